What follows belongs to an exercise in optimizing a design on an open flow for small area, a short achievable clock period and few clock cycles per item; a production flow would make more cautious choices.
RTL that was checked went through simulation tests only; none was proved equivalent to the original.
Runs are listed by start time; runs that overlapped did not see each other's results, and the first one shown may already differ from the original design.
Not every run is shown, and edits may drop behaviour that the tests do not exercise.
The RTL of runs 2 to 4 was laid out without a check of its function.
Power is estimated from default activity; no workload was simulated.

==> flow/design.v <==
module alu_decode_exec #(
    parameter int unsigned XLEN = 32
) (
    input  logic            clk,
    input  logic            reset,
    input  logic            in_valid,
    output logic            in_ready,
    input  logic [1:0]      ALUOp,
    input  logic [2:0]      funct3,
    input  logic [6:0]      funct7,
    input  logic [XLEN-1:0] a,
    input  logic [XLEN-1:0] b,
    output logic            out_valid,
    input  logic            out_ready,
    output logic [XLEN-1:0] result,
    output logic            zero,
    output logic            illegal,
    output logic            busy
);
    localparam int unsigned ShW = $clog2(XLEN);
    localparam logic [1:0] StIdle = 2'd0;
    localparam logic [1:0] StDone = 2'd1;
    localparam logic [1:0] StDiv  = 2'd2;
    localparam logic [3:0] OpIll  = 4'd0;
    localparam logic [3:0] OpAdd  = 4'd1;
    localparam logic [3:0] OpSub  = 4'd2;
    localparam logic [3:0] OpSll  = 4'd3;
    localparam logic [3:0] OpSlt  = 4'd4;
    localparam logic [3:0] OpSltu = 4'd5;
    localparam logic [3:0] OpXor  = 4'd6;
    localparam logic [3:0] OpSrl  = 4'd7;
    localparam logic [3:0] OpSra  = 4'd8;
    localparam logic [3:0] OpOr   = 4'd9;
    localparam logic [3:0] OpAnd  = 4'd10;
    localparam logic [3:0] OpMul  = 4'd11;
    localparam logic [3:0] OpDiv  = 4'd12;
    logic [1:0]      state_q, state_d;
    logic [XLEN-1:0] result_q, result_d;
    logic            zero_q, zero_d;
    logic            illegal_q, illegal_d;
    logic [3:0]      op;
    logic [XLEN-1:0] alu_res;
    logic [ShW-1:0]  shamt;
    logic            accept;
    assign shamt     = b[ShW-1:0];
    assign out_valid = (state_q == StDone);
    assign in_ready  = (state_q == StIdle) | (out_valid & out_ready);
    assign accept    = in_valid & in_ready;
    assign result    = result_q;
    assign zero      = zero_q;
    assign illegal   = illegal_q;
    always_comb begin
        op = OpIll;
        case (ALUOp)
            2'b00: op = OpAdd;
            2'b01: op = OpSub;
            2'b10: begin
                case (funct7)
                    7'b0000000: begin
                        case (funct3)
                            3'b000:  op = OpAdd;
                            3'b001:  op = OpSll;
                            3'b010:  op = OpSlt;
                            3'b011:  op = OpSltu;
                            3'b100:  op = OpXor;
                            3'b101:  op = OpSrl;
                            3'b110:  op = OpOr;
                            default: op = OpAnd;
                        endcase
                    end
                    7'b0100000: begin
                        if (funct3 == 3'b000)      op = OpSub;
                        else if (funct3 == 3'b101) op = OpSra;
                    end
                    7'b0000001: begin
                        if (funct3 == 3'b000) op = OpMul;
                        else if (funct3[2]) op = OpDiv;
                    end
                    default: op = OpIll;
                endcase
            end
            default: begin
                case (funct3)
                    3'b000: op = OpAdd;
                    3'b001: if (funct7 == 7'b0000000) op = OpSll;
                    3'b010: op = OpSlt;
                    3'b011: op = OpSltu;
                    3'b100: op = OpXor;
                    3'b101: begin
                        if (funct7 == 7'b0000000)      op = OpSrl;
                        else if (funct7 == 7'b0100000) op = OpSra;
                    end
                    3'b110:  op = OpOr;
                    default: op = OpAnd;
                endcase
            end
        endcase
    end
    always_comb begin
        alu_res = '0;
        case (op)
            OpAdd:   alu_res = a + b;
            OpSub:   alu_res = a - b;
            OpSll:   alu_res = a << shamt;
            OpSlt:   alu_res = {{(XLEN-1){1'b0}}, $signed(a) < $signed(b)};
            OpSltu:  alu_res = {{(XLEN-1){1'b0}}, a < b};
            OpXor:   alu_res = a ^ b;
            OpSrl:   alu_res = a >> shamt;
            OpSra:   alu_res = $signed(a) >>> shamt;
            OpOr:    alu_res = a | b;
            OpAnd:   alu_res = a & b;
            OpMul:   alu_res = a * b;
            default: alu_res = '0;
        endcase
    end
    logic [XLEN-1:0] quo_q, quo_d, rem_q, rem_d, dvs_q, dvs_d;
    logic [ShW-1:0]  cnt_q, cnt_d;
    logic            qneg_q, qneg_d, rneg_q, rneg_d, remop_q, remop_d;
    logic [XLEN:0]   div_tmp, div_diff;
    logic [XLEN-1:0] step_quo, step_rem, fin_quo, fin_rem;
    logic            a_neg, b_neg;
    assign busy  = (state_q == StDiv);
    assign a_neg = ~funct3[0] & a[XLEN-1];
    assign b_neg = ~funct3[0] & b[XLEN-1];
    always_comb begin
        div_tmp  = {rem_q, quo_q[XLEN-1]};
        div_diff = div_tmp - {1'b0, dvs_q};
        if (!div_diff[XLEN]) begin
            step_rem = div_diff[XLEN-1:0];
            step_quo = {quo_q[XLEN-2:0], 1'b1};
        end else begin
            step_rem = div_tmp[XLEN-1:0];
            step_quo = {quo_q[XLEN-2:0], 1'b0};
        end
        fin_quo = qneg_q ? -step_quo : step_quo;
        fin_rem = rneg_q ? -step_rem : step_rem;
    end
    always_comb begin
        state_d   = state_q;
        result_d  = result_q;
        zero_d    = zero_q;
        illegal_d = illegal_q;
        quo_d     = quo_q;
        rem_d     = rem_q;
        dvs_d     = dvs_q;
        cnt_d     = cnt_q;
        qneg_d    = qneg_q;
        rneg_d    = rneg_q;
        remop_d   = remop_q;
        case (state_q)
            StDiv: begin
                quo_d = step_quo;
                rem_d = step_rem;
                cnt_d = cnt_q + 1'b1;
                if (cnt_q == ShW'(XLEN - 1)) begin
                    result_d  = remop_q ? fin_rem : fin_quo;
                    zero_d    = (result_d == '0);
                    illegal_d = 1'b0;
                    state_d   = StDone;
                end
            end
            default: begin
                if (out_valid && out_ready) state_d = StIdle;
                if (accept) begin
                    if (op == OpDiv) begin
                        quo_d   = a_neg ? -a : a;
                        dvs_d   = b_neg ? -b : b;
                        rem_d   = '0;
                        cnt_d   = '0;
                        qneg_d  = (a_neg ^ b_neg) & (b != '0);
                        rneg_d  = a_neg;
                        remop_d = funct3[1];
                        state_d = StDiv;
                    end else
                    begin
                        result_d  = (op == OpIll) ? '0 : alu_res;
                        zero_d    = (result_d == '0);
                        illegal_d = (op == OpIll);
                        state_d   = StDone;
                    end
                end
            end
        endcase
    end
    always_ff @(posedge clk) begin
        if (reset) begin
            state_q   <= StIdle;
            result_q  <= '0;
            zero_q    <= 1'b1;
            illegal_q <= 1'b0;
            quo_q     <= '0;
            rem_q     <= '0;
            dvs_q     <= '0;
            cnt_q     <= '0;
            qneg_q    <= 1'b0;
            rneg_q    <= 1'b0;
            remop_q   <= 1'b0;
        end else begin
            state_q   <= state_d;
            result_q  <= result_d;
            zero_q    <= zero_d;
            illegal_q <= illegal_d;
            quo_q     <= quo_d;
            rem_q     <= rem_d;
            dvs_q     <= dvs_d;
            cnt_q     <= cnt_d;
            qneg_q    <= qneg_d;
            rneg_q    <= rneg_d;
            remop_q   <= remop_d;
        end
    end
endmodule
==> flow/run.sh <==
#!/bin/bash
# synth_recipe.tcl (not shown) runs the flow's synth.tcl, then flattens the netlist and writes it again
# the make line also repeats each setting of config.mk as NAME=value (left out here)
make -C /OpenROAD-flow-scripts/flow DESIGN_CONFIG=/design/flow/config.mk WORK_HOME=/design/flow/orfs CLKGATE_MAP_FILE= SYNTH_SCRIPT=/design/flow/synth_recipe.tcl finish
==> flow/config.mk <==
export PLATFORM = sky130hd
export DESIGN_NAME = alu_decode_exec
export DESIGN_NICKNAME = alu_decode_exec
export VERILOG_FILES = /design/flow/design.v
export SDC_FILE = /design/flow/constraint.sdc
export NUM_CORES = 4
export LEC_CHECK = 0
export CAP_MARGIN = 20
export CORE_MARGIN = 2
export CORE_UTILIZATION = 30
export SLEW_MARGIN = 20
==> flow/constraint.sdc <==
create_clock -name core_clock -period 12.0 [get_ports {clk}]
set_input_delay 2.4000 -clock core_clock [delete_from_list [all_inputs] [get_ports {clk}]]
set_output_delay 2.4000 -clock core_clock [all_outputs]
set_load 0.01 [all_outputs]
==> results of run 1 <==
==> kinds of logic after synthesis <==
kind of cell	Yosys count	synth area share [%]
xor gates and xnor gates	223	5.32
buffers and inverters	884	9.15
adders and majority gates	669	31.2
DFF	140	7.64
muxes	151	5.48
AOI/OAI and AO/OA	1121	20.8
and+or+nand+nor	1672	20.4
==> stage by stage <==
| stage | cell area [um2] | util, % | instances | hold WS, ns |
|---|---|---|---|---|
| detailed placement | 39900 | 32.8 | 6428 | 0.445 |
| global route | 40500 | 33.3 | 6460 | 0.479 |
| finish | 40500 | 33.3 | 6462 | 0.454 |
| floorplan | 36700 | - | 4860 | 0.432 |
| CTS | 40500 | 33.3 | 6460 | 0.454 |
| global placement | 39900 | 32.8 | 6428 | 0.440 |
==> worst min-delay path, stage by stage, from the launching register on <==
cell and delay [ns]:
dfxtp_1 0.31, nand2_1 0.05, a21oi_1 0.05
==> cells in the mapped netlist (22+ instances only) <==
| cell type | n |
|---|---|
| dfxtp_1 | 140 |
| a21oi_1 | 281 |
| nand2_1 | 490 |
| xnor2_1 | 167 |
| and2_1 | 26 |
| mux4_2 | 37 |
| buf_1 | 52 |
| nor2_1 | 684 |
| a211oi_1 | 95 |
| xor2_1 | 56 |
| or3_1 | 28 |
| o31ai_1 | 35 |
| or4_1 | 27 |
| o211ai_1 | 49 |
| nand4_1 | 41 |
| inv_1 | 514 |
| a21o_1 | 37 |
| nor3_1 | 81 |
| a31oi_1 | 61 |
| o22ai_1 | 22 |
| nand3_1 | 99 |
| nand2b_1 | 33 |
| mux2i_1 | 84 |
| buf_2 | 25 |
| ha_1 | 258 |
| nor4_1 | 40 |
| mux2_2 | 30 |
| o21ai_0 | 180 |
| a311oi_1 | 24 |
| fa_1 | 411 |
| clkbuf_1 | 265 |
| and3_1 | 26 |
==> cell type report <==
class                      count  area (um2)
tap                         1625        2030
clock inverter                14         145
antenna                        2        5.00
clock buffer                  18         439
inverter                     540        2030
multi-input combinational   3836       30600
fill                       13000       81000
timing repair buffer         287        2420
sequential                   140        2800
==> state kept, by name, indices dropped and copies added, names as in the netlist <==
register,flops
dvs_q,32
quo_q,32
rem_q,32
result_q,32
cnt_q,5
state_q,2
illegal_q,1
qneg_q,1
remop_q,1
rneg_q,1
zero_q,1
==> worst min-delay path by stage <==
stage                 startpoint      endpoint  slack (ns)  cells past startpoint
global placement    result_q[18]  result_q[18]        0.44                      2
floorplan              dvs_q[13]     dvs_q[13]        0.43                      2
global route        result_q[19]  result_q[19]        0.48                      2
finish               result_q[7]   result_q[7]        0.45                      2
detailed placement   result_q[7]   result_q[7]        0.44                      2
CTS                  result_q[7]   result_q[7]        0.45                      2
==> metal layers <==
layer | routed length [um] | track usage, %
met1 | 72200 | 37.6
met3 | 23100 | 8.03
met5 | 107 | 0
met4 | 10800 | 13.6
met2 | 74000 | 41.0
==> impl_results.md, run 1 <==
* Status: no timing/DRC/antenna violations
* Final HPWL from detailed placement at 141 mm
* Setup violators final at 0
* Total Routing Usage GR at 28.0%
* Max cap viols at 0
* Starting Density at 30.2%
* Commonest non-fill, non-tap cell in the layout: nor2_1
* CTS H-tree depth at 4
* Final setup TNS at 0 ns
* RSZ-0062 raised after global routing: false
* Antenna violations before repair at 11
* Worst path depth at 29
* Hold buffers post-CTS at 0
* Worst Setup SP: a[7]
* Final Hold Viols at 0
* Slew Limit Fails at 0
* Syn Std Cell Area at 36,700 um2
* Nature of the critical path endpoint: flop
* Share of cells above drive strength 1 at 7.40%
* DR WL/cell at 27.9 um
* P&R area growth vs syn at 10.4%
* Data arrival time of the critical path at 11.74 ns
* Top-area cell type share of the netlist area at 22.4%
* Final setup margin at 0.645 ns
* Total CTS buffers at 17
* Drt via density at 6.04
* GRT overflow at 0
* Worst setup endpoint: zero_q
* Row cnt at 128
* Dominant synthesized flop cell: dfxtp_1
* Achievable frequency at 0.0881 GHz
* CTS tree: done
* Cell family with most CP delay: adder cells
* Die area at 125,000 um2
* Die W at 354 um
* # port buffers at 116
* Yosys warning count at 1
* Kind of critical path: input pin to flop
* Worst reg-to-reg setup slack at 4.09 ns
* Skew final at 0.0137 ns
* Worst reg2reg path depth at 26
* Worst-Margin Slew at 1.28 ns
* Post-synth ARST share at 0%
* Worst-path maximum fanout at 15
* Seq cells post-synth at 140
* Worst slack at placement at 0.475 ns
* Hold Crit Class: flop to flop
* Final Cycle Share at 94.6%
* WL final at 180 mm
* CP peak stage delay at 0.74 ns
* Min Tclk post-route at 11.35 ns
* Buffers & Inverters on Critical Path at 4
* Required @ worst endpoint at 12.38 ns
* Clock Latency Late Sink at 0.45 ns
* Yosys top cell by area: fa_1
* Register area share after synthesis at 7.64%
* Most frequent cells in the layout: 682 x nor2_1, 511 x inv_1, 490 x nand2_1
* CTS resizes at 0
* Largest net degree at the start of global routing at 97
* Reg2reg start: quo_q[31]
* Placer Congestion at 1.06
* Cell variety after synth at 103
* Synth area leaders: fa_1 22%, ha_1 8.8%, dfxtp_1 7.6%
* Post-synth EDFFs at 0
* Fin nets at 5,571
* Post-Synthesis Cells at 4,860
* Postcts setup bufs at 0
* First-pass GRT wire length at 261 mm
* Mapped Nets at 5,609
* Ports at 117
* CTS sink count at 140
* First drt pass iteration count at 8
* Residual DRC at 0
* Reg-to-Reg End: zero_q
* Clk slew on worst S/H paths at 0.07 ns
* Vert. Die Dim at 354 um
* Syn Area/Cell at 7.55 um2
* Clk Tree Root Cell: clkbuf_16
* Routed Antenna Nets at 0
* Worst path most repeated cell: fa_1
* Maximum clock path buffer count at 2
* Core area at 122,000 um2
* Max transition margin at 13.9%
* DR vias at 39,000
* CP Launch Type: input pin
* Slowest CP cell: clkdlybuf4s50_1
* Vias in the first global route at 37,500
* DR iter-0 viols at 5,466
Testbench counts, summed over its fixed seeds: cycles 34,984, items 16,000.
Power of run 1 is not shown: the default activity estimate is doubtful for this run.
==> run 2: changes to the inputs <==
==> flow/design.v (replaced) <==
module alu_decode_exec #(
    parameter int unsigned XLEN = 32
) (
    input  logic            clk,
    input  logic            reset,
    input  logic            in_valid,
    output logic            in_ready,
    input  logic [1:0]      ALUOp,
    input  logic [2:0]      funct3,
    input  logic [6:0]      funct7,
    input  logic [XLEN-1:0] a,
    input  logic [XLEN-1:0] b,
    output logic            out_valid,
    input  logic            out_ready,
    output logic [XLEN-1:0] result,
    output logic            zero,
    output logic            illegal,
    output logic            busy
);
    localparam logic [3:0] KIll  = 4'd0;
    localparam logic [3:0] KAdd  = 4'd1;
    localparam logic [3:0] KSub  = 4'd2;
    localparam logic [3:0] KSlt  = 4'd3;
    localparam logic [3:0] KSltu = 4'd4;
    localparam logic [3:0] KXor  = 4'd5;
    localparam logic [3:0] KOr   = 4'd6;
    localparam logic [3:0] KAnd  = 4'd7;
    localparam logic [3:0] KSll  = 4'd8;
    localparam logic [3:0] KSrl  = 4'd9;
    localparam logic [3:0] KSra  = 4'd10;
    localparam logic [3:0] KMul  = 4'd11;
    localparam logic [3:0] KDiv  = 4'd12;
    logic [3:0] kin;
    always_comb begin
        kin = KIll;
        case (ALUOp)
            2'b00: kin = KAdd;
            2'b01: kin = KSub;
            2'b10: begin
                case (funct7)
                    7'b0000000: begin
                        case (funct3)
                            3'b000:  kin = KAdd;
                            3'b001:  kin = KSll;
                            3'b010:  kin = KSlt;
                            3'b011:  kin = KSltu;
                            3'b100:  kin = KXor;
                            3'b101:  kin = KSrl;
                            3'b110:  kin = KOr;
                            default: kin = KAnd;
                        endcase
                    end
                    7'b0100000: begin
                        if (funct3 == 3'b000)      kin = KSub;
                        else if (funct3 == 3'b101) kin = KSra;
                    end
                    7'b0000001: begin
                        if (funct3 == 3'b000) kin = KMul;
                        else if (funct3[2])   kin = KDiv;
                    end
                    default: kin = KIll;
                endcase
            end
            default: begin
                case (funct3)
                    3'b000: kin = KAdd;
                    3'b001: if (funct7 == 7'b0000000) kin = KSll;
                    3'b010: kin = KSlt;
                    3'b011: kin = KSltu;
                    3'b100: kin = KXor;
                    3'b101: begin
                        if (funct7 == 7'b0000000)      kin = KSrl;
                        else if (funct7 == 7'b0100000) kin = KSra;
                    end
                    3'b110:  kin = KOr;
                    default: kin = KAnd;
                endcase
            end
        endcase
    end
    logic            rdy_q;                  
    logic            v1_q;                   
    logic [3:0]      k1_q;
    logic [1:0]      f1_q;                   
    logic [31:0]     a1_q, b1_q;
    logic            v2_q;                   
    logic [31:0]     x_q, y_q;
    logic            cin_q, cmp_q, sgn_q, ill_q;
    logic [1:0]      dph_q;                  
    logic [4:0]      dcnt_q;
    logic            dsb_q, drem_q, dneg_q;
    logic            ov_q, oz_q, oi_q;       
    logic [31:0]     or_q;
    logic            kv_q, kz_q, ki_q;       
    logic [31:0]     kr_q;
    logic            busy_q;
    assign in_ready  = rdy_q;
    assign out_valid = ov_q;
    assign result    = or_q;
    assign zero      = oz_q;
    assign illegal   = oi_q;
    assign busy      = busy_q;
    logic [32:0] sum33;
    logic [31:0] sum;
    logic        cout, lt;
    logic [31:0] nres;
    logic        nzero;
    assign sum33 = {1'b0, x_q} + {1'b0, y_q} + {32'd0, cin_q};
    assign sum   = sum33[31:0];
    assign cout  = sum33[32];
    assign lt    = (sgn_q && (x_q[31] == y_q[31])) ? x_q[31] : ~cout;
    assign nres  = cmp_q ? {31'd0, lt} : sum;
    assign nzero = cmp_q ? ~lt : (sum == 32'd0);
    logic [31:0] ms, mc;
    mul_csa u_mul (.a(a1_q), .b(b1_q), .s(ms), .c(mc));
    logic [31:0] sh_in, sh_rev, sh_r, sh_out;
    logic [32:0] sh_w;
    logic [4:0]  sh_amt;
    logic        sh_left, sh_fill;
    always_comb begin
        for (int i = 0; i < 32; i++) sh_rev[i] = a1_q[31-i];
        sh_in = sh_left ? sh_rev : a1_q;
        sh_w  = $signed({sh_fill, sh_in}) >>> sh_amt;
        sh_r  = sh_w[31:0];
        for (int i = 0; i < 32; i++) sh_out[i] = sh_left ? sh_r[31-i] : sh_r[i];
    end
    logic        d_sa, d_sb, d_bz, d_exit;
    logic [31:0] d_ac, d_bc;
    logic [5:0]  d_bla, d_blb;
    logic [6:0]  d_s;
    assign d_sa  = ~f1_q[0] & a1_q[31];
    assign d_sb  = ~f1_q[0] & b1_q[31];
    assign d_ac  = a1_q ^ {32{d_sa}};        
    assign d_bc  = b1_q ^ {32{d_sb}};        
    assign d_bz  = (b1_q == 32'd0);
    logic [5:0]  d_la, d_lb;
    always_comb begin
        d_la = 6'd0;
        d_lb = 6'd0;
        for (int i = 0; i < 32; i++) begin
            if (d_ac[i]) d_la = i + 1;
            if (d_bc[i]) d_lb = i + 1;
        end
    end
    assign d_bla = d_la + {5'd0, d_sa & (((d_ac >> 1) & ~d_ac) == 32'd0)};
    assign d_blb = d_lb + {5'd0, d_sb & (((d_bc >> 1) & ~d_bc) == 32'd0)};
    assign d_s   = {1'b0, d_bla} - {1'b0, d_blb};
    assign d_exit = d_bz | d_s[6];
    logic [31:0] d_r, d_q;
    assign d_r = cout ? sum : x_q;
    assign d_q = {a1_q[30:0], cout};
    logic s1_norm, s1_div, s2_free, s1_go, d_c0;
    assign s1_div  = v1_q & (k1_q == KDiv) & (dph_q == 2'd0);
    assign s1_norm = v1_q & (k1_q != KDiv);
    assign s2_free = ~v2_q | ~kv_q;          
    assign s1_go   = s1_norm & s2_free;      
    assign d_c0    = s1_div & s2_free;       
    logic d_last;
    assign d_last  = (dph_q == 2'd2) & (dcnt_q == 5'd0);
    always_comb begin
        sh_left = 1'b0;
        sh_fill = 1'b0;
        sh_amt  = b1_q[4:0];
        if (dph_q == 2'd1) begin
            sh_left = 1'b1;
            sh_fill = ~dsb_q;
            sh_amt  = dcnt_q;
        end else begin
            sh_left = (k1_q == KSll);
            sh_fill = (k1_q == KSra) & a1_q[31];
        end
    end
    logic            v1_d, v2_d, rdy_d, ov_d, kv_d, busy_d;
    logic [3:0]      k1_d;
    logic [1:0]      f1_d, dph_d;
    logic [31:0]     a1_d, b1_d, x_d, y_d, or_d, kr_d;
    logic            cin_d, cmp_d, sgn_d, ill_d, oz_d, oi_d, kz_d, ki_d;
    logic [4:0]      dcnt_d;
    logic            dsb_d, drem_d, dneg_d;
    logic            s1_leaves, load1, o_free;
    always_comb begin
        v1_d = v1_q; k1_d = k1_q; f1_d = f1_q; a1_d = a1_q; b1_d = b1_q;
        v2_d = v2_q; x_d = x_q; y_d = y_q; cin_d = cin_q; cmp_d = cmp_q; sgn_d = sgn_q;
        ill_d = ill_q;
        dph_d = dph_q; dcnt_d = dcnt_q; dsb_d = dsb_q; drem_d = drem_q; dneg_d = dneg_q;
        ov_d = ov_q; or_d = or_q; oz_d = oz_q; oi_d = oi_q;
        kv_d = kv_q; kr_d = kr_q; kz_d = kz_q; ki_d = ki_q;
        s1_leaves = 1'b0;
        o_free = ~ov_q | out_ready;
        if (o_free) begin
            if (kv_q) begin
                ov_d = 1'b1; or_d = kr_q; oz_d = kz_q; oi_d = ki_q;
                kv_d = 1'b0;
            end else begin
                ov_d = v2_q; or_d = nres; oz_d = nzero; oi_d = ill_q;
            end
        end else if (~kv_q & v2_q) begin
            kv_d = 1'b1; kr_d = nres; kz_d = nzero; ki_d = ill_q;
        end
        if (v2_q & ~kv_q) v2_d = 1'b0;
        if (s1_go) begin
            s1_leaves = 1'b1;
            v2_d  = 1'b1;
            cin_d = 1'b0; cmp_d = 1'b0; sgn_d = 1'b0; ill_d = 1'b0;
            x_d   = 32'd0;
            y_d   = 32'd0;
            case (k1_q)
                KAdd:  begin x_d = a1_q; y_d = b1_q; end
                KSub:  begin x_d = a1_q; y_d = ~b1_q; cin_d = 1'b1; end
                KSlt:  begin x_d = a1_q; y_d = ~b1_q; cin_d = 1'b1; cmp_d = 1'b1; sgn_d = 1'b1; end
                KSltu: begin x_d = a1_q; y_d = ~b1_q; cin_d = 1'b1; cmp_d = 1'b1; end
                KXor:  x_d = a1_q ^ b1_q;
                KOr:   x_d = a1_q | b1_q;
                KAnd:  x_d = a1_q & b1_q;
                KSll, KSrl, KSra: x_d = sh_out;
                KMul:  begin x_d = ms; y_d = mc; end
                default: ill_d = 1'b1;
            endcase
        end else if (d_c0) begin
            cin_d = 1'b0; cmp_d = 1'b0; sgn_d = 1'b0; ill_d = 1'b0;
            y_d   = 32'd0;
            drem_d = f1_q[1];
            dsb_d  = d_sb;
            dneg_d = f1_q[1] ? d_sa : (d_sa ^ d_sb);
            dcnt_d = d_s[4:0];
            if (d_exit) begin
                s1_leaves = 1'b1;
                v2_d = 1'b1;
                x_d  = f1_q[1] ? a1_q : {32{d_bz}};
            end else begin
                x_d   = d_ac;                
                cin_d = d_sa;
                a1_d  = b1_q ^ {32{~d_sb}};  
                dph_d = 2'd1;
            end
        end else if (dph_q == 2'd1) begin
            x_d   = sum;
            y_d   = sh_out;
            cin_d = ~dsb_q;
            a1_d  = 32'd0;
            dph_d = 2'd2;
        end else if (dph_q == 2'd2) begin
            if (dcnt_q != 5'd0) begin
                x_d    = d_r;
                a1_d   = d_q;
                y_d    = {1'b1, y_q[31:1]};
                dcnt_d = dcnt_q - 5'd1;
            end else begin
                s1_leaves = 1'b1;
                v2_d  = 1'b1;
                x_d   = (drem_q ? d_r : d_q) ^ {32{dneg_q}};
                y_d   = 32'd0;
                cin_d = dneg_q;
                dph_d = 2'd0;
            end
        end
        if (s1_leaves) v1_d = 1'b0;
        load1 = rdy_q & in_valid;
        if (load1) begin
            v1_d = 1'b1;
            k1_d = kin;
            f1_d = funct3[1:0];
        end
        if (rdy_q) begin
            a1_d = a;
            b1_d = b;
        end
        rdy_d = ~v1_d
              | ((k1_d != KDiv) & (~v2_d | ~kv_d))
              | ((dph_d == 2'd2) & (dcnt_d == 5'd0));
        busy_d = (dph_d != 2'd0);
    end
    always_ff @(posedge clk) begin
        if (reset) begin
            rdy_q  <= 1'b1;
            v1_q   <= 1'b0;
            v2_q   <= 1'b0;
            dph_q  <= 2'd0;
            ov_q   <= 1'b0;
            kv_q   <= 1'b0;
            busy_q <= 1'b0;
        end else begin
            rdy_q  <= rdy_d;
            v1_q   <= v1_d;
            v2_q   <= v2_d;
            dph_q  <= dph_d;
            ov_q   <= ov_d;
            kv_q   <= kv_d;
            busy_q <= busy_d;
        end
    end
    always_ff @(posedge clk) begin
        k1_q <= k1_d; f1_q <= f1_d; a1_q <= a1_d; b1_q <= b1_d;
        x_q <= x_d; y_q <= y_d; cin_q <= cin_d; cmp_q <= cmp_d; sgn_q <= sgn_d; ill_q <= ill_d;
        dcnt_q <= dcnt_d; dsb_q <= dsb_d; drem_q <= drem_d; dneg_q <= dneg_d;
        or_q <= or_d; oz_q <= oz_d; oi_q <= oi_d;
        kr_q <= kr_d; kz_q <= kz_d; ki_q <= ki_d;
    end
endmodule
module mul_csa (
    input  logic [31:0] a,
    input  logic [31:0] b,
    output logic [31:0] s,
    output logic [31:0] c
);
    logic [15:0] b_one, b_two, b_neg;
    assign b_one[0] = b[0] ^ 1'b0;
    assign b_two[0] = (b[1] & ~b[0] & ~1'b0) | (~b[1] & b[0] & 1'b0);
    assign b_neg[0] = b[1];
    assign b_one[1] = b[2] ^ b[1];
    assign b_two[1] = (b[3] & ~b[2] & ~b[1]) | (~b[3] & b[2] & b[1]);
    assign b_neg[1] = b[3];
    assign b_one[2] = b[4] ^ b[3];
    assign b_two[2] = (b[5] & ~b[4] & ~b[3]) | (~b[5] & b[4] & b[3]);
    assign b_neg[2] = b[5];
    assign b_one[3] = b[6] ^ b[5];
    assign b_two[3] = (b[7] & ~b[6] & ~b[5]) | (~b[7] & b[6] & b[5]);
    assign b_neg[3] = b[7];
    assign b_one[4] = b[8] ^ b[7];
    assign b_two[4] = (b[9] & ~b[8] & ~b[7]) | (~b[9] & b[8] & b[7]);
    assign b_neg[4] = b[9];
    assign b_one[5] = b[10] ^ b[9];
    assign b_two[5] = (b[11] & ~b[10] & ~b[9]) | (~b[11] & b[10] & b[9]);
    assign b_neg[5] = b[11];
    assign b_one[6] = b[12] ^ b[11];
    assign b_two[6] = (b[13] & ~b[12] & ~b[11]) | (~b[13] & b[12] & b[11]);
    assign b_neg[6] = b[13];
    assign b_one[7] = b[14] ^ b[13];
    assign b_two[7] = (b[15] & ~b[14] & ~b[13]) | (~b[15] & b[14] & b[13]);
    assign b_neg[7] = b[15];
    assign b_one[8] = b[16] ^ b[15];
    assign b_two[8] = (b[17] & ~b[16] & ~b[15]) | (~b[17] & b[16] & b[15]);
    assign b_neg[8] = b[17];
    assign b_one[9] = b[18] ^ b[17];
    assign b_two[9] = (b[19] & ~b[18] & ~b[17]) | (~b[19] & b[18] & b[17]);
    assign b_neg[9] = b[19];
    assign b_one[10] = b[20] ^ b[19];
    assign b_two[10] = (b[21] & ~b[20] & ~b[19]) | (~b[21] & b[20] & b[19]);
    assign b_neg[10] = b[21];
    assign b_one[11] = b[22] ^ b[21];
    assign b_two[11] = (b[23] & ~b[22] & ~b[21]) | (~b[23] & b[22] & b[21]);
    assign b_neg[11] = b[23];
    assign b_one[12] = b[24] ^ b[23];
    assign b_two[12] = (b[25] & ~b[24] & ~b[23]) | (~b[25] & b[24] & b[23]);
    assign b_neg[12] = b[25];
    assign b_one[13] = b[26] ^ b[25];
    assign b_two[13] = (b[27] & ~b[26] & ~b[25]) | (~b[27] & b[26] & b[25]);
    assign b_neg[13] = b[27];
    assign b_one[14] = b[28] ^ b[27];
    assign b_two[14] = (b[29] & ~b[28] & ~b[27]) | (~b[29] & b[28] & b[27]);
    assign b_neg[14] = b[29];
    assign b_one[15] = b[30] ^ b[29];
    assign b_two[15] = (b[31] & ~b[30] & ~b[29]) | (~b[31] & b[30] & b[29]);
    assign b_neg[15] = b[31];
    logic [31:0] pp0;
    assign pp0[0] = ((b_one[0] & a[0]) | (b_two[0] & 1'b0)) ^ b_neg[0];
    assign pp0[1] = ((b_one[0] & a[1]) | (b_two[0] & a[0])) ^ b_neg[0];
    assign pp0[2] = ((b_one[0] & a[2]) | (b_two[0] & a[1])) ^ b_neg[0];
    assign pp0[3] = ((b_one[0] & a[3]) | (b_two[0] & a[2])) ^ b_neg[0];
    assign pp0[4] = ((b_one[0] & a[4]) | (b_two[0] & a[3])) ^ b_neg[0];
    assign pp0[5] = ((b_one[0] & a[5]) | (b_two[0] & a[4])) ^ b_neg[0];
    assign pp0[6] = ((b_one[0] & a[6]) | (b_two[0] & a[5])) ^ b_neg[0];
    assign pp0[7] = ((b_one[0] & a[7]) | (b_two[0] & a[6])) ^ b_neg[0];
    assign pp0[8] = ((b_one[0] & a[8]) | (b_two[0] & a[7])) ^ b_neg[0];
    assign pp0[9] = ((b_one[0] & a[9]) | (b_two[0] & a[8])) ^ b_neg[0];
    assign pp0[10] = ((b_one[0] & a[10]) | (b_two[0] & a[9])) ^ b_neg[0];
    assign pp0[11] = ((b_one[0] & a[11]) | (b_two[0] & a[10])) ^ b_neg[0];
    assign pp0[12] = ((b_one[0] & a[12]) | (b_two[0] & a[11])) ^ b_neg[0];
    assign pp0[13] = ((b_one[0] & a[13]) | (b_two[0] & a[12])) ^ b_neg[0];
    assign pp0[14] = ((b_one[0] & a[14]) | (b_two[0] & a[13])) ^ b_neg[0];
    assign pp0[15] = ((b_one[0] & a[15]) | (b_two[0] & a[14])) ^ b_neg[0];
    assign pp0[16] = ((b_one[0] & a[16]) | (b_two[0] & a[15])) ^ b_neg[0];
    assign pp0[17] = ((b_one[0] & a[17]) | (b_two[0] & a[16])) ^ b_neg[0];
    assign pp0[18] = ((b_one[0] & a[18]) | (b_two[0] & a[17])) ^ b_neg[0];
    assign pp0[19] = ((b_one[0] & a[19]) | (b_two[0] & a[18])) ^ b_neg[0];
    assign pp0[20] = ((b_one[0] & a[20]) | (b_two[0] & a[19])) ^ b_neg[0];
    assign pp0[21] = ((b_one[0] & a[21]) | (b_two[0] & a[20])) ^ b_neg[0];
    assign pp0[22] = ((b_one[0] & a[22]) | (b_two[0] & a[21])) ^ b_neg[0];
    assign pp0[23] = ((b_one[0] & a[23]) | (b_two[0] & a[22])) ^ b_neg[0];
    assign pp0[24] = ((b_one[0] & a[24]) | (b_two[0] & a[23])) ^ b_neg[0];
    assign pp0[25] = ((b_one[0] & a[25]) | (b_two[0] & a[24])) ^ b_neg[0];
    assign pp0[26] = ((b_one[0] & a[26]) | (b_two[0] & a[25])) ^ b_neg[0];
    assign pp0[27] = ((b_one[0] & a[27]) | (b_two[0] & a[26])) ^ b_neg[0];
    assign pp0[28] = ((b_one[0] & a[28]) | (b_two[0] & a[27])) ^ b_neg[0];
    assign pp0[29] = ((b_one[0] & a[29]) | (b_two[0] & a[28])) ^ b_neg[0];
    assign pp0[30] = ((b_one[0] & a[30]) | (b_two[0] & a[29])) ^ b_neg[0];
    assign pp0[31] = ((b_one[0] & a[31]) | (b_two[0] & a[30])) ^ b_neg[0];
    logic [29:0] pp1;
    assign pp1[0] = ((b_one[1] & a[0]) | (b_two[1] & 1'b0)) ^ b_neg[1];
    assign pp1[1] = ((b_one[1] & a[1]) | (b_two[1] & a[0])) ^ b_neg[1];
    assign pp1[2] = ((b_one[1] & a[2]) | (b_two[1] & a[1])) ^ b_neg[1];
    assign pp1[3] = ((b_one[1] & a[3]) | (b_two[1] & a[2])) ^ b_neg[1];
    assign pp1[4] = ((b_one[1] & a[4]) | (b_two[1] & a[3])) ^ b_neg[1];
    assign pp1[5] = ((b_one[1] & a[5]) | (b_two[1] & a[4])) ^ b_neg[1];
    assign pp1[6] = ((b_one[1] & a[6]) | (b_two[1] & a[5])) ^ b_neg[1];
    assign pp1[7] = ((b_one[1] & a[7]) | (b_two[1] & a[6])) ^ b_neg[1];
    assign pp1[8] = ((b_one[1] & a[8]) | (b_two[1] & a[7])) ^ b_neg[1];
    assign pp1[9] = ((b_one[1] & a[9]) | (b_two[1] & a[8])) ^ b_neg[1];
    assign pp1[10] = ((b_one[1] & a[10]) | (b_two[1] & a[9])) ^ b_neg[1];
    assign pp1[11] = ((b_one[1] & a[11]) | (b_two[1] & a[10])) ^ b_neg[1];
    assign pp1[12] = ((b_one[1] & a[12]) | (b_two[1] & a[11])) ^ b_neg[1];
    assign pp1[13] = ((b_one[1] & a[13]) | (b_two[1] & a[12])) ^ b_neg[1];
    assign pp1[14] = ((b_one[1] & a[14]) | (b_two[1] & a[13])) ^ b_neg[1];
    assign pp1[15] = ((b_one[1] & a[15]) | (b_two[1] & a[14])) ^ b_neg[1];
    assign pp1[16] = ((b_one[1] & a[16]) | (b_two[1] & a[15])) ^ b_neg[1];
    assign pp1[17] = ((b_one[1] & a[17]) | (b_two[1] & a[16])) ^ b_neg[1];
    assign pp1[18] = ((b_one[1] & a[18]) | (b_two[1] & a[17])) ^ b_neg[1];
    assign pp1[19] = ((b_one[1] & a[19]) | (b_two[1] & a[18])) ^ b_neg[1];
    assign pp1[20] = ((b_one[1] & a[20]) | (b_two[1] & a[19])) ^ b_neg[1];
    assign pp1[21] = ((b_one[1] & a[21]) | (b_two[1] & a[20])) ^ b_neg[1];
    assign pp1[22] = ((b_one[1] & a[22]) | (b_two[1] & a[21])) ^ b_neg[1];
    assign pp1[23] = ((b_one[1] & a[23]) | (b_two[1] & a[22])) ^ b_neg[1];
    assign pp1[24] = ((b_one[1] & a[24]) | (b_two[1] & a[23])) ^ b_neg[1];
    assign pp1[25] = ((b_one[1] & a[25]) | (b_two[1] & a[24])) ^ b_neg[1];
    assign pp1[26] = ((b_one[1] & a[26]) | (b_two[1] & a[25])) ^ b_neg[1];
    assign pp1[27] = ((b_one[1] & a[27]) | (b_two[1] & a[26])) ^ b_neg[1];
    assign pp1[28] = ((b_one[1] & a[28]) | (b_two[1] & a[27])) ^ b_neg[1];
    assign pp1[29] = ((b_one[1] & a[29]) | (b_two[1] & a[28])) ^ b_neg[1];
    logic [27:0] pp2;
    assign pp2[0] = ((b_one[2] & a[0]) | (b_two[2] & 1'b0)) ^ b_neg[2];
    assign pp2[1] = ((b_one[2] & a[1]) | (b_two[2] & a[0])) ^ b_neg[2];
    assign pp2[2] = ((b_one[2] & a[2]) | (b_two[2] & a[1])) ^ b_neg[2];
    assign pp2[3] = ((b_one[2] & a[3]) | (b_two[2] & a[2])) ^ b_neg[2];
    assign pp2[4] = ((b_one[2] & a[4]) | (b_two[2] & a[3])) ^ b_neg[2];
    assign pp2[5] = ((b_one[2] & a[5]) | (b_two[2] & a[4])) ^ b_neg[2];
    assign pp2[6] = ((b_one[2] & a[6]) | (b_two[2] & a[5])) ^ b_neg[2];
    assign pp2[7] = ((b_one[2] & a[7]) | (b_two[2] & a[6])) ^ b_neg[2];
    assign pp2[8] = ((b_one[2] & a[8]) | (b_two[2] & a[7])) ^ b_neg[2];
    assign pp2[9] = ((b_one[2] & a[9]) | (b_two[2] & a[8])) ^ b_neg[2];
    assign pp2[10] = ((b_one[2] & a[10]) | (b_two[2] & a[9])) ^ b_neg[2];
    assign pp2[11] = ((b_one[2] & a[11]) | (b_two[2] & a[10])) ^ b_neg[2];
    assign pp2[12] = ((b_one[2] & a[12]) | (b_two[2] & a[11])) ^ b_neg[2];
    assign pp2[13] = ((b_one[2] & a[13]) | (b_two[2] & a[12])) ^ b_neg[2];
    assign pp2[14] = ((b_one[2] & a[14]) | (b_two[2] & a[13])) ^ b_neg[2];
    assign pp2[15] = ((b_one[2] & a[15]) | (b_two[2] & a[14])) ^ b_neg[2];
    assign pp2[16] = ((b_one[2] & a[16]) | (b_two[2] & a[15])) ^ b_neg[2];
    assign pp2[17] = ((b_one[2] & a[17]) | (b_two[2] & a[16])) ^ b_neg[2];
    assign pp2[18] = ((b_one[2] & a[18]) | (b_two[2] & a[17])) ^ b_neg[2];
    assign pp2[19] = ((b_one[2] & a[19]) | (b_two[2] & a[18])) ^ b_neg[2];
    assign pp2[20] = ((b_one[2] & a[20]) | (b_two[2] & a[19])) ^ b_neg[2];
    assign pp2[21] = ((b_one[2] & a[21]) | (b_two[2] & a[20])) ^ b_neg[2];
    assign pp2[22] = ((b_one[2] & a[22]) | (b_two[2] & a[21])) ^ b_neg[2];
    assign pp2[23] = ((b_one[2] & a[23]) | (b_two[2] & a[22])) ^ b_neg[2];
    assign pp2[24] = ((b_one[2] & a[24]) | (b_two[2] & a[23])) ^ b_neg[2];
    assign pp2[25] = ((b_one[2] & a[25]) | (b_two[2] & a[24])) ^ b_neg[2];
    assign pp2[26] = ((b_one[2] & a[26]) | (b_two[2] & a[25])) ^ b_neg[2];
    assign pp2[27] = ((b_one[2] & a[27]) | (b_two[2] & a[26])) ^ b_neg[2];
    logic [25:0] pp3;
    assign pp3[0] = ((b_one[3] & a[0]) | (b_two[3] & 1'b0)) ^ b_neg[3];
    assign pp3[1] = ((b_one[3] & a[1]) | (b_two[3] & a[0])) ^ b_neg[3];
    assign pp3[2] = ((b_one[3] & a[2]) | (b_two[3] & a[1])) ^ b_neg[3];
    assign pp3[3] = ((b_one[3] & a[3]) | (b_two[3] & a[2])) ^ b_neg[3];
    assign pp3[4] = ((b_one[3] & a[4]) | (b_two[3] & a[3])) ^ b_neg[3];
    assign pp3[5] = ((b_one[3] & a[5]) | (b_two[3] & a[4])) ^ b_neg[3];
    assign pp3[6] = ((b_one[3] & a[6]) | (b_two[3] & a[5])) ^ b_neg[3];
    assign pp3[7] = ((b_one[3] & a[7]) | (b_two[3] & a[6])) ^ b_neg[3];
    assign pp3[8] = ((b_one[3] & a[8]) | (b_two[3] & a[7])) ^ b_neg[3];
    assign pp3[9] = ((b_one[3] & a[9]) | (b_two[3] & a[8])) ^ b_neg[3];
    assign pp3[10] = ((b_one[3] & a[10]) | (b_two[3] & a[9])) ^ b_neg[3];
    assign pp3[11] = ((b_one[3] & a[11]) | (b_two[3] & a[10])) ^ b_neg[3];
    assign pp3[12] = ((b_one[3] & a[12]) | (b_two[3] & a[11])) ^ b_neg[3];
    assign pp3[13] = ((b_one[3] & a[13]) | (b_two[3] & a[12])) ^ b_neg[3];
    assign pp3[14] = ((b_one[3] & a[14]) | (b_two[3] & a[13])) ^ b_neg[3];
    assign pp3[15] = ((b_one[3] & a[15]) | (b_two[3] & a[14])) ^ b_neg[3];
    assign pp3[16] = ((b_one[3] & a[16]) | (b_two[3] & a[15])) ^ b_neg[3];
    assign pp3[17] = ((b_one[3] & a[17]) | (b_two[3] & a[16])) ^ b_neg[3];
    assign pp3[18] = ((b_one[3] & a[18]) | (b_two[3] & a[17])) ^ b_neg[3];
    assign pp3[19] = ((b_one[3] & a[19]) | (b_two[3] & a[18])) ^ b_neg[3];
    assign pp3[20] = ((b_one[3] & a[20]) | (b_two[3] & a[19])) ^ b_neg[3];
    assign pp3[21] = ((b_one[3] & a[21]) | (b_two[3] & a[20])) ^ b_neg[3];
    assign pp3[22] = ((b_one[3] & a[22]) | (b_two[3] & a[21])) ^ b_neg[3];
    assign pp3[23] = ((b_one[3] & a[23]) | (b_two[3] & a[22])) ^ b_neg[3];
    assign pp3[24] = ((b_one[3] & a[24]) | (b_two[3] & a[23])) ^ b_neg[3];
    assign pp3[25] = ((b_one[3] & a[25]) | (b_two[3] & a[24])) ^ b_neg[3];
    logic [23:0] pp4;
    assign pp4[0] = ((b_one[4] & a[0]) | (b_two[4] & 1'b0)) ^ b_neg[4];
    assign pp4[1] = ((b_one[4] & a[1]) | (b_two[4] & a[0])) ^ b_neg[4];
    assign pp4[2] = ((b_one[4] & a[2]) | (b_two[4] & a[1])) ^ b_neg[4];
    assign pp4[3] = ((b_one[4] & a[3]) | (b_two[4] & a[2])) ^ b_neg[4];
    assign pp4[4] = ((b_one[4] & a[4]) | (b_two[4] & a[3])) ^ b_neg[4];
    assign pp4[5] = ((b_one[4] & a[5]) | (b_two[4] & a[4])) ^ b_neg[4];
    assign pp4[6] = ((b_one[4] & a[6]) | (b_two[4] & a[5])) ^ b_neg[4];
    assign pp4[7] = ((b_one[4] & a[7]) | (b_two[4] & a[6])) ^ b_neg[4];
    assign pp4[8] = ((b_one[4] & a[8]) | (b_two[4] & a[7])) ^ b_neg[4];
    assign pp4[9] = ((b_one[4] & a[9]) | (b_two[4] & a[8])) ^ b_neg[4];
    assign pp4[10] = ((b_one[4] & a[10]) | (b_two[4] & a[9])) ^ b_neg[4];
    assign pp4[11] = ((b_one[4] & a[11]) | (b_two[4] & a[10])) ^ b_neg[4];
    assign pp4[12] = ((b_one[4] & a[12]) | (b_two[4] & a[11])) ^ b_neg[4];
    assign pp4[13] = ((b_one[4] & a[13]) | (b_two[4] & a[12])) ^ b_neg[4];
    assign pp4[14] = ((b_one[4] & a[14]) | (b_two[4] & a[13])) ^ b_neg[4];
    assign pp4[15] = ((b_one[4] & a[15]) | (b_two[4] & a[14])) ^ b_neg[4];
    assign pp4[16] = ((b_one[4] & a[16]) | (b_two[4] & a[15])) ^ b_neg[4];
    assign pp4[17] = ((b_one[4] & a[17]) | (b_two[4] & a[16])) ^ b_neg[4];
    assign pp4[18] = ((b_one[4] & a[18]) | (b_two[4] & a[17])) ^ b_neg[4];
    assign pp4[19] = ((b_one[4] & a[19]) | (b_two[4] & a[18])) ^ b_neg[4];
    assign pp4[20] = ((b_one[4] & a[20]) | (b_two[4] & a[19])) ^ b_neg[4];
    assign pp4[21] = ((b_one[4] & a[21]) | (b_two[4] & a[20])) ^ b_neg[4];
    assign pp4[22] = ((b_one[4] & a[22]) | (b_two[4] & a[21])) ^ b_neg[4];
    assign pp4[23] = ((b_one[4] & a[23]) | (b_two[4] & a[22])) ^ b_neg[4];
    logic [21:0] pp5;
    assign pp5[0] = ((b_one[5] & a[0]) | (b_two[5] & 1'b0)) ^ b_neg[5];
    assign pp5[1] = ((b_one[5] & a[1]) | (b_two[5] & a[0])) ^ b_neg[5];
    assign pp5[2] = ((b_one[5] & a[2]) | (b_two[5] & a[1])) ^ b_neg[5];
    assign pp5[3] = ((b_one[5] & a[3]) | (b_two[5] & a[2])) ^ b_neg[5];
    assign pp5[4] = ((b_one[5] & a[4]) | (b_two[5] & a[3])) ^ b_neg[5];
    assign pp5[5] = ((b_one[5] & a[5]) | (b_two[5] & a[4])) ^ b_neg[5];
    assign pp5[6] = ((b_one[5] & a[6]) | (b_two[5] & a[5])) ^ b_neg[5];
    assign pp5[7] = ((b_one[5] & a[7]) | (b_two[5] & a[6])) ^ b_neg[5];
    assign pp5[8] = ((b_one[5] & a[8]) | (b_two[5] & a[7])) ^ b_neg[5];
    assign pp5[9] = ((b_one[5] & a[9]) | (b_two[5] & a[8])) ^ b_neg[5];
    assign pp5[10] = ((b_one[5] & a[10]) | (b_two[5] & a[9])) ^ b_neg[5];
    assign pp5[11] = ((b_one[5] & a[11]) | (b_two[5] & a[10])) ^ b_neg[5];
    assign pp5[12] = ((b_one[5] & a[12]) | (b_two[5] & a[11])) ^ b_neg[5];
    assign pp5[13] = ((b_one[5] & a[13]) | (b_two[5] & a[12])) ^ b_neg[5];
    assign pp5[14] = ((b_one[5] & a[14]) | (b_two[5] & a[13])) ^ b_neg[5];
    assign pp5[15] = ((b_one[5] & a[15]) | (b_two[5] & a[14])) ^ b_neg[5];
    assign pp5[16] = ((b_one[5] & a[16]) | (b_two[5] & a[15])) ^ b_neg[5];
    assign pp5[17] = ((b_one[5] & a[17]) | (b_two[5] & a[16])) ^ b_neg[5];
    assign pp5[18] = ((b_one[5] & a[18]) | (b_two[5] & a[17])) ^ b_neg[5];
    assign pp5[19] = ((b_one[5] & a[19]) | (b_two[5] & a[18])) ^ b_neg[5];
    assign pp5[20] = ((b_one[5] & a[20]) | (b_two[5] & a[19])) ^ b_neg[5];
    assign pp5[21] = ((b_one[5] & a[21]) | (b_two[5] & a[20])) ^ b_neg[5];
    logic [19:0] pp6;
    assign pp6[0] = ((b_one[6] & a[0]) | (b_two[6] & 1'b0)) ^ b_neg[6];
    assign pp6[1] = ((b_one[6] & a[1]) | (b_two[6] & a[0])) ^ b_neg[6];
    assign pp6[2] = ((b_one[6] & a[2]) | (b_two[6] & a[1])) ^ b_neg[6];
    assign pp6[3] = ((b_one[6] & a[3]) | (b_two[6] & a[2])) ^ b_neg[6];
    assign pp6[4] = ((b_one[6] & a[4]) | (b_two[6] & a[3])) ^ b_neg[6];
    assign pp6[5] = ((b_one[6] & a[5]) | (b_two[6] & a[4])) ^ b_neg[6];
    assign pp6[6] = ((b_one[6] & a[6]) | (b_two[6] & a[5])) ^ b_neg[6];
    assign pp6[7] = ((b_one[6] & a[7]) | (b_two[6] & a[6])) ^ b_neg[6];
    assign pp6[8] = ((b_one[6] & a[8]) | (b_two[6] & a[7])) ^ b_neg[6];
    assign pp6[9] = ((b_one[6] & a[9]) | (b_two[6] & a[8])) ^ b_neg[6];
    assign pp6[10] = ((b_one[6] & a[10]) | (b_two[6] & a[9])) ^ b_neg[6];
    assign pp6[11] = ((b_one[6] & a[11]) | (b_two[6] & a[10])) ^ b_neg[6];
    assign pp6[12] = ((b_one[6] & a[12]) | (b_two[6] & a[11])) ^ b_neg[6];
    assign pp6[13] = ((b_one[6] & a[13]) | (b_two[6] & a[12])) ^ b_neg[6];
    assign pp6[14] = ((b_one[6] & a[14]) | (b_two[6] & a[13])) ^ b_neg[6];
    assign pp6[15] = ((b_one[6] & a[15]) | (b_two[6] & a[14])) ^ b_neg[6];
    assign pp6[16] = ((b_one[6] & a[16]) | (b_two[6] & a[15])) ^ b_neg[6];
    assign pp6[17] = ((b_one[6] & a[17]) | (b_two[6] & a[16])) ^ b_neg[6];
    assign pp6[18] = ((b_one[6] & a[18]) | (b_two[6] & a[17])) ^ b_neg[6];
    assign pp6[19] = ((b_one[6] & a[19]) | (b_two[6] & a[18])) ^ b_neg[6];
    logic [17:0] pp7;
    assign pp7[0] = ((b_one[7] & a[0]) | (b_two[7] & 1'b0)) ^ b_neg[7];
    assign pp7[1] = ((b_one[7] & a[1]) | (b_two[7] & a[0])) ^ b_neg[7];
    assign pp7[2] = ((b_one[7] & a[2]) | (b_two[7] & a[1])) ^ b_neg[7];
    assign pp7[3] = ((b_one[7] & a[3]) | (b_two[7] & a[2])) ^ b_neg[7];
    assign pp7[4] = ((b_one[7] & a[4]) | (b_two[7] & a[3])) ^ b_neg[7];
    assign pp7[5] = ((b_one[7] & a[5]) | (b_two[7] & a[4])) ^ b_neg[7];
    assign pp7[6] = ((b_one[7] & a[6]) | (b_two[7] & a[5])) ^ b_neg[7];
    assign pp7[7] = ((b_one[7] & a[7]) | (b_two[7] & a[6])) ^ b_neg[7];
    assign pp7[8] = ((b_one[7] & a[8]) | (b_two[7] & a[7])) ^ b_neg[7];
    assign pp7[9] = ((b_one[7] & a[9]) | (b_two[7] & a[8])) ^ b_neg[7];
    assign pp7[10] = ((b_one[7] & a[10]) | (b_two[7] & a[9])) ^ b_neg[7];
    assign pp7[11] = ((b_one[7] & a[11]) | (b_two[7] & a[10])) ^ b_neg[7];
    assign pp7[12] = ((b_one[7] & a[12]) | (b_two[7] & a[11])) ^ b_neg[7];
    assign pp7[13] = ((b_one[7] & a[13]) | (b_two[7] & a[12])) ^ b_neg[7];
    assign pp7[14] = ((b_one[7] & a[14]) | (b_two[7] & a[13])) ^ b_neg[7];
    assign pp7[15] = ((b_one[7] & a[15]) | (b_two[7] & a[14])) ^ b_neg[7];
    assign pp7[16] = ((b_one[7] & a[16]) | (b_two[7] & a[15])) ^ b_neg[7];
    assign pp7[17] = ((b_one[7] & a[17]) | (b_two[7] & a[16])) ^ b_neg[7];
    logic [15:0] pp8;
    assign pp8[0] = ((b_one[8] & a[0]) | (b_two[8] & 1'b0)) ^ b_neg[8];
    assign pp8[1] = ((b_one[8] & a[1]) | (b_two[8] & a[0])) ^ b_neg[8];
    assign pp8[2] = ((b_one[8] & a[2]) | (b_two[8] & a[1])) ^ b_neg[8];
    assign pp8[3] = ((b_one[8] & a[3]) | (b_two[8] & a[2])) ^ b_neg[8];
    assign pp8[4] = ((b_one[8] & a[4]) | (b_two[8] & a[3])) ^ b_neg[8];
    assign pp8[5] = ((b_one[8] & a[5]) | (b_two[8] & a[4])) ^ b_neg[8];
    assign pp8[6] = ((b_one[8] & a[6]) | (b_two[8] & a[5])) ^ b_neg[8];
    assign pp8[7] = ((b_one[8] & a[7]) | (b_two[8] & a[6])) ^ b_neg[8];
    assign pp8[8] = ((b_one[8] & a[8]) | (b_two[8] & a[7])) ^ b_neg[8];
    assign pp8[9] = ((b_one[8] & a[9]) | (b_two[8] & a[8])) ^ b_neg[8];
    assign pp8[10] = ((b_one[8] & a[10]) | (b_two[8] & a[9])) ^ b_neg[8];
    assign pp8[11] = ((b_one[8] & a[11]) | (b_two[8] & a[10])) ^ b_neg[8];
    assign pp8[12] = ((b_one[8] & a[12]) | (b_two[8] & a[11])) ^ b_neg[8];
    assign pp8[13] = ((b_one[8] & a[13]) | (b_two[8] & a[12])) ^ b_neg[8];
    assign pp8[14] = ((b_one[8] & a[14]) | (b_two[8] & a[13])) ^ b_neg[8];
    assign pp8[15] = ((b_one[8] & a[15]) | (b_two[8] & a[14])) ^ b_neg[8];
    logic [13:0] pp9;
    assign pp9[0] = ((b_one[9] & a[0]) | (b_two[9] & 1'b0)) ^ b_neg[9];
    assign pp9[1] = ((b_one[9] & a[1]) | (b_two[9] & a[0])) ^ b_neg[9];
    assign pp9[2] = ((b_one[9] & a[2]) | (b_two[9] & a[1])) ^ b_neg[9];
    assign pp9[3] = ((b_one[9] & a[3]) | (b_two[9] & a[2])) ^ b_neg[9];
    assign pp9[4] = ((b_one[9] & a[4]) | (b_two[9] & a[3])) ^ b_neg[9];
    assign pp9[5] = ((b_one[9] & a[5]) | (b_two[9] & a[4])) ^ b_neg[9];
    assign pp9[6] = ((b_one[9] & a[6]) | (b_two[9] & a[5])) ^ b_neg[9];
    assign pp9[7] = ((b_one[9] & a[7]) | (b_two[9] & a[6])) ^ b_neg[9];
    assign pp9[8] = ((b_one[9] & a[8]) | (b_two[9] & a[7])) ^ b_neg[9];
    assign pp9[9] = ((b_one[9] & a[9]) | (b_two[9] & a[8])) ^ b_neg[9];
    assign pp9[10] = ((b_one[9] & a[10]) | (b_two[9] & a[9])) ^ b_neg[9];
    assign pp9[11] = ((b_one[9] & a[11]) | (b_two[9] & a[10])) ^ b_neg[9];
    assign pp9[12] = ((b_one[9] & a[12]) | (b_two[9] & a[11])) ^ b_neg[9];
    assign pp9[13] = ((b_one[9] & a[13]) | (b_two[9] & a[12])) ^ b_neg[9];
    logic [11:0] pp10;
    assign pp10[0] = ((b_one[10] & a[0]) | (b_two[10] & 1'b0)) ^ b_neg[10];
    assign pp10[1] = ((b_one[10] & a[1]) | (b_two[10] & a[0])) ^ b_neg[10];
    assign pp10[2] = ((b_one[10] & a[2]) | (b_two[10] & a[1])) ^ b_neg[10];
    assign pp10[3] = ((b_one[10] & a[3]) | (b_two[10] & a[2])) ^ b_neg[10];
    assign pp10[4] = ((b_one[10] & a[4]) | (b_two[10] & a[3])) ^ b_neg[10];
    assign pp10[5] = ((b_one[10] & a[5]) | (b_two[10] & a[4])) ^ b_neg[10];
    assign pp10[6] = ((b_one[10] & a[6]) | (b_two[10] & a[5])) ^ b_neg[10];
    assign pp10[7] = ((b_one[10] & a[7]) | (b_two[10] & a[6])) ^ b_neg[10];
    assign pp10[8] = ((b_one[10] & a[8]) | (b_two[10] & a[7])) ^ b_neg[10];
    assign pp10[9] = ((b_one[10] & a[9]) | (b_two[10] & a[8])) ^ b_neg[10];
    assign pp10[10] = ((b_one[10] & a[10]) | (b_two[10] & a[9])) ^ b_neg[10];
    assign pp10[11] = ((b_one[10] & a[11]) | (b_two[10] & a[10])) ^ b_neg[10];
    logic [9:0] pp11;
    assign pp11[0] = ((b_one[11] & a[0]) | (b_two[11] & 1'b0)) ^ b_neg[11];
    assign pp11[1] = ((b_one[11] & a[1]) | (b_two[11] & a[0])) ^ b_neg[11];
    assign pp11[2] = ((b_one[11] & a[2]) | (b_two[11] & a[1])) ^ b_neg[11];
    assign pp11[3] = ((b_one[11] & a[3]) | (b_two[11] & a[2])) ^ b_neg[11];
    assign pp11[4] = ((b_one[11] & a[4]) | (b_two[11] & a[3])) ^ b_neg[11];
    assign pp11[5] = ((b_one[11] & a[5]) | (b_two[11] & a[4])) ^ b_neg[11];
    assign pp11[6] = ((b_one[11] & a[6]) | (b_two[11] & a[5])) ^ b_neg[11];
    assign pp11[7] = ((b_one[11] & a[7]) | (b_two[11] & a[6])) ^ b_neg[11];
    assign pp11[8] = ((b_one[11] & a[8]) | (b_two[11] & a[7])) ^ b_neg[11];
    assign pp11[9] = ((b_one[11] & a[9]) | (b_two[11] & a[8])) ^ b_neg[11];
    logic [7:0] pp12;
    assign pp12[0] = ((b_one[12] & a[0]) | (b_two[12] & 1'b0)) ^ b_neg[12];
    assign pp12[1] = ((b_one[12] & a[1]) | (b_two[12] & a[0])) ^ b_neg[12];
    assign pp12[2] = ((b_one[12] & a[2]) | (b_two[12] & a[1])) ^ b_neg[12];
    assign pp12[3] = ((b_one[12] & a[3]) | (b_two[12] & a[2])) ^ b_neg[12];
    assign pp12[4] = ((b_one[12] & a[4]) | (b_two[12] & a[3])) ^ b_neg[12];
    assign pp12[5] = ((b_one[12] & a[5]) | (b_two[12] & a[4])) ^ b_neg[12];
    assign pp12[6] = ((b_one[12] & a[6]) | (b_two[12] & a[5])) ^ b_neg[12];
    assign pp12[7] = ((b_one[12] & a[7]) | (b_two[12] & a[6])) ^ b_neg[12];
    logic [5:0] pp13;
    assign pp13[0] = ((b_one[13] & a[0]) | (b_two[13] & 1'b0)) ^ b_neg[13];
    assign pp13[1] = ((b_one[13] & a[1]) | (b_two[13] & a[0])) ^ b_neg[13];
    assign pp13[2] = ((b_one[13] & a[2]) | (b_two[13] & a[1])) ^ b_neg[13];
    assign pp13[3] = ((b_one[13] & a[3]) | (b_two[13] & a[2])) ^ b_neg[13];
    assign pp13[4] = ((b_one[13] & a[4]) | (b_two[13] & a[3])) ^ b_neg[13];
    assign pp13[5] = ((b_one[13] & a[5]) | (b_two[13] & a[4])) ^ b_neg[13];
    logic [3:0] pp14;
    assign pp14[0] = ((b_one[14] & a[0]) | (b_two[14] & 1'b0)) ^ b_neg[14];
    assign pp14[1] = ((b_one[14] & a[1]) | (b_two[14] & a[0])) ^ b_neg[14];
    assign pp14[2] = ((b_one[14] & a[2]) | (b_two[14] & a[1])) ^ b_neg[14];
    assign pp14[3] = ((b_one[14] & a[3]) | (b_two[14] & a[2])) ^ b_neg[14];
    logic [1:0] pp15;
    assign pp15[0] = ((b_one[15] & a[0]) | (b_two[15] & 1'b0)) ^ b_neg[15];
    assign pp15[1] = ((b_one[15] & a[1]) | (b_two[15] & a[0])) ^ b_neg[15];
    logic hs0, hc0;
    assign hs0 = pp0[24] ^ pp1[22];
    assign hc0 = pp0[24] & pp1[22];
    logic hs1, hc1;
    assign hs1 = pp0[25] ^ pp1[23];
    assign hc1 = pp0[25] & pp1[23];
    logic fs2, fc2;
    assign fs2 = pp0[26] ^ pp1[24] ^ pp2[22];
    assign fc2 = (pp0[26] & pp1[24]) | (pp2[22] & (pp0[26] ^ pp1[24]));
    logic hs3, hc3;
    assign hs3 = pp3[20] ^ pp4[18];
    assign hc3 = pp3[20] & pp4[18];
    logic fs4, fc4;
    assign fs4 = pp0[27] ^ pp1[25] ^ pp2[23];
    assign fc4 = (pp0[27] & pp1[25]) | (pp2[23] & (pp0[27] ^ pp1[25]));
    logic hs5, hc5;
    assign hs5 = pp3[21] ^ pp4[19];
    assign hc5 = pp3[21] & pp4[19];
    logic fs6, fc6;
    assign fs6 = pp0[28] ^ pp1[26] ^ pp2[24];
    assign fc6 = (pp0[28] & pp1[26]) | (pp2[24] & (pp0[28] ^ pp1[26]));
    logic fs7, fc7;
    assign fs7 = pp3[22] ^ pp4[20] ^ pp5[18];
    assign fc7 = (pp3[22] & pp4[20]) | (pp5[18] & (pp3[22] ^ pp4[20]));
    logic hs8, hc8;
    assign hs8 = pp6[16] ^ pp7[14];
    assign hc8 = pp6[16] & pp7[14];
    logic fs9, fc9;
    assign fs9 = pp0[29] ^ pp1[27] ^ pp2[25];
    assign fc9 = (pp0[29] & pp1[27]) | (pp2[25] & (pp0[29] ^ pp1[27]));
    logic fs10, fc10;
    assign fs10 = pp3[23] ^ pp4[21] ^ pp5[19];
    assign fc10 = (pp3[23] & pp4[21]) | (pp5[19] & (pp3[23] ^ pp4[21]));
    logic hs11, hc11;
    assign hs11 = pp6[17] ^ pp7[15];
    assign hc11 = pp6[17] & pp7[15];
    logic fs12, fc12;
    assign fs12 = pp0[30] ^ pp1[28] ^ pp2[26];
    assign fc12 = (pp0[30] & pp1[28]) | (pp2[26] & (pp0[30] ^ pp1[28]));
    logic fs13, fc13;
    assign fs13 = pp3[24] ^ pp4[22] ^ pp5[20];
    assign fc13 = (pp3[24] & pp4[22]) | (pp5[20] & (pp3[24] ^ pp4[22]));
    logic fs14, fc14;
    assign fs14 = pp6[18] ^ pp7[16] ^ pp8[14];
    assign fc14 = (pp6[18] & pp7[16]) | (pp8[14] & (pp6[18] ^ pp7[16]));
    logic hs15, hc15;
    assign hs15 = pp9[12] ^ pp10[10];
    assign hc15 = pp9[12] & pp10[10];
    logic fs16, fc16;
    assign fs16 = pp0[31] ^ pp1[29] ^ pp2[27];
    assign fc16 = (pp0[31] & pp1[29]) | (pp2[27] & (pp0[31] ^ pp1[29]));
    logic fs17, fc17;
    assign fs17 = pp3[25] ^ pp4[23] ^ pp5[21];
    assign fc17 = (pp3[25] & pp4[23]) | (pp5[21] & (pp3[25] ^ pp4[23]));
    logic fs18, fc18;
    assign fs18 = pp6[19] ^ pp7[17] ^ pp8[15];
    assign fc18 = (pp6[19] & pp7[17]) | (pp8[15] & (pp6[19] ^ pp7[17]));
    logic hs19, hc19;
    assign hs19 = pp9[13] ^ pp10[11];
    assign hc19 = pp9[13] & pp10[11];
    logic hs20, hc20;
    assign hs20 = pp0[16] ^ pp1[14];
    assign hc20 = pp0[16] & pp1[14];
    logic hs21, hc21;
    assign hs21 = pp0[17] ^ pp1[15];
    assign hc21 = pp0[17] & pp1[15];
    logic fs22, fc22;
    assign fs22 = pp0[18] ^ pp1[16] ^ pp2[14];
    assign fc22 = (pp0[18] & pp1[16]) | (pp2[14] & (pp0[18] ^ pp1[16]));
    logic hs23, hc23;
    assign hs23 = pp3[12] ^ pp4[10];
    assign hc23 = pp3[12] & pp4[10];
    logic fs24, fc24;
    assign fs24 = pp0[19] ^ pp1[17] ^ pp2[15];
    assign fc24 = (pp0[19] & pp1[17]) | (pp2[15] & (pp0[19] ^ pp1[17]));
    logic hs25, hc25;
    assign hs25 = pp3[13] ^ pp4[11];
    assign hc25 = pp3[13] & pp4[11];
    logic fs26, fc26;
    assign fs26 = pp0[20] ^ pp1[18] ^ pp2[16];
    assign fc26 = (pp0[20] & pp1[18]) | (pp2[16] & (pp0[20] ^ pp1[18]));
    logic fs27, fc27;
    assign fs27 = pp3[14] ^ pp4[12] ^ pp5[10];
    assign fc27 = (pp3[14] & pp4[12]) | (pp5[10] & (pp3[14] ^ pp4[12]));
    logic hs28, hc28;
    assign hs28 = pp6[8] ^ pp7[6];
    assign hc28 = pp6[8] & pp7[6];
    logic fs29, fc29;
    assign fs29 = pp0[21] ^ pp1[19] ^ pp2[17];
    assign fc29 = (pp0[21] & pp1[19]) | (pp2[17] & (pp0[21] ^ pp1[19]));
    logic fs30, fc30;
    assign fs30 = pp3[15] ^ pp4[13] ^ pp5[11];
    assign fc30 = (pp3[15] & pp4[13]) | (pp5[11] & (pp3[15] ^ pp4[13]));
    logic hs31, hc31;
    assign hs31 = pp6[9] ^ pp7[7];
    assign hc31 = pp6[9] & pp7[7];
    logic fs32, fc32;
    assign fs32 = pp0[22] ^ pp1[20] ^ pp2[18];
    assign fc32 = (pp0[22] & pp1[20]) | (pp2[18] & (pp0[22] ^ pp1[20]));
    logic fs33, fc33;
    assign fs33 = pp3[16] ^ pp4[14] ^ pp5[12];
    assign fc33 = (pp3[16] & pp4[14]) | (pp5[12] & (pp3[16] ^ pp4[14]));
    logic fs34, fc34;
    assign fs34 = pp6[10] ^ pp7[8] ^ pp8[6];
    assign fc34 = (pp6[10] & pp7[8]) | (pp8[6] & (pp6[10] ^ pp7[8]));
    logic hs35, hc35;
    assign hs35 = pp9[4] ^ pp10[2];
    assign hc35 = pp9[4] & pp10[2];
    logic fs36, fc36;
    assign fs36 = pp0[23] ^ pp1[21] ^ pp2[19];
    assign fc36 = (pp0[23] & pp1[21]) | (pp2[19] & (pp0[23] ^ pp1[21]));
    logic fs37, fc37;
    assign fs37 = pp3[17] ^ pp4[15] ^ pp5[13];
    assign fc37 = (pp3[17] & pp4[15]) | (pp5[13] & (pp3[17] ^ pp4[15]));
    logic fs38, fc38;
    assign fs38 = pp6[11] ^ pp7[9] ^ pp8[7];
    assign fc38 = (pp6[11] & pp7[9]) | (pp8[7] & (pp6[11] ^ pp7[9]));
    logic hs39, hc39;
    assign hs39 = pp9[5] ^ pp10[3];
    assign hc39 = pp9[5] & pp10[3];
    logic fs40, fc40;
    assign fs40 = hs0 ^ pp2[20] ^ pp3[18];
    assign fc40 = (hs0 & pp2[20]) | (pp3[18] & (hs0 ^ pp2[20]));
    logic fs41, fc41;
    assign fs41 = pp4[16] ^ pp5[14] ^ pp6[12];
    assign fc41 = (pp4[16] & pp5[14]) | (pp6[12] & (pp4[16] ^ pp5[14]));
    logic fs42, fc42;
    assign fs42 = pp7[10] ^ pp8[8] ^ pp9[6];
    assign fc42 = (pp7[10] & pp8[8]) | (pp9[6] & (pp7[10] ^ pp8[8]));
    logic fs43, fc43;
    assign fs43 = pp10[4] ^ pp11[2] ^ pp12[0];
    assign fc43 = (pp10[4] & pp11[2]) | (pp12[0] & (pp10[4] ^ pp11[2]));
    logic fs44, fc44;
    assign fs44 = hc0 ^ hs1 ^ pp2[21];
    assign fc44 = (hc0 & hs1) | (pp2[21] & (hc0 ^ hs1));
    logic fs45, fc45;
    assign fs45 = pp3[19] ^ pp4[17] ^ pp5[15];
    assign fc45 = (pp3[19] & pp4[17]) | (pp5[15] & (pp3[19] ^ pp4[17]));
    logic fs46, fc46;
    assign fs46 = pp6[13] ^ pp7[11] ^ pp8[9];
    assign fc46 = (pp6[13] & pp7[11]) | (pp8[9] & (pp6[13] ^ pp7[11]));
    logic fs47, fc47;
    assign fs47 = pp9[7] ^ pp10[5] ^ pp11[3];
    assign fc47 = (pp9[7] & pp10[5]) | (pp11[3] & (pp9[7] ^ pp10[5]));
    logic fs48, fc48;
    assign fs48 = hc1 ^ fs2 ^ hs3;
    assign fc48 = (hc1 & fs2) | (hs3 & (hc1 ^ fs2));
    logic fs49, fc49;
    assign fs49 = pp5[16] ^ pp6[14] ^ pp7[12];
    assign fc49 = (pp5[16] & pp6[14]) | (pp7[12] & (pp5[16] ^ pp6[14]));
    logic fs50, fc50;
    assign fs50 = pp8[10] ^ pp9[8] ^ pp10[6];
    assign fc50 = (pp8[10] & pp9[8]) | (pp10[6] & (pp8[10] ^ pp9[8]));
    logic fs51, fc51;
    assign fs51 = pp11[4] ^ pp12[2] ^ pp13[0];
    assign fc51 = (pp11[4] & pp12[2]) | (pp13[0] & (pp11[4] ^ pp12[2]));
    logic fs52, fc52;
    assign fs52 = fc2 ^ hc3 ^ fs4;
    assign fc52 = (fc2 & hc3) | (fs4 & (fc2 ^ hc3));
    logic fs53, fc53;
    assign fs53 = hs5 ^ pp5[17] ^ pp6[15];
    assign fc53 = (hs5 & pp5[17]) | (pp6[15] & (hs5 ^ pp5[17]));
    logic fs54, fc54;
    assign fs54 = pp7[13] ^ pp8[11] ^ pp9[9];
    assign fc54 = (pp7[13] & pp8[11]) | (pp9[9] & (pp7[13] ^ pp8[11]));
    logic fs55, fc55;
    assign fs55 = pp10[7] ^ pp11[5] ^ pp12[3];
    assign fc55 = (pp10[7] & pp11[5]) | (pp12[3] & (pp10[7] ^ pp11[5]));
    logic fs56, fc56;
    assign fs56 = fc4 ^ hc5 ^ fs6;
    assign fc56 = (fc4 & hc5) | (fs6 & (fc4 ^ hc5));
    logic fs57, fc57;
    assign fs57 = fs7 ^ hs8 ^ pp8[12];
    assign fc57 = (fs7 & hs8) | (pp8[12] & (fs7 ^ hs8));
    logic fs58, fc58;
    assign fs58 = pp9[10] ^ pp10[8] ^ pp11[6];
    assign fc58 = (pp9[10] & pp10[8]) | (pp11[6] & (pp9[10] ^ pp10[8]));
    logic fs59, fc59;
    assign fs59 = pp12[4] ^ pp13[2] ^ pp14[0];
    assign fc59 = (pp12[4] & pp13[2]) | (pp14[0] & (pp12[4] ^ pp13[2]));
    logic fs60, fc60;
    assign fs60 = fc6 ^ fc7 ^ hc8;
    assign fc60 = (fc6 & fc7) | (hc8 & (fc6 ^ fc7));
    logic fs61, fc61;
    assign fs61 = fs9 ^ fs10 ^ hs11;
    assign fc61 = (fs9 & fs10) | (hs11 & (fs9 ^ fs10));
    logic fs62, fc62;
    assign fs62 = pp8[13] ^ pp9[11] ^ pp10[9];
    assign fc62 = (pp8[13] & pp9[11]) | (pp10[9] & (pp8[13] ^ pp9[11]));
    logic fs63, fc63;
    assign fs63 = pp11[7] ^ pp12[5] ^ pp13[3];
    assign fc63 = (pp11[7] & pp12[5]) | (pp13[3] & (pp11[7] ^ pp12[5]));
    logic fs64, fc64;
    assign fs64 = fc9 ^ fc10 ^ hc11;
    assign fc64 = (fc9 & fc10) | (hc11 & (fc9 ^ fc10));
    logic fs65, fc65;
    assign fs65 = fs12 ^ fs13 ^ fs14;
    assign fc65 = (fs12 & fs13) | (fs14 & (fs12 ^ fs13));
    logic fs66, fc66;
    assign fs66 = hs15 ^ pp11[8] ^ pp12[6];
    assign fc66 = (hs15 & pp11[8]) | (pp12[6] & (hs15 ^ pp11[8]));
    logic fs67, fc67;
    assign fs67 = pp13[4] ^ pp14[2] ^ pp15[0];
    assign fc67 = (pp13[4] & pp14[2]) | (pp15[0] & (pp13[4] ^ pp14[2]));
    logic fs68, fc68;
    assign fs68 = fc12 ^ fc13 ^ fc14;
    assign fc68 = (fc12 & fc13) | (fc14 & (fc12 ^ fc13));
    logic fs69, fc69;
    assign fs69 = hc15 ^ fs16 ^ fs17;
    assign fc69 = (hc15 & fs16) | (fs17 & (hc15 ^ fs16));
    logic fs70, fc70;
    assign fs70 = fs18 ^ hs19 ^ pp11[9];
    assign fc70 = (fs18 & hs19) | (pp11[9] & (fs18 ^ hs19));
    logic fs71, fc71;
    assign fs71 = pp12[7] ^ pp13[5] ^ pp14[3];
    assign fc71 = (pp12[7] & pp13[5]) | (pp14[3] & (pp12[7] ^ pp13[5]));
    logic hs72, hc72;
    assign hs72 = pp0[10] ^ pp1[8];
    assign hc72 = pp0[10] & pp1[8];
    logic hs73, hc73;
    assign hs73 = pp0[11] ^ pp1[9];
    assign hc73 = pp0[11] & pp1[9];
    logic fs74, fc74;
    assign fs74 = pp0[12] ^ pp1[10] ^ pp2[8];
    assign fc74 = (pp0[12] & pp1[10]) | (pp2[8] & (pp0[12] ^ pp1[10]));
    logic hs75, hc75;
    assign hs75 = pp3[6] ^ pp4[4];
    assign hc75 = pp3[6] & pp4[4];
    logic fs76, fc76;
    assign fs76 = pp0[13] ^ pp1[11] ^ pp2[9];
    assign fc76 = (pp0[13] & pp1[11]) | (pp2[9] & (pp0[13] ^ pp1[11]));
    logic hs77, hc77;
    assign hs77 = pp3[7] ^ pp4[5];
    assign hc77 = pp3[7] & pp4[5];
    logic fs78, fc78;
    assign fs78 = pp0[14] ^ pp1[12] ^ pp2[10];
    assign fc78 = (pp0[14] & pp1[12]) | (pp2[10] & (pp0[14] ^ pp1[12]));
    logic fs79, fc79;
    assign fs79 = pp3[8] ^ pp4[6] ^ pp5[4];
    assign fc79 = (pp3[8] & pp4[6]) | (pp5[4] & (pp3[8] ^ pp4[6]));
    logic hs80, hc80;
    assign hs80 = pp6[2] ^ pp7[0];
    assign hc80 = pp6[2] & pp7[0];
    logic fs81, fc81;
    assign fs81 = pp0[15] ^ pp1[13] ^ pp2[11];
    assign fc81 = (pp0[15] & pp1[13]) | (pp2[11] & (pp0[15] ^ pp1[13]));
    logic fs82, fc82;
    assign fs82 = pp3[9] ^ pp4[7] ^ pp5[5];
    assign fc82 = (pp3[9] & pp4[7]) | (pp5[5] & (pp3[9] ^ pp4[7]));
    logic hs83, hc83;
    assign hs83 = pp6[3] ^ pp7[1];
    assign hc83 = pp6[3] & pp7[1];
    logic fs84, fc84;
    assign fs84 = hs20 ^ pp2[12] ^ pp3[10];
    assign fc84 = (hs20 & pp2[12]) | (pp3[10] & (hs20 ^ pp2[12]));
    logic fs85, fc85;
    assign fs85 = pp4[8] ^ pp5[6] ^ pp6[4];
    assign fc85 = (pp4[8] & pp5[6]) | (pp6[4] & (pp4[8] ^ pp5[6]));
    logic fs86, fc86;
    assign fs86 = pp7[2] ^ pp8[0] ^ b_neg[8];
    assign fc86 = (pp7[2] & pp8[0]) | (b_neg[8] & (pp7[2] ^ pp8[0]));
    logic fs87, fc87;
    assign fs87 = hc20 ^ hs21 ^ pp2[13];
    assign fc87 = (hc20 & hs21) | (pp2[13] & (hc20 ^ hs21));
    logic fs88, fc88;
    assign fs88 = pp3[11] ^ pp4[9] ^ pp5[7];
    assign fc88 = (pp3[11] & pp4[9]) | (pp5[7] & (pp3[11] ^ pp4[9]));
    logic fs89, fc89;
    assign fs89 = pp6[5] ^ pp7[3] ^ pp8[1];
    assign fc89 = (pp6[5] & pp7[3]) | (pp8[1] & (pp6[5] ^ pp7[3]));
    logic fs90, fc90;
    assign fs90 = hc21 ^ fs22 ^ hs23;
    assign fc90 = (hc21 & fs22) | (hs23 & (hc21 ^ fs22));
    logic fs91, fc91;
    assign fs91 = pp5[8] ^ pp6[6] ^ pp7[4];
    assign fc91 = (pp5[8] & pp6[6]) | (pp7[4] & (pp5[8] ^ pp6[6]));
    logic fs92, fc92;
    assign fs92 = pp8[2] ^ pp9[0] ^ b_neg[9];
    assign fc92 = (pp8[2] & pp9[0]) | (b_neg[9] & (pp8[2] ^ pp9[0]));
    logic fs93, fc93;
    assign fs93 = fc22 ^ hc23 ^ fs24;
    assign fc93 = (fc22 & hc23) | (fs24 & (fc22 ^ hc23));
    logic fs94, fc94;
    assign fs94 = hs25 ^ pp5[9] ^ pp6[7];
    assign fc94 = (hs25 & pp5[9]) | (pp6[7] & (hs25 ^ pp5[9]));
    logic fs95, fc95;
    assign fs95 = pp7[5] ^ pp8[3] ^ pp9[1];
    assign fc95 = (pp7[5] & pp8[3]) | (pp9[1] & (pp7[5] ^ pp8[3]));
    logic fs96, fc96;
    assign fs96 = fc24 ^ hc25 ^ fs26;
    assign fc96 = (fc24 & hc25) | (fs26 & (fc24 ^ hc25));
    logic fs97, fc97;
    assign fs97 = fs27 ^ hs28 ^ pp8[4];
    assign fc97 = (fs27 & hs28) | (pp8[4] & (fs27 ^ hs28));
    logic fs98, fc98;
    assign fs98 = pp9[2] ^ pp10[0] ^ b_neg[10];
    assign fc98 = (pp9[2] & pp10[0]) | (b_neg[10] & (pp9[2] ^ pp10[0]));
    logic fs99, fc99;
    assign fs99 = fc26 ^ fc27 ^ hc28;
    assign fc99 = (fc26 & fc27) | (hc28 & (fc26 ^ fc27));
    logic fs100, fc100;
    assign fs100 = fs29 ^ fs30 ^ hs31;
    assign fc100 = (fs29 & fs30) | (hs31 & (fs29 ^ fs30));
    logic fs101, fc101;
    assign fs101 = pp8[5] ^ pp9[3] ^ pp10[1];
    assign fc101 = (pp8[5] & pp9[3]) | (pp10[1] & (pp8[5] ^ pp9[3]));
    logic fs102, fc102;
    assign fs102 = fc29 ^ fc30 ^ hc31;
    assign fc102 = (fc29 & fc30) | (hc31 & (fc29 ^ fc30));
    logic fs103, fc103;
    assign fs103 = fs32 ^ fs33 ^ fs34;
    assign fc103 = (fs32 & fs33) | (fs34 & (fs32 ^ fs33));
    logic fs104, fc104;
    assign fs104 = hs35 ^ pp11[0] ^ b_neg[11];
    assign fc104 = (hs35 & pp11[0]) | (b_neg[11] & (hs35 ^ pp11[0]));
    logic fs105, fc105;
    assign fs105 = fc32 ^ fc33 ^ fc34;
    assign fc105 = (fc32 & fc33) | (fc34 & (fc32 ^ fc33));
    logic fs106, fc106;
    assign fs106 = hc35 ^ fs36 ^ fs37;
    assign fc106 = (hc35 & fs36) | (fs37 & (hc35 ^ fs36));
    logic fs107, fc107;
    assign fs107 = fs38 ^ hs39 ^ pp11[1];
    assign fc107 = (fs38 & hs39) | (pp11[1] & (fs38 ^ hs39));
    logic fs108, fc108;
    assign fs108 = fc36 ^ fc37 ^ fc38;
    assign fc108 = (fc36 & fc37) | (fc38 & (fc36 ^ fc37));
    logic fs109, fc109;
    assign fs109 = hc39 ^ fs40 ^ fs41;
    assign fc109 = (hc39 & fs40) | (fs41 & (hc39 ^ fs40));
    logic fs110, fc110;
    assign fs110 = fs42 ^ fs43 ^ b_neg[12];
    assign fc110 = (fs42 & fs43) | (b_neg[12] & (fs42 ^ fs43));
    logic fs111, fc111;
    assign fs111 = fc40 ^ fc41 ^ fc42;
    assign fc111 = (fc40 & fc41) | (fc42 & (fc40 ^ fc41));
    logic fs112, fc112;
    assign fs112 = fc43 ^ fs44 ^ fs45;
    assign fc112 = (fc43 & fs44) | (fs45 & (fc43 ^ fs44));
    logic fs113, fc113;
    assign fs113 = fs46 ^ fs47 ^ pp12[1];
    assign fc113 = (fs46 & fs47) | (pp12[1] & (fs46 ^ fs47));
    logic fs114, fc114;
    assign fs114 = fc44 ^ fc45 ^ fc46;
    assign fc114 = (fc44 & fc45) | (fc46 & (fc44 ^ fc45));
    logic fs115, fc115;
    assign fs115 = fc47 ^ fs48 ^ fs49;
    assign fc115 = (fc47 & fs48) | (fs49 & (fc47 ^ fs48));
    logic fs116, fc116;
    assign fs116 = fs50 ^ fs51 ^ b_neg[13];
    assign fc116 = (fs50 & fs51) | (b_neg[13] & (fs50 ^ fs51));
    logic fs117, fc117;
    assign fs117 = fc48 ^ fc49 ^ fc50;
    assign fc117 = (fc48 & fc49) | (fc50 & (fc48 ^ fc49));
    logic fs118, fc118;
    assign fs118 = fc51 ^ fs52 ^ fs53;
    assign fc118 = (fc51 & fs52) | (fs53 & (fc51 ^ fs52));
    logic fs119, fc119;
    assign fs119 = fs54 ^ fs55 ^ pp13[1];
    assign fc119 = (fs54 & fs55) | (pp13[1] & (fs54 ^ fs55));
    logic fs120, fc120;
    assign fs120 = fc52 ^ fc53 ^ fc54;
    assign fc120 = (fc52 & fc53) | (fc54 & (fc52 ^ fc53));
    logic fs121, fc121;
    assign fs121 = fc55 ^ fs56 ^ fs57;
    assign fc121 = (fc55 & fs56) | (fs57 & (fc55 ^ fs56));
    logic fs122, fc122;
    assign fs122 = fs58 ^ fs59 ^ b_neg[14];
    assign fc122 = (fs58 & fs59) | (b_neg[14] & (fs58 ^ fs59));
    logic fs123, fc123;
    assign fs123 = fc56 ^ fc57 ^ fc58;
    assign fc123 = (fc56 & fc57) | (fc58 & (fc56 ^ fc57));
    logic fs124, fc124;
    assign fs124 = fc59 ^ fs60 ^ fs61;
    assign fc124 = (fc59 & fs60) | (fs61 & (fc59 ^ fs60));
    logic fs125, fc125;
    assign fs125 = fs62 ^ fs63 ^ pp14[1];
    assign fc125 = (fs62 & fs63) | (pp14[1] & (fs62 ^ fs63));
    logic fs126, fc126;
    assign fs126 = fc60 ^ fc61 ^ fc62;
    assign fc126 = (fc60 & fc61) | (fc62 & (fc60 ^ fc61));
    logic fs127, fc127;
    assign fs127 = fc63 ^ fs64 ^ fs65;
    assign fc127 = (fc63 & fs64) | (fs65 & (fc63 ^ fs64));
    logic fs128, fc128;
    assign fs128 = fs66 ^ fs67 ^ b_neg[15];
    assign fc128 = (fs66 & fs67) | (b_neg[15] & (fs66 ^ fs67));
    logic fs129, fc129;
    assign fs129 = fc64 ^ fc65 ^ fc66;
    assign fc129 = (fc64 & fc65) | (fc66 & (fc64 ^ fc65));
    logic fs130, fc130;
    assign fs130 = fc67 ^ fs68 ^ fs69;
    assign fc130 = (fc67 & fs68) | (fs69 & (fc67 ^ fs68));
    logic fs131, fc131;
    assign fs131 = fs70 ^ fs71 ^ pp15[1];
    assign fc131 = (fs70 & fs71) | (pp15[1] & (fs70 ^ fs71));
    logic hs132, hc132;
    assign hs132 = pp0[6] ^ pp1[4];
    assign hc132 = pp0[6] & pp1[4];
    logic hs133, hc133;
    assign hs133 = pp0[7] ^ pp1[5];
    assign hc133 = pp0[7] & pp1[5];
    logic fs134, fc134;
    assign fs134 = pp0[8] ^ pp1[6] ^ pp2[4];
    assign fc134 = (pp0[8] & pp1[6]) | (pp2[4] & (pp0[8] ^ pp1[6]));
    logic hs135, hc135;
    assign hs135 = pp3[2] ^ pp4[0];
    assign hc135 = pp3[2] & pp4[0];
    logic fs136, fc136;
    assign fs136 = pp0[9] ^ pp1[7] ^ pp2[5];
    assign fc136 = (pp0[9] & pp1[7]) | (pp2[5] & (pp0[9] ^ pp1[7]));
    logic hs137, hc137;
    assign hs137 = pp3[3] ^ pp4[1];
    assign hc137 = pp3[3] & pp4[1];
    logic fs138, fc138;
    assign fs138 = hs72 ^ pp2[6] ^ pp3[4];
    assign fc138 = (hs72 & pp2[6]) | (pp3[4] & (hs72 ^ pp2[6]));
    logic fs139, fc139;
    assign fs139 = pp4[2] ^ pp5[0] ^ b_neg[5];
    assign fc139 = (pp4[2] & pp5[0]) | (b_neg[5] & (pp4[2] ^ pp5[0]));
    logic fs140, fc140;
    assign fs140 = hc72 ^ hs73 ^ pp2[7];
    assign fc140 = (hc72 & hs73) | (pp2[7] & (hc72 ^ hs73));
    logic fs141, fc141;
    assign fs141 = pp3[5] ^ pp4[3] ^ pp5[1];
    assign fc141 = (pp3[5] & pp4[3]) | (pp5[1] & (pp3[5] ^ pp4[3]));
    logic fs142, fc142;
    assign fs142 = hc73 ^ fs74 ^ hs75;
    assign fc142 = (hc73 & fs74) | (hs75 & (hc73 ^ fs74));
    logic fs143, fc143;
    assign fs143 = pp5[2] ^ pp6[0] ^ b_neg[6];
    assign fc143 = (pp5[2] & pp6[0]) | (b_neg[6] & (pp5[2] ^ pp6[0]));
    logic fs144, fc144;
    assign fs144 = fc74 ^ hc75 ^ fs76;
    assign fc144 = (fc74 & hc75) | (fs76 & (fc74 ^ hc75));
    logic fs145, fc145;
    assign fs145 = hs77 ^ pp5[3] ^ pp6[1];
    assign fc145 = (hs77 & pp5[3]) | (pp6[1] & (hs77 ^ pp5[3]));
    logic fs146, fc146;
    assign fs146 = fc76 ^ hc77 ^ fs78;
    assign fc146 = (fc76 & hc77) | (fs78 & (fc76 ^ hc77));
    logic fs147, fc147;
    assign fs147 = fs79 ^ hs80 ^ b_neg[7];
    assign fc147 = (fs79 & hs80) | (b_neg[7] & (fs79 ^ hs80));
    logic fs148, fc148;
    assign fs148 = fc78 ^ fc79 ^ hc80;
    assign fc148 = (fc78 & fc79) | (hc80 & (fc78 ^ fc79));
    logic fs149, fc149;
    assign fs149 = fs81 ^ fs82 ^ hs83;
    assign fc149 = (fs81 & fs82) | (hs83 & (fs81 ^ fs82));
    logic fs150, fc150;
    assign fs150 = fc81 ^ fc82 ^ hc83;
    assign fc150 = (fc81 & fc82) | (hc83 & (fc81 ^ fc82));
    logic fs151, fc151;
    assign fs151 = fs84 ^ fs85 ^ fs86;
    assign fc151 = (fs84 & fs85) | (fs86 & (fs84 ^ fs85));
    logic fs152, fc152;
    assign fs152 = fc84 ^ fc85 ^ fc86;
    assign fc152 = (fc84 & fc85) | (fc86 & (fc84 ^ fc85));
    logic fs153, fc153;
    assign fs153 = fs87 ^ fs88 ^ fs89;
    assign fc153 = (fs87 & fs88) | (fs89 & (fs87 ^ fs88));
    logic fs154, fc154;
    assign fs154 = fc87 ^ fc88 ^ fc89;
    assign fc154 = (fc87 & fc88) | (fc89 & (fc87 ^ fc88));
    logic fs155, fc155;
    assign fs155 = fs90 ^ fs91 ^ fs92;
    assign fc155 = (fs90 & fs91) | (fs92 & (fs90 ^ fs91));
    logic fs156, fc156;
    assign fs156 = fc90 ^ fc91 ^ fc92;
    assign fc156 = (fc90 & fc91) | (fc92 & (fc90 ^ fc91));
    logic fs157, fc157;
    assign fs157 = fs93 ^ fs94 ^ fs95;
    assign fc157 = (fs93 & fs94) | (fs95 & (fs93 ^ fs94));
    logic fs158, fc158;
    assign fs158 = fc93 ^ fc94 ^ fc95;
    assign fc158 = (fc93 & fc94) | (fc95 & (fc93 ^ fc94));
    logic fs159, fc159;
    assign fs159 = fs96 ^ fs97 ^ fs98;
    assign fc159 = (fs96 & fs97) | (fs98 & (fs96 ^ fs97));
    logic fs160, fc160;
    assign fs160 = fc96 ^ fc97 ^ fc98;
    assign fc160 = (fc96 & fc97) | (fc98 & (fc96 ^ fc97));
    logic fs161, fc161;
    assign fs161 = fs99 ^ fs100 ^ fs101;
    assign fc161 = (fs99 & fs100) | (fs101 & (fs99 ^ fs100));
    logic fs162, fc162;
    assign fs162 = fc99 ^ fc100 ^ fc101;
    assign fc162 = (fc99 & fc100) | (fc101 & (fc99 ^ fc100));
    logic fs163, fc163;
    assign fs163 = fs102 ^ fs103 ^ fs104;
    assign fc163 = (fs102 & fs103) | (fs104 & (fs102 ^ fs103));
    logic fs164, fc164;
    assign fs164 = fc102 ^ fc103 ^ fc104;
    assign fc164 = (fc102 & fc103) | (fc104 & (fc102 ^ fc103));
    logic fs165, fc165;
    assign fs165 = fs105 ^ fs106 ^ fs107;
    assign fc165 = (fs105 & fs106) | (fs107 & (fs105 ^ fs106));
    logic fs166, fc166;
    assign fs166 = fc105 ^ fc106 ^ fc107;
    assign fc166 = (fc105 & fc106) | (fc107 & (fc105 ^ fc106));
    logic fs167, fc167;
    assign fs167 = fs108 ^ fs109 ^ fs110;
    assign fc167 = (fs108 & fs109) | (fs110 & (fs108 ^ fs109));
    logic fs168, fc168;
    assign fs168 = fc108 ^ fc109 ^ fc110;
    assign fc168 = (fc108 & fc109) | (fc110 & (fc108 ^ fc109));
    logic fs169, fc169;
    assign fs169 = fs111 ^ fs112 ^ fs113;
    assign fc169 = (fs111 & fs112) | (fs113 & (fs111 ^ fs112));
    logic fs170, fc170;
    assign fs170 = fc111 ^ fc112 ^ fc113;
    assign fc170 = (fc111 & fc112) | (fc113 & (fc111 ^ fc112));
    logic fs171, fc171;
    assign fs171 = fs114 ^ fs115 ^ fs116;
    assign fc171 = (fs114 & fs115) | (fs116 & (fs114 ^ fs115));
    logic fs172, fc172;
    assign fs172 = fc114 ^ fc115 ^ fc116;
    assign fc172 = (fc114 & fc115) | (fc116 & (fc114 ^ fc115));
    logic fs173, fc173;
    assign fs173 = fs117 ^ fs118 ^ fs119;
    assign fc173 = (fs117 & fs118) | (fs119 & (fs117 ^ fs118));
    logic fs174, fc174;
    assign fs174 = fc117 ^ fc118 ^ fc119;
    assign fc174 = (fc117 & fc118) | (fc119 & (fc117 ^ fc118));
    logic fs175, fc175;
    assign fs175 = fs120 ^ fs121 ^ fs122;
    assign fc175 = (fs120 & fs121) | (fs122 & (fs120 ^ fs121));
    logic fs176, fc176;
    assign fs176 = fc120 ^ fc121 ^ fc122;
    assign fc176 = (fc120 & fc121) | (fc122 & (fc120 ^ fc121));
    logic fs177, fc177;
    assign fs177 = fs123 ^ fs124 ^ fs125;
    assign fc177 = (fs123 & fs124) | (fs125 & (fs123 ^ fs124));
    logic fs178, fc178;
    assign fs178 = fc123 ^ fc124 ^ fc125;
    assign fc178 = (fc123 & fc124) | (fc125 & (fc123 ^ fc124));
    logic fs179, fc179;
    assign fs179 = fs126 ^ fs127 ^ fs128;
    assign fc179 = (fs126 & fs127) | (fs128 & (fs126 ^ fs127));
    logic fs180, fc180;
    assign fs180 = fc126 ^ fc127 ^ fc128;
    assign fc180 = (fc126 & fc127) | (fc128 & (fc126 ^ fc127));
    logic fs181, fc181;
    assign fs181 = fs129 ^ fs130 ^ fs131;
    assign fc181 = (fs129 & fs130) | (fs131 & (fs129 ^ fs130));
    logic hs182, hc182;
    assign hs182 = pp0[4] ^ pp1[2];
    assign hc182 = pp0[4] & pp1[2];
    logic hs183, hc183;
    assign hs183 = pp0[5] ^ pp1[3];
    assign hc183 = pp0[5] & pp1[3];
    logic fs184, fc184;
    assign fs184 = hs132 ^ pp2[2] ^ pp3[0];
    assign fc184 = (hs132 & pp2[2]) | (pp3[0] & (hs132 ^ pp2[2]));
    logic fs185, fc185;
    assign fs185 = hc132 ^ hs133 ^ pp2[3];
    assign fc185 = (hc132 & hs133) | (pp2[3] & (hc132 ^ hs133));
    logic fs186, fc186;
    assign fs186 = hc133 ^ fs134 ^ hs135;
    assign fc186 = (hc133 & fs134) | (hs135 & (hc133 ^ fs134));
    logic fs187, fc187;
    assign fs187 = fc134 ^ hc135 ^ fs136;
    assign fc187 = (fc134 & hc135) | (fs136 & (fc134 ^ hc135));
    logic fs188, fc188;
    assign fs188 = fc136 ^ hc137 ^ fs138;
    assign fc188 = (fc136 & hc137) | (fs138 & (fc136 ^ hc137));
    logic fs189, fc189;
    assign fs189 = fc138 ^ fc139 ^ fs140;
    assign fc189 = (fc138 & fc139) | (fs140 & (fc138 ^ fc139));
    logic fs190, fc190;
    assign fs190 = fc140 ^ fc141 ^ fs142;
    assign fc190 = (fc140 & fc141) | (fs142 & (fc140 ^ fc141));
    logic fs191, fc191;
    assign fs191 = fc142 ^ fc143 ^ fs144;
    assign fc191 = (fc142 & fc143) | (fs144 & (fc142 ^ fc143));
    logic fs192, fc192;
    assign fs192 = fc144 ^ fc145 ^ fs146;
    assign fc192 = (fc144 & fc145) | (fs146 & (fc144 ^ fc145));
    logic fs193, fc193;
    assign fs193 = fc146 ^ fc147 ^ fs148;
    assign fc193 = (fc146 & fc147) | (fs148 & (fc146 ^ fc147));
    logic fs194, fc194;
    assign fs194 = fc148 ^ fc149 ^ fs150;
    assign fc194 = (fc148 & fc149) | (fs150 & (fc148 ^ fc149));
    logic fs195, fc195;
    assign fs195 = fc150 ^ fc151 ^ fs152;
    assign fc195 = (fc150 & fc151) | (fs152 & (fc150 ^ fc151));
    logic fs196, fc196;
    assign fs196 = fc152 ^ fc153 ^ fs154;
    assign fc196 = (fc152 & fc153) | (fs154 & (fc152 ^ fc153));
    logic fs197, fc197;
    assign fs197 = fc154 ^ fc155 ^ fs156;
    assign fc197 = (fc154 & fc155) | (fs156 & (fc154 ^ fc155));
    logic fs198, fc198;
    assign fs198 = fc156 ^ fc157 ^ fs158;
    assign fc198 = (fc156 & fc157) | (fs158 & (fc156 ^ fc157));
    logic fs199, fc199;
    assign fs199 = fc158 ^ fc159 ^ fs160;
    assign fc199 = (fc158 & fc159) | (fs160 & (fc158 ^ fc159));
    logic fs200, fc200;
    assign fs200 = fc160 ^ fc161 ^ fs162;
    assign fc200 = (fc160 & fc161) | (fs162 & (fc160 ^ fc161));
    logic fs201, fc201;
    assign fs201 = fc162 ^ fc163 ^ fs164;
    assign fc201 = (fc162 & fc163) | (fs164 & (fc162 ^ fc163));
    logic fs202, fc202;
    assign fs202 = fc164 ^ fc165 ^ fs166;
    assign fc202 = (fc164 & fc165) | (fs166 & (fc164 ^ fc165));
    logic fs203, fc203;
    assign fs203 = fc166 ^ fc167 ^ fs168;
    assign fc203 = (fc166 & fc167) | (fs168 & (fc166 ^ fc167));
    logic fs204, fc204;
    assign fs204 = fc168 ^ fc169 ^ fs170;
    assign fc204 = (fc168 & fc169) | (fs170 & (fc168 ^ fc169));
    logic fs205, fc205;
    assign fs205 = fc170 ^ fc171 ^ fs172;
    assign fc205 = (fc170 & fc171) | (fs172 & (fc170 ^ fc171));
    logic fs206, fc206;
    assign fs206 = fc172 ^ fc173 ^ fs174;
    assign fc206 = (fc172 & fc173) | (fs174 & (fc172 ^ fc173));
    logic fs207, fc207;
    assign fs207 = fc174 ^ fc175 ^ fs176;
    assign fc207 = (fc174 & fc175) | (fs176 & (fc174 ^ fc175));
    logic fs208, fc208;
    assign fs208 = fc176 ^ fc177 ^ fs178;
    assign fc208 = (fc176 & fc177) | (fs178 & (fc176 ^ fc177));
    logic fs209, fc209;
    assign fs209 = fc178 ^ fc179 ^ fs180;
    assign fc209 = (fc178 & fc179) | (fs180 & (fc178 ^ fc179));
    logic hs210, hc210;
    assign hs210 = pp0[2] ^ pp1[0];
    assign hc210 = pp0[2] & pp1[0];
    logic hs211, hc211;
    assign hs211 = pp0[3] ^ pp1[1];
    assign hc211 = pp0[3] & pp1[1];
    logic fs212, fc212;
    assign fs212 = hs182 ^ pp2[0] ^ b_neg[2];
    assign fc212 = (hs182 & pp2[0]) | (b_neg[2] & (hs182 ^ pp2[0]));
    logic fs213, fc213;
    assign fs213 = hc182 ^ hs183 ^ pp2[1];
    assign fc213 = (hc182 & hs183) | (pp2[1] & (hc182 ^ hs183));
    logic fs214, fc214;
    assign fs214 = hc183 ^ fs184 ^ b_neg[3];
    assign fc214 = (hc183 & fs184) | (b_neg[3] & (hc183 ^ fs184));
    logic fs215, fc215;
    assign fs215 = fc184 ^ fs185 ^ pp3[1];
    assign fc215 = (fc184 & fs185) | (pp3[1] & (fc184 ^ fs185));
    logic fs216, fc216;
    assign fs216 = fc185 ^ fs186 ^ b_neg[4];
    assign fc216 = (fc185 & fs186) | (b_neg[4] & (fc185 ^ fs186));
    logic fs217, fc217;
    assign fs217 = fc186 ^ fs187 ^ hs137;
    assign fc217 = (fc186 & fs187) | (hs137 & (fc186 ^ fs187));
    logic fs218, fc218;
    assign fs218 = fc187 ^ fs188 ^ fs139;
    assign fc218 = (fc187 & fs188) | (fs139 & (fc187 ^ fs188));
    logic fs219, fc219;
    assign fs219 = fc188 ^ fs189 ^ fs141;
    assign fc219 = (fc188 & fs189) | (fs141 & (fc188 ^ fs189));
    logic fs220, fc220;
    assign fs220 = fc189 ^ fs190 ^ fs143;
    assign fc220 = (fc189 & fs190) | (fs143 & (fc189 ^ fs190));
    logic fs221, fc221;
    assign fs221 = fc190 ^ fs191 ^ fs145;
    assign fc221 = (fc190 & fs191) | (fs145 & (fc190 ^ fs191));
    logic fs222, fc222;
    assign fs222 = fc191 ^ fs192 ^ fs147;
    assign fc222 = (fc191 & fs192) | (fs147 & (fc191 ^ fs192));
    logic fs223, fc223;
    assign fs223 = fc192 ^ fs193 ^ fs149;
    assign fc223 = (fc192 & fs193) | (fs149 & (fc192 ^ fs193));
    logic fs224, fc224;
    assign fs224 = fc193 ^ fs194 ^ fs151;
    assign fc224 = (fc193 & fs194) | (fs151 & (fc193 ^ fs194));
    logic fs225, fc225;
    assign fs225 = fc194 ^ fs195 ^ fs153;
    assign fc225 = (fc194 & fs195) | (fs153 & (fc194 ^ fs195));
    logic fs226, fc226;
    assign fs226 = fc195 ^ fs196 ^ fs155;
    assign fc226 = (fc195 & fs196) | (fs155 & (fc195 ^ fs196));
    logic fs227, fc227;
    assign fs227 = fc196 ^ fs197 ^ fs157;
    assign fc227 = (fc196 & fs197) | (fs157 & (fc196 ^ fs197));
    logic fs228, fc228;
    assign fs228 = fc197 ^ fs198 ^ fs159;
    assign fc228 = (fc197 & fs198) | (fs159 & (fc197 ^ fs198));
    logic fs229, fc229;
    assign fs229 = fc198 ^ fs199 ^ fs161;
    assign fc229 = (fc198 & fs199) | (fs161 & (fc198 ^ fs199));
    logic fs230, fc230;
    assign fs230 = fc199 ^ fs200 ^ fs163;
    assign fc230 = (fc199 & fs200) | (fs163 & (fc199 ^ fs200));
    logic fs231, fc231;
    assign fs231 = fc200 ^ fs201 ^ fs165;
    assign fc231 = (fc200 & fs201) | (fs165 & (fc200 ^ fs201));
    logic fs232, fc232;
    assign fs232 = fc201 ^ fs202 ^ fs167;
    assign fc232 = (fc201 & fs202) | (fs167 & (fc201 ^ fs202));
    logic fs233, fc233;
    assign fs233 = fc202 ^ fs203 ^ fs169;
    assign fc233 = (fc202 & fs203) | (fs169 & (fc202 ^ fs203));
    logic fs234, fc234;
    assign fs234 = fc203 ^ fs204 ^ fs171;
    assign fc234 = (fc203 & fs204) | (fs171 & (fc203 ^ fs204));
    logic fs235, fc235;
    assign fs235 = fc204 ^ fs205 ^ fs173;
    assign fc235 = (fc204 & fs205) | (fs173 & (fc204 ^ fs205));
    logic fs236, fc236;
    assign fs236 = fc205 ^ fs206 ^ fs175;
    assign fc236 = (fc205 & fs206) | (fs175 & (fc205 ^ fs206));
    logic fs237, fc237;
    assign fs237 = fc206 ^ fs207 ^ fs177;
    assign fc237 = (fc206 & fs207) | (fs177 & (fc206 ^ fs207));
    logic fs238, fc238;
    assign fs238 = fc207 ^ fs208 ^ fs179;
    assign fc238 = (fc207 & fs208) | (fs179 & (fc207 ^ fs208));
    logic fs239, fc239;
    assign fs239 = fc208 ^ fs209 ^ fs181;
    assign fc239 = (fc208 & fs209) | (fs181 & (fc208 ^ fs209));
    assign s[0] = pp0[0];
    assign c[0] = b_neg[0];
    assign s[1] = pp0[1];
    assign c[1] = 1'b0;
    assign s[2] = hs210;
    assign c[2] = b_neg[1];
    assign s[3] = hc210;
    assign c[3] = hs211;
    assign s[4] = hc211;
    assign c[4] = fs212;
    assign s[5] = fc212;
    assign c[5] = fs213;
    assign s[6] = fc213;
    assign c[6] = fs214;
    assign s[7] = fc214;
    assign c[7] = fs215;
    assign s[8] = fc215;
    assign c[8] = fs216;
    assign s[9] = fc216;
    assign c[9] = fs217;
    assign s[10] = fc217;
    assign c[10] = fs218;
    assign s[11] = fc218;
    assign c[11] = fs219;
    assign s[12] = fc219;
    assign c[12] = fs220;
    assign s[13] = fc220;
    assign c[13] = fs221;
    assign s[14] = fc221;
    assign c[14] = fs222;
    assign s[15] = fc222;
    assign c[15] = fs223;
    assign s[16] = fc223;
    assign c[16] = fs224;
    assign s[17] = fc224;
    assign c[17] = fs225;
    assign s[18] = fc225;
    assign c[18] = fs226;
    assign s[19] = fc226;
    assign c[19] = fs227;
    assign s[20] = fc227;
    assign c[20] = fs228;
    assign s[21] = fc228;
    assign c[21] = fs229;
    assign s[22] = fc229;
    assign c[22] = fs230;
    assign s[23] = fc230;
    assign c[23] = fs231;
    assign s[24] = fc231;
    assign c[24] = fs232;
    assign s[25] = fc232;
    assign c[25] = fs233;
    assign s[26] = fc233;
    assign c[26] = fs234;
    assign s[27] = fc234;
    assign c[27] = fs235;
    assign s[28] = fc235;
    assign c[28] = fs236;
    assign s[29] = fc236;
    assign c[29] = fs237;
    assign s[30] = fc237;
    assign c[30] = fs238;
    assign s[31] = fc238;
    assign c[31] = fs239;
endmodule
--- a/flow/config.mk
+++ b/flow/config.mk
@@ -5,6 +5,7 @@
 export SDC_FILE = /design/flow/constraint.sdc
 export NUM_CORES = 4
 export LEC_CHECK = 0
+export ABC_AREA = 1
 export CAP_MARGIN = 20
 export CORE_MARGIN = 2
 export CORE_UTILIZATION = 30
==> impl_results.md, run 2 <==
* CTS resizes at 0 (unchanged)
* Post-synth EDFFs at 205 (was 0)
* Max VDD drop at 0.000156 V
* Most frequent cells in the layout: 828 x nand2_1, 419 x inv_1, 370 x xor2_1 (was 682 x nor2_1, 511 x inv_1, 490 x nand2_1)
* Simple-Gate Fraction of Synth Area at 16.7% (was 20.4%)
* Residual DRC at 0 (unchanged)
* Compound-cell area share of the yosys netlist at 21.4% (was 20.8%)
* Dominant synthesized flop cell: edfxtp_1 (was dfxtp_1)
* First-pass GRT wire length at 196 mm (was 261 mm)
* Switching share of power at 51.7%
* Skew final at 0.0366 ns (was 0.0137 ns)
* Vias in the first global route at 28,300 (was 37,500)
* Final core occ at 33.6% (was 33.3%)
* Hold Crit Class: flop to flop (unchanged)
* Yosys warning count at 1 (unchanged)
* Buffers & Inverters on Critical Path at 2 (was 4)
* Starting Density at 30.3% (was 30.2%)
* Clk Tree Root Cell: clkbuf_16 (unchanged)
* Final Cycle Share at 59.6% (was 94.6%)
* Ports at 117 (unchanged)
* Data arrival time of the critical path at 7.61 ns (was 11.74 ns)
* Mapped Nets at 4,461 (was 5,609)
* Final Hold Viols at 0 (unchanged)
* Final setup TNS at 0 ns (unchanged)
* Core area at 100,000 um2 (was 122,000 um2)
* Syn Area/Cell at 7.47 um2 (was 7.55 um2)
* Synthesized-area fraction occupied by adder cells at 18.5% (was 31.2%)
* Drt via density at 5.65 (was 6.04)
* Nature of the critical path endpoint: flop (unchanged)
* Clk slew on worst S/H paths at 0.08 ns (was 0.07 ns)
* Comb power frac at 71.3%
* Max transition margin at 21.1% (was 13.9%)
* Commonest non-fill, non-tap cell in the layout: nand2_1 (was nor2_1)
* Worst slack at placement at 5.15 ns (was 0.475 ns)
* DR vias at 30,200 (was 39,000)
* Die W at 322 um (was 354 um)
* CP Launch Type: flop (was input pin)
* Clock Latency Late Sink at 0.61 ns (was 0.45 ns)
* GRT overflow at 0 (unchanged)
* Worst path most repeated cell: nand2_1 (was fa_1)
* Synth area leaders: edfxtp_1 20%, fa_1 13%, xor2_1 11% (was fa_1 22%, ha_1 8.8%, dfxtp_1 7.6%)
* Cell family with most CP delay: simple AND/OR/NAND/NOR gates (was adder cells)
* Required @ worst endpoint at 12.46 ns (was 12.38 ns)
* Largest family of logic cells by synthesized area: compound AO/OA/AOI/OAI gates (was adder cells)
* Post-synthesis mux area share at 0.165% (was 5.48%)
* Clock share of power at 11.7%
* CTS tree: done (unchanged)
* WL final at 136 mm (was 180 mm)
* CTS H-tree depth at 1 (was 4)
* Post-Layout Cell Count at 5,340 (was 6,462)
* Min Hold Slack at 0.466 ns (was 0.454 ns)
* DR iter-0 viols at 3,707 (was 5,466)
* Slowest CP cell: edfxtp_1 (was clkdlybuf4s50_1)
* PD cells at 213 nW/um2
* Maximum clock path buffer count at 3 (was 2)
* Top-area cell type share of the netlist area at 20.3% (was 22.4%)
* Achievable frequency at 0.140 GHz (was 0.0881 GHz)
* Overall power at 7.15 mW
* Switching power at 3.69 mW
* Max cap viols at 0 (unchanged)
* Sequential share of power at 17.0%
* Final Cell Area at 33,600 um2 (was 40,500 um2)
* Placer Congestion at 1.13 (was 1.06)
* CTS sink count at 222 (was 140)
* Cell variety after synth at 64 (was 103)
* Vert. Die Dim at 322 um (was 354 um)
* Postcts setup bufs at 0 (unchanged)
* Share of cells above drive strength 1 at 5.87% (was 7.40%)
* First drt pass iteration count at 6 (was 8)
* DP Area at 32,700 um2 (was 39,900 um2)
* Pleak at 14.4 nW
* Worst-Margin Slew at 1.18 ns (was 1.28 ns)
* Final HPWL from detailed placement at 103 mm (was 141 mm)
* Post-Synthesis Cells at 4,050 (was 4,860)
* Commonest cells post-synth: 829 x nand2_1, 419 x inv_1, 370 x xor2_1 (was 684 x nor2_1, 514 x inv_1, 490 x nand2_1)
* Post-synth ARST share at 0% (unchanged)
* Final setup margin at 4.85 ns (was 0.645 ns)
* Die area at 103,000 um2 (was 125,000 um2)
* Routed Antenna Nets at 0 (unchanged)
* Register area share after synthesis at 21.5% (was 7.64%)
* P&R area growth vs syn at 11.0% (was 10.4%)
* Min Tclk post-route at 7.15 ns (was 11.35 ns)
* Seq cells post-synth at 222 (was 140)
* Slew Limit Fails at 0 (unchanged)
* Antenna violations before repair at 8 (was 11)
* Largest net degree at the start of global routing at 84 (was 97)
* Worst-path maximum fanout at 33 (was 15)
* Row cnt at 116 (was 128)
* DR WL/cell at 25.4 um (was 27.9 um)
* Setup violators final at 0 (unchanged)
* RSZ-0062 raised after global routing: false (unchanged)
* # port buffers at 116 (unchanged)
* Hold buffers post-CTS at 0 (unchanged)
* DP Cell Count at 5,287 (was 6,428)
* XOR/XNOR share of the synthesized area at 12.0% (was 5.32%)
* Kind of critical path: flop to flop (was input pin to flop)
* Fin nets at 4,429 (was 5,571)
* Status: no timing/DRC/antenna violations (unchanged)
* Total Routing Usage GR at 25.5% (was 28.0%)
* CP peak stage delay at 0.78 ns (was 0.74 ns)
* Yosys top cell by area: edfxtp_1 (was fa_1)
* Top-count cell post-synth: nand2_1 (was nor2_1)
* Total CTS buffers at 27 (was 17)
* Syn Std Cell Area at 30,300 um2 (was 36,700 um2)
* P_int at 3.46 mW
-- run 2: cell count changes in the layout (fill, tap and decap cells not counted), moves of 119 or more --
cell      before  now
dfxtp_1      140   16
xor2_1        56  370
xnor2_1      167   40
nor2_1       682  226
edfxtp_1       0  205
fa_1         411  192
o22ai_1       22  300
o21ai_1       10  183
nand2_1      490  828
ha_1         258  139
-- run 2: cells by family after synthesis --
logic type / count (synthesis)
xor+xnor: 413
compound gates: 1075
mux: 5
simple gates: 1258
buf+inv: 746
fa+ha+maj: 331
flops: 222
-- run 2: layer usage --
layer,track usage (%),wire [um],vias to the layer above,share of wire (%)
met5,0,48,-,0.035
met4,12.0,7750,8,5.7
met3,5.63,14900,348,11
met2,37.4,56100,1748,41
met1,35.3,56800,14400,42
li1,-,-,13600,-
-- run 2: power by group through the flow --
| stage | combinational (mW) | clock, mW | sequential (mW) |
|---|---|---|---|
| 2_1_floorplan | 3.17 | 0 | 1.20 |
| 3_3_place_gp | 4.86 | 0 | 1.22 |
| 3_5_place_dp | 4.95 | 0 | 1.22 |
| 4_1_cts | 4.97 | 0.846 | 1.21 |
| 5_1_grt | 5.57 | 0.871 | 1.22 |
| 6_report | 5.10 | 0.837 | 1.21 |
-- run 2: path summary, 6_finish.rpt --
| check | from | slack, ns | endpoint | cells past startpoint |
|---|---|---|---|---|
| worst max-delay path | b1_q[31] | 4.85 | rdy_q | 46 |
| worst min-delay path | ill_q | 0.47 | ki_q | 0 |
| worst max register to register | b1_q[31] | 4.85 | rdy_q | 46 |
| worst min register to register | ill_q | 0.47 | ki_q | 0 |
-- run 2: final cells by class --
class | instances | area [um2]
Inverter | 460 | 1730
Fill cell | 10600 | 66400
Antenna cell | 3 | 7.51
Sequential cell | 222 | 6500
Multi-Input combinational cell | 3082 | 20900
Clock buffer | 31 | 691
Tap cell | 1298 | 1620
Clock inverter | 19 | 184
Timing Repair Buffer | 225 | 1980
==> run 3: changes to the inputs <==
--- a/flow/design.v
+++ b/flow/design.v
@@ -78,37 +78,30 @@
             end
         endcase
     end
-    logic            rdy_q;                  
     logic            v1_q;                   
     logic [3:0]      k1_q;
     logic [1:0]      f1_q;                   
     logic [31:0]     a1_q, b1_q;
     logic            v2_q;                   
     logic [31:0]     x_q, y_q;
-    logic            cin_q, cmp_q, sgn_q, ill_q;
+    logic            neg_q, cmp_q, sgn_q, ill_q;
     logic [1:0]      dph_q;                  
     logic [4:0]      dcnt_q;
     logic            dsb_q, drem_q, dneg_q;
     logic            ov_q, oz_q, oi_q;       
     logic [31:0]     or_q;
-    logic            kv_q, kz_q, ki_q;       
-    logic [31:0]     kr_q;
     logic            busy_q;
-    assign in_ready  = rdy_q;
     assign out_valid = ov_q;
     assign result    = or_q;
     assign zero      = oz_q;
     assign illegal   = oi_q;
     assign busy      = busy_q;
-    logic [32:0] sum33;
     logic [31:0] sum;
     logic        cout, lt;
     logic [31:0] nres;
     logic        nzero;
-    assign sum33 = {1'b0, x_q} + {1'b0, y_q} + {32'd0, cin_q};
-    assign sum   = sum33[31:0];
-    assign cout  = sum33[32];
-    assign lt    = (sgn_q && (x_q[31] == y_q[31])) ? x_q[31] : ~cout;
+    add32 u_add (.x(x_q), .y(y_q ^ {32{neg_q}}), .ci(neg_q), .s(sum), .co(cout));
+    assign lt    = (sgn_q && (x_q[31] != y_q[31])) ? x_q[31] : ~cout;
     assign nres  = cmp_q ? {31'd0, lt} : sum;
     assign nzero = cmp_q ? ~lt : (sum == 32'd0);
     logic [31:0] ms, mc;
@@ -124,24 +117,43 @@
         sh_r  = sh_w[31:0];
         for (int i = 0; i < 32; i++) sh_out[i] = sh_left ? sh_r[31-i] : sh_r[i];
     end
+    function automatic logic [2:0] lead8(input logic [7:0] v);
+        logic [2:0] p;
+        p[2] = |v[7:4];
+        p[1] = p[2] ? |v[7:6] : |v[3:2];
+        p[0] = p[2] ? (p[1] ? v[7] : v[5]) : (p[1] ? v[3] : v[1]);
+        lead8 = p;
+    endfunction
+    function automatic logic [5:0] bitlen32(input logic [31:0] v);
+        logic [3:0] nz;
+        logic [2:0] p0, p1, p2, p3, pl;
+        logic [1:0] g;
+        for (int i = 0; i < 4; i++) nz[i] = |v[8*i +: 8];
+        p0 = lead8(v[7:0]);
+        p1 = lead8(v[15:8]);
+        p2 = lead8(v[23:16]);
+        p3 = lead8(v[31:24]);
+        g[1] = nz[3] | nz[2];
+        g[0] = nz[3] | (~nz[2] & nz[1]);
+        case (g)
+            2'd3:    pl = p3;
+            2'd2:    pl = p2;
+            2'd1:    pl = p1;
+            default: pl = p0;
+        endcase
+        bitlen32 = (|nz) ? ({1'b0, g, pl} + 6'd1) : 6'd0;
+    endfunction
     logic        d_sa, d_sb, d_bz, d_exit;
     logic [31:0] d_ac, d_bc;
-    logic [5:0]  d_bla, d_blb;
+    logic [5:0]  d_la, d_lb, d_bla, d_blb;
     logic [6:0]  d_s;
     assign d_sa  = ~f1_q[0] & a1_q[31];
     assign d_sb  = ~f1_q[0] & b1_q[31];
     assign d_ac  = a1_q ^ {32{d_sa}};        
     assign d_bc  = b1_q ^ {32{d_sb}};        
     assign d_bz  = (b1_q == 32'd0);
-    logic [5:0]  d_la, d_lb;
-    always_comb begin
-        d_la = 6'd0;
-        d_lb = 6'd0;
-        for (int i = 0; i < 32; i++) begin
-            if (d_ac[i]) d_la = i + 1;
-            if (d_bc[i]) d_lb = i + 1;
-        end
-    end
+    assign d_la  = bitlen32(d_ac);
+    assign d_lb  = bitlen32(d_bc);
     assign d_bla = d_la + {5'd0, d_sa & (((d_ac >> 1) & ~d_ac) == 32'd0)};
     assign d_blb = d_lb + {5'd0, d_sb & (((d_bc >> 1) & ~d_bc) == 32'd0)};
     assign d_s   = {1'b0, d_bla} - {1'b0, d_blb};
@@ -149,66 +161,57 @@
     logic [31:0] d_r, d_q;
     assign d_r = cout ? sum : x_q;
     assign d_q = {a1_q[30:0], cout};
-    logic s1_norm, s1_div, s2_free, s1_go, d_c0;
+    logic s1_norm, s1_div, o_free, s2_free, s1_go, d_c0, d_last;
     assign s1_div  = v1_q & (k1_q == KDiv) & (dph_q == 2'd0);
     assign s1_norm = v1_q & (k1_q != KDiv);
-    assign s2_free = ~v2_q | ~kv_q;          
+    assign o_free  = ~ov_q | out_ready;      
+    assign s2_free = ~v2_q | o_free;         
     assign s1_go   = s1_norm & s2_free;      
     assign d_c0    = s1_div & s2_free;       
-    logic d_last;
     assign d_last  = (dph_q == 2'd2) & (dcnt_q == 5'd0);
+    assign in_ready = ~v1_q | s1_go | d_last;
     always_comb begin
         sh_left = 1'b0;
         sh_fill = 1'b0;
         sh_amt  = b1_q[4:0];
         if (dph_q == 2'd1) begin
             sh_left = 1'b1;
-            sh_fill = ~dsb_q;
             sh_amt  = dcnt_q;
         end else begin
             sh_left = (k1_q == KSll);
             sh_fill = (k1_q == KSra) & a1_q[31];
         end
     end
-    logic            v1_d, v2_d, rdy_d, ov_d, kv_d, busy_d;
+    logic            v1_d, v2_d, ov_d, busy_d;
     logic [3:0]      k1_d;
     logic [1:0]      f1_d, dph_d;
-    logic [31:0]     a1_d, b1_d, x_d, y_d, or_d, kr_d;
-    logic            cin_d, cmp_d, sgn_d, ill_d, oz_d, oi_d, kz_d, ki_d;
+    logic [31:0]     a1_d, b1_d, x_d, y_d, or_d;
+    logic            neg_d, cmp_d, sgn_d, ill_d, oz_d, oi_d;
     logic [4:0]      dcnt_d;
     logic            dsb_d, drem_d, dneg_d;
-    logic            s1_leaves, load1, o_free;
+    logic            s1_leaves, load1;
     always_comb begin
         v1_d = v1_q; k1_d = k1_q; f1_d = f1_q; a1_d = a1_q; b1_d = b1_q;
-        v2_d = v2_q; x_d = x_q; y_d = y_q; cin_d = cin_q; cmp_d = cmp_q; sgn_d = sgn_q;
+        v2_d = v2_q; x_d = x_q; y_d = y_q; neg_d = neg_q; cmp_d = cmp_q; sgn_d = sgn_q;
         ill_d = ill_q;
         dph_d = dph_q; dcnt_d = dcnt_q; dsb_d = dsb_q; drem_d = drem_q; dneg_d = dneg_q;
         ov_d = ov_q; or_d = or_q; oz_d = oz_q; oi_d = oi_q;
-        kv_d = kv_q; kr_d = kr_q; kz_d = kz_q; ki_d = ki_q;
         s1_leaves = 1'b0;
-        o_free = ~ov_q | out_ready;
         if (o_free) begin
-            if (kv_q) begin
-                ov_d = 1'b1; or_d = kr_q; oz_d = kz_q; oi_d = ki_q;
-                kv_d = 1'b0;
-            end else begin
-                ov_d = v2_q; or_d = nres; oz_d = nzero; oi_d = ill_q;
-            end
-        end else if (~kv_q & v2_q) begin
-            kv_d = 1'b1; kr_d = nres; kz_d = nzero; ki_d = ill_q;
+            ov_d = v2_q; or_d = nres; oz_d = nzero; oi_d = ill_q;
+            v2_d = 1'b0;
         end
-        if (v2_q & ~kv_q) v2_d = 1'b0;
         if (s1_go) begin
             s1_leaves = 1'b1;
             v2_d  = 1'b1;
-            cin_d = 1'b0; cmp_d = 1'b0; sgn_d = 1'b0; ill_d = 1'b0;
+            neg_d = 1'b0; cmp_d = 1'b0; sgn_d = 1'b0; ill_d = 1'b0;
             x_d   = 32'd0;
             y_d   = 32'd0;
             case (k1_q)
                 KAdd:  begin x_d = a1_q; y_d = b1_q; end
-                KSub:  begin x_d = a1_q; y_d = ~b1_q; cin_d = 1'b1; end
-                KSlt:  begin x_d = a1_q; y_d = ~b1_q; cin_d = 1'b1; cmp_d = 1'b1; sgn_d = 1'b1; end
-                KSltu: begin x_d = a1_q; y_d = ~b1_q; cin_d = 1'b1; cmp_d = 1'b1; end
+                KSub:  begin x_d = a1_q; y_d = b1_q; neg_d = 1'b1; end
+                KSlt:  begin x_d = a1_q; y_d = b1_q; neg_d = 1'b1; cmp_d = 1'b1; sgn_d = 1'b1; end
+                KSltu: begin x_d = a1_q; y_d = b1_q; neg_d = 1'b1; cmp_d = 1'b1; end
                 KXor:  x_d = a1_q ^ b1_q;
                 KOr:   x_d = a1_q | b1_q;
                 KAnd:  x_d = a1_q & b1_q;
@@ -217,8 +220,7 @@
                 default: ill_d = 1'b1;
             endcase
         end else if (d_c0) begin
-            cin_d = 1'b0; cmp_d = 1'b0; sgn_d = 1'b0; ill_d = 1'b0;
-            y_d   = 32'd0;
+            neg_d = 1'b0; cmp_d = 1'b0; sgn_d = 1'b0; ill_d = 1'b0;
             drem_d = f1_q[1];
             dsb_d  = d_sb;
             dneg_d = f1_q[1] ? d_sa : (d_sa ^ d_sb);
@@ -227,76 +229,192 @@
                 s1_leaves = 1'b1;
                 v2_d = 1'b1;
                 x_d  = f1_q[1] ? a1_q : {32{d_bz}};
+                y_d  = 32'd0;
             end else begin
-                x_d   = d_ac;                
-                cin_d = d_sa;
-                a1_d  = b1_q ^ {32{~d_sb}};  
+                x_d   = 32'd0;               
+                y_d   = a1_q;
+                neg_d = d_sa;
+                a1_d  = b1_q;                
                 dph_d = 2'd1;
             end
         end else if (dph_q == 2'd1) begin
             x_d   = sum;
             y_d   = sh_out;
-            cin_d = ~dsb_q;
+            neg_d = ~dsb_q;
             a1_d  = 32'd0;
             dph_d = 2'd2;
         end else if (dph_q == 2'd2) begin
             if (dcnt_q != 5'd0) begin
                 x_d    = d_r;
                 a1_d   = d_q;
-                y_d    = {1'b1, y_q[31:1]};
+                y_d    = {dsb_q, y_q[31:1]};
                 dcnt_d = dcnt_q - 5'd1;
             end else begin
                 s1_leaves = 1'b1;
                 v2_d  = 1'b1;
-                x_d   = (drem_q ? d_r : d_q) ^ {32{dneg_q}};
-                y_d   = 32'd0;
-                cin_d = dneg_q;
+                x_d   = 32'd0;
+                y_d   = drem_q ? d_r : d_q;
+                neg_d = dneg_q;
                 dph_d = 2'd0;
             end
         end
         if (s1_leaves) v1_d = 1'b0;
-        load1 = rdy_q & in_valid;
+        load1 = in_ready & in_valid;
         if (load1) begin
             v1_d = 1'b1;
             k1_d = kin;
             f1_d = funct3[1:0];
         end
-        if (rdy_q) begin
+        if (in_ready) begin
             a1_d = a;
             b1_d = b;
         end
-        rdy_d = ~v1_d
-              | ((k1_d != KDiv) & (~v2_d | ~kv_d))
-              | ((dph_d == 2'd2) & (dcnt_d == 5'd0));
         busy_d = (dph_d != 2'd0);
     end
     always_ff @(posedge clk) begin
         if (reset) begin
-            rdy_q  <= 1'b1;
             v1_q   <= 1'b0;
             v2_q   <= 1'b0;
             dph_q  <= 2'd0;
             ov_q   <= 1'b0;
-            kv_q   <= 1'b0;
             busy_q <= 1'b0;
         end else begin
-            rdy_q  <= rdy_d;
             v1_q   <= v1_d;
             v2_q   <= v2_d;
             dph_q  <= dph_d;
             ov_q   <= ov_d;
-            kv_q   <= kv_d;
             busy_q <= busy_d;
         end
     end
     always_ff @(posedge clk) begin
         k1_q <= k1_d; f1_q <= f1_d; a1_q <= a1_d; b1_q <= b1_d;
-        x_q <= x_d; y_q <= y_d; cin_q <= cin_d; cmp_q <= cmp_d; sgn_q <= sgn_d; ill_q <= ill_d;
+        x_q <= x_d; y_q <= y_d; neg_q <= neg_d; cmp_q <= cmp_d; sgn_q <= sgn_d; ill_q <= ill_d;
         dcnt_q <= dcnt_d; dsb_q <= dsb_d; drem_q <= drem_d; dneg_q <= dneg_d;
         or_q <= or_d; oz_q <= oz_d; oi_q <= oi_d;
-        kr_q <= kr_d; kz_q <= kz_d; ki_q <= ki_d;
     end
 endmodule
+module add32 (input logic [31:0] x, input logic [31:0] y, input logic ci, output logic [31:0] s, output logic co);
+  logic [31:0] p, g;
+  assign p = x ^ y;
+  assign g = x & y;
+  logic g0c; assign g0c = g[0] | (p[0] & ci);
+  logic gg0; assign gg0 = g[1] | (p[1] & g0c);
+  logic gg1; assign gg1 = g[3] | (p[3] & g[2]);
+  logic pp1; assign pp1 = p[3] & p[2];
+  logic gg2; assign gg2 = g[5] | (p[5] & g[4]);
+  logic pp2; assign pp2 = p[5] & p[4];
+  logic gg3; assign gg3 = g[7] | (p[7] & g[6]);
+  logic pp3; assign pp3 = p[7] & p[6];
+  logic gg4; assign gg4 = g[9] | (p[9] & g[8]);
+  logic pp4; assign pp4 = p[9] & p[8];
+  logic gg5; assign gg5 = g[11] | (p[11] & g[10]);
+  logic pp5; assign pp5 = p[11] & p[10];
+  logic gg6; assign gg6 = g[13] | (p[13] & g[12]);
+  logic pp6; assign pp6 = p[13] & p[12];
+  logic gg7; assign gg7 = g[15] | (p[15] & g[14]);
+  logic pp7; assign pp7 = p[15] & p[14];
+  logic gg8; assign gg8 = g[17] | (p[17] & g[16]);
+  logic pp8; assign pp8 = p[17] & p[16];
+  logic gg9; assign gg9 = g[19] | (p[19] & g[18]);
+  logic pp9; assign pp9 = p[19] & p[18];
+  logic gg10; assign gg10 = g[21] | (p[21] & g[20]);
+  logic pp10; assign pp10 = p[21] & p[20];
+  logic gg11; assign gg11 = g[23] | (p[23] & g[22]);
+  logic pp11; assign pp11 = p[23] & p[22];
+  logic gg12; assign gg12 = g[25] | (p[25] & g[24]);
+  logic pp12; assign pp12 = p[25] & p[24];
+  logic gg13; assign gg13 = g[27] | (p[27] & g[26]);
+  logic pp13; assign pp13 = p[27] & p[26];
+  logic gg14; assign gg14 = g[29] | (p[29] & g[28]);
+  logic pp14; assign pp14 = p[29] & p[28];
+  logic gg15; assign gg15 = g[31] | (p[31] & g[30]);
+  logic pp15; assign pp15 = p[31] & p[30];
+  logic gg16; assign gg16 = gg1 | (pp1 & gg0);
+  logic gg17; assign gg17 = gg3 | (pp3 & gg2);
+  logic pp17; assign pp17 = pp3 & pp2;
+  logic gg18; assign gg18 = gg5 | (pp5 & gg4);
+  logic pp18; assign pp18 = pp5 & pp4;
+  logic gg19; assign gg19 = gg7 | (pp7 & gg6);
+  logic pp19; assign pp19 = pp7 & pp6;
+  logic gg20; assign gg20 = gg9 | (pp9 & gg8);
+  logic pp20; assign pp20 = pp9 & pp8;
+  logic gg21; assign gg21 = gg11 | (pp11 & gg10);
+  logic pp21; assign pp21 = pp11 & pp10;
+  logic gg22; assign gg22 = gg13 | (pp13 & gg12);
+  logic pp22; assign pp22 = pp13 & pp12;
+  logic gg23; assign gg23 = gg15 | (pp15 & gg14);
+  logic pp23; assign pp23 = pp15 & pp14;
+  logic gg24; assign gg24 = gg17 | (pp17 & gg16);
+  logic gg25; assign gg25 = gg19 | (pp19 & gg18);
+  logic pp25; assign pp25 = pp19 & pp18;
+  logic gg26; assign gg26 = gg21 | (pp21 & gg20);
+  logic pp26; assign pp26 = pp21 & pp20;
+  logic gg27; assign gg27 = gg23 | (pp23 & gg22);
+  logic pp27; assign pp27 = pp23 & pp22;
+  logic gg28; assign gg28 = gg25 | (pp25 & gg24);
+  logic gg29; assign gg29 = gg27 | (pp27 & gg26);
+  logic pp29; assign pp29 = pp27 & pp26;
+  logic gg30; assign gg30 = gg29 | (pp29 & gg28);
+  logic gg31; assign gg31 = gg26 | (pp26 & gg28);
+  logic gg32; assign gg32 = gg18 | (pp18 & gg24);
+  logic gg33; assign gg33 = gg20 | (pp20 & gg28);
+  logic gg34; assign gg34 = gg22 | (pp22 & gg31);
+  logic gg35; assign gg35 = gg2 | (pp2 & gg16);
+  logic gg36; assign gg36 = gg4 | (pp4 & gg24);
+  logic gg37; assign gg37 = gg6 | (pp6 & gg32);
+  logic gg38; assign gg38 = gg8 | (pp8 & gg28);
+  logic gg39; assign gg39 = gg10 | (pp10 & gg33);
+  logic gg40; assign gg40 = gg12 | (pp12 & gg31);
+  logic gg41; assign gg41 = gg14 | (pp14 & gg34);
+  logic gg42; assign gg42 = g[2] | (p[2] & gg0);
+  logic gg43; assign gg43 = g[4] | (p[4] & gg16);
+  logic gg44; assign gg44 = g[6] | (p[6] & gg35);
+  logic gg45; assign gg45 = g[8] | (p[8] & gg24);
+  logic gg46; assign gg46 = g[10] | (p[10] & gg36);
+  logic gg47; assign gg47 = g[12] | (p[12] & gg32);
+  logic gg48; assign gg48 = g[14] | (p[14] & gg37);
+  logic gg49; assign gg49 = g[16] | (p[16] & gg28);
+  logic gg50; assign gg50 = g[18] | (p[18] & gg38);
+  logic gg51; assign gg51 = g[20] | (p[20] & gg33);
+  logic gg52; assign gg52 = g[22] | (p[22] & gg39);
+  logic gg53; assign gg53 = g[24] | (p[24] & gg31);
+  logic gg54; assign gg54 = g[26] | (p[26] & gg40);
+  logic gg55; assign gg55 = g[28] | (p[28] & gg34);
+  logic gg56; assign gg56 = g[30] | (p[30] & gg41);
+  assign s[0] = p[0] ^ ci;
+  assign s[1] = p[1] ^ g0c;
+  assign s[2] = p[2] ^ gg0;
+  assign s[3] = p[3] ^ gg42;
+  assign s[4] = p[4] ^ gg16;
+  assign s[5] = p[5] ^ gg43;
+  assign s[6] = p[6] ^ gg35;
+  assign s[7] = p[7] ^ gg44;
+  assign s[8] = p[8] ^ gg24;
+  assign s[9] = p[9] ^ gg45;
+  assign s[10] = p[10] ^ gg36;
+  assign s[11] = p[11] ^ gg46;
+  assign s[12] = p[12] ^ gg32;
+  assign s[13] = p[13] ^ gg47;
+  assign s[14] = p[14] ^ gg37;
+  assign s[15] = p[15] ^ gg48;
+  assign s[16] = p[16] ^ gg28;
+  assign s[17] = p[17] ^ gg49;
+  assign s[18] = p[18] ^ gg38;
+  assign s[19] = p[19] ^ gg50;
+  assign s[20] = p[20] ^ gg33;
+  assign s[21] = p[21] ^ gg51;
+  assign s[22] = p[22] ^ gg39;
+  assign s[23] = p[23] ^ gg52;
+  assign s[24] = p[24] ^ gg31;
+  assign s[25] = p[25] ^ gg53;
+  assign s[26] = p[26] ^ gg40;
+  assign s[27] = p[27] ^ gg54;
+  assign s[28] = p[28] ^ gg34;
+  assign s[29] = p[29] ^ gg55;
+  assign s[30] = p[30] ^ gg41;
+  assign s[31] = p[31] ^ gg56;
+  assign co = gg30;
+endmodule
 module mul_csa (
     input  logic [31:0] a,
     input  logic [31:0] b,
--- a/flow/config.mk
+++ b/flow/config.mk
@@ -9,4 +9,5 @@
 export CAP_MARGIN = 20
 export CORE_MARGIN = 2
 export CORE_UTILIZATION = 30
+export SETUP_SLACK_MARGIN = 5
 export SLEW_MARGIN = 20
==> impl_results.md, run 3 <==
* Routed Antenna Nets at 0 (unchanged)
* Skew final at 0.0231 ns (was 0.0366 ns)
* Worst reg-to-reg setup slack at 5.28 ns (was 4.85 ns)
* Residual DRC at 0 (unchanged)
* Syn Area/Cell at 7.19 um2 (was 7.47 um2)
* Vert. Die Dim at 322 um (about the same)
* DR vias at 31,200 (was 30,200)
* Worst-Margin Slew at 1.17 ns (was 1.18 ns)
* DR iter-0 viols at 4,191 (was 3,707)
* CP Launch Type: input pin (was flop)
* Clk slew on worst S/H paths at 0.08 ns (about the same)
* Final HPWL from detailed placement at 100 mm (was 103 mm)
* FF+latch area at 5530 um2 (was 6500 um2)
* Vias in the first global route at 29,300 (was 28,300)
* Maximum clock path buffer count at 2 (was 3)
* Most frequent cells in the layout: 1,115 x nand2_1, 402 x inv_1, 364 x nand3_1 (was 828 x nand2_1, 419 x inv_1, 370 x xor2_1)
* Seq cells post-synth at 186 (was 222)
* Commonest cells post-synth: 1,119 x nand2_1, 404 x inv_1, 365 x nand3_1 (was 829 x nand2_1, 419 x inv_1, 370 x xor2_1)
* Data arrival time of the critical path at 4.45 ns (was 7.61 ns)
* Slew Limit Fails at 0 (unchanged)
* First drt pass iteration count at 6 (unchanged)
* CTS H-tree depth at 4 (was 1)
* Slowest CP cell: clkdlybuf4s50_1 (was edfxtp_1)
* CTS tree: done (unchanged)
* Synth area leaders: edfxtp_1 18%, nand2_1 14%, fa_1 14% (was edfxtp_1 20%, fa_1 13%, xor2_1 11%)
* CP peak stage delay at 0.57 ns (was 0.78 ns)
* Worst slack at placement at 4.10 ns (was 5.15 ns)
* Final setup margin at 5.15 ns (was 4.85 ns)
* Core area at 100,000 um2 (about the same)
* Kind of critical path: input pin to output port (was flop to flop)
* Final setup TNS at 0 ns (unchanged)
* Fillcell total at 10,800 (was 10,600)
* GRT overflow at 0 (unchanged)
* Status: no timing/DRC/antenna violations (unchanged)
* Antenna violations before repair at 6 (was 8)
* Min Tclk post-route at 6.85 ns (was 7.15 ns)
* Required @ worst endpoint at 9.60 ns (was 12.46 ns)
* Top-count cell post-synth: nand2_1 (unchanged)
* Clk Tree Root Cell: clkbuf_16 (unchanged)
* Final Cycle Share at 57.1% (was 59.6%)
* Hold buffers post-CTS at 0 (unchanged)
* Cell variety after synth at 70 (was 64)
* CTS sink count at 186 (was 222)
* Nature of the critical path endpoint: output port (was flop)
* Worst path most repeated cell: clkdlybuf4s50_1 (was nand2_1)
* WL final at 136 mm (about the same)
* Post-synth EDFFs at 180 (was 205)
* Cells along the critical path: clkdlybuf4s50_1, inv_1, nand3_1, nand2_1, nor2_4, buf_12, inv_8, nand3_4, clkdlybuf4s50_1
* Final Hold Viols at 0 (unchanged)
* P&R area growth vs syn at 10.0% (was 11.0%)
* # port buffers at 116 (unchanged)
* Worst-path maximum fanout at 38 (was 33)
* Starting Density at 30.3% (about the same)
* Ports at 117 (unchanged)
* DR WL/cell at 24.9 um (was 25.4 um)
* Row cnt at 116 (unchanged)
* Mapped Nets at 4,646 (was 4,461)
* Yosys top cell by area: edfxtp_1 (unchanged)
* Die W at 322 um (about the same)
* Dominant synthesized flop cell: edfxtp_1 (unchanged)
* Achievable frequency at 0.146 GHz (was 0.140 GHz)
* RSZ-0062 raised after global routing: false (unchanged)
* Placer Congestion at 1.00 (was 1.13)
* Hold Crit Class: flop to flop (unchanged)
* Post-synth ARST share at 0% (unchanged)
* Fin nets at 4,586 (was 4,429)
* Total Routing Usage GR at 25.9% (was 25.5%)
* Post-Synthesis Cells at 4,220 (was 4,050)
* Yosys warning count at 1 (unchanged)
* Register area share after synthesis at 18.2% (was 21.5%)
* Max transition margin at 21.2% (was 21.1%)
* Die area at 104,000 um2 (was 103,000 um2)
* Clock Latency Late Sink at 0.52 ns (was 0.61 ns)
* Total CTS buffers at 17 (was 27)
* Min Hold Slack at 0.433 ns (was 0.466 ns)
* Footprint of the multi-input gates at 21,900 um2 (was 20,900 um2)
* Syn Std Cell Area at 30,300 um2 (about the same)
* Setup violators final at 0 (unchanged)
* Antenna Cells at 0 (was 3)
* Commonest non-fill, non-tap cell in the layout: nand2_1 (unchanged)
* Max cap viols at 0 (unchanged)
* Largest net degree at the start of global routing at 73 (was 84)
* Share of cells above drive strength 1 at 6.25% (was 5.87%)
* First-pass GRT wire length at 198 mm (was 196 mm)
* Top-area cell type share of the netlist area at 17.8% (was 20.3%)
* Drt via density at 5.71 (was 5.65)
-- run 3: repair_timing --
item,CTS,global route
gates resized for setup,7,4
cloned,2,2
pin swaps,1,1
setup endpoints to repair,42,78
setup buffers,2,4
-- run 3: logic make-up (layout without fill, tap and decap cells) --
kind of cell / Yosys count / count (layout) / share of synthesized area, %
multiplexers: 2 / 2 / 0.0701
adder cells (fa/ha/maj): 346 / 346 / 19.4
AND/OR/NAND/NOR: 1746 / 1747 / 24.3
XOR/XNOR: 387 / 387 / 11.9
buffers and inverters: 761 / 713 / 9.90
flip-flops: 186 / 186 / 18.2
AO/OA/AOI/OAI: 792 / 792 / 16.3
-- run 3: path summary, 6_finish.rpt --
| path | from | to | depth (start not counted) |
|---|---|---|---|
| worst max-delay path | out_ready | in_ready | 9 |
| worst min-delay path | ill_q | oi_q | 0 |
| worst max register to register | b1_q[11] | x_q[30] | 21 |
| worst min register to register | ill_q | oi_q | 0 |
-- run 3: metal layers --
layer	track usage, %	vias up	part of all wire, %
li1	-	14000	-
met1	35.5	14900	41
met2	38.1	1969	42
met3	6.64	369	12
met4	11.4	14	4.9
met5	0	-	0.070
-- run 3: cell type report --
| class | instances | share of cell area, % |
|---|---|---|
| inverter | 454 | 5.15 |
| clock inverter | 12 | 0.397 |
| tap | 1298 | 4.87 |
| multi-input combinational | 3274 | 65.6 |
| timing repair buffer | 226 | 6.12 |
| sequential | 186 | 16.6 |
| clock buffer | 20 | 1.31 |
| timing repair inverter | 1 | 0.0225 |
-- run 3: metrics by stage --
step	utilization, %	instance area [um2]	cells
3_3_place_gp	32.6	32600	5428
5_1_grt	33.3	33400	5471
3_5_place_dp	32.6	32600	5428
4_1_cts	33.2	33300	5464
6_report	33.3	33400	5471
2_1_floorplan	-	30300	4220
-- run 3: worst max-delay path: cells and delay by family --
family / cells / cell delay (ns)
buffers and inverters: 5 / 1.41
AND/OR/NAND/NOR: 4 / 0.64
Power of run 3 is not shown: the default activity estimate is doubtful for this run.
==> run 4: changes to the inputs <==
==> flow/flow/run.sh (new file) <==
#!/bin/bash
set -euo pipefail
MARGIN=${MARGIN:-7.0}
bash standard.sh SETUP_SLACK_MARGIN=$MARGIN finish > standard_flow.log 2>&1
==> flow/standard.sh (new file) <==
#!/bin/bash
# synth_recipe.tcl (not shown) runs the flow's synth.tcl, then flattens the netlist and writes it again
# the make line also repeats each setting of config.mk as NAME=value (left out here)
make -C /OpenROAD-flow-scripts/flow DESIGN_CONFIG=/design/flow/config.mk WORK_HOME=/design/flow/orfs CLKGATE_MAP_FILE= SYNTH_SCRIPT=/design/flow/synth_recipe.tcl "${@:-finish}"
--- a/flow/config.mk
+++ b/flow/config.mk
@@ -9,5 +9,4 @@
 export CAP_MARGIN = 20
 export CORE_MARGIN = 2
 export CORE_UTILIZATION = 30
-export SETUP_SLACK_MARGIN = 5
 export SLEW_MARGIN = 20
removed: flow/run.sh
==> impl_results.md, run 4 <==
* Kind of critical path: input pin to output port (unchanged)
* Synthesized-area fraction occupied by adder cells at 19.4% (unchanged)
* DR vias at 33,300 (was 31,200)
* Residual DRC at 0 (unchanged)
* Hold Crit Class: flop to flop (unchanged)
* Seq cells post-synth at 186 (unchanged)
* Commonest cells post-synth: 1,119 x nand2_1, 404 x inv_1, 365 x nand3_1 (unchanged)
* Largest family of logic cells by synthesized area: simple AND/OR/NAND/NOR gates (unchanged)
* DR WL/cell at 25.8 um (was 24.9 um)
* Clk slew on worst S/H paths at 0.08 ns (about the same)
* Top-area cell type share of the netlist area at 17.8% (unchanged)
* Mapped Nets at 4,646 (unchanged)
* Clk Tree Root Cell: clkbuf_16 (unchanged)
* Fillcell total at 10,300 (was 10,800)
* DR WL met2 at 60.0 mm (was 57.4 mm)
* Slew Limit Fails at 0 (unchanged)
* Achievable frequency at 0.175 GHz (was 0.146 GHz)
* Compound-cell area share of the yosys netlist at 16.3% (unchanged)
* Die W at 322 um (unchanged)
* Antenna violations before repair at 4 (was 6)
* CTS H-tree depth at 4 (unchanged)
* DR iter-0 viols at 4,809 (was 4,191)
* First drt pass iteration count at 7 (was 6)
* Hold buffers post-CTS at 0 (unchanged)
* RSZ-0062 raised after global routing: true (was false)
* Final setup margin at 6.30 ns (was 5.15 ns)
* Die area at 104,000 um2 (unchanged)
* Final HPWL from detailed placement at 97.8 mm (was 100 mm)
* Simple-Gate Fraction of Synth Area at 24.3% (unchanged)
* Row cnt at 116 (unchanged)
* First-pass GRT wire length at 209 mm (was 198 mm)
* Worst path most repeated cell: nand3_4 (was clkdlybuf4s50_1)
* Vert. Die Dim at 322 um (unchanged)
* Cell family with most CP delay: buffers and inverters (unchanged)
* Worst-path maximum fanout at 2 (was 38)
* Routed Antenna Nets at 0 (unchanged)
* Post-synth EDFFs at 180 (unchanged)
* Setup violators final at 0 (unchanged)
* Total Routing Usage GR at 27.3% (was 25.9%)
* Min Tclk post-route at 5.70 ns (was 6.85 ns)
* GRT overflow at 0 (unchanged)
* Worst-Margin Slew at 1.18 ns (was 1.17 ns)
* Total CTS buffers at 17 (unchanged)
* Max transition margin at 19.5% (was 21.2%)
* XOR/XNOR share of the synthesized area at 11.9% (unchanged)
* Dominant synthesized flop cell: edfxtp_1 (unchanged)
* CTS tree: done (unchanged)
* Post-Synthesis Cells at 4,220 (unchanged)
* Register area share after synthesis at 18.2% (unchanged)
* Top-count cell post-synth: nand2_1 (unchanged)
* Post-synth ARST share at 0% (unchanged)
* Yosys warning count at 1 (unchanged)
* Final Hold Viols at 0 (unchanged)
* P&R area growth vs syn at 26.1% (was 10.0%)
* Syn Std Cell Area at 30,300 um2 (unchanged)
* Yosys top cell by area: edfxtp_1 (unchanged)
* Largest net degree at the start of global routing at 102 (was 73)
* Ports at 117 (unchanged)
* Vias in the first global route at 31,300 (was 29,300)
* Clock Latency Late Sink at 0.52 ns (about the same)
* Max cap viols at 0 (unchanged)
* # port buffers at 116 (unchanged)
* CP Launch Type: input pin (unchanged)
* CP peak stage delay at 0.18 ns (was 0.57 ns)
* Starting Density at 30.3% (unchanged)
* Drt via density at 5.86 (was 5.71)
* CTS sink count at 186 (unchanged)
* Final Cycle Share at 47.5% (was 57.1%)
* Cell variety after synth at 70 (unchanged)
* Slowest CP cell: buf_6 (was clkdlybuf4s50_1)
* Skew final at 0.0172 ns (was 0.0231 ns)
* Worst reg-to-reg setup slack at 6.58 ns (was 5.28 ns)
* Cells along the critical path: buf_8, inv_12, nand3_4, nand2_4, nor2_4, buf_12, inv_16, nand3_4, buf_6 (was clkdlybuf4s50_1, inv_1, nand3_1, nand2_1, nor2_4, buf_12, inv_8, nand3_4, clkdlybuf4s50_1)
* Syn Area/Cell at 7.19 um2 (unchanged)
* Nature of the critical path endpoint: output port (unchanged)
* Required @ worst endpoint at 9.60 ns (about the same)
* Share of cells above drive strength 1 at 19.4% (was 6.25%)
* Most frequent cells in the layout: 1,050 x nand2_1, 361 x nand3_1, 343 x inv_1 (was 1,115 x nand2_1, 402 x inv_1, 364 x nand3_1)
* WL met1 at 54.0 mm (was 55.5 mm)
* Uppermost routed layer: met5 (unchanged)
* Placer Congestion at 1.03 (was 1.00)
* Fin nets at 4,806 (was 4,586)
* WL final at 147 mm (was 136 mm)
* Post-synthesis mux area share at 0.0701% (unchanged)
* Maximum clock path buffer count at 2 (unchanged)
* Status: no timing/DRC/antenna violations (unchanged)
* Final setup TNS at 0 ns (unchanged)
* WL met3 at 22.1 mm (was 16.8 mm)
* Data arrival time of the critical path at 3.30 ns (was 4.45 ns)
* Core area at 100,000 um2 (unchanged)
* Synth area leaders: edfxtp_1 18%, nand2_1 14%, fa_1 14% (unchanged)
* Worst slack at placement at 4.49 ns (was 4.10 ns)
* Commonest non-fill, non-tap cell in the layout: nand2_1 (unchanged)
* Buffers & Inverters on Critical Path at 5 (unchanged)
## run 4: cell counts after synthesis
Identical to the previous run, type by type.
## run 4: per-layer routing
| metal | GRT usage (%) | vias to the layer above |
|---|---|---|
| met4 | 17.3 | 4 |
| met5 | 0 | - |
| met1 | 34.4 | 15800 |
| met3 | 10.4 | 655 |
| li1 | - | 14400 |
| met2 | 38.8 | 2542 |
## run 4: what timing repair did
item	4_1_cts	5_1_grt
cloned	32	9
pin swaps	165	168
gates resized for setup	399	261
setup buffers	140	62
endpoints found under the setup margin	200	103
## run 4: worst paths after layout
check	start	to	cells past startpoint
max	out_ready	in_ready	9
max reg2reg	b1_q[11]	y_q[31]	23
min reg2reg	ill_q	oi_q	0
min	ill_q	oi_q	0
## run 4: metrics by stage
step / instances / utilization, % / hold slack, ns / cell area [um2]
after floorplan: 4220 / - / 0.400 / 30500
after global placement: 5415 / 32.6 / 0.415 / 32600
after detailed placement: 5415 / 32.6 / 0.425 / 32600
after CTS: 5619 / 36.3 / 0.444 / 36400
after global routing: 5691 / 38.2 / 0.452 / 38300
final: 5692 / 38.2 / 0.441 / 38300
## run 4: final cells by class
cell class              instances  area, um2  share of cell area, %
multi-input cells            3290      24200                   63.3
diodes                          1       2.50                0.00654
clock inverters                12        109                  0.285
inverters                     454       1900                   4.96
flip-flops and latches        186       5530                   14.4
repair buffers                423       4370                   11.4
clock buffers                  20        437                   1.14
repair inverters                8       80.1                  0.209
well taps                    1298       1620                   4.25
## run 4: cells by family after synthesis
family                   count (synthesis)
AO/OA/AOI/OAI                          792
XOR/XNOR                               387
adder cells (fa/ha/maj)                346
buffers and inverters                  761
flip-flops                             186
multiplexers                             2
AND/OR/NAND/NOR                       1746
## run 4: worst reg2reg max path: cells and delay by family, from the launching register on
kind	cells	cell delay, ns
adder cells (fa/ha/maj)	5	2.29
AND/OR/NAND/NOR	9	1.01
XOR/XNOR	4	0.81
buffers and inverters	4	0.56
flip-flops	1	0.42
AO/OA/AOI/OAI	1	0.11
Power of run 4 is not shown: the default activity estimate is doubtful for this run.
==> run 5: changes to the inputs <==
--- a/flow/design.v
+++ b/flow/design.v
@@ -154,7 +154,7 @@
     assign d_bz  = (b1_q == 32'd0);
     assign d_la  = bitlen32(d_ac);
     assign d_lb  = bitlen32(d_bc);
-    assign d_bla = d_la + {5'd0, d_sa & (((d_ac >> 1) & ~d_ac) == 32'd0)};
+    assign d_bla = d_la + {5'd0, d_sa};
     assign d_blb = d_lb + {5'd0, d_sb & (((d_bc >> 1) & ~d_bc) == 32'd0)};
     assign d_s   = {1'b0, d_bla} - {1'b0, d_blb};
     assign d_exit = d_bz | d_s[6];
@@ -169,11 +169,15 @@
     assign s1_go   = s1_norm & s2_free;      
     assign d_c0    = s1_div & s2_free;       
     assign d_last  = (dph_q == 2'd2) & (dcnt_q == 5'd0);
-    assign in_ready = ~v1_q | s1_go | d_last;
+    logic s1_take;
+    assign s1_take = ~v1_q | s1_go | d_last;   
+    logic rdy_base_q, rdy_cond_q;
+    assign in_ready = rdy_base_q | (rdy_cond_q & out_ready);
     always_comb begin
         sh_left = 1'b0;
         sh_fill = 1'b0;
         sh_amt  = b1_q[4:0];
+        if ((k1_q != KSll) && (k1_q != KSrl) && (k1_q != KSra)) sh_amt = 5'd0;
         if (dph_q == 2'd1) begin
             sh_left = 1'b1;
             sh_amt  = dcnt_q;
@@ -208,12 +212,12 @@
             x_d   = 32'd0;
             y_d   = 32'd0;
             case (k1_q)
-                KAdd:  begin x_d = a1_q; y_d = b1_q; end
-                KSub:  begin x_d = a1_q; y_d = b1_q; neg_d = 1'b1; end
-                KSlt:  begin x_d = a1_q; y_d = b1_q; neg_d = 1'b1; cmp_d = 1'b1; sgn_d = 1'b1; end
-                KSltu: begin x_d = a1_q; y_d = b1_q; neg_d = 1'b1; cmp_d = 1'b1; end
-                KXor:  x_d = a1_q ^ b1_q;
-                KOr:   x_d = a1_q | b1_q;
+                KAdd:  begin x_d = sh_out; y_d = b1_q; end
+                KSub:  begin x_d = sh_out; y_d = b1_q; neg_d = 1'b1; end
+                KSlt:  begin x_d = sh_out; y_d = b1_q; neg_d = 1'b1; cmp_d = 1'b1; sgn_d = 1'b1; end
+                KSltu: begin x_d = sh_out; y_d = b1_q; neg_d = 1'b1; cmp_d = 1'b1; end
+                KXor:  y_d = a1_q ^ b1_q;
+                KOr:   begin x_d = a1_q & b1_q; y_d = a1_q ^ b1_q; end
                 KAnd:  x_d = a1_q & b1_q;
                 KSll, KSrl, KSra: x_d = sh_out;
                 KMul:  begin x_d = ms; y_d = mc; end
@@ -228,7 +232,7 @@
             if (d_exit) begin
                 s1_leaves = 1'b1;
                 v2_d = 1'b1;
-                x_d  = f1_q[1] ? a1_q : {32{d_bz}};
+                x_d  = f1_q[1] ? sh_out : {32{d_bz}};
                 y_d  = 32'd0;
             end else begin
                 x_d   = 32'd0;               
@@ -259,18 +263,23 @@
             end
         end
         if (s1_leaves) v1_d = 1'b0;
-        load1 = in_ready & in_valid;
+        load1 = s1_take & in_valid;
         if (load1) begin
             v1_d = 1'b1;
             k1_d = kin;
             f1_d = funct3[1:0];
         end
-        if (in_ready) begin
+        if (s1_take) begin
             a1_d = a;
             b1_d = b;
         end
         busy_d = (dph_d != 2'd0);
     end
+    logic rdy_base_d, rdy_cond_d, s1n_norm;
+    assign s1n_norm   = v1_d & (k1_d != KDiv);
+    assign rdy_cond_d = s1n_norm;
+    assign rdy_base_d = ~v1_d | ((dph_d == 2'd2) & (dcnt_d == 5'd0))
+                      | (s1n_norm & (~v2_d | ~ov_d));
     always_ff @(posedge clk) begin
         if (reset) begin
             v1_q   <= 1'b0;
@@ -278,12 +287,16 @@
             dph_q  <= 2'd0;
             ov_q   <= 1'b0;
             busy_q <= 1'b0;
+            rdy_base_q <= 1'b1;
+            rdy_cond_q <= 1'b0;
         end else begin
             v1_q   <= v1_d;
             v2_q   <= v2_d;
             dph_q  <= dph_d;
             ov_q   <= ov_d;
             busy_q <= busy_d;
+            rdy_base_q <= rdy_base_d;
+            rdy_cond_q <= rdy_cond_d;
         end
     end
     always_ff @(posedge clk) begin
==> impl_results.md, run 5 <==
* Status: no timing/DRC/antenna violations (unchanged)
* Final Cycle Share at 44.1% (was 47.5%)
* Most frequent cells in the layout: 1,057 x nand2_1, 396 x nand3_1, 363 x inv_1 (was 1,050 x nand2_1, 361 x nand3_1, 343 x inv_1)
* Register area share after synthesis at 19.0% (was 18.2%)
* Synthesized-area fraction occupied by adder cells at 19.0% (was 19.4%)
* Compound-cell area share of the yosys netlist at 15.6% (was 16.3%)
* Top-count cell post-synth: nand2_1 (unchanged)
* DR vias at 32,000 (was 33,300)
* CTS sink count at 188 (was 186)
* Hold Crit Class: flop to flop (unchanged)
* Vert. Die Dim at 314 um (was 322 um)
* P&R area growth vs syn at 25.0% (was 26.1%)
* Final Hold Viols at 0 (unchanged)
* Max cap viols at 0 (unchanged)
* Post-synth ARST share at 0% (unchanged)
* Vias in the first global route at 29,600 (was 31,300)
* Seq cells post-synth at 188 (was 186)
* Yosys top cell by area: edfxtp_1 (unchanged)
* Data arrival time of the critical path at 5.55 ns (was 3.30 ns)
* Required @ worst endpoint at 12.25 ns (was 9.60 ns)
* Setup violators final at 0 (unchanged)
* Placer Congestion at 1.06 (was 1.03)
* CP Launch Type: flop (was input pin)
* Total Routing Usage GR at 26.6% (was 27.3%)
* Fin nets at 4,629 (was 4,806)
* Worst reg2reg path depth at 21 (was 23)
* Worst-Margin Slew at 1.06 ns (was 1.18 ns)
* Antenna Cells at 0 (was 1)
* Yosys warning count at 1 (unchanged)
* Worst slack at placement at 5.30 ns (was 4.49 ns)
* Syn Area/Cell at 7.08 um2 (was 7.19 um2)
* Largest family of logic cells by synthesized area: simple AND/OR/NAND/NOR gates (unchanged)
* XOR/XNOR share of the synthesized area at 10.8% (was 11.9%)
* Kind of critical path: flop to flop (was input pin to output port)
* WL final at 135 mm (was 147 mm)
* Syn Std Cell Area at 28,900 um2 (was 30,300 um2)
* Max transition margin at 28.8% (was 19.5%)
* Simple-Gate Fraction of Synth Area at 25.8% (was 24.3%)
* Post-synth EDFFs at 171 (was 180)
* Achievable frequency at 0.189 GHz (was 0.175 GHz)
* Worst setup endpoint: y_q[31] (was in_ready)
* Residual DRC at 0 (unchanged)
* Clock Latency Late Sink at 0.53 ns (was 0.52 ns)
* CTS tree: done (unchanged)
* Synth area leaders: edfxtp_1 18%, fa_1 14%, nand2_1 14% (was edfxtp_1 18%, nand2_1 14%, fa_1 14%)
* Min Tclk post-route at 5.30 ns (was 5.70 ns)
* Core area at 95,200 um2 (was 100,000 um2)
* Final HPWL from detailed placement at 90.9 mm (was 97.8 mm)
* Dominant synthesized flop cell: edfxtp_1 (unchanged)
* Post-synthesis mux area share at 0.0390% (was 0.0701%)
* Row cnt at 113 (was 116)
* Clk slew on worst S/H paths at 0.08 ns (about the same)
* Final setup margin at 6.70 ns (was 6.30 ns)
* Commonest cells post-synth: 1,097 x nand2_1, 419 x inv_1, 405 x nand3_1 (was 1,119 x nand2_1, 404 x inv_1, 365 x nand3_1)
* Die W at 314 um (was 322 um)
* First drt pass iteration count at 11 (was 7)
* # port buffers at 116 (unchanged)
* Hold buffers post-CTS at 0 (unchanged)
* DR iter-0 viols at 4,870 (was 4,809)
* Routed Antenna Nets at 0 (unchanged)
* Worst reg-to-reg setup slack at 6.70 ns (was 6.58 ns)
* Slew Limit Fails at 0 (unchanged)
* Skew final at 0.0213 ns (was 0.0172 ns)
* Total CTS buffers at 17 (unchanged)
* Worst Setup SP: b1_q[12] (was out_ready)
* Share of cells above drive strength 1 at 17.0% (was 19.4%)
* Ports at 117 (unchanged)
* Maximum clock path buffer count at 2 (unchanged)
* Drt via density at 5.81 (was 5.86)
* Die area at 98,700 um2 (was 104,000 um2)
* Hold path depth at 0 (unchanged)
* Largest net degree at the start of global routing at 97 (was 102)
* Top-area cell type share of the netlist area at 17.8% (about the same)
* Post-Synthesis Cells at 4,074 (was 4,220)
* RSZ-0062 raised after global routing: true (unchanged)
* Starting Density at 30.3% (about the same)
* DR WL/cell at 24.5 um (was 25.8 um)
* Commonest non-fill, non-tap cell in the layout: nand2_1 (unchanged)
* Worst-path maximum fanout at 18 (was 2)
* Final setup TNS at 0 ns (unchanged)
* Reg-to-Reg End: y_q[31] (unchanged)
* CTS H-tree depth at 4 (unchanged)
* Fillcell total at 9,771 (was 10,300)
* GRT overflow at 0 (unchanged)
* Nature of the critical path endpoint: flop (was output port)
* Clk Tree Root Cell: clkbuf_16 (unchanged)
* Reg2reg start: b1_q[12] (was b1_q[11])
* Mapped Nets at 4,468 (was 4,646)
* Antenna violations before repair at 4 (unchanged)
* Cell variety after synth at 66 (was 70)
* First-pass GRT wire length at 195 mm (was 209 mm)
* Hold_sp: ill_q (unchanged)
-- run 5: kinds of logic (layout without fill, tap and decap cells) --
group                      count (synthesis)  in the layout
buffers and inverters                    730            897
DFF                                      188            188
and+or+nand+nor                         1768           1775
xor gates and xnor gates                 346            346
muxes                                      1              1
AOI/OAI and AO/OA                        727            727
adders and majority gates                314            314
-- run 5: what timing repair did --
action                     4_1_cts  5_1_grt
setup buffers                  135       53
gates cloned                    24        5
pin swaps                       73      117
setup endpoints to repair      251      240
gates resized for setup        259      276
-- run 5: final cells by class --
| type | instances | area (um2) | share of cell area, % |
|---|---|---|---|
| clock inverter | 14 | 191 | 0.531 |
| clock buffer | 18 | 429 | 1.19 |
| multi-input combinational | 3163 | 22200 | 61.6 |
| tap | 1265 | 1580 | 4.39 |
| inverter | 456 | 1870 | 5.17 |
| timing repair buffer | 405 | 4270 | 11.8 |
| timing repair inverter | 4 | 30.0 | 0.0833 |
| sequential | 188 | 5480 | 15.2 |
-- run 5: routing by layer --
metal / vias up / track usage (%) / part of all wire, %
li1: 13900 / - / -
met1: 15100 / 34.8 / 38
met2: 2420 / 37.4 / 40
met3: 666 / 9.60 / 15
met4: 14 / 15.1 / 7.2
met5: - / 0.242 / 0.13
-- run 5: worst min path at each step --
stage and end:
2_1_floorplan oi_q, 3_3_place_gp oi_q, 3_5_place_dp oi_q, 4_1_cts oi_q
5_1_grt oi_q, 6_report oi_q
-- run 5: worst max-delay path: stages, from the launching register on --
cell        delay (ns)
edfxtp_1          0.34
buf_6             0.20
clkinvlp_4        0.26
nand2_1           0.24
nand2_2           0.13
nand2_8           0.21
o22ai_1           0.13
xor2_1            0.18
ha_1              0.29
inv_1             0.05
fa_1              0.55
fa_1              0.42
fa_1              0.49
fa_2              0.37
xnor2_2           0.15
xnor2_1           0.19
xor2_1            0.24
nand3_1           0.12
nand3_1           0.09
nand2_2           0.13
nand2_1           0.10
nand2_1           0.12
-- run 5: stage by stage --
stage | utilization [%] | area, um2 | std cells | hold slack [ns]
after floorplan | - | 29000 | 4074 | 0.400
after global placement | 32.7 | 31200 | 5263 | 0.419
after detailed placement | 32.8 | 31200 | 5264 | 0.406
after CTS | 36.2 | 34400 | 5455 | 0.439
after global routing | 37.9 | 36100 | 5513 | 0.454
final | 37.9 | 36100 | 5513 | 0.437
Testbench counts for the RTL of run 5, summed over its fixed seeds: cycles 19,910, items 16,000.
Power of run 5 is not shown: the default activity estimate is doubtful for this run.
==> run 6: changes to the inputs <==
--- a/flow/design.v
+++ b/flow/design.v
@@ -82,6 +82,7 @@
     logic [3:0]      k1_q;
     logic [1:0]      f1_q;                   
     logic [31:0]     a1_q, b1_q;
+    logic [15:0]     bo_q, bt_q, bn_q;       
     logic            v2_q;                   
     logic [31:0]     x_q, y_q;
     logic            neg_q, cmp_q, sgn_q, ill_q;
@@ -105,7 +106,25 @@
     assign nres  = cmp_q ? {31'd0, lt} : sum;
     assign nzero = cmp_q ? ~lt : (sum == 32'd0);
     logic [31:0] ms, mc;
-    mul_csa u_mul (.a(a1_q), .b(b1_q), .s(ms), .c(mc));
+    mul_csa u_mul (.a(a1_q), .b_one(bo_q), .b_two(bt_q), .b_neg(bn_q), .s(ms), .c(mc));
+    always_comb begin
+        for (int i = 0; i < 16; i++) begin
+            b1_q[2*i+1] = bn_q[i];
+            b1_q[2*i]   = bo_q[i] ^ ((i > 0) ? bn_q[(i > 0) ? i - 1 : 0] : 1'b0);
+        end
+    end
+    logic [15:0] bo_in, bt_in, bn_in;
+    always_comb begin
+        for (int i = 0; i < 16; i++) begin
+            logic b2, b1, b0;
+            b2 = b[2*i+1];
+            b1 = b[2*i];
+            b0 = (i > 0) ? b[(i > 0) ? 2*i-1 : 0] : 1'b0;
+            bo_in[i] = b1 ^ b0;
+            bt_in[i] = (b2 & ~b1 & ~b0) | (~b2 & b1 & b0);
+            bn_in[i] = b2;
+        end
+    end
     logic [31:0] sh_in, sh_rev, sh_r, sh_out;
     logic [32:0] sh_w;
     logic [4:0]  sh_amt;
@@ -189,13 +208,15 @@
     logic            v1_d, v2_d, ov_d, busy_d;
     logic [3:0]      k1_d;
     logic [1:0]      f1_d, dph_d;
-    logic [31:0]     a1_d, b1_d, x_d, y_d, or_d;
+    logic [31:0]     a1_d, x_d, y_d, or_d;
+    logic [15:0]     bo_d, bt_d, bn_d;
     logic            neg_d, cmp_d, sgn_d, ill_d, oz_d, oi_d;
     logic [4:0]      dcnt_d;
     logic            dsb_d, drem_d, dneg_d;
     logic            s1_leaves, load1;
     always_comb begin
-        v1_d = v1_q; k1_d = k1_q; f1_d = f1_q; a1_d = a1_q; b1_d = b1_q;
+        v1_d = v1_q; k1_d = k1_q; f1_d = f1_q; a1_d = a1_q;
+        bo_d = bo_q; bt_d = bt_q; bn_d = bn_q;
         v2_d = v2_q; x_d = x_q; y_d = y_q; neg_d = neg_q; cmp_d = cmp_q; sgn_d = sgn_q;
         ill_d = ill_q;
         dph_d = dph_q; dcnt_d = dcnt_q; dsb_d = dsb_q; drem_d = drem_q; dneg_d = dneg_q;
@@ -220,7 +241,7 @@
                 KOr:   begin x_d = a1_q & b1_q; y_d = a1_q ^ b1_q; end
                 KAnd:  x_d = a1_q & b1_q;
                 KSll, KSrl, KSra: x_d = sh_out;
-                KMul:  begin x_d = ms; y_d = mc; end
+                KMul:  ;                     
                 default: ill_d = 1'b1;
             endcase
         end else if (d_c0) begin
@@ -271,7 +292,9 @@
         end
         if (s1_take) begin
             a1_d = a;
-            b1_d = b;
+            bo_d = bo_in;
+            bt_d = bt_in;
+            bn_d = bn_in;
         end
         busy_d = (dph_d != 2'd0);
     end
@@ -299,9 +322,15 @@
             rdy_cond_q <= rdy_cond_d;
         end
     end
+    logic        mul_go;
+    logic [31:0] x_dm, y_dm;
+    assign mul_go = s1_go & (k1_q == KMul);
+    assign x_dm   = mul_go ? ms : x_d;
+    assign y_dm   = mul_go ? mc : y_d;
     always_ff @(posedge clk) begin
-        k1_q <= k1_d; f1_q <= f1_d; a1_q <= a1_d; b1_q <= b1_d;
-        x_q <= x_d; y_q <= y_d; neg_q <= neg_d; cmp_q <= cmp_d; sgn_q <= sgn_d; ill_q <= ill_d;
+        k1_q <= k1_d; f1_q <= f1_d; a1_q <= a1_d;
+        bo_q <= bo_d; bt_q <= bt_d; bn_q <= bn_d;
+        x_q <= x_dm; y_q <= y_dm; neg_q <= neg_d; cmp_q <= cmp_d; sgn_q <= sgn_d; ill_q <= ill_d;
         dcnt_q <= dcnt_d; dsb_q <= dsb_d; drem_q <= drem_d; dneg_q <= dneg_d;
         or_q <= or_d; oz_q <= oz_d; oi_q <= oi_d;
     end
@@ -430,59 +459,12 @@
 endmodule
 module mul_csa (
     input  logic [31:0] a,
-    input  logic [31:0] b,
+    input  logic [15:0] b_one,
+    input  logic [15:0] b_two,
+    input  logic [15:0] b_neg,
     output logic [31:0] s,
     output logic [31:0] c
 );
-    logic [15:0] b_one, b_two, b_neg;
-    assign b_one[0] = b[0] ^ 1'b0;
-    assign b_two[0] = (b[1] & ~b[0] & ~1'b0) | (~b[1] & b[0] & 1'b0);
-    assign b_neg[0] = b[1];
-    assign b_one[1] = b[2] ^ b[1];
-    assign b_two[1] = (b[3] & ~b[2] & ~b[1]) | (~b[3] & b[2] & b[1]);
-    assign b_neg[1] = b[3];
-    assign b_one[2] = b[4] ^ b[3];
-    assign b_two[2] = (b[5] & ~b[4] & ~b[3]) | (~b[5] & b[4] & b[3]);
-    assign b_neg[2] = b[5];
-    assign b_one[3] = b[6] ^ b[5];
-    assign b_two[3] = (b[7] & ~b[6] & ~b[5]) | (~b[7] & b[6] & b[5]);
-    assign b_neg[3] = b[7];
-    assign b_one[4] = b[8] ^ b[7];
-    assign b_two[4] = (b[9] & ~b[8] & ~b[7]) | (~b[9] & b[8] & b[7]);
-    assign b_neg[4] = b[9];
-    assign b_one[5] = b[10] ^ b[9];
-    assign b_two[5] = (b[11] & ~b[10] & ~b[9]) | (~b[11] & b[10] & b[9]);
-    assign b_neg[5] = b[11];
-    assign b_one[6] = b[12] ^ b[11];
-    assign b_two[6] = (b[13] & ~b[12] & ~b[11]) | (~b[13] & b[12] & b[11]);
-    assign b_neg[6] = b[13];
-    assign b_one[7] = b[14] ^ b[13];
-    assign b_two[7] = (b[15] & ~b[14] & ~b[13]) | (~b[15] & b[14] & b[13]);
-    assign b_neg[7] = b[15];
-    assign b_one[8] = b[16] ^ b[15];
-    assign b_two[8] = (b[17] & ~b[16] & ~b[15]) | (~b[17] & b[16] & b[15]);
-    assign b_neg[8] = b[17];
-    assign b_one[9] = b[18] ^ b[17];
-    assign b_two[9] = (b[19] & ~b[18] & ~b[17]) | (~b[19] & b[18] & b[17]);
-    assign b_neg[9] = b[19];
-    assign b_one[10] = b[20] ^ b[19];
-    assign b_two[10] = (b[21] & ~b[20] & ~b[19]) | (~b[21] & b[20] & b[19]);
-    assign b_neg[10] = b[21];
-    assign b_one[11] = b[22] ^ b[21];
-    assign b_two[11] = (b[23] & ~b[22] & ~b[21]) | (~b[23] & b[22] & b[21]);
-    assign b_neg[11] = b[23];
-    assign b_one[12] = b[24] ^ b[23];
-    assign b_two[12] = (b[25] & ~b[24] & ~b[23]) | (~b[25] & b[24] & b[23]);
-    assign b_neg[12] = b[25];
-    assign b_one[13] = b[26] ^ b[25];
-    assign b_two[13] = (b[27] & ~b[26] & ~b[25]) | (~b[27] & b[26] & b[25]);
-    assign b_neg[13] = b[27];
-    assign b_one[14] = b[28] ^ b[27];
-    assign b_two[14] = (b[29] & ~b[28] & ~b[27]) | (~b[29] & b[28] & b[27]);
-    assign b_neg[14] = b[29];
-    assign b_one[15] = b[30] ^ b[29];
-    assign b_two[15] = (b[31] & ~b[30] & ~b[29]) | (~b[31] & b[30] & b[29]);
-    assign b_neg[15] = b[31];
     logic [31:0] pp0;
     assign pp0[0] = ((b_one[0] & a[0]) | (b_two[0] & 1'b0)) ^ b_neg[0];
     assign pp0[1] = ((b_one[0] & a[1]) | (b_two[0] & a[0])) ^ b_neg[0];
==> flow/flow/run.sh (replaced) <==
#!/bin/bash
set -euo pipefail
MARGIN=${MARGIN:-6.9}
bash standard.sh SETUP_SLACK_MARGIN=$MARGIN finish > standard_flow.log 2>&1
==> impl_results.md, run 6 <==
* Status: no timing/DRC/antenna violations (unchanged)
* Setup violators final at 0 (unchanged)
* Post-Synthesis Cells at 4,246 (was 4,074)
* Data arrival time of the critical path at 2.76 ns (was 5.55 ns)
* Worst-Margin Slew at 1.04 ns (was 1.06 ns)
* Footprint of the multi-input gates at 22,200 um2 (about the same)
* Worst reg-to-reg setup slack at 6.89 ns (was 6.70 ns)
* Dominant synthesized flop cell: edfxtp_1 (unchanged)
* Top-area cell type share of the netlist area at 18.4% (was 17.8%)
* Post-synthesis mux area share at 0.742% (was 0.0390%)
* Max transition margin at 30.5% (was 28.8%)
* CTS H-tree depth at 1 (was 4)
* Skew final at 0.0674 ns (was 0.0213 ns)
* Clock Latency Late Sink at 0.63 ns (was 0.53 ns)
* Slowest CP cell: a21o_1 (was fa_1)
* Vias in the first global route at 30,900 (was 29,600)
* Kind of critical path: input pin to output port (was flop to flop)
* CP Launch Type: input pin (was flop)
* Final Hold Viols at 0 (unchanged)
* Hold Crit Class: flop to flop (unchanged)
* Hold buffers post-CTS at 0 (unchanged)
* Starting Density at 30.3% (about the same)
* CTS sink count at 204 (was 188)
* Core area at 100,000 um2 (was 95,200 um2)
* WL final at 152 mm (was 135 mm)
* Vert. Die Dim at 322 um (was 314 um)
* Register area share after synthesis at 19.6% (was 19.0%)
* Routed Antenna Nets at 0 (unchanged)
* FF+latch area at 5950 um2 (was 5480 um2)
* Row cnt at 116 (was 113)
* DR iter-0 viols at 5,185 (was 4,870)
* RSZ-0062 raised after global routing: true (unchanged)
* Fin nets at 4,755 (was 4,629)
* Residual DRC at 0 (unchanged)
* P&R area growth vs syn at 20.7% (was 25.0%)
* Most frequent cells in the layout: 890 x nand2_1, 550 x nand3_1, 446 x inv_1 (was 1,057 x nand2_1, 396 x nand3_1, 363 x inv_1)
* DR WL/cell at 26.5 um (was 24.5 um)
* Clk Tree Root Cell: clkbuf_16 (unchanged)
* Final setup margin at 6.84 ns (was 6.70 ns)
* Share of cells above drive strength 1 at 13.9% (was 17.0%)
* Yosys warning count at 1 (unchanged)
* Commonest cells post-synth: 918 x nand2_1, 562 x nand3_1, 481 x inv_1 (was 1,097 x nand2_1, 419 x inv_1, 405 x nand3_1)
* Drt via density at 5.79 (was 5.81)
* Ports at 117 (unchanged)
* Syn Std Cell Area at 30,400 um2 (was 28,900 um2)
* Die W at 322 um (was 314 um)
* Die area at 104,000 um2 (was 98,700 um2)
* Fillcell total at 10,500 (was 9,771)
* Worst slack at placement at 4.81 ns (was 5.30 ns)
* Min Tclk post-route at 5.16 ns (was 5.30 ns)
* CTS tree: done (unchanged)
* DR vias at 33,200 (was 32,000)
* Commonest non-fill, non-tap cell in the layout: nand2_1 (unchanged)
* Max cap viols at 0 (unchanged)
* Post-synth ARST share at 0% (unchanged)
* Achievable frequency at 0.194 GHz (was 0.189 GHz)
* Placer Congestion at 0.990 (was 1.06)
* Total CTS buffers at 26 (was 17)
* Compound-cell area share of the yosys netlist at 14.3% (was 15.6%)
* Cells along the critical path: buf_6, a21o_1, buf_2 (was buf_6, clkinvlp_4, nand2_1, nand2_2, nand2_8, o22ai_1, xor2_1, ha_1, inv_1, fa_1, fa_1, fa_1, fa_2, xnor2_2, xnor2_1, xor2_1, nand3_1, nand3_1, nand2_2, nand2_1, nand2_1)
* XOR/XNOR share of the synthesized area at 10.9% (was 10.8%)
* Post-synth EDFFs at 186 (was 171)
* Largest net degree at the start of global routing at 94 (was 97)
* CP peak stage delay at 0.14 ns (was 0.55 ns)
* Synthesized-area fraction occupied by adder cells at 18.0% (was 19.0%)
* Final setup TNS at 0 ns (unchanged)
* Worst-path maximum fanout at 2 (was 18)
* Final Cycle Share at 43.0% (was 44.1%)
* Synth area leaders: edfxtp_1 18%, fa_1 14%, nand2_1 11% (was edfxtp_1 18%, fa_1 14%, nand2_1 14%)
* First-pass GRT wire length at 216 mm (was 195 mm)
* Required @ worst endpoint at 9.60 ns (was 12.25 ns)
* Antenna violations before repair at 4 (unchanged)
* Clk slew on worst S/H paths at 0.06 ns (was 0.08 ns)
* GRT overflow at 0 (unchanged)
* Yosys top cell by area: edfxtp_1 (unchanged)
* Mapped Nets at 4,640 (was 4,468)
* Final HPWL from detailed placement at 103 mm (was 90.9 mm)
* Largest family of logic cells by synthesized area: simple AND/OR/NAND/NOR gates (unchanged)
* Cell variety after synth at 60 (was 66)
* # port buffers at 116 (unchanged)
* Simple-Gate Fraction of Synth Area at 25.7% (was 25.8%)
* Maximum clock path buffer count at 3 (was 2)
* Slew Limit Fails at 0 (unchanged)
* Nature of the critical path endpoint: output port (was flop)
* Seq cells post-synth at 204 (was 188)
* First drt pass iteration count at 7 (was 11)
* Top-count cell post-synth: nand2_1 (unchanged)
* Syn Area/Cell at 7.15 um2 (was 7.08 um2)
* Total Routing Usage GR at 28.4% (was 26.6%)
run 6: per-layer routing:
layer	up-vias	wire (um)	track usage, %	part of all wire (%)
met5	-	95	0	0.062
met4	6	10900	15.4	7.1
met2	2690	59700	39.5	39
met3	580	23500	10.9	15
met1	15600	58000	37.6	38
li1	14400	-	-	-
run 6: final timing paths:
kind / cells after the start / from / to
worst min-delay path: 0 / ill_q / oi_q
worst min register to register: 0 / ill_q / oi_q
worst max register to register: 35 / bn_q[10] / y_q[30]
worst max-delay path: 3 / out_ready / in_ready
run 6: logic make-up after synthesis:
group	after synthesis
flops	204
mux	20
fa+ha+maj	314
simple gates	1796
compound gates	711
buf+inv	826
xor+xnor	375
run 6: cell type report:
cell class | instances | share of cell area [%]
antenna | 3 | 0.0205
clock buffer | 28 | 1.80
clock inverter | 20 | 0.768
inverter | 533 | 5.87
multi-input combinational | 3221 | 60.5
sequential | 204 | 16.2
tap | 1357 | 4.63
timing repair buffer | 369 | 10.1
timing repair inverter | 6 | 0.109
run 6: per-stage QoR:
step | hold slack (ns) | utilization [%] | cells | area, um2
after floorplan | 0.400 | - | 4246 | 30400
after CTS | 0.420 | 35.4 | 5674 | 35500
after global routing | 0.440 | 36.5 | 5739 | 36700
after detailed placement | 0.407 | 32.6 | 5508 | 32700
after global placement | 0.409 | 32.6 | 5508 | 32700
final | 0.418 | 36.5 | 5741 | 36700
run 6: critical path: cells and delay by family:
family,cells,cell delay (ns)
buf+inv,2,0.22
compound gates,1,0.14
run 6: what timing repair did:
item | 4_1_cts | 5_1_grt
endpoints found under the setup margin | 260 | 243
gates resized for setup | 196 | 160
setup buffers | 103 | 61
pin swaps | 28 | 50
cloned | 15 | 3
Testbench counts for the RTL of run 6, summed over its fixed seeds: cycles 19,910, items 16,000.
Power of run 6 is not shown: the default activity estimate is doubtful for this run.
==> run 7: changes to the inputs <==
--- a/flow/design.v
+++ b/flow/design.v
@@ -82,7 +82,8 @@
     logic [3:0]      k1_q;
     logic [1:0]      f1_q;                   
     logic [31:0]     a1_q, b1_q;
-    logic [15:0]     bo_q, bt_q, bn_q;       
+    logic [15:0]     bo_q, bn_q;             
+    logic [15:0]     bt_q;                   
     logic            v2_q;                   
     logic [31:0]     x_q, y_q;
     logic            neg_q, cmp_q, sgn_q, ill_q;
@@ -113,16 +114,15 @@
             b1_q[2*i]   = bo_q[i] ^ ((i > 0) ? bn_q[(i > 0) ? i - 1 : 0] : 1'b0);
         end
     end
-    logic [15:0] bo_in, bt_in, bn_in;
+    always_comb begin
+        for (int i = 0; i < 16; i++)
+            bt_q[i] = ~bo_q[i] & (bn_q[i] ^ ((i > 0) ? bn_q[(i > 0) ? i - 1 : 0] : 1'b0));
+    end
+    logic [15:0] bo_in, bn_in;
     always_comb begin
         for (int i = 0; i < 16; i++) begin
-            logic b2, b1, b0;
-            b2 = b[2*i+1];
-            b1 = b[2*i];
-            b0 = (i > 0) ? b[(i > 0) ? 2*i-1 : 0] : 1'b0;
-            bo_in[i] = b1 ^ b0;
-            bt_in[i] = (b2 & ~b1 & ~b0) | (~b2 & b1 & b0);
-            bn_in[i] = b2;
+            bo_in[i] = b[2*i] ^ ((i > 0) ? b[(i > 0) ? 2*i-1 : 0] : 1'b0);
+            bn_in[i] = b[2*i+1];
         end
     end
     logic [31:0] sh_in, sh_rev, sh_r, sh_out;
@@ -209,14 +209,14 @@
     logic [3:0]      k1_d;
     logic [1:0]      f1_d, dph_d;
     logic [31:0]     a1_d, x_d, y_d, or_d;
-    logic [15:0]     bo_d, bt_d, bn_d;
+    logic [15:0]     bo_d, bn_d;
     logic            neg_d, cmp_d, sgn_d, ill_d, oz_d, oi_d;
     logic [4:0]      dcnt_d;
     logic            dsb_d, drem_d, dneg_d;
     logic            s1_leaves, load1;
     always_comb begin
         v1_d = v1_q; k1_d = k1_q; f1_d = f1_q; a1_d = a1_q;
-        bo_d = bo_q; bt_d = bt_q; bn_d = bn_q;
+        bo_d = bo_q; bn_d = bn_q;
         v2_d = v2_q; x_d = x_q; y_d = y_q; neg_d = neg_q; cmp_d = cmp_q; sgn_d = sgn_q;
         ill_d = ill_q;
         dph_d = dph_q; dcnt_d = dcnt_q; dsb_d = dsb_q; drem_d = drem_q; dneg_d = dneg_q;
@@ -293,7 +293,6 @@
         if (s1_take) begin
             a1_d = a;
             bo_d = bo_in;
-            bt_d = bt_in;
             bn_d = bn_in;
         end
         busy_d = (dph_d != 2'd0);
@@ -329,7 +328,7 @@
     assign y_dm   = mul_go ? mc : y_d;
     always_ff @(posedge clk) begin
         k1_q <= k1_d; f1_q <= f1_d; a1_q <= a1_d;
-        bo_q <= bo_d; bt_q <= bt_d; bn_q <= bn_d;
+        bo_q <= bo_d; bn_q <= bn_d;
         x_q <= x_dm; y_q <= y_dm; neg_q <= neg_d; cmp_q <= cmp_d; sgn_q <= sgn_d; ill_q <= ill_d;
         dcnt_q <= dcnt_d; dsb_q <= dsb_d; drem_q <= drem_d; dneg_q <= dneg_d;
         or_q <= or_d; oz_q <= oz_d; oi_q <= oi_d;
==> impl_results.md, run 7 <==
* CTS H-tree depth at 4 (was 1)
* Final core occ at 37.4% (was 36.5%)
* CTS sink count at 188 (was 204)
* Worst Setup SP: a1_q[25] (was out_ready)
* Worst reg2reg path depth at 23 (was 35)
* Slew Limit Fails at 0 (unchanged)
* Ports at 117 (unchanged)
* Post-synthesis mux area share at 0.194% (was 0.742%)
* Commonest cells post-synth: 963 x nand2_1, 409 x nand3_1, 405 x inv_1 (was 918 x nand2_1, 562 x nand3_1, 481 x inv_1)
* Compound-cell area share of the yosys netlist at 16.9% (was 14.3%)
* Clk Tree Root Cell: clkbuf_16 (unchanged)
* Required @ worst endpoint at 12.26 ns (was 9.60 ns)
* Largest family of logic cells by synthesized area: simple AND/OR/NAND/NOR gates (unchanged)
* Hold Crit Class: flop to flop (unchanged)
* Final HPWL from detailed placement at 98.2 mm (was 103 mm)
* Largest net degree at the start of global routing at 100 (was 94)
* First drt pass iteration count at 10 (was 7)
* Skew final at 0.0170 ns (was 0.0674 ns)
* First-pass GRT wire length at 208 mm (was 216 mm)
* Antenna violations before repair at 9 (was 4)
* Yosys warning count at 1 (unchanged)
* Simple-Gate Fraction of Synth Area at 24.1% (was 25.7%)
* Worst reg-to-reg setup slack at 6.79 ns (was 6.89 ns)
* Synthesized-area fraction occupied by adder cells at 18.8% (was 18.0%)
* Worst-path maximum fanout at 7 (was 2)
* Residual DRC at 0 (unchanged)
* Dominant synthesized flop cell: edfxtp_1 (unchanged)
* Min Tclk post-route at 5.21 ns (was 5.16 ns)
* Final setup margin at 6.79 ns (was 6.84 ns)
* Vias in the first global route at 29,600 (was 30,900)
* Clk slew on worst S/H paths at 0.09 ns (was 0.06 ns)
* Final Hold Viols at 0 (unchanged)
* Post-synth EDFFs at 170 (was 186)
* Final setup TNS at 0 ns (unchanged)
* Commonest non-fill, non-tap cell in the layout: nand2_1 (unchanged)
* Yosys top cell by area: edfxtp_1 (unchanged)
* Register area share after synthesis at 18.8% (was 19.6%)
* Syn Area/Cell at 7.21 um2 (was 7.15 um2)
* Syn Std Cell Area at 29,100 um2 (was 30,400 um2)
* P&R area growth vs syn at 23.9% (was 20.7%)
* Share of cells above drive strength 1 at 15.7% (was 13.9%)
* Worst setup endpoint: y_q[31] (was in_ready)
* Clock Latency Late Sink at 0.51 ns (was 0.63 ns)
* Post-synth ARST share at 0% (unchanged)
* Max transition margin at 29.4% (was 30.5%)
* Vert. Die Dim at 315 um (was 322 um)
* WL final at 147 mm (was 152 mm)
* Die area at 99,400 um2 (was 104,000 um2)
* Synth area leaders: edfxtp_1 18%, fa_1 14%, nand2_1 12% (was edfxtp_1 18%, fa_1 14%, nand2_1 11%)
* Routed Antenna Nets at 0 (unchanged)
* Total CTS buffers at 17 (was 26)
* Max cap viols at 0 (unchanged)
* Top-area cell type share of the netlist area at 17.6% (was 18.4%)
* Worst slack at placement at 4.84 ns (was 4.81 ns)
* GRT overflow at 0 (unchanged)
* Setup violators final at 0 (unchanged)
* Status: no timing/DRC/antenna violations (unchanged)
* CP Launch Type: flop (was input pin)
* Worst-Margin Slew at 1.06 ns (was 1.04 ns)
* Fin nets at 4,593 (was 4,755)
* XOR/XNOR share of the synthesized area at 11.3% (was 10.9%)
* Final Cycle Share at 43.4% (was 43.0%)
* DR vias at 32,500 (was 33,200)
* Post-Synthesis Cells at 4,033 (was 4,246)
* DR iter-0 viols at 5,243 (was 5,185)
* Starting Density at 30.2% (was 30.3%)
* Cell variety after synth at 62 (was 60)
* # port buffers at 116 (unchanged)
* Mapped Nets at 4,427 (was 4,640)
* Nature of the critical path endpoint: flop (was output port)
* CTS tree: done (unchanged)
* Reg2reg start: a1_q[25] (was bn_q[10])
* Core area at 96,300 um2 (was 100,000 um2)
* Total Routing Usage GR at 28.7% (was 28.4%)
* Placer Congestion at 1.01 (was 0.990)
* Drt via density at 5.91 (was 5.79)
* Row cnt at 114 (was 116)
* Seq cells post-synth at 188 (was 204)
* Kind of critical path: flop to flop (was input pin to output port)
* Die W at 315 um (was 322 um)
* Most frequent cells in the layout: 921 x nand2_1, 397 x nand3_1, 372 x inv_1 (was 890 x nand2_1, 550 x nand3_1, 446 x inv_1)
* Achievable frequency at 0.192 GHz (was 0.194 GHz)
* RSZ-0062 raised after global routing: true (unchanged)
* Top-count cell post-synth: nand2_1 (unchanged)
* Maximum clock path buffer count at 2 (was 3)
* DR WL/cell at 26.8 um (was 26.5 um)
* Data arrival time of the critical path at 5.47 ns (was 2.76 ns)
* Reg-to-Reg End: y_q[31] (was y_q[30])
-- run 7: layout make-up --
class / count / area (um2)
clock buffers: 18 / 429
clock inverters: 14 / 168
repair inverters: 2 / 15.0
flip-flops and latches: 188 / 5470
multi-input cells: 3119 / 22100
well taps: 1276 / 1600
inverters: 450 / 1860
diodes: 5 / 12.5
fillers: 9972 / 60300
repair buffers: 421 / 4410
-- run 7: logic make-up after synthesis --
logic type	after synthesis
flops	188
mux	5
fa+ha+maj	314
buf+inv	731
xor+xnor	373
compound gates	785
simple gates	1637
-- run 7: worst min path at each step --
stage	cells after the start	end	start	slack (ns)
final	0	oi_q	ill_q	0.49
after detailed placement	0	oi_q	ill_q	0.46
after global routing	0	oi_q	ill_q	0.50
after CTS	0	oi_q	ill_q	0.49
after global placement	0	oi_q	ill_q	0.47
after floorplan	0	oi_q	ill_q	0.40
-- run 7: per-stage QoR --
step                area [um2]  instances  hold WS, ns
CTS                      34600       5416        0.486
global route             36000       5490        0.499
finish                   36000       5493        0.492
detailed placement       31400       5234        0.464
global placement         31400       5233        0.470
floorplan                29100       4033        0.400
-- run 7: critical path, stage by stage (launching register included) --
cell	delay, ns
edfxtp_1	0.33
buf_4	0.28
clkinvlp_4	0.24
buf_4	0.24
o22ai_1	0.19
xor2_1	0.25
fa_2	0.47
inv_1	0.09
fa_1	0.17
inv_1	0.07
fa_2	0.56
inv_1	0.06
fa_2	0.39
fa_2	0.38
xnor2_2	0.16
xnor2_2	0.16
or2_4	0.24
a21o_1	0.19
nand2_1	0.06
nand3_1	0.06
nand2_1	0.10
nand2_1	0.07
nand3_2	0.12
nand2_1	0.07
-- run 7: metal layers --
metal	GRT usage [%]	up-vias	part of all wire, %
met5	0	-	0.070
met4	16.0	10	7.1
met3	11.1	636	16
met2	39.8	2645	39
met1	37.8	15300	38
li1	-	13900	-
-- run 7: timing repair --
| item | CTS | global route |
|---|---|---|
| cloned | 23 | 2 |
| gates resized for setup | 253 | 190 |
| setup buffers | 127 | 70 |
| hold buffers | 0 | 0 |
| pin swaps | 51 | 107 |
| endpoints found under the setup margin | 244 | 104 |
Testbench counts for the RTL of run 7, summed over its fixed seeds: cycles 19,910, items 16,000.
Power of run 7 is not shown: the default activity estimate is doubtful for this run.
==> run 8: changes to the inputs <==
--- a/flow/design.v
+++ b/flow/design.v
@@ -90,22 +90,20 @@
     logic [1:0]      dph_q;                  
     logic [4:0]      dcnt_q;
     logic            dsb_q, drem_q, dneg_q;
-    logic            ov_q, oz_q, oi_q;       
+    logic            ov_q, oi_q;             
     logic [31:0]     or_q;
     logic            busy_q;
     assign out_valid = ov_q;
     assign result    = or_q;
-    assign zero      = oz_q;
+    assign zero      = (or_q == 32'd0);      
     assign illegal   = oi_q;
     assign busy      = busy_q;
     logic [31:0] sum;
     logic        cout, lt;
     logic [31:0] nres;
-    logic        nzero;
     add32 u_add (.x(x_q), .y(y_q ^ {32{neg_q}}), .ci(neg_q), .s(sum), .co(cout));
     assign lt    = (sgn_q && (x_q[31] != y_q[31])) ? x_q[31] : ~cout;
     assign nres  = cmp_q ? {31'd0, lt} : sum;
-    assign nzero = cmp_q ? ~lt : (sum == 32'd0);
     logic [31:0] ms, mc;
     mul_csa u_mul (.a(a1_q), .b_one(bo_q), .b_two(bt_q), .b_neg(bn_q), .s(ms), .c(mc));
     always_comb begin
@@ -210,7 +208,7 @@
     logic [1:0]      f1_d, dph_d;
     logic [31:0]     a1_d, x_d, y_d, or_d;
     logic [15:0]     bo_d, bn_d;
-    logic            neg_d, cmp_d, sgn_d, ill_d, oz_d, oi_d;
+    logic            neg_d, cmp_d, sgn_d, ill_d, oi_d;
     logic [4:0]      dcnt_d;
     logic            dsb_d, drem_d, dneg_d;
     logic            s1_leaves, load1;
@@ -220,10 +218,10 @@
         v2_d = v2_q; x_d = x_q; y_d = y_q; neg_d = neg_q; cmp_d = cmp_q; sgn_d = sgn_q;
         ill_d = ill_q;
         dph_d = dph_q; dcnt_d = dcnt_q; dsb_d = dsb_q; drem_d = drem_q; dneg_d = dneg_q;
-        ov_d = ov_q; or_d = or_q; oz_d = oz_q; oi_d = oi_q;
+        ov_d = ov_q; or_d = or_q; oi_d = oi_q;
         s1_leaves = 1'b0;
         if (o_free) begin
-            ov_d = v2_q; or_d = nres; oz_d = nzero; oi_d = ill_q;
+            ov_d = v2_q; or_d = nres; oi_d = ill_q;
             v2_d = 1'b0;
         end
         if (s1_go) begin
@@ -331,7 +329,7 @@
         bo_q <= bo_d; bn_q <= bn_d;
         x_q <= x_dm; y_q <= y_dm; neg_q <= neg_d; cmp_q <= cmp_d; sgn_q <= sgn_d; ill_q <= ill_d;
         dcnt_q <= dcnt_d; dsb_q <= dsb_d; drem_q <= drem_d; dneg_q <= dneg_d;
-        or_q <= or_d; oz_q <= oz_d; oi_q <= oi_d;
+        or_q <= or_d; oi_q <= oi_d;
     end
 endmodule
 module add32 (input logic [31:0] x, input logic [31:0] y, input logic ci, output logic [31:0] s, output logic co);
==> impl_results.md, run 8 <==
* Die area at 104,000 um2 (was 99,400 um2)
* Placer Congestion at 1.01 (about the same)
* Slowest CP cell: buf_4 (was fa_2)
* CP Launch Type: input pin (was flop)
* Starting Density at 30.1% (was 30.2%)
* Die W at 323 um (was 315 um)
* Buffers & Inverters on Critical Path at 6 (unchanged)
* Setup violators final at 0 (unchanged)
* Status: no timing/DRC/antenna violations (unchanged)
* CTS H-tree depth at 4 (unchanged)
* Post-synth EDFFs at 169 (was 170)
* Post-synth ARST share at 0% (unchanged)
* Top-area cell type share of the netlist area at 16.6% (was 17.6%)
* P&R area growth vs syn at 23.8% (was 23.9%)
* Nature of the critical path endpoint: flop (unchanged)
* Mapped Nets at 4,717 (was 4,427)
* Skew final at 0.0242 ns (was 0.0170 ns)
* # port buffers at 116 (unchanged)
* DR iter-0 viols at 5,496 (was 5,243)
* GR Util met3 at 11.4% (was 11.1%)
* Cells along the critical path: buf_6, inv_1, nand2_8, inv_1, nand2_1, nand2_1, nor3_2, buf_6, inv_1, buf_4, o311ai_0, a21oi_1, a21boi_1 (was buf_4, clkinvlp_4, buf_4, o22ai_1, xor2_1, fa_2, inv_1, fa_1, inv_1, fa_2, inv_1, fa_2, fa_2, xnor2_2, xnor2_2, or2_4, a21o_1, nand2_1, nand3_1, nand2_1, nand2_1, nand3_2, nand2_1)
* Worst reg-to-reg setup slack at 6.81 ns (was 6.79 ns)
* Dominant synthesized flop cell: edfxtp_1 (unchanged)
* Total Routing Usage GR at 30.3% (was 28.7%)
* Worst reg2reg path depth at 21 (was 23)
* Cell variety after synth at 69 (was 62)
* Worst path most repeated cell: inv_1
* Antenna violations before repair at 7 (was 9)
* Vert. Die Dim at 323 um (was 315 um)
* WL final at 164 mm (was 147 mm)
* Clk Tree Root Cell: clkbuf_16 (unchanged)
* Max transition margin at 25.8% (was 29.4%)
* CTS tree: done (unchanged)
* Worst setup endpoint: x_q[8] (was y_q[31])
* Worst path depth at 13 (was 23)
* Clock Latency Late Sink at 0.53 ns (was 0.51 ns)
* Fin nets at 4,881 (was 4,593)
* Syn Std Cell Area at 30,600 um2 (was 29,100 um2)
* Hold Crit Class: flop to flop (unchanged)
* Row cnt at 117 (was 114)
* First-pass GRT wire length at 229 mm (was 208 mm)
* Post-Synthesis Cells at 4,323 (was 4,033)
* Reg-to-Reg End: y_q[31] (unchanged)
* CTS sink count at 187 (was 188)
* Syn Area/Cell at 7.07 um2 (was 7.21 um2)
* GRT overflow at 0 (unchanged)
* Busiest grt layer: met2 (unchanged)
* Data arrival time of the critical path at 5.47 ns (about the same)
* RSZ-0062 raised after global routing: true (unchanged)
* Worst-path maximum fanout at 72 (was 7)
* Synth area leaders: edfxtp_1 17%, fa_1 13%, nand2_1 12% (was edfxtp_1 18%, fa_1 14%, nand2_1 12%)
* Final HPWL from detailed placement at 108 mm (was 98.2 mm)
* Largest net degree at the start of global routing at 100 (unchanged)
* Kind of critical path: input pin to flop (was flop to flop)
* Cell family with most CP delay: buffers and inverters (was adder cells)
* Maximum clock path buffer count at 2 (unchanged)
* First drt pass iteration count at 12 (was 10)
* Total CTS buffers at 17 (unchanged)
* Worst Setup SP: out_ready (was a1_q[25])
* DR vias at 34,900 (was 32,500)
* Final Hold Viols at 0 (unchanged)
* Hold buffers post-CTS at 0 (unchanged)
* Most frequent cells in the layout: 945 x nand2_1, 680 x nand3_1, 419 x inv_1 (was 921 x nand2_1, 397 x nand3_1, 372 x inv_1)
* Register area share after synthesis at 17.8% (was 18.8%)
* Vias in the first global route at 32,000 (was 29,600)
* Seq cells post-synth at 187 (was 188)
* Share of cells above drive strength 1 at 15.3% (was 15.7%)
* Max cap viols at 0 (unchanged)
* Yosys top cell by area: edfxtp_1 (unchanged)
* Final Cycle Share at 43.4% (about the same)
* Worst-Margin Slew at 1.11 ns (was 1.06 ns)
* Core area at 101,000 um2 (was 96,300 um2)
* Routed Antenna Nets at 0 (unchanged)
* Yosys warning count at 1 (unchanged)
* Min Tclk post-route at 5.21 ns (about the same)
* Achievable frequency at 0.192 GHz (about the same)
* Final setup TNS at 0 ns (unchanged)
* Residual DRC at 0 (unchanged)
* Drt via density at 5.94 (was 5.91)
* CP peak stage delay at 0.55 ns (was 0.56 ns)
* Required @ worst endpoint at 12.26 ns (about the same)
* Reg2reg start: a1_q[1] (was a1_q[25])
* Ports at 117 (unchanged)
* Commonest non-fill, non-tap cell in the layout: nand2_1 (unchanged)
* Clk slew on worst S/H paths at 0.08 ns (was 0.09 ns)
* Met2 GRT Util at 42.9% (was 39.8%)
* DR WL/cell at 27.9 um (was 26.8 um)
* Commonest cells post-synth: 981 x nand2_1, 692 x nand3_1, 447 x inv_1 (was 963 x nand2_1, 409 x nand3_1, 405 x inv_1)
* Slew Limit Fails at 0 (unchanged)
* Met1 Track Usage GR at 39.5% (was 37.8%)
* Top-count cell post-synth: nand2_1 (unchanged)
==> run 8: per-stage QoR <==
step                      setup slack, ns  hold WS, ns  cell area (um2)  utilization, %  instances
after global placement               5.20        0.492            33000            32.5       5595
after floorplan                      6.93        0.400            30600               -       4323
after detailed placement             5.03        0.493            33000            32.5       5595
after CTS                            6.80        0.512            36000            35.5       5783
after global routing                 6.67        0.501            37800            37.3       5868
final                                6.79        0.501            37900            37.3       5872
==> run 8: routing by layer <==
layer | up-vias | wire, um
li1 | 14900 | -
met1 | 16500 | 61200
met2 | 2779 | 65600
met3 | 668 | 25500
met4 | 10 | 11800
met5 | - | 69
==> run 8: cell type report <==
type                            count  area (um2)
Fill cell                       10600       63600
Antenna cell                        4        10.0
Clock inverter                     14         180
Multi-Input combinational cell   3338       23300
Tap cell                         1368        1710
Clock buffer                       18         429
Inverter                          492        2070
Timing Repair inverter              3        18.8
Timing Repair Buffer              448        4680
Sequential cell                   187        5440
==> run 8: worst min path at each step <==
stage | startpoint | endpoint | slack [ns] | depth (start not counted)
finish | ill_q | oi_q | 0.50 | 0
global route | ill_q | oi_q | 0.50 | 0
CTS | ill_q | oi_q | 0.51 | 0
detailed placement | ill_q | oi_q | 0.49 | 0
global placement | ill_q | oi_q | 0.49 | 0
floorplan | ill_q | oi_q | 0.40 | 0
==> run 8: logic make-up (layout without fill, tap and decap cells) <==
family,Yosys count,after routing,synth area share [%]
adder cells (fa/ha/maj),314,314,17.9
AO/OA/AOI/OAI,713,715,14.8
multiplexers,5,5,0.184
XOR/XNOR,385,385,11.5
other,0,4,0
AND/OR/NAND/NOR,1914,1919,27.5
buffers and inverters,805,975,10.4
flip-flops,187,187,17.8
==> run 8: timing repair <==
item	in CTS	in global routing
hold endpoints to repair	0	0
setup buffers	133	78
cloned	23	6
pin swaps	42	99
setup endpoints to repair	245	104
resized for setup	200	235
Testbench counts for the RTL of run 8, summed over its fixed seeds: cycles 19,910, items 16,000.
Power of run 8 is not shown: the default activity estimate is doubtful for this run.
==> run 9: changes to the inputs <==
--- a/flow/design.v
+++ b/flow/design.v
@@ -90,20 +90,22 @@
     logic [1:0]      dph_q;                  
     logic [4:0]      dcnt_q;
     logic            dsb_q, drem_q, dneg_q;
-    logic            ov_q, oi_q;             
+    logic            ov_q, oz_q, oi_q;       
     logic [31:0]     or_q;
     logic            busy_q;
     assign out_valid = ov_q;
     assign result    = or_q;
-    assign zero      = (or_q == 32'd0);      
+    assign zero      = oz_q;
     assign illegal   = oi_q;
     assign busy      = busy_q;
     logic [31:0] sum;
     logic        cout, lt;
     logic [31:0] nres;
+    logic        nzero;
     add32 u_add (.x(x_q), .y(y_q ^ {32{neg_q}}), .ci(neg_q), .s(sum), .co(cout));
     assign lt    = (sgn_q && (x_q[31] != y_q[31])) ? x_q[31] : ~cout;
     assign nres  = cmp_q ? {31'd0, lt} : sum;
+    assign nzero = cmp_q ? ~lt : (sum == 32'd0);
     logic [31:0] ms, mc;
     mul_csa u_mul (.a(a1_q), .b_one(bo_q), .b_two(bt_q), .b_neg(bn_q), .s(ms), .c(mc));
     always_comb begin
@@ -208,7 +210,7 @@
     logic [1:0]      f1_d, dph_d;
     logic [31:0]     a1_d, x_d, y_d, or_d;
     logic [15:0]     bo_d, bn_d;
-    logic            neg_d, cmp_d, sgn_d, ill_d, oi_d;
+    logic            neg_d, cmp_d, sgn_d, ill_d, oz_d, oi_d;
     logic [4:0]      dcnt_d;
     logic            dsb_d, drem_d, dneg_d;
     logic            s1_leaves, load1;
@@ -218,10 +220,10 @@
         v2_d = v2_q; x_d = x_q; y_d = y_q; neg_d = neg_q; cmp_d = cmp_q; sgn_d = sgn_q;
         ill_d = ill_q;
         dph_d = dph_q; dcnt_d = dcnt_q; dsb_d = dsb_q; drem_d = drem_q; dneg_d = dneg_q;
-        ov_d = ov_q; or_d = or_q; oi_d = oi_q;
+        ov_d = ov_q; or_d = or_q; oz_d = oz_q; oi_d = oi_q;
         s1_leaves = 1'b0;
         if (o_free) begin
-            ov_d = v2_q; or_d = nres; oi_d = ill_q;
+            ov_d = v2_q; or_d = nres; oz_d = nzero; oi_d = ill_q;
             v2_d = 1'b0;
         end
         if (s1_go) begin
@@ -329,7 +331,7 @@
         bo_q <= bo_d; bn_q <= bn_d;
         x_q <= x_dm; y_q <= y_dm; neg_q <= neg_d; cmp_q <= cmp_d; sgn_q <= sgn_d; ill_q <= ill_d;
         dcnt_q <= dcnt_d; dsb_q <= dsb_d; drem_q <= drem_d; dneg_q <= dneg_d;
-        or_q <= or_d; oi_q <= oi_d;
+        or_q <= or_d; oz_q <= oz_d; oi_q <= oi_d;
     end
 endmodule
 module add32 (input logic [31:0] x, input logic [31:0] y, input logic ci, output logic [31:0] s, output logic co);
--- a/flow/config.mk
+++ b/flow/config.mk
@@ -10,3 +10,4 @@
 export CORE_MARGIN = 2
 export CORE_UTILIZATION = 30
 export SLEW_MARGIN = 20
+export TNS_END_PERCENT = 0
==> impl_results.md, run 9 <==
* CP Launch Type: flop (was input pin)
* RSZ-0062 raised after global routing: true (unchanged)
* CTS tree: done (unchanged)
* Final Hold Viols at 0 (unchanged)
* Most frequent cells in the layout: 930 x nand2_1, 397 x nand3_1, 388 x inv_1 (was 945 x nand2_1, 680 x nand3_1, 419 x inv_1)
* # port buffers at 116 (unchanged)
* Dominant synthesized flop cell: edfxtp_1 (unchanged)
* DR iter-0 viols at 5,731 (was 5,496)
* Skew final at 0.0249 ns (was 0.0242 ns)
* Syn Area/Cell at 7.21 um2 (was 7.07 um2)
* Syn Std Cell Area at 29,100 um2 (was 30,600 um2)
* Register area share after synthesis at 18.8% (was 17.8%)
* WL final at 145 mm (was 164 mm)
* Commonest non-fill, non-tap cell in the layout: nand2_1 (unchanged)
* Die W at 315 um (was 323 um)
* Clk slew on worst S/H paths at 0.10 ns (was 0.08 ns)
* Cell variety after synth at 62 (was 69)
* Mapped Nets at 4,427 (was 4,717)
* Vias in the first global route at 29,600 (was 32,000)
* Worst Setup SP: bo_q[0] (was out_ready)
* Placer Congestion at 1.04 (was 1.01)
* Die area at 99,400 um2 (was 104,000 um2)
* Top-count cell post-synth: nand2_1 (unchanged)
* Total CTS buffers at 17 (unchanged)
* Routed Antenna Nets at 0 (unchanged)
* Row cnt at 114 (was 117)
* Yosys top cell by area: edfxtp_1 (unchanged)
* GRT overflow at 0 (unchanged)
* Min Tclk post-route at 5.25 ns (was 5.21 ns)
* Worst-Margin Slew at 1.03 ns (was 1.11 ns)
* First drt pass iteration count at 7 (was 12)
* Setup violators final at 0 (unchanged)
* Post-Synthesis Cells at 4,033 (was 4,323)
* Seq cells post-synth at 188 (was 187)
* Reg-to-Reg End: y_q[31] (unchanged)
* CTS sink count at 188 (was 187)
* Commonest cells post-synth: 963 x nand2_1, 409 x nand3_1, 405 x inv_1 (was 981 x nand2_1, 692 x nand3_1, 447 x inv_1)
* Total Routing Usage GR at 28.5% (was 30.3%)
* P&R area growth vs syn at 19.9% (was 23.8%)
* Yosys warning count at 1 (unchanged)
* Post-synth EDFFs at 170 (was 169)
* Worst reg-to-reg setup slack at 6.75 ns (was 6.81 ns)
* Top-area cell type share of the netlist area at 17.6% (was 16.6%)
* First-pass GRT wire length at 206 mm (was 229 mm)
* Footprint of the multi-input gates at 21,600 um2 (was 23,300 um2)
* DR WL/cell at 26.7 um (was 27.9 um)
* Maximum clock path buffer count at 2 (unchanged)
* CTS H-tree depth at 4 (unchanged)
* Core area at 96,300 um2 (was 101,000 um2)
* Achievable frequency at 0.190 GHz (was 0.192 GHz)
* Fillcell total at 10,100 (was 10,600)
* Vert. Die Dim at 315 um (was 323 um)
* Fin nets at 4,541 (was 4,881)
* Data arrival time of the critical path at 5.54 ns (was 5.47 ns)
* Final setup TNS at 0 ns (unchanged)
* Final Cycle Share at 43.8% (was 43.4%)
* Max cap viols at 0 (unchanged)
* Clk Tree Root Cell: clkbuf_16 (unchanged)
* DP Area at 31,400 um2 (was 33,000 um2)
* Post-synth ARST share at 0% (unchanged)
* Max transition margin at 31.5% (was 25.8%)
* Slew Limit Fails at 0 (unchanged)
* Worst setup endpoint: y_q[31] (was x_q[8])
* Share of cells above drive strength 1 at 13.0% (was 15.3%)
* Antenna violations before repair at 7 (unchanged)
* Required @ worst endpoint at 12.29 ns (was 12.26 ns)
* Clock Latency Late Sink at 0.53 ns (about the same)
* Largest net degree at the start of global routing at 86 (was 100)
* Status: no timing/DRC/antenna violations (unchanged)
* Residual DRC at 0 (unchanged)
* Hold Crit Class: flop to flop (unchanged)
* Ports at 117 (unchanged)
* Synth area leaders: edfxtp_1 18%, fa_1 14%, nand2_1 12% (was edfxtp_1 17%, fa_1 13%, nand2_1 12%)
* Reg2reg start: bo_q[0] (was a1_q[1])
* Nature of the critical path endpoint: flop (unchanged)
* Kind of critical path: flop to flop (was input pin to flop)
* Final HPWL from detailed placement at 98.4 mm (was 108 mm)
* DR vias at 31,900 (was 34,900)
* Worst reg2reg path depth at 20 (was 21)
* Final Cell Area at 34,800 um2 (was 37,900 um2)
* Worst-path maximum fanout at 25 (was 72)
* Starting Density at 30.2% (was 30.1%)
* Drt via density at 5.86 (was 5.94)
* FF+latch area at 5470 um2 (was 5440 um2)
run 9: logic make-up after synthesis:
group | count (synthesis) | synth area share (%)
flops | 188 | 18.8
fa+ha+maj | 314 | 18.8
compound gates | 785 | 16.9
xor+xnor | 373 | 11.3
buf+inv | 731 | 9.85
simple gates | 1637 | 24.1
mux | 5 | 0.194
run 9: worst min-delay path by stage:
stage	start	to	slack, ns	cells after the start
5_1_grt	ill_q	oi_q	0.48	0
6_report	ill_q	oi_q	0.48	0
4_1_cts	ill_q	oi_q	0.48	0
3_3_place_gp	ill_q	oi_q	0.46	0
2_1_floorplan	ill_q	oi_q	0.40	0
3_5_place_dp	ill_q	oi_q	0.46	0
run 9: per-stage QoR:
step | setup slack, ns | utilization (%) | hold WS, ns | std cells
6_report | 6.75 | 36.2 | 0.481 | 5440
5_1_grt | 6.56 | 36.2 | 0.476 | 5436
4_1_cts | 6.80 | 35.4 | 0.482 | 5403
3_5_place_dp | 4.66 | 32.6 | 0.458 | 5230
3_3_place_gp | 4.76 | 32.6 | 0.462 | 5230
2_1_floorplan | 6.72 | - | 0.400 | 4033
run 9: what timing repair did:
| item | CTS | global route |
|---|---|---|
| gates cloned | 21 | 3 |
| resized for setup | 192 | 103 |
| hold buffers | 0 | 0 |
| endpoints found under the setup margin | 244 | 202 |
| setup buffers | 120 | 30 |
| pin swaps | 39 | 43 |
run 9: cell type report:
cell class	instances	share of cell area [%]
diodes	4	0.0287
clock buffers	18	1.24
multi-input cells	3122	62.1
clock inverters	14	0.496
flip-flops and latches	188	15.7
inverters	450	5.24
repair buffers	365	10.6
well taps	1276	4.58
repair inverters	3	0.0575
run 9: per-layer routing:
metal  vias up  share of wire (%)  global-route usage, %
met4        10                6.8                   14.8
met5         -              0.092                      0
met1     15000                 38                   38.2
met3       562                 16                   11.3
li1      13800                  -                      -
met2      2533                 39                   39.1
run 9: critical path: stages (launching register included):
cell,delay (ns)
edfxtp_1,0.57
inv_4,0.19
buf_8,0.25
o22ai_1,0.15
xor2_1,0.19
fa_1,0.54
fa_1,0.56
fa_2,0.56
inv_1,0.06
fa_2,0.39
fa_2,0.38
xnor2_2,0.16
xnor2_2,0.15
or2_4,0.26
a21o_1,0.17
nand2_1,0.06
nand3_1,0.06
nand2_1,0.08
nand2_1,0.07
nand3_2,0.10
nand2_1,0.07
Testbench counts for the RTL of run 9, summed over its fixed seeds: cycles 19,910, items 16,000.
Power of run 9 is not shown: the default activity estimate is doubtful for this run.
==> run 10: changes to the inputs <==
==> flow/design.v: back to that of run 6 <==
==> impl_results.md, run 10 <==
* Status: no timing/DRC/antenna violations (unchanged)
* DR vias at 33,600 (was 31,900)
* CTS sink count at 204 (was 188)
* Yosys warning count at 1 (unchanged)
* Ports at 117 (unchanged)
* GRT overflow at 0 (unchanged)
* Vias in the first global route at 30,700 (was 29,600)
* Core area at 100,000 um2 (was 96,300 um2)
* Total Routing Usage GR at 28.2% (was 28.5%)
* CP Launch Type: input pin (was flop)
* Achievable frequency at 0.193 GHz (was 0.190 GHz)
* Antenna violations before repair at 6 (was 7)
* Setup violators final at 0 (unchanged)
* Kind of critical path: input pin to output port (was flop to flop)
* Nature of the critical path endpoint: output port (was flop)
* Top-count cell post-synth: nand2_1 (unchanged)
* P&R area growth vs syn at 21.4% (was 19.9%)
* Residual DRC at 0 (unchanged)
* Worst reg-to-reg setup slack at 6.84 ns (was 6.75 ns)
* Hold Crit Class: flop to flop (unchanged)
* Die area at 104,000 um2 (was 99,400 um2)
* Row cnt at 116 (was 114)
* Yosys top cell by area: edfxtp_1 (unchanged)
* Top-area cell type share of the netlist area at 18.4% (was 17.6%)
* Post-Synthesis Cells at 4,246 (was 4,033)
* Required @ worst endpoint at 9.60 ns (was 12.29 ns)
* Hold buffers post-CTS at 0 (unchanged)
* Worst-Margin Slew at 1.02 ns (was 1.03 ns)
* Maximum clock path buffer count at 3 (was 2)
* Drt via density at 5.83 (was 5.86)
* Most frequent cells in the layout: 884 x nand2_1, 548 x nand3_1, 446 x inv_1 (was 930 x nand2_1, 397 x nand3_1, 388 x inv_1)
* Syn Std Cell Area at 30,400 um2 (was 29,100 um2)
* DR iter-0 viols at 5,338 (was 5,731)
* Commonest non-fill, non-tap cell in the layout: nand2_1 (unchanged)
* Worst-path maximum fanout at 2 (was 25)
* Mapped Nets at 4,640 (was 4,427)
* Final setup TNS at 0 ns (unchanged)
* Total CTS buffers at 26 (was 17)
* First-pass GRT wire length at 215 mm (was 206 mm)
* Dominant synthesized flop cell: edfxtp_1 (unchanged)
* Commonest cells post-synth: 918 x nand2_1, 562 x nand3_1, 481 x inv_1 (was 963 x nand2_1, 409 x nand3_1, 405 x inv_1)
* Routed Antenna Nets at 0 (unchanged)
* Register area share after synthesis at 19.6% (was 18.8%)
* RSZ-0062 raised after global routing: true (unchanged)
* Data arrival time of the critical path at 2.79 ns (was 5.54 ns)
* First drt pass iteration count at 9 (was 7)
* Clk slew on worst S/H paths at 0.06 ns (was 0.10 ns)
* Syn Area/Cell at 7.15 um2 (was 7.21 um2)
* WL final at 154 mm (was 145 mm)
* Seq cells post-synth at 204 (was 188)
* Final Cycle Share at 43.3% (was 43.8%)
* Vert. Die Dim at 322 um (was 315 um)
* Post-synth EDFFs at 186 (was 170)
* DR WL/cell at 26.7 um (about the same)
* Starting Density at 30.3% (was 30.2%)
* Final Hold Viols at 0 (unchanged)
* Clock Latency Late Sink at 0.63 ns (was 0.53 ns)
* Skew final at 0.0714 ns (was 0.0249 ns)
* Placer Congestion at 0.990 (was 1.04)
* # port buffers at 116 (unchanged)
* Slew Limit Fails at 0 (unchanged)
* Post-synth ARST share at 0% (unchanged)
* Min Tclk post-route at 5.19 ns (was 5.25 ns)
* Die W at 322 um (was 315 um)
* Clk Tree Root Cell: clkbuf_16 (unchanged)
* Largest net degree at the start of global routing at 94 (was 86)
* CTS tree: done (unchanged)
* Synth area leaders: edfxtp_1 18%, fa_1 14%, nand2_1 11% (was edfxtp_1 18%, fa_1 14%, nand2_1 12%)
* Fin nets at 4,773 (was 4,541)
* Final core occ at 36.8% (was 36.2%)
* Share of cells above drive strength 1 at 14.0% (was 13.0%)
* CTS H-tree depth at 1 (was 4)
* Cell variety after synth at 60 (was 62)
* Max cap viols at 0 (unchanged)
* Max transition margin at 31.5% (about the same)
* Final HPWL from detailed placement at 103 mm (was 98.4 mm)
[run 10: through the flow]
step           setup slack [ns]  cells  hold WS [ns]  cell area (um2)
2_1_floorplan              6.96   4246         0.400            30400
3_3_place_gp               4.88   5508         0.409            32700
3_5_place_dp               4.81   5508         0.407            32700
4_1_cts                    6.79   5656         0.420            35100
5_1_grt                    6.59   5756         0.440            36900
6_report                   6.81   5760         0.418            36900
[run 10: kinds of logic (layout without fill, tap and decap cells)]
family	after synthesis	count (layout)	synth area share (%)
multiplexers	20	20	0.742
other	0	4	0
AND/OR/NAND/NOR	1796	1800	25.7
AO/OA/AOI/OAI	711	712	14.3
XOR/XNOR	375	375	10.9
adder cells (fa/ha/maj)	314	314	18.0
buffers and inverters	826	974	10.7
flip-flops	204	204	19.6
[run 10: path summary, 6_finish.rpt]
path                                  to      start  cells after the start
worst max-delay path            in_ready  out_ready                      3
worst min-delay path                oi_q      ill_q                      0
worst max register to register   y_q[28]   bn_q[15]                     37
worst min register to register      oi_q      ill_q                      0
[run 10: repair_timing]
action / 4_1_cts / 5_1_grt
gates resized for setup: 144 / 225
gates cloned: 13 / 9
setup endpoints to repair: 260 / 249
setup buffers: 87 / 91
pin swaps: 14 / 77
hold endpoints to repair: 0 / 0
[run 10: cell type report]
cell class | instances | area (um2)
inverters | 533 | 2170
repair inverters | 6 | 40.0
clock buffers | 28 | 658
flip-flops and latches | 204 | 5950
diodes | 4 | 10.0
multi-input cells | 3221 | 22100
repair buffers | 387 | 3960
fillers | 10500 | 63400
clock inverters | 20 | 282
well taps | 1357 | 1700
[run 10: metal layers]
layer,vias up,global-route usage [%],part of all wire [%]
li1,14400,-,-
met1,15800,37.4,38
met2,2766,39.6,40
met3,619,10.5,16
met4,12,14.3,6.8
met5,-,0,0.079
[run 10: critical path: stages]
cell and delay (ns):
buf_2 0.10, a21o_1 0.16, buf_2 0.13
Testbench counts for the RTL of run 10, summed over its fixed seeds: cycles 19,910, items 16,000.
Power of run 10 is not shown: the default activity estimate is doubtful for this run.
==> run 11: changes to the inputs <==
==> flow/design.v: back to that of run 7 <==
==> flow/flow/run.sh (replaced) <==
#!/bin/bash
set -euo pipefail
MARGIN=${MARGIN:-7.1}
bash standard.sh SETUP_SLACK_MARGIN=$MARGIN finish > standard_flow.log 2>&1
==> impl_results.md, run 11 <==
* Most frequent cells in the layout: 933 x nand2_1, 396 x nand3_1, 385 x inv_1 (was 884 x nand2_1, 548 x nand3_1, 446 x inv_1)
* Compound-cell area share of the yosys netlist at 16.9% (was 14.3%)
* Cell variety after synth at 62 (was 60)
* Dominant synthesized flop cell: edfxtp_1 (unchanged)
* Nature of the critical path endpoint: flop (was output port)
* FF+latch area at 5470 um2 (was 5950 um2)
* Syn Area/Cell at 7.21 um2 (was 7.15 um2)
* P&R area growth vs syn at 21.7% (was 21.4%)
* Yosys warning count at 1 (unchanged)
* # port buffers at 116 (unchanged)
* Max transition margin at 27.2% (was 31.5%)
* Post-synth ARST share at 0% (unchanged)
* Required @ worst endpoint at 12.27 ns (was 9.60 ns)
* Status: no timing/DRC/antenna violations (unchanged)
* Achievable frequency at 0.192 GHz (was 0.193 GHz)
* Syn Std Cell Area at 29,100 um2 (was 30,400 um2)
* RSZ-0062 raised after global routing: true (unchanged)
* Worst-Margin Slew at 1.09 ns (was 1.02 ns)
* CP Launch Type: flop (was input pin)
* Die area at 99,400 um2 (was 104,000 um2)
* Row cnt at 114 (was 116)
* Vias in the first global route at 30,100 (was 30,700)
* Maximum clock path buffer count at 2 (was 3)
* Slew Limit Fails at 0 (unchanged)
* Simple-Gate Fraction of Synth Area at 24.1% (was 25.7%)
* Commonest cells post-synth: 963 x nand2_1, 409 x nand3_1, 405 x inv_1 (was 918 x nand2_1, 562 x nand3_1, 481 x inv_1)
* Skew final at 0.0173 ns (was 0.0714 ns)
* Final Cycle Share at 43.4% (was 43.3%)
* Commonest non-fill, non-tap cell in the layout: nand2_1 (unchanged)
* CTS H-tree depth at 4 (was 1)
* Vert. Die Dim at 315 um (was 322 um)
* First-pass GRT wire length at 209 mm (was 215 mm)
* Top-count cell post-synth: nand2_1 (unchanged)
* Data arrival time of the critical path at 5.48 ns (was 2.79 ns)
* Top-area cell type share of the netlist area at 17.6% (was 18.4%)
* Max cap viols at 0 (unchanged)
* DR vias at 32,300 (was 33,600)
* WL final at 147 mm (was 154 mm)
* Total CTS buffers at 17 (was 26)
* Residual DRC at 0 (unchanged)
* Die W at 315 um (was 322 um)
* CTS tree: done (unchanged)
* Footprint of the multi-input gates at 21,800 um2 (was 22,100 um2)
* Register area share after synthesis at 18.8% (was 19.6%)
* Synth area leaders: edfxtp_1 18%, fa_1 14%, nand2_1 12% (was edfxtp_1 18%, fa_1 14%, nand2_1 11%)
* Largest net degree at the start of global routing at 95 (was 94)
* Share of cells above drive strength 1 at 14.0% (about the same)
* XOR/XNOR share of the synthesized area at 11.3% (was 10.9%)
* Hold Crit Class: flop to flop (unchanged)
* Hold buffers post-CTS at 0 (unchanged)
* Routed Antenna Nets at 0 (unchanged)
* DR iter-0 viols at 5,489 (was 5,338)
* Drt via density at 5.91 (was 5.83)
* Fin nets at 4,564 (was 4,773)
* Post-synth EDFFs at 170 (was 186)
* Clk Tree Root Cell: clkbuf_16 (unchanged)
* Starting Density at 30.2% (was 30.3%)
* Worst-path maximum fanout at 10 (was 2)
* Seq cells post-synth at 188 (was 204)
* Clock Latency Late Sink at 0.52 ns (was 0.63 ns)
* Setup violators final at 0 (unchanged)
* DR WL/cell at 26.9 um (was 26.7 um)
* Post-synthesis mux area share at 0.194% (was 0.742%)
* Ports at 117 (unchanged)
* Placer Congestion at 1.00 (was 0.990)
* Post-Synthesis Cells at 4,033 (was 4,246)
* Final HPWL from detailed placement at 99.4 mm (was 103 mm)
* First drt pass iteration count at 9 (unchanged)
* Mapped Nets at 4,427 (was 4,640)
* Yosys top cell by area: edfxtp_1 (unchanged)
* Fillcell total at 10,100 (was 10,500)
* Synthesized-area fraction occupied by adder cells at 18.8% (was 18.0%)
* CTS sink count at 188 (was 204)
* GRT overflow at 0 (unchanged)
* Clk slew on worst S/H paths at 0.09 ns (was 0.06 ns)
* Antenna violations before repair at 11 (was 6)
* Final setup TNS at 0 ns (unchanged)
* Core area at 96,300 um2 (was 100,000 um2)
* Kind of critical path: flop to flop (was input pin to output port)
* Largest family of logic cells by synthesized area: simple AND/OR/NAND/NOR gates (unchanged)
* Final Hold Viols at 0 (unchanged)
* Total Routing Usage GR at 28.8% (was 28.2%)
* Min Tclk post-route at 5.21 ns (was 5.19 ns)
-- run 11: cell types whose count changed in the layout (fill, tap and decap cells not counted), sizes merged, moves of 12 or more --
| cell | before | now |
|---|---|---|
| o31ai | 4 | 30 |
| clkbuf | 36 | 20 |
| o211ai | 51 | 39 |
| o221ai | 2 | 24 |
| nand2 | 933 | 981 |
| a21boi | 12 | 34 |
| inv | 497 | 428 |
| nor2 | 230 | 173 |
| mux2 | 20 | 5 |
| clkinvlp | 28 | 14 |
| nand3 | 570 | 416 |
| edfxtp | 186 | 170 |
-- run 11: routing by layer --
metal,wire length [um],track usage (%)
met1,56300,38.7
met2,58300,40.0
met3,23200,10.5
met4,9230,15.0
met5,127,0.532
-- run 11: path summary, 6_finish.rpt --
kind	startpoint	to	slack, ns	depth (start not counted)
setup / recovery	bn_q[0]	y_q[28]	6.79	18
hold / removal	ill_q	oi_q	0.48	0
setup reg to reg	bn_q[0]	y_q[28]	6.79	18
hold reg to reg	ill_q	oi_q	0.48	0
-- run 11: what timing repair did --
| action | in CTS | in global routing |
|---|---|---|
| endpoints found under the setup margin | 242 | 233 |
| pin swaps | 30 | 58 |
| resized for setup | 187 | 161 |
| setup buffers | 107 | 64 |
| gates cloned | 22 | 2 |
-- run 11: critical path, cell delays in order (launching register included) --
cell and delay (ns):
edfxtp_1 0.47, buf_12 0.19, inv_12 0.07, nand2_2 0.10
nand3_4 0.13, buf_12 0.16, buf_4 0.15, o22ai_2 0.10
xor2_1 0.22, fa_1 0.45, inv_1 0.08, fa_1 0.47
fa_1 0.50, fa_1 0.43, fa_1 0.52, inv_1 0.06
fa_1 0.57, nand2_1 0.10, a21boi_1 0.19
-- run 11: logic make-up after synthesis --
kind of cell,Yosys count
fa+ha+maj,314
compound gates,785
simple gates,1637
buf+inv,731
flops,188
xor+xnor,373
mux,5
-- run 11: final cells by class --
cell class              count  share of cell area (%)
diodes                      4                  0.0283
clock buffers              17                    1.20
clock inverters            15                   0.541
inverters                 450                    5.23
multi-input cells        3123                    61.8
flip-flops and latches    188                    15.5
well taps                1276                    4.51
repair buffers            388                    11.2
repair inverters            2                  0.0425
-- run 11: metrics by stage --
| step | hold WS, ns | instance area (um2) | setup WS [ns] | std cells | utilization (%) |
|---|---|---|---|---|---|
| after floorplan | 0.400 | 29200 | 7.03 | 4033 | - |
| after global placement | 0.469 | 31400 | 5.17 | 5232 | 32.6 |
| after detailed placement | 0.473 | 31400 | 5.01 | 5232 | 32.6 |
| after CTS | 0.488 | 34200 | 6.82 | 5393 | 35.5 |
| after global routing | 0.488 | 35400 | 6.70 | 5460 | 36.7 |
| final | 0.479 | 35400 | 6.79 | 5463 | 36.7 |
Testbench counts for the RTL of run 11, summed over its fixed seeds: cycles 19,910, items 16,000.
Power of run 11 is not shown: the default activity estimate is doubtful for this run.
==> run 12: changes to the inputs <==
==> flow/flow/run.sh (replaced) <==
#!/bin/bash
set -euo pipefail
MARGIN=${MARGIN:-6.7}
bash standard.sh SETUP_SLACK_MARGIN=$MARGIN finish > standard_flow.log 2>&1
==> impl_results.md, run 12 <==
* Ports at 117 (unchanged)
* CTS sink count at 188 (unchanged)
* Top-count cell post-synth: nand2_1 (unchanged)
* Max cap viols at 0 (unchanged)
* Final HPWL from detailed placement at 97.8 mm (was 99.4 mm)
* Achievable frequency at 0.183 GHz (was 0.192 GHz)
* Most frequent cells in the layout: 945 x nand2_1, 401 x nand3_1, 390 x inv_1 (was 933 x nand2_1, 396 x nand3_1, 385 x inv_1)
* Yosys warning count at 1 (unchanged)
* Commonest cells post-synth: 963 x nand2_1, 409 x nand3_1, 405 x inv_1 (unchanged)
* Vias in the first global route at 29,000 (was 30,100)
* Routed Antenna Nets at 0 (unchanged)
* Dominant synthesized flop cell: edfxtp_1 (unchanged)
* CTS tree: done (unchanged)
* DR vias at 32,000 (was 32,300)
* Largest net degree at the start of global routing at 97 (was 95)
* Antenna violations before repair at 5 (was 11)
* Worst-Margin Slew at 1.04 ns (was 1.09 ns)
* Mapped Nets at 4,427 (unchanged)
* Cell variety after synth at 62 (unchanged)
* Synth area leaders: edfxtp_1 18%, fa_1 14%, nand2_1 12% (unchanged)
* Register area share after synthesis at 18.8% (unchanged)
* Data arrival time of the critical path at 5.84 ns (was 5.48 ns)
* DR WL/cell at 26.4 um (was 26.9 um)
* # port buffers at 116 (unchanged)
* Die W at 315 um (unchanged)
* Starting Density at 30.2% (unchanged)
* P&R area growth vs syn at 17.5% (was 21.7%)
* Fin nets at 4,514 (was 4,564)
* WL final at 143 mm (was 147 mm)
* Worst-path maximum fanout at 7 (was 10)
* Clk slew on worst S/H paths at 0.09 ns (about the same)
* Syn Area/Cell at 7.21 um2 (unchanged)
* Worst path most repeated cell: fa_1 (unchanged)
* Cell family with most CP delay: adder cells (unchanged)
* Top-area cell type share of the netlist area at 17.6% (unchanged)
* Slowest CP cell: edfxtp_1 (was fa_1)
* Fillcell total at 10,200 (was 10,100)
* FF+latch area at 5470 um2 (unchanged)
* Cells along the critical path: clkinvlp_4, buf_4, buf_4, o22ai_1, xor2_1, fa_1, inv_1, fa_1, fa_1, fa_1, fa_1, inv_1, fa_1, nand2_1, a21boi_1 (was buf_12, inv_12, nand2_2, nand3_4, buf_12, buf_4, o22ai_2, xor2_1, fa_1, inv_1, fa_1, fa_1, fa_1, fa_1, inv_1, fa_1, nand2_1, a21boi_1)
* Residual DRC at 0 (unchanged)
* Post-Synthesis Cells at 4,033 (unchanged)
* Die area at 99,400 um2 (unchanged)
* CP Launch Type: flop (unchanged)
* Maximum clock path buffer count at 2 (unchanged)
* Post-synth EDFFs at 170 (unchanged)
* Clock Latency Late Sink at 0.53 ns (was 0.52 ns)
* Seq cells post-synth at 188 (unchanged)
* CP peak stage delay at 0.81 ns (was 0.57 ns)
* Nature of the critical path endpoint: flop (unchanged)
* Total CTS buffers at 17 (unchanged)
* Setup violators final at 0 (unchanged)
* Min Tclk post-route at 5.48 ns (was 5.21 ns)
* Row cnt at 114 (unchanged)
* Max transition margin at 30.8% (was 27.2%)
* GRT overflow at 0 (unchanged)
* Share of cells above drive strength 1 at 10.7% (was 14.0%)
* Buffers & Inverters on Critical Path at 5 (was 6)
* Status: no timing/DRC/antenna violations (unchanged)
* Skew final at 0.0337 ns (was 0.0173 ns)
* DR iter-0 viols at 5,563 (was 5,489)
* First drt pass iteration count at 9 (unchanged)
* Vert. Die Dim at 315 um (unchanged)
* Syn Std Cell Area at 29,100 um2 (unchanged)
* Hold Crit Class: flop to flop (unchanged)
* Final Cycle Share at 45.7% (was 43.4%)
* Drt via density at 5.92 (was 5.91)
* Final Hold Viols at 0 (unchanged)
* Slew Limit Fails at 0 (unchanged)
* Placer Congestion at 1.04 (was 1.00)
* Kind of critical path: flop to flop (unchanged)
* Final setup TNS at 0 ns (unchanged)
* CTS H-tree depth at 4 (unchanged)
* First-pass GRT wire length at 199 mm (was 209 mm)
* Post-synth ARST share at 0% (unchanged)
* Commonest non-fill, non-tap cell in the layout: nand2_1 (unchanged)
* Required @ worst endpoint at 12.36 ns (was 12.27 ns)
* Core area at 96,300 um2 (unchanged)
* RSZ-0062 raised after global routing: true (unchanged)
* Footprint of the multi-input gates at 21,200 um2 (was 21,800 um2)
* Yosys top cell by area: edfxtp_1 (unchanged)
* Clk Tree Root Cell: clkbuf_16 (unchanged)
* Total Routing Usage GR at 27.3% (was 28.8%)
## run 12: timing repair
action	CTS	global route
setup endpoints to repair	232	233
pin swaps	2	25
setup buffers	27	104
endpoints found under the hold margin	0	0
gates cloned	5	17
gates resized for setup	58	143
hold buffers	0	0
## run 12: final timing paths
path | startpoint | slack (ns) | end | cells past startpoint
max | a1_q[22] | 6.52 | x_q[29] | 15
min | ill_q | 0.44 | oi_q | 0
max reg2reg | a1_q[22] | 6.52 | x_q[29] | 15
min reg2reg | ill_q | 0.44 | oi_q | 0
## run 12: cells by family (layout without fill, tap and decap cells)
logic type / Yosys count / in the layout / share of synthesized area, %
compound gates: 785 / 785 / 16.9
fa+ha+maj: 314 / 314 / 18.8
xor+xnor: 373 / 373 / 11.3
other cells: 0 / 3 / 0
buf+inv: 731 / 827 / 9.85
mux: 5 / 5 / 0.194
simple gates: 1637 / 1641 / 24.1
flops: 188 / 188 / 18.8
## run 12: worst register-to-register path, cell delays in order (launching register included)
cell and delay, ns:
edfxtp_1 0.81, clkinvlp_4 0.19, buf_4 0.21, buf_4 0.18, o22ai_1 0.19, xor2_1 0.11, fa_1 0.51, inv_1 0.07
fa_1 0.45, fa_1 0.54, fa_1 0.46, fa_1 0.54, inv_1 0.06, fa_1 0.50, nand2_1 0.29, a21boi_1 0.21
## run 12: routing by layer
| layer | track usage [%] | share of wire (%) | vias to the layer above |
|---|---|---|---|
| met5 | 0 | 0.027 | - |
| met4 | 13.3 | 6.1 | 6 |
| met3 | 8.62 | 16 | 535 |
| met2 | 38.2 | 40 | 2629 |
| met1 | 37.5 | 38 | 15100 |
| li1 | - | - | 13700 |
## run 12: through the flow
step                hold WS (ns)  instances  utilization [%]  worst slack [ns]  cell area [um2]
detailed placement         0.413       5224             32.5              5.14            31300
floorplan                  0.400       4033                -              6.22            29100
CTS                        0.438       5288             33.6              6.34            32400
global route               0.458       5409             35.5              6.40            34100
global placement           0.416       5224             32.5              5.23            31300
finish                     0.436       5412             35.5              6.52            34100
## run 12: final cells by class
| class | instances | share of cell area [%] |
|---|---|---|
| repair inverters | 4 | 0.0733 |
| inverters | 450 | 5.37 |
| clock buffers | 19 | 1.33 |
| well taps | 1276 | 4.68 |
| flip-flops and latches | 188 | 16.0 |
| multi-input cells | 3118 | 62.0 |
| repair buffers | 341 | 10.1 |
| diodes | 3 | 0.0220 |
| clock inverters | 13 | 0.421 |
Power of run 12 is not shown: the default activity estimate is doubtful for this run.

-- re-timing with driven ports --
The flow's constraints put no driver on any port. The routed layouts listed below were extracted and timed again, unchanged, in two steps.
Step 1, drivers: a clkbuf_16 drives clk and a buf_2 each remaining input, both assumed.
Step 2 adds t to the input delays and takes it off the output delays; t is the mean of the earliest and latest rising clock arrival at the registers after step 1. Input paths then give back, and output paths get back, about the clock's delay inside the block.
a / b / c = ideal ports / drivers / drivers and shift; a / b = the first two.
run	t (ns)	setup WS [ns]	worst setup path after step 2	slew at the worst register clock pin (ns)
run 1	0.489	0.645 / 0.660 / 0.171	input to register	0.07 / 0.07
run 2	0.651	4.846 / 4.846 / 4.846	register to register	0.08 / 0.08
run 3	0.587	5.149 / 5.124 / 5.124	input to output	0.09 / 0.09
run 4	0.581	6.299 / 6.260 / 6.260	input to output	0.09 / 0.09
run 5	0.583	6.702 / 6.702 / 6.626	input to register	0.09 / 0.09
run 6	0.671	6.844 / 6.813 / 6.262	input to register	0.07 / 0.07
run 7	0.565	6.790 / 6.790 / 6.645	input to register	0.09 / 0.09
run 8	0.587	6.790 / 6.765 / 6.242	input to register	0.10 / 0.10
run 9	0.582	6.746 / 6.746 / 6.259	input to register	0.10 / 0.10
run 10	0.668	6.809 / 6.790 / 6.319	input to register	0.07 / 0.07
run 11	0.573	6.792 / 6.788 / 6.490	input to register	0.09 / 0.09
run 12	0.579	6.521 / 6.521 / 6.469	input to register	0.10 / 0.10
After both steps setup and hold are still met in every run listed. For run 6, which loses most, drivers alone change the setup slack by -0.031 ns; drivers and shift together by -0.582 ns.
